Background: an optimization exercise with open tools, aiming at small area, a short achievable clock period and few clock cycles. Do not read the settings as production practice.
Function was checked by simulation only, so behaviour that the tests miss may differ from the original.
Order is by start time. A run may have started before the one above it ended, and the first run may already hold edits.
The series may have gaps, and a smaller design here may also do less where the tests do not look.

### run.sh
#!/bin/bash
# synth_recipe.tcl (not shown) runs the flow's synth.tcl, then flattens the netlist and writes it again
# the make line also repeats each setting of config.mk as NAME=value (left out here)
make -C /OpenROAD-flow-scripts/flow DESIGN_CONFIG=/design/flow/config.mk WORK_HOME=/design/flow/orfs CLKGATE_MAP_FILE= SYNTH_SCRIPT=/design/flow/synth_recipe.tcl finish
### config.mk
export PLATFORM = sky130hd
export DESIGN_NAME = csg_ray_span_combine
export DESIGN_NICKNAME = csg_ray_span_combine
export VERILOG_FILES = /design/flow/design.v
export SDC_FILE = /design/flow/constraint.sdc
export NUM_CORES = 4
export LEC_CHECK = 0
export CAP_MARGIN = 20
export CORE_MARGIN = 2
export CORE_UTILIZATION = 40
export SLEW_MARGIN = 20
### constraint.sdc
create_clock -name core_clock -period 5.5 [get_ports {clk}]
set_input_delay 1.1000 -clock core_clock [delete_from_list [all_inputs] [get_ports {clk}]]
set_output_delay 1.1000 -clock core_clock [all_outputs]
set_load 0.01 [all_outputs]
### design.v
package csgsc_pkg;
  localparam int LIST_DEPTH_DEF = 16;
  localparam int DIST_W = 32;
  localparam int TAG_W = 16;
  localparam int CMD_W = 2;
  localparam int OP_W = 2;
  localparam logic [CMD_W-1:0] CMD_APPEND_A = 2'd0;
  localparam logic [CMD_W-1:0] CMD_APPEND_B = 2'd1;
  localparam logic [CMD_W-1:0] CMD_COMBINE = 2'd2;
  localparam logic [OP_W-1:0] OP_UNION = 2'd0;
  localparam logic [OP_W-1:0] OP_INTER = 2'd1;
  localparam logic [OP_W-1:0] OP_DIFF = 2'd2;
  typedef struct packed {
    logic [CMD_W-1:0] command;
    logic signed [DIST_W-1:0] hit_distance;
    logic [TAG_W-1:0] hit_tag;
  } cmd_beat_t;
  typedef struct packed {
    logic signed [DIST_W-1:0] out_distance;
    logic [TAG_W-1:0] out_tag;
    logic out_valid;
    logic out_last;
    logic overflow;
  } res_beat_t;
  typedef struct packed {
    logic signed [DIST_W-1:0] hit_dist;
    logic [TAG_W-1:0] tag;
  } hit_t;
  typedef struct packed {
    logic append_a;
    logic append_b;
    logic start;
    logic step;
    logic flush;
  } ctl_t;
  typedef struct packed {
    logic walk_done;
    logic step_blocked;
    logic out_can_load;
  } sts_t;
endpackage
module csg_ray_span_combine (
  input  logic                       clk,
  input  logic                       rst,
  input  logic                       cfg_write_en,
  input  logic [csgsc_pkg::OP_W-1:0] cfg_write_data,
  input  logic                       cmd_valid,
  output logic                       cmd_ready,
  input  csgsc_pkg::cmd_beat_t       cmd_beat,
  output logic                       res_valid,
  input  logic                       res_ready,
  output csgsc_pkg::res_beat_t       res_beat
);
  localparam int HW = csgsc_pkg::DIST_W + csgsc_pkg::TAG_W;
  logic          rdy;
  logic          iv;
  logic [1:0]    icmd;
  logic [HW-1:0] ihit;
  logic [HW-1:0] mem_a [0:15];
  logic [HW-1:0] mem_b [0:15];
  logic [3:0]    wpa, wpb, rpa, rpb;
  logic [4:0]    occa, occb;      
  logic [4:0]    cna, cnb;        
  logic          drop_new;
  logic [1:0]    bool_op;
  logic          qv;              
  logic [4:0]    qla, qlb;
  logic          qovf;
  logic          wv;              
  logic [4:0]    wla, wlb;        
  logic          wovf;
  logic          ina, inb, was_in;
  logic          pv, pfin, pval, povf;
  logic [HW-1:0] phit;
  logic          rfull;
  logic app_a, app_b, comb, proc_ok, acc;
  assign acc   = rdy && cmd_valid;
  assign app_a = iv && (icmd == csgsc_pkg::CMD_APPEND_A);
  assign app_b = iv && (icmd == csgsc_pkg::CMD_APPEND_B);
  assign comb  = iv && (icmd == csgsc_pkg::CMD_COMBINE);
  logic wr_a, wr_b, drop_a, drop_b;
  assign drop_a = app_a && cna[4];
  assign drop_b = app_b && cnb[4];
  assign wr_a   = app_a && !cna[4] && !occa[4];
  assign wr_b   = app_b && !cnb[4] && !occb[4];
  always_comb begin
    case (icmd)
      csgsc_pkg::CMD_APPEND_A: proc_ok = cna[4] || !occa[4];
      csgsc_pkg::CMD_APPEND_B: proc_ok = cnb[4] || !occb[4];
      csgsc_pkg::CMD_COMBINE:  proc_ok = !qv;
      default:                 proc_ok = 1'b1;
    endcase
  end
  logic       iv_n;
  logic [1:0] icmd_n;
  logic       rdy_n;
  logic [4:0] occa_up, occb_up;
  logic       qv_up;
  assign iv_n    = acc || (iv && !proc_ok);
  assign icmd_n  = acc ? cmd_beat.command : icmd;
  logic [4:0] cna_n, cnb_n;
  assign cna_n   = (comb && proc_ok) ? 5'd0 : cna + {4'd0, wr_a};
  assign cnb_n   = (comb && proc_ok) ? 5'd0 : cnb + {4'd0, wr_b};
  assign occa_up = occa + {4'd0, wr_a};
  assign occb_up = occb + {4'd0, wr_b};
  assign qv_up   = qv || (comb && wv);
  always_comb begin
    rdy_n = 1'b1;
    if (iv_n) begin
      case (icmd_n)
        csgsc_pkg::CMD_APPEND_A: rdy_n = cna_n[4] || !occa_up[4];
        csgsc_pkg::CMD_APPEND_B: rdy_n = cnb_n[4] || !occb_up[4];
        csgsc_pkg::CMD_COMBINE:  rdy_n = !qv_up;
        default:                 rdy_n = 1'b1;
      endcase
    end
  end
  logic [HW-1:0] ha, hb, sel;
  logic a_left, b_left, take_a, ina_n, inb_n, now_in, kept;
  logic empty_c, last_s, res_free, pcur, need_slot, go, emit, wdone, wfree;
  assign ha = mem_a[rpa];
  assign hb = mem_b[rpb];
  assign a_left = wla != 5'd0;
  assign b_left = wlb != 5'd0;
  logic signed [csgsc_pkg::DIST_W-1:0] da, db;
  assign da = ha[HW-1:csgsc_pkg::TAG_W];
  assign db = hb[HW-1:csgsc_pkg::TAG_W];
  assign take_a = a_left && (!b_left || (da < db));
  assign ina_n = ina ^ take_a;
  assign inb_n = inb ^ !take_a;
  assign sel = take_a ? ha : hb;
  always_comb begin
    case (bool_op)
      csgsc_pkg::OP_INTER: now_in = ina_n & inb_n;
      csgsc_pkg::OP_DIFF:  now_in = ina_n & ~inb_n;
      default:             now_in = ina_n | inb_n;
    endcase
  end
  assign kept    = now_in != was_in;
  assign empty_c = !a_left && !b_left;
  assign last_s  = (wla == 5'd1 && !b_left) || (wlb == 5'd1 && !a_left);
  assign res_free  = !rfull || res_ready;
  assign pcur      = pv && !pfin;
  assign need_slot = empty_c || kept || (last_s && !pcur);
  assign go    = wv && (!need_slot || !pv || res_free);
  assign emit  = pv && res_free && (pfin || (go && need_slot));
  assign wdone = go && (empty_c || last_s);
  assign wfree = !wv || wdone;
  always_ff @(posedge clk) begin
    if (wr_a) mem_a[wpa] <= ihit;
    if (wr_b) mem_b[wpb] <= ihit;
    if (acc) begin
      icmd <= cmd_beat.command;
      ihit <= {cmd_beat.hit_distance, cmd_beat.hit_tag};
    end
  end
  always_ff @(posedge clk) begin
    if (rst) begin
      rdy <= 1'b1;
      iv <= 1'b0;
      wpa <= '0; wpb <= '0; rpa <= '0; rpb <= '0;
      occa <= '0; occb <= '0; cna <= '0; cnb <= '0;
      drop_new <= 1'b0;
      bool_op <= csgsc_pkg::OP_UNION;
      qv <= 1'b0;
      wv <= 1'b0;
      pv <= 1'b0;
      rfull <= 1'b0;
    end else begin
      rdy <= rdy_n;
      iv <= iv_n;
      if (cfg_write_en) bool_op <= cfg_write_data;
      if (wr_a) begin wpa <= wpa + 4'd1; cna <= cna + 5'd1; end
      if (wr_b) begin wpb <= wpb + 4'd1; cnb <= cnb + 5'd1; end
      if (drop_a || drop_b) drop_new <= 1'b1;
      occa <= occa + {4'd0, wr_a} - {4'd0, go && !empty_c && take_a};
      occb <= occb + {4'd0, wr_b} - {4'd0, go && !empty_c && !take_a};
      if (comb && proc_ok) begin
        cna <= '0; cnb <= '0; drop_new <= 1'b0;
      end
      if (wfree) begin
        wv <= qv || (comb && proc_ok);
        qv <= 1'b0;
      end else if (comb && proc_ok) begin
        qv <= 1'b1;
      end
      if (go && !empty_c) begin
        if (take_a) begin rpa <= rpa + 4'd1; end
        else        begin rpb <= rpb + 4'd1; end
      end
      if (go && need_slot) pv <= 1'b1;
      else if (emit) pv <= 1'b0;
      if (emit) rfull <= 1'b1;
      else if (res_ready) rfull <= 1'b0;
    end
  end
  always_ff @(posedge clk) begin
    if (wfree) begin
      if (qv) begin
        wla <= qla; wlb <= qlb; wovf <= qovf;
      end else begin
        wla <= cna; wlb <= cnb; wovf <= drop_new;
      end
      ina <= 1'b0; inb <= 1'b0; was_in <= 1'b0;
    end else if (go) begin
      if (take_a) wla <= wla - 5'd1;
      else        wlb <= wlb - 5'd1;
      ina <= ina_n; inb <= inb_n; was_in <= now_in;
    end
    if (comb && proc_ok && !(wfree && !qv)) begin
      qla <= cna; qlb <= cnb; qovf <= drop_new;
    end
  end
  always_ff @(posedge clk) begin
    if (go && need_slot) begin
      if (empty_c || !kept) begin
        if (!pcur || empty_c) begin
          phit <= '0; pval <= 1'b0; povf <= wovf;
        end
      end else begin
        phit <= sel; pval <= 1'b1; povf <= wovf;
      end
      pfin <= empty_c || last_s;
    end else if (go && last_s) begin
      pfin <= 1'b1;
    end
    if (emit) begin
      res_beat.out_distance <= phit[HW-1:csgsc_pkg::TAG_W];
      res_beat.out_tag      <= phit[csgsc_pkg::TAG_W-1:0];
      res_beat.out_valid    <= pval;
      res_beat.out_last     <= pfin;
      res_beat.overflow     <= povf;
    end
  end
  assign cmd_ready = rdy;
  assign res_valid = rfull;
endmodule
==> results.sh, run 1 <==
export IMPL_failed_checks="setup timing"
export IMPL_min_period_ns=5.68
export IMPL_maxClockFrequency_mhz=176
export IMPL_io_buffer_count=109
export IMPL_critPathLaunchType="flip-flop"
export IMPL_drv_cap=0
export IMPL_finish_instance_area_mm2=0.0812
export IMPL_area_growth_pct=20.1
export IMPL_drtAntennaViolNets=0
export IMPL_antenna_found_initial=4
export IMPL_async_reset_ff_frac=0
export IMPL_min_path_type="reg2reg"
export IMPL_die_w_um=415
export IMPL_drive_gt1_frac=0.333
export IMPL_preCtsSetupSlack_ns=-0.360
export IMPL_setup_viol=83
export IMPL_cp_data_required_time_ns=6.01
export IMPL_grt_overflow=0
export IMPL_synth_edf_count=1708
export IMPL_core_area_mm2=0.168
export IMPL_synth_top_area_cell="edfxtp_1"
export IMPL_initial_core_util=0.403
export IMPL_max_clock_path_buffers=3
export IMPL_yosys_top_cells_area="edfxtp_1, mux4_2, dfxtp_1"
export IMPL_drtIter0Drc=3518
export IMPL_whs_ns=0.404
export IMPL_critPathMaxFanout=8
export IMPL_hpwlAfterDp_mm=94.2
export IMPL_critical_path_class="reg2reg"
export IMPL_synth_main_ff_cell="edfxtp_1"
export IMPL_place_congestion=0.807
export IMPL_finalNetCount=3525
export IMPL_tightest_slew_ns=1.10
export IMPL_cts_root_buf="clkbuf_16"
export IMPL_grt_pass1_wl_mm=237
export IMPL_wire_per_inst_um=28.9
export IMPL_setup_tns_ns=-5.09
export IMPL_slew_headroom=0.264
export IMPL_drc=0
export IMPL_clk_latency_ns=0.84
export IMPL_filler_cell_count=13400
export IMPL_dieArea_mm2=0.172
export IMPL_numCtsBuffers=178
export IMPL_finalCritPeriodShare=1.03
export IMPL_critPathArrivalTime_ns=6.18
export IMPL_synth_cell_types=60
export IMPL_reg2regPathDepth=24
export IMPL_cts_tree="done"
export IMPL_synth_fp_nets=3071
export IMPL_chipHeight_um=415
export IMPL_hold_viol=0
export IMPL_yosys_warnings=1
export IMPL_clock_skew_ns=0.0386
export IMPL_cts_hold_buf=0
export IMPL_grt_max_degree=49
export IMPL_avgViaCountPerCell=5.59
export IMPL_yosys_area_top_type_share=0.759
export IMPL_synthesis_area_mm2=0.0676
export IMPL_status="complete, but fails checks"
export IMPL_grt_usage=0.192
export IMPL_syn_avg_cell_area_um2=22.9
export IMPL_boundaryPins=110
export IMPL_path_clk_slew_ns=0.06
export IMPL_rsz0062_at_grt="yes"
export IMPL_synthCells=2958
export IMPL_grt_pass1_vias=32500
export IMPL_placed_area_mm2=0.0737
export IMPL_num_rows=150
export IMPL_clock_sinks=1766
export IMPL_worstHoldPathCells=0
export IMPL_final_max_slew_viol_count=0
export IMPL_ys_ff_latch=1766
export IMPL_yosysSeqAreaShare=0.776
export IMPL_htree_levels=4
export IMPL_dr_pass1_iters=5
export IMPL_num_vias=32200
export IMPL_wirelength_mm=167
export IMPL_critPathCaptureType="flip-flop"
export IMPL_layout_setup_ws_ns=-0.179
layer usage:
metal,GRT usage,vias up,part of all wire
met2,0.305,1111,0.48
li1,-,13400,-
met4,0.0470,0,0.020
met3,0.0333,211,0.063
met1,0.276,17500,0.43
met5,0,-,0
final timing paths:
path	start	to	slack, ns
setup / recovery	flip-flop	phit[10]	-0.18
hold / removal	phit[0]	res_beat[3]	0.40
setup reg to reg	flip-flop	phit[10]	-0.18
hold reg to reg	phit[0]	res_beat[3]	0.40
cell usage in the layout (no fill, tap or decap), types with 5 or more instances in the layout:
| cell | instances |
|---|---|
| a21oi_1 | 21 |
| a31oi_1 | 8 |
| buf_12 | 60 |
| buf_16 | 13 |
| buf_4 | 192 |
| buf_6 | 24 |
| buf_8 | 6 |
| bufinv_16 | 10 |
| clkbuf_1 | 41 |
| clkbuf_16 | 186 |
| clkdlybuf4s50_1 | 109 |
| clkinv_1 | 52 |
| clkinv_2 | 28 |
| dfxtp_1 | 50 |
| dfxtp_4 | 8 |
| edfxtp_1 | 1708 |
| ha_1 | 33 |
| ha_4 | 21 |
| inv_1 | 52 |
| inv_6 | 7 |
| mux2_2 | 5 |
| mux2i_1 | 81 |
| mux4_2 | 478 |
| nand2_1 | 33 |
| nand2b_1 | 10 |
| nand3_1 | 14 |
| nand4_1 | 12 |
| nor2_1 | 70 |
| nor2_2 | 8 |
| nor2_4 | 61 |
| nor2b_1 | 9 |
| nor3_1 | 5 |
| nor3_2 | 11 |
| o21ai_0 | 8 |
| xnor2_1 | 12 |
| xor2_1 | 14 |
registers in the layout, summed over array words and instances, names as in the netlist, 48 cells and up, named ones only:
signal,count
phit,48
mem_b,768
res_beat,51
mem_a,768
ihit,48
cell usage after synthesis, drive strengths merged, types with 2 or more instances:
| cell type | count |
|---|---|
| a2111oi | 2 |
| a211oi | 2 |
| a21boi | 2 |
| a21oi | 25 |
| a221oi | 2 |
| a31oi | 9 |
| and2 | 2 |
| and3 | 4 |
| buf | 40 |
| clkbuf | 98 |
| dfxtp | 58 |
| edfxtp | 1708 |
| ha | 56 |
| inv | 56 |
| mux2 | 11 |
| mux2i | 84 |
| mux4 | 478 |
| nand2 | 36 |
| nand2b | 10 |
| nand3 | 16 |
| nand3b | 3 |
| nand4 | 12 |
| nor2 | 139 |
| nor2b | 10 |
| nor3 | 17 |
| nor4 | 3 |
| nor4b | 4 |
| o21a | 2 |
| o21ai | 16 |
| o31ai | 3 |
| or2 | 2 |
| or3 | 5 |
| or4 | 3 |
| xnor2 | 13 |
| xor2 | 15 |
stage by stage:
| stage | cells | utilization |
|---|---|---|
| floorplan | 2958 | - |
| finish | 5769 | 0.484 |
| CTS | 5744 | 0.478 |
| global route | 5769 | 0.484 |
| global placement | 5380 | 0.440 |
| detailed placement | 5382 | 0.440 |
critical path: stages (launching register included):
cell	delay (ns)
dfxtp_4	0.37
buf_12	0.15
buf_12	0.15
buf_12	0.13
buf_4	0.13
mux4_2	0.48
mux4_2	0.56
ha_4	0.27
a21oi_1	0.18
o21ai_2	0.11
a21oi_1	0.16
buf_4	0.14
nand4b_1	0.12
or4_4	0.57
and3_4	0.20
mux2i_2	0.18
buf_4	0.16
buf_12	0.09
nor2_4	0.03
xnor2_2	0.26
o31ai_4	0.13
a21oi_4	0.20
buf_12	0.18
buf_12	0.16
buf_16	0.16
repair_timing:
item                       in CTS  in global routing
pin swaps                      27                 48
setup buffers                  21                 21
setup endpoints to repair     173                181
gates resized for setup        63                155
cloned                          9                  9
area by class of cell:
type | instances | area (um^2) | area share
Antenna cell | 1 | 2.50 | 0.0000308
Clock buffer | 221 | 4650 | 0.0572
Clock inverter | 111 | 932 | 0.0115
Inverter | 56 | 215 | 0.00265
Multi-Input combinational cell | 998 | 15500 | 0.191
Sequential cell | 1766 | 52500 | 0.646
Tap cell | 2204 | 2760 | 0.0340
Timing Repair Buffer | 412 | 4660 | 0.0574
logic make-up after synthesis:
logic type | after synthesis | synth area share
flip-flops | 1766 | 0.776
multiplexers | 573 | 0.174
AND/OR/NAND/NOR | 269 | 0.0188
buffers and inverters | 194 | 0.0111
AO/OA/AOI/OAI | 72 | 0.00676
adder cells (fa/ha/maj) | 56 | 0.0104
XOR/XNOR | 28 | 0.00363
Testbench counts, summed over its fixed seeds: cycles 5,864.
Power of run 1 is not shown: the default activity estimate is doubtful for this run.
==> run 2, diff against run 1 <==
==> design.v (replaced) <==
package csgsc_pkg;
  localparam int LIST_DEPTH_DEF = 16;
  localparam int DIST_W = 32;
  localparam int TAG_W = 16;
  localparam int CMD_W = 2;
  localparam int OP_W = 2;
  localparam logic [CMD_W-1:0] CMD_APPEND_A = 2'd0;
  localparam logic [CMD_W-1:0] CMD_APPEND_B = 2'd1;
  localparam logic [CMD_W-1:0] CMD_COMBINE = 2'd2;
  localparam logic [OP_W-1:0] OP_UNION = 2'd0;
  localparam logic [OP_W-1:0] OP_INTER = 2'd1;
  localparam logic [OP_W-1:0] OP_DIFF = 2'd2;
  typedef struct packed {
    logic [CMD_W-1:0] command;
    logic signed [DIST_W-1:0] hit_distance;
    logic [TAG_W-1:0] hit_tag;
  } cmd_beat_t;
  typedef struct packed {
    logic signed [DIST_W-1:0] out_distance;
    logic [TAG_W-1:0] out_tag;
    logic out_valid;
    logic out_last;
    logic overflow;
  } res_beat_t;
  typedef struct packed {
    logic signed [DIST_W-1:0] hit_dist;
    logic [TAG_W-1:0] tag;
  } hit_t;
  typedef struct packed {
    logic append_a;
    logic append_b;
    logic start;
    logic step;
    logic flush;
  } ctl_t;
  typedef struct packed {
    logic walk_done;
    logic step_blocked;
    logic out_can_load;
  } sts_t;
endpackage
module csg_ray_span_combine (
  input  logic                       clk,
  input  logic                       rst,
  input  logic                       cfg_write_en,
  input  logic [csgsc_pkg::OP_W-1:0] cfg_write_data,
  input  logic                       cmd_valid,
  output logic                       cmd_ready,
  input  csgsc_pkg::cmd_beat_t       cmd_beat,
  output logic                       res_valid,
  input  logic                       res_ready,
  output csgsc_pkg::res_beat_t       res_beat
);
  localparam int DW = csgsc_pkg::DIST_W;
  localparam int TW = csgsc_pkg::TAG_W;
  localparam int HW = DW + TW;
  localparam int QD = 2;              
  logic          rdy;
  logic          iv;
  logic [1:0]    icmd;
  logic [HW-1:0] ihit;
  logic [HW-1:0] mem_a [0:15];
  logic [HW-1:0] mem_b [0:15];
  logic [3:0]    wpa, wpb, rpa, rpb, rpa2, rpb2;
  logic [4:0]    occa, occb;      
  logic [4:0]    cna, cnb;        
  logic          drop_new;
  logic [1:0]    bool_op;
  logic signed [DW-1:0] hda0, hda1, hdb0, hdb1;
  logic          cab;             
  logic [4:0]    qla [0:QD-1];
  logic [4:0]    qlb [0:QD-1];
  logic          qovf [0:QD-1];
  logic [$clog2(QD+1)-1:0] qn;
  logic          wv;              
  logic [4:0]    wla, wlb;        
  logic          wovf;
  logic          ina, inb, was_in;
  logic          pv, pfin, pval, povf;
  logic [HW-1:0] phit;
  logic          rfull;
  logic app_a, app_b, comb, proc_ok, acc, qfull;
  assign acc   = rdy && cmd_valid;
  assign app_a = iv && (icmd == csgsc_pkg::CMD_APPEND_A);
  assign app_b = iv && (icmd == csgsc_pkg::CMD_APPEND_B);
  assign comb  = iv && (icmd == csgsc_pkg::CMD_COMBINE);
  assign qfull = qn == QD;
  logic wr_a, wr_b, drop_a, drop_b, push;
  assign drop_a = app_a && cna[4];
  assign drop_b = app_b && cnb[4];
  assign wr_a   = app_a && !cna[4] && !occa[4];
  assign wr_b   = app_b && !cnb[4] && !occb[4];
  always_comb begin
    case (icmd)
      csgsc_pkg::CMD_APPEND_A: proc_ok = cna[4] || !occa[4];
      csgsc_pkg::CMD_APPEND_B: proc_ok = cnb[4] || !occb[4];
      csgsc_pkg::CMD_COMBINE:  proc_ok = !qfull;
      default:                 proc_ok = 1'b1;
    endcase
  end
  assign push = comb && !qfull;
  logic       iv_n;
  logic [1:0] icmd_n;
  logic       rdy_n;
  logic [4:0] occa_up, occb_up, cna_n, cnb_n;
  logic       qfull_up;
  assign iv_n    = acc || (iv && !proc_ok);
  assign icmd_n  = acc ? cmd_beat.command : icmd;
  assign cna_n   = push ? 5'd0 : cna + {4'd0, wr_a};
  assign cnb_n   = push ? 5'd0 : cnb + {4'd0, wr_b};
  assign occa_up = occa + {4'd0, wr_a};
  assign occb_up = occb + {4'd0, wr_b};
  assign qfull_up = qfull || (push && wv && (qn == QD - 1));
  always_comb begin
    rdy_n = 1'b1;
    if (iv_n) begin
      case (icmd_n)
        csgsc_pkg::CMD_APPEND_A: rdy_n = cna_n[4] || !occa_up[4];
        csgsc_pkg::CMD_APPEND_B: rdy_n = cnb_n[4] || !occb_up[4];
        csgsc_pkg::CMD_COMBINE:  rdy_n = !qfull_up;
        default:                 rdy_n = 1'b1;
      endcase
    end
  end
  logic a_left, b_left, take_a, ina_n, inb_n, now_in, kept;
  logic empty_c, last_s, res_free, pcur, need_slot, go, emit, wdone, wfree;
  logic pop_a, pop_b;
  logic [HW-1:0] sel;
  assign a_left = wla != 5'd0;
  assign b_left = wlb != 5'd0;
  assign take_a = a_left && (!b_left || cab);
  assign ina_n = ina ^ take_a;
  assign inb_n = inb ^ !take_a;
  assign sel = take_a ? {hda0, mem_a[rpa][TW-1:0]} : {hdb0, mem_b[rpb][TW-1:0]};
  always_comb begin
    case (bool_op)
      csgsc_pkg::OP_INTER: now_in = ina_n & inb_n;
      csgsc_pkg::OP_DIFF:  now_in = ina_n & ~inb_n;
      default:             now_in = ina_n | inb_n;
    endcase
  end
  assign kept    = now_in != was_in;
  assign empty_c = !a_left && !b_left;
  assign last_s  = (wla == 5'd1 && !b_left) || (wlb == 5'd1 && !a_left);
  assign res_free  = !rfull || res_ready;
  assign pcur      = pv && !pfin;
  assign need_slot = empty_c || kept || (last_s && !pcur);
  assign go    = wv && (!need_slot || !pv || res_free);
  assign emit  = pv && res_free && (pfin || (go && need_slot));
  assign wdone = go && (empty_c || last_s);
  assign wfree = !wv || wdone;
  assign pop_a = go && !empty_c && take_a;
  assign pop_b = go && !empty_c && !take_a;
  logic wa_h0, wa_h1, wb_h0, wb_h1;
  assign wa_h0 = wr_a && (pop_a ? (occa == 5'd1) : (occa == 5'd0));
  assign wa_h1 = wr_a && (pop_a ? (occa == 5'd2) : (occa == 5'd1));
  assign wb_h0 = wr_b && (pop_b ? (occb == 5'd1) : (occb == 5'd0));
  assign wb_h1 = wr_b && (pop_b ? (occb == 5'd2) : (occb == 5'd1));
  logic c_a, c_b, c_0;
  assign c_a = hda1 < hdb0;
  assign c_b = hda0 < hdb1;
  assign c_0 = hda0 < hdb0;
  always_ff @(posedge clk) begin
    if (wr_a) mem_a[wpa] <= ihit;
    if (wr_b) mem_b[wpb] <= ihit;
    if (acc) begin
      icmd <= cmd_beat.command;
      ihit <= {cmd_beat.hit_distance, cmd_beat.hit_tag};
    end
    cab <= pop_a ? c_a : pop_b ? c_b : c_0;
    if (wa_h0)      hda0 <= ihit[HW-1:TW];
    else if (pop_a) hda0 <= hda1;
    if (wa_h1)      hda1 <= ihit[HW-1:TW];
    else if (pop_a) hda1 <= mem_a[rpa2][HW-1:TW];
    if (wb_h0)      hdb0 <= ihit[HW-1:TW];
    else if (pop_b) hdb0 <= hdb1;
    if (wb_h1)      hdb1 <= ihit[HW-1:TW];
    else if (pop_b) hdb1 <= mem_b[rpb2][HW-1:TW];
  end
  always_ff @(posedge clk) begin
    if (rst) begin
      rdy <= 1'b1;
      iv <= 1'b0;
      wpa <= '0; wpb <= '0; rpa <= '0; rpb <= '0;
      rpa2 <= 4'd2; rpb2 <= 4'd2;
      occa <= '0; occb <= '0; cna <= '0; cnb <= '0;
      drop_new <= 1'b0;
      bool_op <= csgsc_pkg::OP_UNION;
      qn <= '0;
      wv <= 1'b0;
      pv <= 1'b0;
      rfull <= 1'b0;
    end else begin
      rdy <= rdy_n;
      iv <= iv_n;
      if (cfg_write_en) bool_op <= cfg_write_data;
      if (wr_a) wpa <= wpa + 4'd1;
      if (wr_b) wpb <= wpb + 4'd1;
      if (drop_a || drop_b) drop_new <= 1'b1;
      cna <= cna_n;
      cnb <= cnb_n;
      if (push) drop_new <= 1'b0;
      occa <= occa + {4'd0, wr_a} - {4'd0, pop_a};
      occb <= occb + {4'd0, wr_b} - {4'd0, pop_b};
      if (wfree) wv <= (qn != '0) || push;
      qn <= qn + (push && !(wfree && qn == '0)) - (wfree && qn != '0);
      if (pop_a) begin rpa <= rpa + 4'd1; rpa2 <= rpa2 + 4'd1; end
      if (pop_b) begin rpb <= rpb + 4'd1; rpb2 <= rpb2 + 4'd1; end
      if (go && need_slot) pv <= 1'b1;
      else if (emit) pv <= 1'b0;
      if (emit) rfull <= 1'b1;
      else if (res_ready) rfull <= 1'b0;
    end
  end
  logic qpop;
  assign qpop = wfree && qn != '0;
  always_ff @(posedge clk) begin
    for (int i = 0; i < QD; i++) begin
      if (push && !(wfree && qn == '0) &&
          (int'(qn) - (qpop ? 1 : 0) == i)) begin
        qla[i] <= cna; qlb[i] <= cnb; qovf[i] <= drop_new;
      end else if (qpop && i < QD - 1) begin
        qla[i] <= qla[i+1]; qlb[i] <= qlb[i+1]; qovf[i] <= qovf[i+1];
      end
    end
  end
  always_ff @(posedge clk) begin
    if (wfree) begin
      if (qn != '0) begin
        wla <= qla[0]; wlb <= qlb[0]; wovf <= qovf[0];
      end else begin
        wla <= cna; wlb <= cnb; wovf <= drop_new;
      end
      ina <= 1'b0; inb <= 1'b0; was_in <= 1'b0;
    end else if (go) begin
      if (take_a) wla <= wla - 5'd1;
      else        wlb <= wlb - 5'd1;
      ina <= ina_n; inb <= inb_n; was_in <= now_in;
    end
  end
  always_ff @(posedge clk) begin
    if (go && need_slot) begin
      if (empty_c || !kept) begin
        phit <= '0; pval <= 1'b0;
      end else begin
        phit <= sel; pval <= 1'b1;
      end
      povf <= wovf;
      pfin <= empty_c || last_s;
    end else if (go && last_s) begin
      pfin <= 1'b1;
    end
    if (emit) begin
      res_beat.out_distance <= phit[HW-1:TW];
      res_beat.out_tag      <= phit[TW-1:0];
      res_beat.out_valid    <= pval;
      res_beat.out_last     <= pfin;
      res_beat.overflow     <= povf;
    end
  end
  assign cmd_ready = rdy;
  assign res_valid = rfull;
endmodule
==> run 2 against run 1 <==
  * Now clean on timing, DRC and antenna
  * Via count grew 14%
  * Die area grew 12%
  * Synthesized cell count grew 20%
==> results.sh, run 2 <==
export IMPL_htree_levels=4
export IMPL_numCtsBuffers=190
export IMPL_num_vias=36700
export IMPL_grt_usage=0.199
export IMPL_wirelength_mm=192
export IMPL_critPathLaunchType="flip-flop"
export IMPL_reg2reg_to="hda0[18]"
export IMPL_synth_fp_nets=3737
export IMPL_worstHoldPathCells=0
export IMPL_largestRegisters="mem_a (768), mem_b (768), res_beat (51)"
export IMPL_path_clk_slew_ns=0.06
export IMPL_post_cts_resized=0
export IMPL_rrSetupSlack_ns=0.86
export IMPL_cp_data_required_time_ns=6.05
export IMPL_die_w_um=439
export IMPL_drc=0
export IMPL_initial_core_util=0.403
export IMPL_max_clock_path_buffers=3
export IMPL_post_cts_buffers=0
export IMPL_min_path_type="reg2reg"
export IMPL_finalCritPeriodShare=0.843
export IMPL_hold_path_end="res_beat[22]"
export IMPL_setup_viol=0
export IMPL_yosys_warnings=4
export IMPL_yosysSeqAreaShare=0.754
export IMPL_synthesis_area_mm2=0.0756
export IMPL_boundaryPins=110
export IMPL_grt_pass1_vias=36800
export IMPL_async_reset_ff_frac=0
export IMPL_drtAntennaViolNets=0
export IMPL_hpwlAfterDp_mm=108
export IMPL_ys_ff_latch=1923
export IMPL_reg2regPathDepth=12
export IMPL_grt_overflow=0
export IMPL_critPathMaxFanout=32
export IMPL_maxClockFrequency_mhz=216
export IMPL_synth_main_ff_cell="edfxtp_1"
export IMPL_synthTopCellsByCount="edfxtp_1, mux4_2, nand2_1, ha_1, mux2_1"
export IMPL_dieArea_mm2=0.193
export IMPL_yosys_area_top_type_share=0.733
export IMPL_tightest_slew_ns=1.09
export IMPL_clock_sinks=1923
export IMPL_chipHeight_um=439
export IMPL_dr_pass1_iters=16
export IMPL_critPathCaptureType="flip-flop"
export IMPL_yosys_cell_count_top_type="edfxtp_1"
export IMPL_r2r_start="wlb[0]"
export IMPL_mostFrequentLayoutCells="edfxtp_1, mux4_2, clkbuf_16"
export IMPL_final_common_cell="edfxtp_1"
export IMPL_setup_tns_ns=0
export IMPL_grt_pass1_wl_mm=271
export IMPL_hold_viol=0
export IMPL_synthCells=3553
export IMPL_finalNetCount=4019
export IMPL_io_buffer_count=109
export IMPL_cts_hold_buf=0
export IMPL_core_area_mm2=0.188
export IMPL_status="no timing/DRC/antenna violations"
export IMPL_clk_latency_ns=0.82
export IMPL_synth_top_area_cell="edfxtp_1"
export IMPL_drv_cap=0
export IMPL_clock_skew_ns=0.0274
export IMPL_slew_headroom=0.273
export IMPL_rsz0062_at_grt="no"
export IMPL_grt_max_degree=59
export IMPL_place_congestion=0.852
export IMPL_final_max_slew_viol_count=0
export IMPL_num_rows=159
export IMPL_synth_cell_types=74
export IMPL_drtIter0Drc=4081
export IMPL_critPathArrivalTime_ns=5.19
export IMPL_synth_edf_count=1847
export IMPL_cts_tree="done"
export IMPL_worstHoldStart="phit[19]"
export IMPL_avgViaCountPerCell=5.66
export IMPL_cts_root_buf="clkbuf_16"
export IMPL_area_growth_pct=15.7
export IMPL_min_period_ns=4.64
export IMPL_syn_avg_cell_area_um2=21.3
export IMPL_drive_gt1_frac=0.251
export IMPL_critical_path_class="reg2reg"
export IMPL_filler_cell_count=15600
export IMPL_wire_per_inst_um=29.5
export IMPL_yosys_top_cells_area="edfxtp_1, mux4_2, ha_1"
export IMPL_antenna_found_initial=4
==> run 2: changes by cell type after synthesis, moves of 32 or more <==
cell	change
nand2_1	+120
mux2_1	+101
ha_1	+71
a21oi_1	+69
mux2i_1	-72
edfxtp_1	+139
nor2_1	-32
==> run 2: worst max-delay path: stages (launching register included) <==
cell	delay [ns]
edfxtp_1	0.45
inv_1	0.12
ha_1	0.20
or4b_4	0.53
a2111oi_2	0.38
o31ai_1	0.15
a211oi_1	0.37
a211o_1	0.52
nand2_2	0.23
inv_4	0.23
mux2i_4	0.23
buf_4	0.55
mux2_1	0.39
==> run 2: layout make-up <==
class | count | area, um^2 | area share
Sequential cell | 1923 | 57000 | 0.652
Multi-Input combinational cell | 1391 | 17900 | 0.205
Clock buffer | 233 | 5090 | 0.0582
Tap cell | 2495 | 3120 | 0.0357
Timing Repair Buffer | 241 | 2650 | 0.0303
Clock inverter | 119 | 1330 | 0.0152
Inverter | 88 | 337 | 0.00385
Antenna cell | 2 | 5.00 | 0.0000572
==> run 2: cells by family after synthesis <==
kind of cell	after synthesis	synth area share
flip-flops	1923	0.754
multiplexers	636	0.168
AND/OR/NAND/NOR	385	0.0234
buffers and inverters	239	0.0131
AO/OA/AOI/OAI	197	0.0157
adder cells (fa/ha/maj)	127	0.0210
XOR/XNOR	46	0.00533
==> run 2: worst max-delay path by stage <==
stage | to | cells past startpoint | slack, ns | start
6_report | hda0[18] | 12 | 0.86 | wlb[0]
5_1_grt | hda0[18] | 12 | 0.69 | wlb[0]
4_1_cts | hda0[18] | 12 | 0.92 | wlb[0]
3_5_place_dp | hdb0[5] | 12 | 0.95 | wlb[0]
3_3_place_gp | hdb0[5] | 12 | 1.03 | wlb[0]
2_1_floorplan | mem_b[3][0] | 4 | 0.26 | icmd[0]
==> run 2: through the flow <==
stage | cells | setup slack [ns] | utilization | instance area [um^2] | hold slack, ns
2_1_floorplan | 3553 | 0.261 | - | 75600 | 0.400
3_3_place_gp | 6111 | 1.03 | 0.429 | 80600 | 0.403
3_5_place_dp | 6118 | 0.950 | 0.430 | 80800 | 0.405
4_1_cts | 6470 | 0.917 | 0.464 | 87200 | 0.418
5_1_grt | 6490 | 0.691 | 0.466 | 87500 | 0.433
6_report | 6492 | 0.863 | 0.466 | 87500 | 0.415
==> run 2: routing by layer <==
| layer | vias to the layer above | share of wire | GRT usage | routed length (um) |
|---|---|---|---|---|
| li1 | 15200 | - | - | - |
| met1 | 19800 | 0.42 | 0.277 | 80600 |
| met2 | 1399 | 0.49 | 0.323 | 93400 |
| met3 | 267 | 0.064 | 0.0309 | 12300 |
| met4 | 0 | 0.027 | 0.0605 | 5250 |
| met5 | - | 0 | 0 | 0 |
Testbench counts for the RTL of run 2, summed over its fixed seeds: cycles 5,631.
Power of run 2 is not shown: the default activity estimate is doubtful for this run.
==> run 3, diff against run 2 <==
--- a/design.v
+++ b/design.v
@@ -54,11 +54,10 @@
   localparam int DW = csgsc_pkg::DIST_W;
   localparam int TW = csgsc_pkg::TAG_W;
   localparam int HW = DW + TW;
-  localparam int QD = 2;              
-  logic          rdy;
-  logic          iv;
-  logic [1:0]    icmd;
+  localparam int QD = 3;              
+  logic          rdy;             
   logic [HW-1:0] ihit;
+  assign ihit = {cmd_beat.hit_distance, cmd_beat.hit_tag};
   logic [HW-1:0] mem_a [0:15];
   logic [HW-1:0] mem_b [0:15];
   logic [3:0]    wpa, wpb, rpa, rpb, rpa2, rpb2;
@@ -79,52 +78,28 @@
   logic          pv, pfin, pval, povf;
   logic [HW-1:0] phit;
   logic          rfull;
-  logic app_a, app_b, comb, proc_ok, acc, qfull;
+  logic          pop_a, pop_b;    
+  logic app_a, app_b, push, acc;
   assign acc   = rdy && cmd_valid;
-  assign app_a = iv && (icmd == csgsc_pkg::CMD_APPEND_A);
-  assign app_b = iv && (icmd == csgsc_pkg::CMD_APPEND_B);
-  assign comb  = iv && (icmd == csgsc_pkg::CMD_COMBINE);
-  assign qfull = qn == QD;
-  logic wr_a, wr_b, drop_a, drop_b, push;
+  assign app_a = acc && (cmd_beat.command == csgsc_pkg::CMD_APPEND_A);
+  assign app_b = acc && (cmd_beat.command == csgsc_pkg::CMD_APPEND_B);
+  assign push  = acc && (cmd_beat.command == csgsc_pkg::CMD_COMBINE);
+  logic wr_a, wr_b, drop_a, drop_b;
   assign drop_a = app_a && cna[4];
   assign drop_b = app_b && cnb[4];
-  assign wr_a   = app_a && !cna[4] && !occa[4];
-  assign wr_b   = app_b && !cnb[4] && !occb[4];
-  always_comb begin
-    case (icmd)
-      csgsc_pkg::CMD_APPEND_A: proc_ok = cna[4] || !occa[4];
-      csgsc_pkg::CMD_APPEND_B: proc_ok = cnb[4] || !occb[4];
-      csgsc_pkg::CMD_COMBINE:  proc_ok = !qfull;
-      default:                 proc_ok = 1'b1;
-    endcase
-  end
-  assign push = comb && !qfull;
-  logic       iv_n;
-  logic [1:0] icmd_n;
-  logic       rdy_n;
-  logic [4:0] occa_up, occb_up, cna_n, cnb_n;
-  logic       qfull_up;
-  assign iv_n    = acc || (iv && !proc_ok);
-  assign icmd_n  = acc ? cmd_beat.command : icmd;
-  assign cna_n   = push ? 5'd0 : cna + {4'd0, wr_a};
-  assign cnb_n   = push ? 5'd0 : cnb + {4'd0, wr_b};
-  assign occa_up = occa + {4'd0, wr_a};
-  assign occb_up = occb + {4'd0, wr_b};
-  assign qfull_up = qfull || (push && wv && (qn == QD - 1));
-  always_comb begin
-    rdy_n = 1'b1;
-    if (iv_n) begin
-      case (icmd_n)
-        csgsc_pkg::CMD_APPEND_A: rdy_n = cna_n[4] || !occa_up[4];
-        csgsc_pkg::CMD_APPEND_B: rdy_n = cnb_n[4] || !occb_up[4];
-        csgsc_pkg::CMD_COMBINE:  rdy_n = !qfull_up;
-        default:                 rdy_n = 1'b1;
-      endcase
-    end
-  end
+  assign wr_a   = app_a && !cna[4];
+  assign wr_b   = app_b && !cnb[4];
+  logic [4:0] occa_n, occb_n, cna_n, cnb_n;
+  logic [$clog2(QD+1)-1:0] qn_n;
+  logic rdy_n;
+  assign cna_n  = push ? 5'd0 : cna + {4'd0, wr_a};
+  assign cnb_n  = push ? 5'd0 : cnb + {4'd0, wr_b};
+  assign occa_n = occa + {4'd0, wr_a} - {4'd0, pop_a};
+  assign occb_n = occb + {4'd0, wr_b} - {4'd0, pop_b};
+  assign rdy_n  = (cna_n[4] || !occa_n[4]) && (cnb_n[4] || !occb_n[4]) &&
+                  (qn_n != QD);
   logic a_left, b_left, take_a, ina_n, inb_n, now_in, kept;
   logic empty_c, last_s, res_free, pcur, need_slot, go, emit, wdone, wfree;
-  logic pop_a, pop_b;
   logic [HW-1:0] sel;
   assign a_left = wla != 5'd0;
   assign b_left = wlb != 5'd0;
@@ -146,7 +121,9 @@
   assign pcur      = pv && !pfin;
   assign need_slot = empty_c || kept || (last_s && !pcur);
   assign go    = wv && (!need_slot || !pv || res_free);
-  assign emit  = pv && res_free && (pfin || (go && need_slot));
+  logic fin_now;
+  assign fin_now = go && last_s && !kept;
+  assign emit  = pv && res_free && (pfin || (go && need_slot) || fin_now);
   assign wdone = go && (empty_c || last_s);
   assign wfree = !wv || wdone;
   assign pop_a = go && !empty_c && take_a;
@@ -163,10 +140,6 @@
   always_ff @(posedge clk) begin
     if (wr_a) mem_a[wpa] <= ihit;
     if (wr_b) mem_b[wpb] <= ihit;
-    if (acc) begin
-      icmd <= cmd_beat.command;
-      ihit <= {cmd_beat.hit_distance, cmd_beat.hit_tag};
-    end
     cab <= pop_a ? c_a : pop_b ? c_b : c_0;
     if (wa_h0)      hda0 <= ihit[HW-1:TW];
     else if (pop_a) hda0 <= hda1;
@@ -180,7 +153,6 @@
   always_ff @(posedge clk) begin
     if (rst) begin
       rdy <= 1'b1;
-      iv <= 1'b0;
       wpa <= '0; wpb <= '0; rpa <= '0; rpb <= '0;
       rpa2 <= 4'd2; rpb2 <= 4'd2;
       occa <= '0; occb <= '0; cna <= '0; cnb <= '0;
@@ -192,7 +164,6 @@
       rfull <= 1'b0;
     end else begin
       rdy <= rdy_n;
-      iv <= iv_n;
       if (cfg_write_en) bool_op <= cfg_write_data;
       if (wr_a) wpa <= wpa + 4'd1;
       if (wr_b) wpb <= wpb + 4'd1;
@@ -200,10 +171,10 @@
       cna <= cna_n;
       cnb <= cnb_n;
       if (push) drop_new <= 1'b0;
-      occa <= occa + {4'd0, wr_a} - {4'd0, pop_a};
-      occb <= occb + {4'd0, wr_b} - {4'd0, pop_b};
+      occa <= occa_n;
+      occb <= occb_n;
       if (wfree) wv <= (qn != '0) || push;
-      qn <= qn + (push && !(wfree && qn == '0)) - (wfree && qn != '0);
+      qn <= qn_n;
       if (pop_a) begin rpa <= rpa + 4'd1; rpa2 <= rpa2 + 4'd1; end
       if (pop_b) begin rpb <= rpb + 4'd1; rpb2 <= rpb2 + 4'd1; end
       if (go && need_slot) pv <= 1'b1;
@@ -214,6 +185,7 @@
   end
   logic qpop;
   assign qpop = wfree && qn != '0;
+  assign qn_n = qn + (push && !(wfree && qn == '0)) - qpop;
   always_ff @(posedge clk) begin
     for (int i = 0; i < QD; i++) begin
       if (push && !(wfree && qn == '0) &&
@@ -254,7 +226,7 @@
       res_beat.out_distance <= phit[HW-1:TW];
       res_beat.out_tag      <= phit[TW-1:0];
       res_beat.out_valid    <= pval;
-      res_beat.out_last     <= pfin;
+      res_beat.out_last     <= pfin || fin_now;
       res_beat.overflow     <= povf;
     end
   end
==> run 3 against run 2 <==
  * Setup slack lost 0.20 ns
  * Clock skew grew 0.010 ns
  * Count of clock-buffer cells in the layout grew 1
  * Fmax shrank 4.1%
  * Global-route usage shrank 0.77 points
  * Sequential share of layout area grew 0.066 points
  * Worst hold slack is essentially flat
  * Die area shrank 1.5%
  * Critical endpoint is now qlb[1][2]
==> results.sh, run 3 <==
export IMPL_status="no timing/DRC/antenna violations"
export IMPL_reg2reg_to="qlb[1][2]"
export IMPL_critical_path_class="reg2reg"
export IMPL_wire_per_inst_um=28.3
export IMPL_drtAntennaViolNets=0
export IMPL_drc=0
export IMPL_synth_main_ff_cell="edfxtp_1"
export IMPL_grt_usage=0.191
export IMPL_drive_gt1_frac=0.273
export IMPL_final_util=0.462
export IMPL_highest_layer="met4"
export IMPL_avgViaCountPerCell=5.54
export IMPL_finalCritPeriodShare=0.879
export IMPL_yosys_top_cells_area="edfxtp_1, mux4_2, ha_1"
export IMPL_yosys_warnings=4
export IMPL_async_reset_ff_frac=0
export IMPL_critPathMaxFanout=12
export IMPL_num_rows=158
export IMPL_layout_setup_ws_ns=0.663
export IMPL_drv_cap=0
export IMPL_critPathArrivalTime_ns=5.24
export IMPL_cp_slowest_cell="or4b_1"
export IMPL_syn_avg_cell_area_um2=21.2
export IMPL_tightest_slew_ns=1.08
export IMPL_grt_overflow=0
export IMPL_wirelength_mm=182
export IMPL_synth_fp_nets=3704
export IMPL_final_max_slew_viol_count=0
export IMPL_crit_path_frequent_cell="ha_1"
export IMPL_drtIter0Drc=3901
export IMPL_clk_latency_ns=0.81
export IMPL_hpwlAfterDp_mm=100
export IMPL_rsz0062_at_grt="no"
export IMPL_final_common_cell="edfxtp_1"
export IMPL_rrSetupSlack_ns=0.66
export IMPL_yosys_cell_count_top_type="edfxtp_1"
export IMPL_setup_viol=0
export IMPL_ys_ff_latch=1883
export IMPL_finalNetCount=3979
export IMPL_yosysSeqAreaShare=0.750
export IMPL_preCtsSetupSlack_ns=0.663
export IMPL_cp_top_family="compound AO/OA/AOI/OAI gates"
export IMPL_grt_max_degree=58
export IMPL_boundaryPins=110
export IMPL_die_w_um=435
export IMPL_min_path_type="reg2reg"
export IMPL_synthesis_area_mm2=0.0745
export IMPL_cts_tree="done"
export IMPL_whs_ns=0.415
export IMPL_wl_met1_mm=76.6
export IMPL_reg2regPathDepth=15
export IMPL_cp_data_required_time_ns=5.90
export IMPL_initial_core_util=0.402
export IMPL_dr_pass1_iters=5
export IMPL_area_growth_pct=15.0
export IMPL_route_met3_wl_mm=11.8
export IMPL_crit_path_end="qlb[1][2]"
export IMPL_cts_root_buf="clkbuf_16"
export IMPL_numCtsBuffers=186
export IMPL_cp_startpoint="wla[0]"
export IMPL_synth_edf_count=1810
export IMPL_htree_levels=4
export IMPL_placed_cells=6080
export IMPL_grt_pass1_vias=36300
export IMPL_wl_met2_mm=87.9
export IMPL_path_clk_slew_ns=0.06
export IMPL_r2r_start="wla[0]"
export IMPL_antenna_found_initial=5
export IMPL_post_cts_resized=0
export IMPL_path_cells="inv_1, ha_1, or4b_1, o21a_2, a32o_1, nor3b_2, xor2_1, a21oi_1, o21a_1, nor2_1, ha_1, ha_1, nor4b_2, buf_4, o21bai_1"
export IMPL_num_vias=35600
export IMPL_dieArea_mm2=0.190
export IMPL_synthCells=3514
export IMPL_slew_headroom=0.278
export IMPL_io_buffer_count=109
export IMPL_hold_viol=0
export IMPL_synth_top_area_cell="edfxtp_1"
export IMPL_place_congestion=0.811
export IMPL_grt_pass1_wl_mm=261
export IMPL_cts_hold_buf=0
export IMPL_critPathLaunchType="flip-flop"
export IMPL_synth_cell_types=69
export IMPL_critPathCaptureType="flip-flop"
export IMPL_max_clock_path_buffers=3
export IMPL_path_buf_inv=2
export IMPL_cp_depth=15
export IMPL_mostFrequentLayoutCells="edfxtp_1, mux4_2, clkbuf_16"
export IMPL_post_cts_buffers=0
export IMPL_clock_sinks=1883
export IMPL_maxClockFrequency_mhz=207
export IMPL_min_period_ns=4.84
export IMPL_core_area_mm2=0.185
export IMPL_chipHeight_um=435
export IMPL_synthTopCellsByCount="edfxtp_1, mux4_2, mux2_2, nand2_1, ha_1"
export IMPL_clock_skew_ns=0.0374
export IMPL_fin_cells=6423
export IMPL_crit_path_max_incr_delay_ns=0.63
export IMPL_yosys_area_top_type_share=0.730
export IMPL_largestRegisters="mem_a (768), mem_b (768), res_beat (51)"
run 3: cell count changes in the layout (fill, tap and decap cells not counted), sizes merged, moves of 12 or more:
cell	before	now
edfxtp	1847	1810
inv	91	110
nand2	158	139
mux2i	14	30
bufinv	26	12
nand3	27	15
run 3: layer usage:
metal	vias up	track usage
li1	15000	-
met1	19100	0.264
met3	251	0.0348
met2	1200	0.307
met5	-	0
met4	0	0.0623
run 3: cell type report:
class	instances	area [um^2]
Antenna cell	4	10.0
Clock buffer	234	4920
Clock inverter	104	910
Fill cell	15400	99600
Inverter	102	383
Multi-Input combinational cell	1373	18000
Sequential cell	1883	55800
Tap cell	2480	3100
Timing Repair Buffer	243	2490
run 3: logic make-up (layout without fill, tap and decap cells):
| kind of cell | Yosys count | in the layout | share of synthesized area |
|---|---|---|---|
| compound gates | 185 | 185 | 0.0150 |
| xor+xnor | 39 | 39 | 0.00459 |
| fa+ha+maj | 133 | 133 | 0.0226 |
| buf+inv | 258 | 683 | 0.0138 |
| flops | 1883 | 1883 | 0.750 |
| mux | 662 | 662 | 0.173 |
| other cells | 0 | 4 | 0 |
| simple gates | 354 | 354 | 0.0219 |
run 3: worst min-delay path by stage:
stage / from / endpoint / cells after the start
final: phit[21] / res_beat[24] / 0
after global placement: povf / res_beat[0] / 0
after global routing: phit[18] / res_beat[21] / 0
after floorplan: wovf / povf / 0
after CTS: phit[21] / res_beat[24] / 0
after detailed placement: phit[21] / res_beat[24] / 0
run 3: through the flow:
stage          area [um^2]  TNS (ns)
2_1_floorplan        74500    -70.02
3_3_place_gp         79800         0
3_5_place_dp         79800         0
4_1_cts              85600         0
5_1_grt              85600         0
6_report             85600         0
Testbench counts for the RTL of run 3, summed over its fixed seeds: cycles 5,580.
Power of run 3 is not shown: the default activity estimate is doubtful for this run.
==> run 4, diff against run 3 <==
==> design.v (replaced) <==
package csgsc_pkg;
  localparam int LIST_DEPTH_DEF = 16;
  localparam int DIST_W = 32;
  localparam int TAG_W = 16;
  localparam int CMD_W = 2;
  localparam int OP_W = 2;
  localparam logic [CMD_W-1:0] CMD_APPEND_A = 2'd0;
  localparam logic [CMD_W-1:0] CMD_APPEND_B = 2'd1;
  localparam logic [CMD_W-1:0] CMD_COMBINE = 2'd2;
  localparam logic [OP_W-1:0] OP_UNION = 2'd0;
  localparam logic [OP_W-1:0] OP_INTER = 2'd1;
  localparam logic [OP_W-1:0] OP_DIFF = 2'd2;
  typedef struct packed {
    logic [CMD_W-1:0] command;
    logic signed [DIST_W-1:0] hit_distance;
    logic [TAG_W-1:0] hit_tag;
  } cmd_beat_t;
  typedef struct packed {
    logic signed [DIST_W-1:0] out_distance;
    logic [TAG_W-1:0] out_tag;
    logic out_valid;
    logic out_last;
    logic overflow;
  } res_beat_t;
  typedef struct packed {
    logic signed [DIST_W-1:0] hit_dist;
    logic [TAG_W-1:0] tag;
  } hit_t;
  typedef struct packed {
    logic append_a;
    logic append_b;
    logic start;
    logic step;
    logic flush;
  } ctl_t;
  typedef struct packed {
    logic walk_done;
    logic step_blocked;
    logic out_can_load;
  } sts_t;
endpackage
module csg_ray_span_combine (
  input  logic                       clk,
  input  logic                       rst,
  input  logic                       cfg_write_en,
  input  logic [csgsc_pkg::OP_W-1:0] cfg_write_data,
  input  logic                       cmd_valid,
  output logic                       cmd_ready,
  input  csgsc_pkg::cmd_beat_t       cmd_beat,
  output logic                       res_valid,
  input  logic                       res_ready,
  output csgsc_pkg::res_beat_t       res_beat
);
  localparam int DW = csgsc_pkg::DIST_W;
  localparam int TW = csgsc_pkg::TAG_W;
  localparam int HW = DW + TW;
  localparam int RW = HW + 3;
  localparam int QD = 3;              
  localparam int QW = $clog2(QD + 1);
  logic          rdy;             
  logic [HW-1:0] mem_a [0:15];
  logic [HW-1:0] mem_b [0:15];
  logic [3:0]    wpa, wpb;        
  logic [3:0]    rpa, rpb;        
  logic [3:0]    rpa2, rpb2;      
  logic [4:0]    occa, occb;      
  logic [4:0]    cna, cnb;        
  logic          drop_new;
  logic [1:0]    bool_op;
  logic signed [DW-1:0] hda0, hda1, hdb0, hdb1;
  logic          cab;             
  logic [4:0]    qla [0:QD-1];
  logic [4:0]    qlb [0:QD-1];
  logic          qovf [0:QD-1];
  logic [QW-1:0] qn;
  logic          wv;              
  logic [4:0]    wla, wlb;        
  logic          a_left, b_left;  
  logic          last1;           
  logic          wovf;
  logic          ina, inb, was_in;
  logic          pv, pfin, pval, povf;
  logic [HW-1:0] phit;
  logic          rfull;           
  logic          sv;              
  logic [RW-1:0] sbeat;
  logic acc, app_a, app_b, push, wr_a, wr_b, drop_a, drop_b;
  logic [HW-1:0] ihit;
  assign ihit  = {cmd_beat.hit_distance, cmd_beat.hit_tag};
  assign acc   = rdy && cmd_valid;
  assign app_a = acc && (cmd_beat.command == csgsc_pkg::CMD_APPEND_A);
  assign app_b = acc && (cmd_beat.command == csgsc_pkg::CMD_APPEND_B);
  assign push  = acc && (cmd_beat.command == csgsc_pkg::CMD_COMBINE);
  assign drop_a = app_a && cna[4];
  assign drop_b = app_b && cnb[4];
  assign wr_a   = app_a && !cna[4];
  assign wr_b   = app_b && !cnb[4];
  logic take_a, go, pop_a, pop_b, empty_c;
  logic kept_a, kept_b, kept, need_slot, fin_now, pcur, emit, wdone, wfree;
  logic ospace;
  function automatic logic inside_f(input logic [1:0] op, input logic a,
                                    input logic b);
    case (op)
      csgsc_pkg::OP_INTER: inside_f = a & b;
      csgsc_pkg::OP_DIFF:  inside_f = a & ~b;
      default:             inside_f = a | b;
    endcase
  endfunction
  assign empty_c = !a_left && !b_left;
  assign take_a  = a_left && (!b_left || cab);
  assign ospace  = !sv;
  assign go      = wv && (!pv || ospace);
  assign pop_a   = go && take_a;
  assign pop_b   = go && !take_a && b_left;
  assign kept_a  = inside_f(bool_op, !ina, inb) != was_in;
  assign kept_b  = inside_f(bool_op, ina, !inb) != was_in;
  assign kept    = !empty_c && (take_a ? kept_a : kept_b);
  assign pcur      = pv && !pfin;
  assign need_slot = empty_c || kept || (last1 && !pcur);
  assign fin_now = go && last1 && !kept;
  assign emit    = pv && ospace && (pfin || (go && need_slot) || fin_now);
  assign wdone   = go && (empty_c || last1);
  assign wfree   = !wv || wdone;
  logic wa_h0, wa_h1, wb_h0, wb_h1;
  assign wa_h0 = wr_a && (pop_a ? (occa == 5'd1) : (occa == 5'd0));
  assign wa_h1 = wr_a && (pop_a ? (occa == 5'd2) : (occa == 5'd1));
  assign wb_h0 = wr_b && (pop_b ? (occb == 5'd1) : (occb == 5'd0));
  assign wb_h1 = wr_b && (pop_b ? (occb == 5'd2) : (occb == 5'd1));
  logic c_a, c_b, c_0;
  assign c_a = hda1 < hdb0;
  assign c_b = hda0 < hdb1;
  assign c_0 = hda0 < hdb0;
  logic [4:0] occa_n, occb_n, cna_n, cnb_n, wla_n, wlb_n;
  logic [QW-1:0] qn_n;
  logic qpop, qpush;
  assign cna_n  = push ? 5'd0 : cna + {4'd0, wr_a};
  assign cnb_n  = push ? 5'd0 : cnb + {4'd0, wr_b};
  assign occa_n = occa + {4'd0, wr_a} - {4'd0, pop_a};
  assign occb_n = occb + {4'd0, wr_b} - {4'd0, pop_b};
  assign qpop   = wfree && qn != '0;
  assign qpush  = push && !(wfree && qn == '0);
  assign qn_n   = qn + QW'(qpush) - QW'(qpop);
  always_comb begin
    if (wfree) begin
      wla_n = qn != '0 ? qla[0] : cna;
      wlb_n = qn != '0 ? qlb[0] : cnb;
    end else begin
      wla_n = wla - {4'd0, pop_a};
      wlb_n = wlb - {4'd0, pop_b};
    end
  end
  logic rdy_n;
  assign rdy_n = (cna_n[4] || !occa_n[4]) && (cnb_n[4] || !occb_n[4]) &&
                 (qn_n != QD);
  logic rload;
  logic [RW-1:0] pbeat;
  assign rload = !rfull || res_ready;
  assign pbeat = {phit, pval, pfin || fin_now, povf};
  always_ff @(posedge clk) begin
    if (wr_a) mem_a[wpa] <= ihit;
    if (wr_b) mem_b[wpb] <= ihit;
    cab <= pop_a ? c_a : pop_b ? c_b : c_0;
    if (wa_h0)      hda0 <= ihit[HW-1:TW];
    else if (pop_a) hda0 <= hda1;
    if (wa_h1)      hda1 <= ihit[HW-1:TW];
    else if (pop_a) hda1 <= mem_a[rpa2][HW-1:TW];
    if (wb_h0)      hdb0 <= ihit[HW-1:TW];
    else if (pop_b) hdb0 <= hdb1;
    if (wb_h1)      hdb1 <= ihit[HW-1:TW];
    else if (pop_b) hdb1 <= mem_b[rpb2][HW-1:TW];
  end
  always_ff @(posedge clk) begin
    if (rst) begin
      rdy <= 1'b1;
      wpa <= '0; wpb <= '0; rpa <= '0; rpb <= '0;
      rpa2 <= 4'd2; rpb2 <= 4'd2;
      occa <= '0; occb <= '0; cna <= '0; cnb <= '0;
      drop_new <= 1'b0;
      bool_op <= csgsc_pkg::OP_UNION;
      qn <= '0;
      wv <= 1'b0;
      pv <= 1'b0;
      rfull <= 1'b0;
      sv <= 1'b0;
    end else begin
      rdy <= rdy_n;
      if (cfg_write_en) bool_op <= cfg_write_data;
      if (wr_a) wpa <= wpa + 4'd1;
      if (wr_b) wpb <= wpb + 4'd1;
      if (pop_a) begin rpa <= rpa + 4'd1; rpa2 <= rpa2 + 4'd1; end
      if (pop_b) begin rpb <= rpb + 4'd1; rpb2 <= rpb2 + 4'd1; end
      occa <= occa_n;
      occb <= occb_n;
      cna <= cna_n;
      cnb <= cnb_n;
      if (push) drop_new <= 1'b0;
      else if (drop_a || drop_b) drop_new <= 1'b1;
      qn <= qn_n;
      if (wfree) wv <= (qn != '0) || push;
      if (go && need_slot) pv <= 1'b1;
      else if (emit) pv <= 1'b0;
      if (rload) rfull <= sv || emit;
      sv <= rload ? (sv && emit) : (sv || emit);
    end
  end
  always_ff @(posedge clk) begin
    for (int i = 0; i < QD; i++) begin
      if (qpush && (int'(qn) - (qpop ? 1 : 0) == i)) begin
        qla[i] <= cna; qlb[i] <= cnb; qovf[i] <= drop_new;
      end else if (qpop && i < QD - 1) begin
        qla[i] <= qla[i+1]; qlb[i] <= qlb[i+1]; qovf[i] <= qovf[i+1];
      end
    end
  end
  always_ff @(posedge clk) begin
    wla <= wla_n;
    wlb <= wlb_n;
    a_left <= wla_n != 5'd0;
    b_left <= wlb_n != 5'd0;
    last1 <= (wla_n == 5'd1 && wlb_n == 5'd0) || (wla_n == 5'd0 && wlb_n == 5'd1);
    if (wfree) begin
      wovf <= qn != '0 ? qovf[0] : drop_new;
      ina <= 1'b0; inb <= 1'b0; was_in <= 1'b0;
    end else if (go && !empty_c) begin
      ina <= ina ^ take_a;
      inb <= inb ^ !take_a;
      was_in <= inside_f(bool_op, ina ^ take_a, inb ^ !take_a);
    end
  end
  always_ff @(posedge clk) begin
    if (go && need_slot) begin
      if (kept) begin
        phit <= take_a ? {hda0, mem_a[rpa][TW-1:0]} : {hdb0, mem_b[rpb][TW-1:0]};
        pval <= 1'b1;
      end else begin
        phit <= '0; pval <= 1'b0;
      end
      povf <= wovf;
      pfin <= empty_c || last1;
    end else if (go && last1) begin
      pfin <= 1'b1;
    end
  end
  always_ff @(posedge clk) begin
    if (rload) res_beat <= sv ? sbeat : pbeat;
    if (emit && !(rload && !sv)) sbeat <= pbeat;
  end
  assign cmd_ready = rdy;
  assign res_valid = rfull;
endmodule
==> run 4 against run 3 <==
  * Synthesized cell count is 2.9% higher
  * Fmax grew 41%
  * Flip-flop and latch count increased by 55
  * Critical endpoint is now rdy
  * Largest cell class unchanged
==> results.sh, run 4 <==
export IMPL_largestRegisters="mem_a (768), mem_b (768)"
export IMPL_drtIter0Drc=3559
export IMPL_num_rows=160
export IMPL_dr_pass1_iters=6
export IMPL_met3_usage=0.0447
export IMPL_synthCells=3617
export IMPL_num_vias=35600
export IMPL_min_period_ns=3.42
export IMPL_whs_ns=0.435
export IMPL_cts_hold_buf=0
export IMPL_grt_usage=0.177
export IMPL_yosys_top_cells_area="edfxtp_1, mux4_2, mux2_2"
export IMPL_worstHoldPathCells=0
export IMPL_final_common_cell="edfxtp_1"
export IMPL_yosys_area_top_type_share=0.724
export IMPL_critPathLaunchType="primary input"
export IMPL_grt_pass1_vias=36000
export IMPL_critPathArrivalTime_ns=4.13
export IMPL_drv_cap=0
export IMPL_max_clock_path_buffers=3
export IMPL_htree_levels=4
export IMPL_r2r_start="pv"
export IMPL_path_cells="clkdlybuf4s50_1, nand2_1, nor2_1, nand3b_1, ha_1, inv_1, ha_1, inv_1, fa_1, inv_1, a21oi_1, nor2_1, or3_1, a21oi_1, o21ai_0, and3_1"
export IMPL_core_area_mm2=0.190
export IMPL_synthesis_area_mm2=0.0767
export IMPL_critical_path_class="in2reg"
export IMPL_place_congestion=0.791
export IMPL_finalCritPeriodShare=0.622
export IMPL_final_max_slew_viol_count=0
export IMPL_hpwlAfterDp_mm=104
export IMPL_boundaryPins=110
export IMPL_clock_skew_ns=0.0275
export IMPL_clock_sinks=1938
export IMPL_top_usage_layer="met2"
export IMPL_mostFrequentLayoutCells="edfxtp_1, mux4_2, clkbuf_16"
export IMPL_grt_pass1_wl_mm=253
export IMPL_initial_core_util=0.403
export IMPL_status="no timing/DRC/antenna violations"
export IMPL_worstHoldStart="wovf"
export IMPL_numCtsBuffers=199
export IMPL_rsz0062_at_grt="no"
export IMPL_finish_instance_area_mm2=0.0880
export IMPL_ys_ff_latch=1938
export IMPL_wirelength_mm=173
export IMPL_cp_data_required_time_ns=6.21
export IMPL_tightest_slew_ns=1.01
export IMPL_cts_root_buf="clkbuf_16"
export IMPL_min_path_type="reg2reg"
export IMPL_syn_avg_cell_area_um2=21.2
export IMPL_maxClockFrequency_mhz=292
export IMPL_synth_main_ff_cell="edfxtp_1"
export IMPL_critPathMaxFanout=3
export IMPL_grt_max_degree=93
export IMPL_reg2regPathDepth=7
export IMPL_synth_cell_types=68
export IMPL_yosys_cell_count_top_type="edfxtp_1"
export IMPL_dieArea_mm2=0.195
export IMPL_layout_setup_ws_ns=2.08
export IMPL_synth_top_area_cell="edfxtp_1"
export IMPL_cp_top_family="simple AND/OR/NAND/NOR gates"
export IMPL_path_buf_inv=4
export IMPL_path_clk_slew_ns=0.06
export IMPL_grtUsageMet1=0.261
export IMPL_hold_path_end="povf"
export IMPL_post_cts_buffers=0
export IMPL_grt_use_met2=0.263
export IMPL_setup_viol=0
export IMPL_rrSetupSlack_ns=2.20
export IMPL_yosysSeqAreaShare=0.747
export IMPL_finalNetCount=4061
export IMPL_area_growth_pct=14.7
export IMPL_synth_edf_count=1851
export IMPL_yosys_warnings=4
export IMPL_synthTopCellsByCount="edfxtp_1, mux4_2, nand2_1, mux2_2, ha_1"
export IMPL_crit_path_frequent_cell="inv_1"
export IMPL_drive_gt1_frac=0.285
export IMPL_slew_headroom=0.326
export IMPL_cts_tree="done"
export IMPL_crit_path_max_incr_delay_ns=0.49
export IMPL_die_w_um=442
export IMPL_reg2reg_to="hdb0[9]"
export IMPL_async_reset_ff_frac=0
export IMPL_chipHeight_um=442
export IMPL_filler_cell_count=15700
export IMPL_avgViaCountPerCell=5.43
export IMPL_synth_fp_nets=3805
export IMPL_cp_slowest_cell="clkdlybuf4s50_1"
export IMPL_grt_overflow=0
export IMPL_wire_per_inst_um=26.4
export IMPL_critPathCaptureType="flip-flop"
export IMPL_seqCellArea_mm2=0.0574
export IMPL_post_cts_resized=0
export IMPL_hold_viol=0
export IMPL_antenna_found_initial=10
export IMPL_clk_latency_ns=0.83
export IMPL_io_buffer_count=109
export IMPL_drtAntennaViolNets=0
export IMPL_preCtsSetupSlack_ns=1.29
export IMPL_multiInputGateArea_mm2=0.0185
export IMPL_placed_area_mm2=0.0815
export IMPL_drc=0
## run 4: changes by cell type after synthesis, sizes merged, moves of 10 or more
cell	change
mux2i	-17
nor3	-18
o21ai	-10
edfxtp	+41
nand2	+25
mux2	+55
dfxtp	+14
clkbuf	-24
nor2	+13
buf	+28
## run 4: worst max-delay path by stage
| stage | start | endpoint | slack [ns] | cells past startpoint |
|---|---|---|---|---|
| 2_1_floorplan | cmd_valid | mem_a[0][0] | -0.35 | 6 |
| 3_3_place_gp | cmd_valid | rdy | 1.22 | 17 |
| 3_5_place_dp | cmd_valid | rdy | 1.29 | 17 |
| 4_1_cts | cab | sbeat[28] | 2.10 | 9 |
| 5_1_grt | cmd_valid | rdy | 1.88 | 17 |
| 6_report | cmd_valid | rdy | 2.08 | 16 |
## run 4: kinds of logic (layout without fill, tap and decap cells)
| kind of cell | Yosys count | in the layout | share of synthesized area |
|---|---|---|---|
| flip-flops | 1938 | 1938 | 0.747 |
| multiplexers | 700 | 700 | 0.174 |
| AND/OR/NAND/NOR | 368 | 368 | 0.0217 |
| buffers and inverters | 261 | 685 | 0.0161 |
| AO/OA/AOI/OAI | 173 | 173 | 0.0139 |
| adder cells (fa/ha/maj) | 131 | 131 | 0.0216 |
| XOR/XNOR | 46 | 46 | 0.00535 |
| other | 0 | 5 | 0 |
## run 4: final cells by class
| type | instances | area share |
|---|---|---|
| flip-flops and latches | 1938 | 0.652 |
| multi-input cells | 1418 | 0.210 |
| clock buffers | 256 | 0.0598 |
| well taps | 2511 | 0.0357 |
| repair buffers | 215 | 0.0242 |
| clock inverters | 113 | 0.0145 |
| inverters | 101 | 0.00431 |
| diodes | 5 | 0.000142 |
## run 4: metrics by stage
step | util | instances | setup TNS [ns]
after global routing | 0.462 | 6553 | 0
after CTS | 0.462 | 6552 | 0
final | 0.462 | 6557 | 0
after detailed placement | 0.428 | 6183 | 0
after floorplan | - | 3617 | -49.82
after global placement | 0.428 | 6183 | 0
## run 4: per-layer routing
metal,vias up,share of wire
met1,18900,0.45
met2,1081,0.45
met5,-,0.00016
met4,6,0.018
met3,215,0.077
li1,15400,-
Testbench counts for the RTL of run 4, summed over its fixed seeds: cycles 5,580.
Power of run 4 is not shown: the default activity estimate is doubtful for this run.
==> run 5, diff against run 4 <==
--- a/design.v
+++ b/design.v
@@ -54,7 +54,6 @@
   localparam int DW = csgsc_pkg::DIST_W;
   localparam int TW = csgsc_pkg::TAG_W;
   localparam int HW = DW + TW;
-  localparam int RW = HW + 3;
   localparam int QD = 3;              
   localparam int QW = $clog2(QD + 1);
   logic          rdy;             
@@ -79,11 +78,10 @@
   logic          last1;           
   logic          wovf;
   logic          ina, inb, was_in;
+  logic          wfin;            
   logic          pv, pfin, pval, povf;
   logic [HW-1:0] phit;
   logic          rfull;           
-  logic          sv;              
-  logic [RW-1:0] sbeat;
   logic acc, app_a, app_b, push, wr_a, wr_b, drop_a, drop_b;
   logic [HW-1:0] ihit;
   assign ihit  = {cmd_beat.hit_distance, cmd_beat.hit_tag};
@@ -97,7 +95,8 @@
   assign wr_b   = app_b && !cnb[4];
   logic take_a, go, pop_a, pop_b, empty_c;
   logic kept_a, kept_b, kept, need_slot, fin_now, pcur, emit, wdone, wfree;
-  logic ospace;
+  logic quiet, fin_step;
+  logic rload;
   function automatic logic inside_f(input logic [1:0] op, input logic a,
                                     input logic b);
     case (op)
@@ -108,17 +107,25 @@
   endfunction
   assign empty_c = !a_left && !b_left;
   assign take_a  = a_left && (!b_left || cab);
-  assign ospace  = !sv;
-  assign go      = wv && (!pv || ospace);
+  assign rload   = !rfull || res_ready;
+  assign go      = wv && (!pv || rload);
   assign pop_a   = go && take_a;
   assign pop_b   = go && !take_a && b_left;
   assign kept_a  = inside_f(bool_op, !ina, inb) != was_in;
   assign kept_b  = inside_f(bool_op, ina, !inb) != was_in;
   assign kept    = !empty_c && (take_a ? kept_a : kept_b);
+  always_comb begin
+    case (bool_op)
+      csgsc_pkg::OP_INTER: quiet = (!a_left && !ina) || (!b_left && !inb);
+      csgsc_pkg::OP_DIFF:  quiet = (!a_left && !ina) || (!b_left && inb);
+      default:             quiet = (!a_left && ina) || (!b_left && inb);
+    endcase
+  end
+  assign fin_step  = !wfin && (empty_c || last1 || quiet);
   assign pcur      = pv && !pfin;
-  assign need_slot = empty_c || kept || (last1 && !pcur);
-  assign fin_now = go && last1 && !kept;
-  assign emit    = pv && ospace && (pfin || (go && need_slot) || fin_now);
+  assign need_slot = !wfin && (empty_c || kept || (fin_step && !pcur));
+  assign fin_now = go && fin_step && !kept;
+  assign emit    = pv && rload && (pfin || (go && need_slot) || fin_now);
   assign wdone   = go && (empty_c || last1);
   assign wfree   = !wv || wdone;
   logic wa_h0, wa_h1, wb_h0, wb_h1;
@@ -149,13 +156,14 @@
       wlb_n = wlb - {4'd0, pop_b};
     end
   end
-  logic rdy_n;
-  assign rdy_n = (cna_n[4] || !occa_n[4]) && (cnb_n[4] || !occb_n[4]) &&
-                 (qn_n != QD);
-  logic rload;
-  logic [RW-1:0] pbeat;
-  assign rload = !rfull || res_ready;
-  assign pbeat = {phit, pval, pfin || fin_now, povf};
+  logic rdy_n, a16_n, b16_n, na16_n, nb16_n, qf_n;
+  assign na16_n = !push && (wr_a ? (cna == 5'd15) : cna[4]);
+  assign nb16_n = !push && (wr_b ? (cnb == 5'd15) : cnb[4]);
+  assign a16_n  = wr_a ? (pop_a ? occa[4] : (occa == 5'd15)) : (!pop_a && occa[4]);
+  assign b16_n  = wr_b ? (pop_b ? occb[4] : (occb == 5'd15)) : (!pop_b && occb[4]);
+  assign qf_n   = qpush ? (qpop ? (qn == QW'(QD)) : (qn == QW'(QD - 1)))
+                        : (!qpop && (qn == QW'(QD)));
+  assign rdy_n  = (na16_n || !a16_n) && (nb16_n || !b16_n) && !qf_n;
   always_ff @(posedge clk) begin
     if (wr_a) mem_a[wpa] <= ihit;
     if (wr_b) mem_b[wpb] <= ihit;
@@ -181,7 +189,6 @@
       wv <= 1'b0;
       pv <= 1'b0;
       rfull <= 1'b0;
-      sv <= 1'b0;
     end else begin
       rdy <= rdy_n;
       if (cfg_write_en) bool_op <= cfg_write_data;
@@ -199,8 +206,7 @@
       if (wfree) wv <= (qn != '0) || push;
       if (go && need_slot) pv <= 1'b1;
       else if (emit) pv <= 1'b0;
-      if (rload) rfull <= sv || emit;
-      sv <= rload ? (sv && emit) : (sv || emit);
+      if (rload) rfull <= emit;
     end
   end
   always_ff @(posedge clk) begin
@@ -221,10 +227,12 @@
     if (wfree) begin
       wovf <= qn != '0 ? qovf[0] : drop_new;
       ina <= 1'b0; inb <= 1'b0; was_in <= 1'b0;
+      wfin <= 1'b0;
     end else if (go && !empty_c) begin
       ina <= ina ^ take_a;
       inb <= inb ^ !take_a;
       was_in <= inside_f(bool_op, ina ^ take_a, inb ^ !take_a);
+      if (fin_step) wfin <= 1'b1;
     end
   end
   always_ff @(posedge clk) begin
@@ -236,14 +244,13 @@
         phit <= '0; pval <= 1'b0;
       end
       povf <= wovf;
-      pfin <= empty_c || last1;
-    end else if (go && last1) begin
+      pfin <= fin_step;
+    end else if (go && fin_step) begin
       pfin <= 1'b1;
     end
   end
   always_ff @(posedge clk) begin
-    if (rload) res_beat <= sv ? sbeat : pbeat;
-    if (emit && !(rload && !sv)) sbeat <= pbeat;
+    if (emit) res_beat <= {phit, pval, pfin || fin_now, povf};
   end
   assign cmd_ready = rdy;
   assign res_valid = rfull;
==> run 5 against run 4 <==
  * Still clean on timing, DRC and antenna
  * Sequential share of layout area hardly changed
  * First-iteration DRC count up 9.9%
  * Flip-flop and latch count down 51
  * Utilization about the same
  * Clock skew up 0.021 ns
  * Fmax is 16% lower
  * Worst hold slack lost 0.023 ns
  * Routed wire length is 3.6% higher
  * Cell area down 2.7%
  * Global-route usage increased by 1.1 points
  * Synthesized area fell by 2.7%
  * Critical path type is now reg2reg
  * Largest cell class unchanged
==> results.sh, run 5 <==
export IMPL_drtAntennaViolNets=0
export IMPL_post_cts_resized=0
export IMPL_syn_avg_cell_area_um2=21.1
export IMPL_finalNetCount=3974
export IMPL_htree_levels=4
export IMPL_synth_top_area_cell="edfxtp_1"
export IMPL_path_clk_slew_ns=0.06
export IMPL_cp_data_required_time_ns=5.89
export IMPL_dieArea_mm2=0.190
export IMPL_drv_cap=0
export IMPL_async_reset_ff_frac=0
export IMPL_r2r_start="b_left"
export IMPL_rrSetupSlack_ns=1.41
export IMPL_max_clock_path_buffers=3
export IMPL_synth_fp_nets=3724
export IMPL_grt_pass1_vias=36000
export IMPL_critPathArrivalTime_ns=4.48
export IMPL_grt_pass1_wl_mm=260
export IMPL_finish_instance_area_mm2=0.0857
export IMPL_placed_area_mm2=0.0794
export IMPL_final_common_cell="edfxtp_1"
export IMPL_largestRegisters="mem_a (768), mem_b (768), res_beat (51)"
export IMPL_min_period_ns=4.09
export IMPL_finalCritPeriodShare=0.744
export IMPL_clk_latency_ns=0.83
export IMPL_synthTopCellsByCount="edfxtp_1, mux4_2, nand2_1, ha_1, nor2_1"
export IMPL_reg2reg_to="hdb1[9]"
export IMPL_yosys_top_cells_area="edfxtp_1, mux4_2, dfxtp_1"
export IMPL_core_area_mm2=0.185
export IMPL_setup_viol=0
export IMPL_synthesis_area_mm2=0.0747
export IMPL_io_buffer_count=109
export IMPL_reg2regPathDepth=9
export IMPL_critPathLaunchType="flip-flop"
export IMPL_ys_ff_latch=1887
export IMPL_critical_path_class="reg2reg"
export IMPL_hold_path_end="res_beat[13]"
export IMPL_yosysSeqAreaShare=0.747
export IMPL_boundaryPins=110
export IMPL_grt_overflow=0
export IMPL_drive_gt1_frac=0.280
export IMPL_critPathCaptureType="flip-flop"
export IMPL_tightest_slew_ns=1.12
export IMPL_area_growth_pct=14.7
export IMPL_synthCells=3534
export IMPL_final_util=0.462
export IMPL_clock_sinks=1887
export IMPL_place_congestion=0.832
export IMPL_numCtsBuffers=191
export IMPL_slew_headroom=0.251
export IMPL_wirelength_mm=179
export IMPL_synth_edf_count=1800
export IMPL_setup_tns_ns=0
export IMPL_maxClockFrequency_mhz=244
export IMPL_clock_skew_ns=0.0484
export IMPL_post_cts_buffers=0
export IMPL_worstHoldPathCells=0
export IMPL_cts_hold_buf=0
export IMPL_wire_per_inst_um=27.9
export IMPL_synth_main_ff_cell="edfxtp_1"
export IMPL_drtIter0Drc=3910
export IMPL_chipHeight_um=436
export IMPL_grt_max_degree=52
export IMPL_status="no timing/DRC/antenna violations"
export IMPL_hpwlAfterDp_mm=109
export IMPL_cts_tree="done"
export IMPL_yosys_cell_count_top_type="edfxtp_1"
export IMPL_min_path_type="reg2reg"
export IMPL_yosys_warnings=4
export IMPL_worstHoldStart="phit[10]"
export IMPL_mostFrequentLayoutCells="edfxtp_1, mux4_2, clkbuf_16"
export IMPL_cts_root_buf="clkbuf_16"
export IMPL_drc=0
export IMPL_final_max_slew_viol_count=0
export IMPL_grt_usage=0.188
export IMPL_yosys_area_top_type_share=0.724
export IMPL_die_w_um=436
export IMPL_synth_cell_types=58
export IMPL_antenna_found_initial=10
export IMPL_num_vias=35400
export IMPL_critPathMaxFanout=50
export IMPL_hold_viol=0
export IMPL_num_rows=158
export IMPL_dr_pass1_iters=5
export IMPL_initial_core_util=0.403
export IMPL_rsz0062_at_grt="no"
export IMPL_avgViaCountPerCell=5.50
## run 5: cell types whose count changed after synthesis, moves of 18 or more
cell / change
mux2_4: +28
mux2_1: -18
o21ai_0: +21
buf_2: +23
edfxtp_1: -51
mux2_2: -61
## run 5: metal layers
layer,track usage,vias up,part of all wire
met5,0,-,0
met4,0.0536,0,0.024
met3,0.0378,238,0.069
met2,0.297,1125,0.48
met1,0.267,19000,0.43
li1,-,15000,-
## run 5: area by class of cell
class / instances / area, um^2
inverters: 93 / 349
flip-flops and latches: 1887 / 55800
well taps: 2480 / 3100
clock inverters: 113 / 1210
multi-input cells: 1392 / 18100
diodes: 3 / 7.51
repair buffers: 219 / 2030
fillers: 15500 / 99800
clock buffers: 240 / 5050
## run 5: how the worst max path moves through the flow
stage                          from  endpoint  slack (ns)  depth (start not counted)
final                        b_left   hdb1[9]        1.41                          9
after global routing         b_left  hdb1[15]        1.09                          9
after CTS                    b_left  hdb1[15]        1.41                          9
after detailed placement  res_ready   hdb1[8]        0.91                          8
after global placement    res_ready   hdb1[8]        0.95                          8
after floorplan           res_ready   phit[0]        0.88                          4
## run 5: kinds of logic after synthesis
logic type	synth area share
fa+ha+maj	0.0225
xor+xnor	0.00563
mux	0.173
compound gates	0.0146
buf+inv	0.0148
flops	0.747
simple gates	0.0227
## run 5: metrics by stage
step,hold WS (ns),setup slack [ns],cells
detailed placement,0.405,0.912,6071
CTS,0.415,1.41,6424
floorplan,0.400,0.879,3534
global placement,0.401,0.949,6071
global route,0.420,1.09,6425
finish,0.412,1.41,6427
## run 5: worst max-delay path, cell delays in order (launching register included)
cell and delay, ns:
dfxtp_1 0.38, nand2b_1 0.14, nand2_2 0.09, buf_4 0.52, nand4_1 0.79, inv_1 0.48, o21ai_0 0.17, nand2b_2 0.11
buf_4 0.40, nand2_2 0.54
Testbench counts for the RTL of run 5, summed over its fixed seeds: cycles 5,559.
Power of run 5 is not shown: the default activity estimate is doubtful for this run.
==> run 6, diff against run 5 <==
--- a/config.mk
+++ b/config.mk
@@ -8,4 +8,5 @@
 export CAP_MARGIN = 20
 export CORE_MARGIN = 2
 export CORE_UTILIZATION = 40
+export SETUP_SLACK_MARGIN = 2.6
 export SLEW_MARGIN = 20
==> run 6 against run 5 <==
  * Synthesized cell count unchanged
  * Worst hold slack got worse by 0.0081 ns
  * Clock skew increased by 0.023 ns
  * Register-to-register slack improved by 1.2 ns
  * Critical endpoint is now occb[4]
==> results.sh, run 6 <==
export IMPL_grt_pass1_vias=36000
export IMPL_critPathLaunchType="primary input"
export IMPL_drv_cap=0
export IMPL_grt_pass1_wl_mm=258
export IMPL_synth_main_ff_cell="edfxtp_1"
export IMPL_maxClockFrequency_mhz=342
export IMPL_mostFrequentLayoutCells="edfxtp_1, mux4_2, clkbuf_16"
export IMPL_yosys_cell_count_top_type="edfxtp_1"
export IMPL_yosysSeqAreaShare=0.747
export IMPL_multiInputGateArea_mm2=0.0185
export IMPL_drtAntennaViolNets=0
export IMPL_synthCells=3534
export IMPL_grt_usage=0.186
export IMPL_wirelength_mm=182
export IMPL_drive_gt1_frac=0.302
export IMPL_max_clock_path_buffers=3
export IMPL_chipHeight_um=436
export IMPL_clk_latency_ns=0.86
export IMPL_fin_cells=6508
export IMPL_antenna_found_initial=8
export IMPL_min_period_ns=2.92
export IMPL_boundaryPins=110
export IMPL_path_clk_slew_ns=0.06
export IMPL_synth_cell_types=58
export IMPL_finalCritPeriodShare=0.531
export IMPL_clock_sinks=1887
export IMPL_largestRegisters="mem_a (768), mem_b (768), res_beat (51)"
export IMPL_cp_data_required_time_ns=6.27
export IMPL_wire_per_inst_um=27.9
export IMPL_critPathMaxFanout=5
export IMPL_slew_headroom=0.199
export IMPL_cts_root_buf="clkbuf_16"
export IMPL_avgViaCountPerCell=5.49
export IMPL_async_reset_ff_frac=0
export IMPL_synth_edf_count=1800
export IMPL_area_growth_pct=16.7
export IMPL_initial_core_util=0.403
export IMPL_critPathCaptureType="flip-flop"
export IMPL_tightest_slew_ns=1.20
export IMPL_htree_levels=4
export IMPL_setup_viol=0
export IMPL_io_buffer_count=109
export IMPL_grt_max_degree=74
export IMPL_num_vias=35700
export IMPL_hold_viol=0
export IMPL_hpwlAfterDp_mm=106
export IMPL_status="no timing/DRC/antenna violations"
export IMPL_drc=0
export IMPL_core_area_mm2=0.185
export IMPL_clock_skew_ns=0.0715
export IMPL_final_common_cell="edfxtp_1"
export IMPL_ys_ff_latch=1887
export IMPL_die_w_um=436
export IMPL_yosys_top_cells_area="edfxtp_1, mux4_2, dfxtp_1"
export IMPL_placed_cells=6078
export IMPL_critical_path_class="in2reg"
export IMPL_num_rows=158
export IMPL_synthesis_area_mm2=0.0747
export IMPL_critPathArrivalTime_ns=3.69
export IMPL_dieArea_mm2=0.190
export IMPL_drtIter0Drc=3637
export IMPL_cts_tree="done"
export IMPL_syn_avg_cell_area_um2=21.1
export IMPL_rsz0062_at_grt="yes"
export IMPL_cts_hold_buf=0
export IMPL_dr_pass1_iters=5
export IMPL_grt_overflow=0
export IMPL_yosys_area_top_type_share=0.724
export IMPL_numCtsBuffers=191
export IMPL_filler_cell_count=15400
export IMPL_synthTopCellsByCount="edfxtp_1, mux4_2, nand2_1, ha_1, nor2_1"
export IMPL_final_max_slew_viol_count=0
export IMPL_synth_top_area_cell="edfxtp_1"
export IMPL_yosys_warnings=4
export IMPL_min_path_type="reg2reg"
export IMPL_setup_tns_ns=0
export IMPL_finalNetCount=4058
export IMPL_synth_fp_nets=3724
export IMPL_place_congestion=0.818
export IMPL_seqCellArea_mm2=0.0558
==> run 6: stage by stage <==
stage	utilization	instance area, um^2	hold WS (ns)	setup WS (ns)
after global routing	0.470	87100	0.422	2.49
after global placement	0.429	79600	0.404	1.12
after CTS	0.467	86500	0.402	2.33
after detailed placement	0.429	79600	0.405	1.07
after floorplan	-	75100	0.400	1.99
final	0.470	87200	0.404	2.58
==> run 6: path summary, 6_finish.rpt <==
check / from / endpoint / slack [ns] / cells after the start
max: res_ready / occb[4] / 2.58 / 12
min: phit[1] / res_beat[4] / 0.40 / 0
max reg2reg: pv / occa[4] / 2.60 / 12
min reg2reg: phit[1] / res_beat[4] / 0.40 / 0
==> run 6: kinds of logic (layout without fill, tap and decap cells) <==
kind of cell / count (synthesis) / count (layout) / share of synthesized area
AOI/OAI and AO/OA: 185 / 188 / 0.0146
xor gates and xnor gates: 48 / 48 / 0.00563
adders and majority gates: 133 / 133 / 0.0225
buffers and inverters: 255 / 742 / 0.0148
DFF: 1887 / 1887 / 0.747
muxes: 647 / 647 / 0.173
other: 0 / 1 / 0
and+or+nand+nor: 379 / 382 / 0.0227
==> run 6: cell type report <==
class	count	share of cell area
timing repair buffer	297	0.0352
clock inverter	120	0.0159
tap	2480	0.0356
sequential	1887	0.641
clock buffer	232	0.0567
antenna	1	0.0000287
multi-input combinational	1398	0.212
inverter	93	0.00401
==> run 6: timing repair <==
| item | 4_1_cts | 5_1_grt |
|---|---|---|
| cloned | 4 | 6 |
| setup buffers | 36 | 31 |
| pin swaps | 13 | 12 |
| gates resized for setup | 46 | 44 |
| setup endpoints to repair | 1615 | 838 |
==> run 6: layer usage <==
metal	global-route usage	wire length, um	vias to the layer above	share of wire
met5	0	26	-	0.00014
met4	0.0443	4120	4	0.023
met3	0.0309	11800	227	0.065
met2	0.296	86700	1145	0.48
met1	0.270	79200	19100	0.44
li1	-	-	15200	-
==> run 6: worst max-delay path, stage by stage <==
cell and delay, ns:
clkdlybuf4s50_1 0.47, nand3b_1 0.16, buf_6 0.14, nand4_1 0.18, buf_12 0.21, xnor2_1 0.14
ha_2 0.20, fa_2 0.37, a21oi_1 0.15, nor2_1 0.06, or3_1 0.35, a21oi_1 0.15
Power of run 6 is not shown: the default activity estimate is doubtful for this run.
==> run 7, diff against run 6 <==
--- a/design.v
+++ b/design.v
@@ -142,18 +142,45 @@
   logic qpop, qpush;
   assign cna_n  = push ? 5'd0 : cna + {4'd0, wr_a};
   assign cnb_n  = push ? 5'd0 : cnb + {4'd0, wr_b};
-  assign occa_n = occa + {4'd0, wr_a} - {4'd0, pop_a};
-  assign occb_n = occb + {4'd0, wr_b} - {4'd0, pop_b};
+  logic [4:0] occa_p, occa_m, occb_p, occb_m;
+  assign occa_p = occa + 5'd1;
+  assign occa_m = occa - 5'd1;
+  assign occb_p = occb + 5'd1;
+  assign occb_m = occb - 5'd1;
+  assign occa_n = pop_a ? (wr_a ? occa : occa_m) : (wr_a ? occa_p : occa);
+  assign occb_n = pop_b ? (wr_b ? occb : occb_m) : (wr_b ? occb_p : occb);
   assign qpop   = wfree && qn != '0;
   assign qpush  = push && !(wfree && qn == '0);
   assign qn_n   = qn + QW'(qpush) - QW'(qpop);
+  logic [4:0] la_src, lb_src, wla_m, wlb_m;
+  logic al_n, bl_n, l1_n, al_src, bl_src, l1_src;
+  logic wla1, wlb1, wla2, wlb2;
+  assign la_src = qn != '0 ? qla[0] : cna;
+  assign lb_src = qn != '0 ? qlb[0] : cnb;
+  assign al_src = la_src != 5'd0;
+  assign bl_src = lb_src != 5'd0;
+  assign l1_src = (la_src == 5'd1 && !bl_src) || (lb_src == 5'd1 && !al_src);
+  assign wla_m = wla - 5'd1;
+  assign wlb_m = wlb - 5'd1;
+  assign wla1 = wla == 5'd1;
+  assign wlb1 = wlb == 5'd1;
+  assign wla2 = wla == 5'd2;
+  assign wlb2 = wlb == 5'd2;
   always_comb begin
     if (wfree) begin
-      wla_n = qn != '0 ? qla[0] : cna;
-      wlb_n = qn != '0 ? qlb[0] : cnb;
+      wla_n = la_src; wlb_n = lb_src;
+      al_n = al_src; bl_n = bl_src; l1_n = l1_src;
+    end else if (pop_a) begin
+      wla_n = wla_m; wlb_n = wlb;
+      al_n = !wla1; bl_n = b_left;
+      l1_n = (wla2 && !b_left) || (wla1 && wlb1);
+    end else if (pop_b) begin
+      wla_n = wla; wlb_n = wlb_m;
+      al_n = a_left; bl_n = !wlb1;
+      l1_n = (wlb2 && !a_left) || (wlb1 && wla1);
     end else begin
-      wla_n = wla - {4'd0, pop_a};
-      wlb_n = wlb - {4'd0, pop_b};
+      wla_n = wla; wlb_n = wlb;
+      al_n = a_left; bl_n = b_left; l1_n = last1;
     end
   end
   logic rdy_n, a16_n, b16_n, na16_n, nb16_n, qf_n;
@@ -221,9 +248,9 @@
   always_ff @(posedge clk) begin
     wla <= wla_n;
     wlb <= wlb_n;
-    a_left <= wla_n != 5'd0;
-    b_left <= wlb_n != 5'd0;
-    last1 <= (wla_n == 5'd1 && wlb_n == 5'd0) || (wla_n == 5'd0 && wlb_n == 5'd1);
+    a_left <= al_n;
+    b_left <= bl_n;
+    last1 <= l1_n;
     if (wfree) begin
       wovf <= qn != '0 ? qovf[0] : drop_new;
       ina <= 1'b0; inb <= 1'b0; was_in <= 1'b0;
==> run 7 against run 6 <==
  * Sequential share of layout area grew 0.42 points
  * Global-route usage is 0.42 points higher
  * Die area up 0.10%
  * First-iteration DRC count rose by 16%
  * Critical path type unchanged
  * Cell area down 0.42%
  * Routed wire length down 0.13%
  * Non-clock buffer count down 8
  * Final cell count is 0.91% higher
  * Worst hold slack improved by 0.012 ns
  * Register-to-register slack better by 0.09 ns
  * Critical path depth down 4
  * Critical endpoint is now hda1[11]
==> results.sh, run 7 <==
export IMPL_clk_latency_ns=0.83
export IMPL_setup_tns_ns=0
export IMPL_reg2reg_to="res_beat[41]"
export IMPL_yosysSeqAreaShare=0.748
export IMPL_critPathLaunchType="primary input"
export IMPL_path_clk_slew_ns=0.06
export IMPL_grt_overflow=0
export IMPL_finalCritPeriodShare=0.516
export IMPL_seqCellArea_mm2=0.0560
export IMPL_dieArea_mm2=0.190
export IMPL_cts_root_buf="clkbuf_16"
export IMPL_synthTopCellsByCount="edfxtp_1, mux4_2, nand2_1, ha_1, mux2_2"
export IMPL_critPathCaptureType="flip-flop"
export IMPL_finalNetCount=4116
export IMPL_worstHoldStart="phit[43]"
export IMPL_max_clock_path_buffers=3
export IMPL_yosys_top_cells_area="edfxtp_1, mux4_2, ha_1"
export IMPL_tightest_slew_ns=1.02
export IMPL_rsz0062_at_grt="no"
export IMPL_antenna_found_initial=11
export IMPL_area_growth_pct=16.1
export IMPL_die_w_um=436
export IMPL_synthCells=3613
export IMPL_synth_fp_nets=3800
export IMPL_synthesis_area_mm2=0.0748
export IMPL_initial_core_util=0.403
export IMPL_synth_edf_count=1813
export IMPL_wirelength_mm=182
export IMPL_synth_cell_types=70
export IMPL_largestRegisters="mem_a (768), mem_b (768), res_beat (51)"
export IMPL_place_congestion=0.806
export IMPL_avgViaCountPerCell=5.54
export IMPL_final_common_cell="edfxtp_1"
export IMPL_hold_path_end="res_beat[46]"
export IMPL_critPathMaxFanout=32
export IMPL_num_rows=158
export IMPL_min_path_type="reg2reg"
export IMPL_synth_top_area_cell="edfxtp_1"
export IMPL_wire_per_inst_um=27.7
export IMPL_clock_sinks=1887
export IMPL_yosys_warnings=4
export IMPL_cp_data_required_time_ns=6.06
export IMPL_status="no timing/DRC/antenna violations"
export IMPL_critPathArrivalTime_ns=3.40
export IMPL_core_area_mm2=0.186
export IMPL_grt_max_degree=77
export IMPL_drtIter0Drc=4217
export IMPL_critical_path_class="in2reg"
export IMPL_drc=0
export IMPL_mostFrequentLayoutCells="edfxtp_1, mux4_2, clkbuf_16"
export IMPL_drtAntennaViolNets=0
export IMPL_yosys_cell_count_top_type="edfxtp_1"
export IMPL_maxClockFrequency_mhz=352
export IMPL_io_buffer_count=109
export IMPL_boundaryPins=110
export IMPL_chipHeight_um=436
export IMPL_hold_viol=0
export IMPL_hpwlAfterDp_mm=112
export IMPL_num_vias=36400
export IMPL_r2r_start="bool_op[1]"
export IMPL_reg2regPathDepth=9
export IMPL_grt_pass1_vias=36800
export IMPL_synth_main_ff_cell="edfxtp_1"
export IMPL_htree_levels=4
export IMPL_dr_pass1_iters=6
export IMPL_setup_viol=0
export IMPL_rrSetupSlack_ns=2.69
export IMPL_numCtsBuffers=192
export IMPL_filler_cell_count=15300
export IMPL_grt_pass1_wl_mm=265
export IMPL_ys_ff_latch=1887
export IMPL_drive_gt1_frac=0.285
export IMPL_multiInputGateArea_mm2=0.0184
export IMPL_drv_cap=0
export IMPL_worstHoldPathCells=0
export IMPL_clock_skew_ns=0.0372
export IMPL_async_reset_ff_frac=0
export IMPL_cts_tree="done"
export IMPL_yosys_area_top_type_share=0.728
export IMPL_slew_headroom=0.320
export IMPL_cts_hold_buf=0
export IMPL_syn_avg_cell_area_um2=20.7
export IMPL_grt_usage=0.191
export IMPL_final_max_slew_viol_count=0
export IMPL_min_period_ns=2.84
run 7: cell type report:
cell class | instances | area share
inverter | 94 | 0.00428
tap | 2480 | 0.0358
sequential | 1887 | 0.645
clock buffer | 241 | 0.0588
clock inverter | 108 | 0.0111
multi-input combinational | 1465 | 0.212
antenna | 3 | 0.0000865
timing repair buffer | 289 | 0.0331
run 7: per-stage QoR:
stage / hold slack [ns] / setup WS [ns] / instances / util / cell area (um^2)
after floorplan: 0.400 / 1.81 / 3613 / - / 75300
after global placement: 0.406 / 1.33 / 6154 / 0.430 / 79800
after detailed placement: 0.405 / 1.20 / 6154 / 0.430 / 79800
after CTS: 0.419 / 2.56 / 6536 / 0.465 / 86400
after global routing: 0.422 / 2.57 / 6564 / 0.467 / 86800
final: 0.416 / 2.66 / 6567 / 0.468 / 86800
run 7: what timing repair did:
action                                 4_1_cts  5_1_grt
pin swaps                                   16        5
setup endpoints to repair                 1207      790
gates resized for setup                     76       37
cloned                                       4        3
endpoints found under the hold margin        0        0
setup buffers                               29       25
run 7: cell families (layout without fill, tap and decap cells):
group           Yosys count  count (layout)  share of synthesized area
mux                     612             612                      0.164
xor+xnor                 49              49                    0.00574
compound gates          228             228                     0.0189
other cells               0               3                          0
buf+inv                 264             732                     0.0148
simple gates            443             446                     0.0263
flops                  1887            1887                      0.748
fa+ha+maj               130             130                     0.0218
run 7: worst max-delay path, cell delays in order:
cell             delay (ns)
clkdlybuf4s50_1        0.45
nand3b_1               0.22
or3_4                  0.43
inv_8                  0.20
nand3_4                0.17
a21oi_4                0.17
buf_12                 0.22
mux2_2                 0.37
run 7: metal layers:
layer	vias up	global-route usage	routed length (um)
met1	19400	0.287	81600
met2	1260	0.287	83400
met3	213	0.0353	13100
met5	-	0	0
li1	15500	-	-
met4	0	0.0493	3580
run 7: how the worst max path moves through the flow:
stage                            start            to  slack [ns]  depth (start not counted)
after CTS                 cmd_beat[48]      hda1[11]        2.56                          8
after detailed placement     res_ready       hda0[2]        1.20                          8
after global routing        bool_op[0]  res_beat[41]        2.57                          9
final                     cmd_beat[48]      hda1[11]        2.66                          8
after global placement       res_ready      hda0[13]        1.33                          8
after floorplan              res_ready       hdb0[0]        1.81                          5
Testbench counts for the RTL of run 7, summed over its fixed seeds: cycles 5,559.
Power of run 7 is not shown: the default activity estimate is doubtful for this run.
==> run 8, diff against run 7 <==
==> flow/run.sh (new file) <==
#!/bin/bash
# Standard layout, with the port buffers made from buf_4 instead of the
# slow delay buffer buffer_ports picks by default.
set -euo pipefail
export BUFFER_PORTS_ARGS="-buffer_cell sky130_fd_sc_hd__buf_4"
bash standard.sh > standard_flow.log 2>&1
==> standard.sh (new file) <==
#!/bin/bash
# synth_recipe.tcl (not shown) runs the flow's synth.tcl, then flattens the netlist and writes it again
# the make line also repeats each setting of config.mk as NAME=value (left out here)
make -C /OpenROAD-flow-scripts/flow DESIGN_CONFIG=/design/flow/config.mk WORK_HOME=/design/flow/orfs CLKGATE_MAP_FILE= SYNTH_SCRIPT=/design/flow/synth_recipe.tcl "${@:-finish}"
removed: run.sh
==> run 8 against run 7 <==
  * Worst hold slack lost 0.0041 ns
  * Synthesized area stayed put
  * Via count is 0.12% lower
  * Global-route usage fell by 0.077 points
  * Utilization is essentially flat
  * Highest routed layer is now met5
  * Still clean on timing, DRC and antenna
  * Register-to-register slack got worse by 0.03 ns
  * Non-clock buffer count fell by 43
  * Cell area about the same
==> results.sh, run 8 <==
export IMPL_status="no timing/DRC/antenna violations"
export IMPL_wirelength_mm=182
export IMPL_cp_data_required_time_ns=5.95
export IMPL_drc=0
export IMPL_clk_latency_ns=0.83
export IMPL_setup_tns_ns=0
export IMPL_largestRegisters="mem_a (768), mem_b (768), res_beat (51)"
export IMPL_yosys_cell_count_top_type="edfxtp_1"
export IMPL_drtIter0Drc=4015
export IMPL_wire_per_inst_um=27.9
export IMPL_setup_viol=0
export IMPL_synth_main_ff_cell="edfxtp_1"
export IMPL_place_congestion=0.859
export IMPL_yosysSeqAreaShare=0.748
export IMPL_slew_headroom=0.218
export IMPL_chipHeight_um=436
export IMPL_dr_pass1_iters=7
export IMPL_clock_sinks=1887
export IMPL_max_clock_path_buffers=3
export IMPL_core_area_mm2=0.186
export IMPL_grt_pass1_wl_mm=263
export IMPL_synth_edf_count=1813
export IMPL_die_w_um=436
export IMPL_synth_comb_area_leader="multiplexers"
export IMPL_path_clk_slew_ns=0.06
export IMPL_async_reset_ff_frac=0
export IMPL_muxShareOfSynthArea=0.164
export IMPL_avgViaCountPerCell=5.56
export IMPL_finalNetCount=4077
export IMPL_boundaryPins=110
export IMPL_yosys_area_top_type_share=0.728
export IMPL_path_buf_inv=3
export IMPL_cts_root_buf="clkbuf_16"
export IMPL_clock_skew_ns=0.0297
export IMPL_rsz0062_at_grt="yes"
export IMPL_yosys_top_cells_area="edfxtp_1, mux4_2, ha_1"
export IMPL_final_common_cell="edfxtp_1"
export IMPL_cts_hold_buf=0
export IMPL_synth_cell_types=70
export IMPL_cp_top_family="simple AND/OR/NAND/NOR gates"
export IMPL_synthSimpleGateAreaFrac=0.0263
export IMPL_yosys_warnings=4
export IMPL_path_cells="buf_4, nand4b_1, nor2_4, buf_4, nand2_4, nor2_4, buf_8"
export IMPL_drive_gt1_frac=0.307
export IMPL_synth_compound_area_frac=0.0189
export IMPL_ys_ff_latch=1887
export IMPL_maxClockFrequency_mhz=348
export IMPL_drtAntennaViolNets=0
export IMPL_drv_cap=0
export IMPL_htree_levels=4
export IMPL_antenna_found_initial=11
export IMPL_min_period_ns=2.87
export IMPL_synth_fp_nets=3800
export IMPL_grt_pass1_vias=36800
export IMPL_numCtsBuffers=193
export IMPL_area_growth_pct=16.1
export IMPL_tightest_slew_ns=1.17
export IMPL_critPathCaptureType="flip-flop"
export IMPL_critPathLaunchType="primary input"
export IMPL_diodes=0
export IMPL_grt_usage=0.190
export IMPL_num_rows=158
export IMPL_cts_tree="done"
export IMPL_finalCritPeriodShare=0.522
export IMPL_cp_slowest_cell="nor2_4"
export IMPL_hold_viol=0
export IMPL_final_max_slew_viol_count=0
export IMPL_critPathArrivalTime_ns=3.32
export IMPL_critical_path_class="in2reg"
export IMPL_io_buffer_count=109
export IMPL_synthCells=3613
export IMPL_synthAdderAreaFrac=0.0218
export IMPL_synth_top_area_cell="edfxtp_1"
export IMPL_hpwlAfterDp_mm=104
export IMPL_synthesis_area_mm2=0.0748
export IMPL_grt_max_degree=75
export IMPL_num_vias=36300
export IMPL_syn_avg_cell_area_um2=20.7
export IMPL_grt_overflow=0
export IMPL_critPathMaxFanout=39
export IMPL_crit_path_max_incr_delay_ns=0.40
export IMPL_synthTopCellsByCount="edfxtp_1, mux4_2, nand2_1, ha_1, mux2_2"
export IMPL_initial_core_util=0.403
export IMPL_dieArea_mm2=0.190
export IMPL_min_path_type="reg2reg"
export IMPL_mostFrequentLayoutCells="edfxtp_1, mux4_2, clkbuf_16"
export IMPL_whs_ns=0.412
export IMPL_synth_xor_xnor_area_share=0.00574
[run 8: cell counts after synthesis]
Identical to the previous run, type by type.
[run 8: final timing paths]
kind | from | end | slack, ns | depth (start not counted)
setup / recovery | cmd_beat[49] | mem_b[7][43] | 2.63 | 7
hold / removal | phit[3] | res_beat[6] | 0.41 | 0
setup reg to reg | bool_op[0] | res_beat[40] | 2.66 | 10
hold reg to reg | phit[3] | res_beat[6] | 0.41 | 0
[run 8: final cells by class]
cell class              instances  area (um^2)
fillers                     15300        98900
flip-flops and latches       1887        56000
multi-input cells            1468        18400
clock buffers                 253         5270
well taps                    2480         3100
repair buffers                246         2470
clock inverters               106         1170
inverters                      94          390
[run 8: metal layers]
metal  up-vias  track usage  part of all wire
li1      15400            -                 -
met1     19400        0.268              0.42
met2      1268        0.310              0.49
met3       244       0.0297             0.065
met4         2       0.0469             0.024
met5         -            0          0.000071
[run 8: kinds of logic after synthesis]
family | Yosys count
muxes | 612
buffers and inverters | 264
and+or+nand+nor | 443
xor gates and xnor gates | 49
adders and majority gates | 130
AOI/OAI and AO/OA | 228
DFF | 1887
[run 8: timing repair]
| item | CTS | global route |
|---|---|---|
| pin swaps | 9 | 11 |
| setup buffers | 19 | 29 |
| setup endpoints to repair | 463 | 523 |
| gates cloned | 6 | 6 |
| hold endpoints to repair | 0 | 0 |
| gates resized for setup | 36 | 26 |
[run 8: metrics by stage]
| stage | cell area (um^2) | std cells | util | setup slack [ns] |
|---|---|---|---|---|
| after floorplan | 75300 | 3613 | - | 1.81 |
| after global placement | 79300 | 6112 | 0.427 | 1.41 |
| after detailed placement | 79300 | 6114 | 0.427 | 1.49 |
| after CTS | 86200 | 6498 | 0.465 | 2.49 |
| after global routing | 86800 | 6534 | 0.467 | 2.57 |
| final | 86800 | 6534 | 0.467 | 2.63 |
Power of run 8 is not shown: the default activity estimate is doubtful for this run.
==> run 9, diff against run 8 <==
--- a/design.v
+++ b/design.v
@@ -133,10 +133,25 @@
   assign wa_h1 = wr_a && (pop_a ? (occa == 5'd2) : (occa == 5'd1));
   assign wb_h0 = wr_b && (pop_b ? (occb == 5'd1) : (occb == 5'd0));
   assign wb_h1 = wr_b && (pop_b ? (occb == 5'd2) : (occb == 5'd1));
+  function automatic logic lt_f(input logic [DW-1:0] a, input logic [DW-1:0] b);
+    logic [DW-1:0] l, e;
+    logic [DW-1:0] a2, b2;
+    a2 = {~a[DW-1], a[DW-2:0]};
+    b2 = {~b[DW-1], b[DW-2:0]};
+    l = ~a2 & b2;
+    e = ~(a2 ^ b2);
+    for (int w = 1; w < DW; w = w * 2) begin
+      for (int i = 0; i + w < DW; i = i + 2 * w) begin
+        l[i] = l[i + w] | (e[i + w] & l[i]);
+        e[i] = e[i + w] & e[i];
+      end
+    end
+    lt_f = l[0];
+  endfunction
   logic c_a, c_b, c_0;
-  assign c_a = hda1 < hdb0;
-  assign c_b = hda0 < hdb1;
-  assign c_0 = hda0 < hdb0;
+  assign c_a = lt_f(hda1, hdb0);
+  assign c_b = lt_f(hda0, hdb1);
+  assign c_0 = lt_f(hda0, hdb0);
   logic [4:0] occa_n, occb_n, cna_n, cnb_n, wla_n, wlb_n;
   logic [QW-1:0] qn_n;
   logic qpop, qpush;
==> run.sh (new file) <==
#!/bin/bash
# synth_recipe.tcl (not shown) runs the flow's synth.tcl, then flattens the netlist and writes it again
# the make line also repeats each setting of config.mk as NAME=value (left out here)
make -C /OpenROAD-flow-scripts/flow DESIGN_CONFIG=/design/flow/config.mk WORK_HOME=/design/flow/orfs CLKGATE_MAP_FILE= SYNTH_SCRIPT=/design/flow/synth_recipe.tcl finish
--- a/config.mk
+++ b/config.mk
@@ -8,5 +8,5 @@
 export CAP_MARGIN = 20
 export CORE_MARGIN = 2
 export CORE_UTILIZATION = 40
-export SETUP_SLACK_MARGIN = 2.6
+export SETUP_SLACK_MARGIN = 3.0
 export SLEW_MARGIN = 20
removed: flow/run.sh
removed: standard.sh
==> run 9 against run 8 <==
  * Critical path depth down 1
  * Critical endpoint is now hda1[25]
  * Routed wire length up 19%
  * Sequential share of layout area down 2.9 points
  * Still clean on timing, DRC and antenna
  * Highest routed layer unchanged
==> results.sh, run 9 <==
export IMPL_grt_overflow=0
export IMPL_filler_cell_count=14800
export IMPL_hold_viol=0
export IMPL_critPathCaptureType="flip-flop"
export IMPL_antenna_found_initial=16
export IMPL_synthTopCellsByCount="edfxtp_1, mux4_2, nand2_1, ha_1, mux2_2"
export IMPL_largestRegisters="mem_a (768), mem_b (768), res_beat (51)"
export IMPL_drive_gt1_frac=0.351
export IMPL_slew_headroom=0.332
export IMPL_synth_compound_area_frac=0.0192
export IMPL_synthSimpleGateAreaFrac=0.0259
export IMPL_min_path_type="reg2reg"
export IMPL_synth_top_area_cell="edfxtp_1"
export IMPL_clock_skew_ns=0.0521
export IMPL_critPathMaxFanout=7
export IMPL_drtAntennaViolNets=0
export IMPL_grt_pass1_wl_mm=301
export IMPL_path_clk_slew_ns=0.06
export IMPL_layout_setup_ws_ns=2.86
export IMPL_critPathArrivalTime_ns=3.19
export IMPL_drc=0
export IMPL_place_congestion=0.814
export IMPL_grt_pass1_vias=38500
export IMPL_ys_ff_latch=1887
export IMPL_multiInputGateArea_mm2=0.0197
export IMPL_syn_avg_cell_area_um2=20.8
export IMPL_clk_latency_ns=0.86
export IMPL_chipHeight_um=436
export IMPL_avgViaCountPerCell=5.81
export IMPL_synth_fp_nets=3776
export IMPL_grt_usage=0.226
export IMPL_max_clock_path_buffers=3
export IMPL_status="no timing/DRC/antenna violations"
export IMPL_drtIter0Drc=5525
export IMPL_dieArea_mm2=0.190
export IMPL_cts_tree="done"
export IMPL_synthAdderAreaFrac=0.0219
export IMPL_setup_viol=0
export IMPL_preCtsSetupSlack_ns=1.30
export IMPL_finalNetCount=4315
export IMPL_yosys_top_cells_area="edfxtp_1, mux4_2, ha_1"
export IMPL_cts_hold_buf=0
export IMPL_num_rows=158
export IMPL_final_max_slew_viol_count=0
export IMPL_rsz0062_at_grt="yes"
export IMPL_initial_core_util=0.403
export IMPL_hpwlAfterDp_mm=103
export IMPL_die_w_um=436
export IMPL_min_period_ns=2.64
export IMPL_num_vias=39400
export IMPL_final_util=0.489
export IMPL_final_common_cell="edfxtp_1"
export IMPL_grt_max_degree=59
export IMPL_cp_data_required_time_ns=6.06
export IMPL_cts_root_buf="clkbuf_16"
export IMPL_synthCells=3588
export IMPL_finalCritPeriodShare=0.479
export IMPL_setup_tns_ns=0
export IMPL_mostFrequentLayoutCells="edfxtp_1, mux4_2, clkbuf_16"
export IMPL_critPathLaunchType="flip-flop"
export IMPL_maxClockFrequency_mhz=379
export IMPL_drv_cap=0
export IMPL_core_area_mm2=0.186
export IMPL_wire_per_inst_um=32.1
export IMPL_dr_pass1_iters=6
export IMPL_synth_main_ff_cell="edfxtp_1"
export IMPL_synthesis_area_mm2=0.0748
export IMPL_synth_cell_types=63
export IMPL_yosys_area_top_type_share=0.728
export IMPL_io_buffer_count=109
export IMPL_clock_sinks=1887
export IMPL_area_growth_pct=21.5
export IMPL_muxShareOfSynthArea=0.165
export IMPL_critical_path_class="reg2reg"
export IMPL_boundaryPins=110
export IMPL_synth_comb_area_leader="multiplexers"
export IMPL_synth_edf_count=1813
export IMPL_seqCellArea_mm2=0.0560
export IMPL_wirelength_mm=217
export IMPL_yosys_cell_count_top_type="edfxtp_1"
export IMPL_yosysSeqAreaShare=0.748
export IMPL_synth_xor_xnor_area_share=0.00515
export IMPL_tightest_slew_ns=1.00
export IMPL_htree_levels=4
export IMPL_numCtsBuffers=193
export IMPL_async_reset_ff_frac=0
export IMPL_yosys_warnings=4
-- run 9: cell types whose count changed after synthesis, moves of 9 or more --
cell,change
nand2_1,-13
nor2_1,-39
nor3_1,-9
and2_1,+15
and3_1,+9
and4_1,+11
-- run 9: area by class of cell --
cell class / instances / share of cell area
timing repair inverter: 2 / 0.000179
tap: 2480 / 0.0342
clock buffer: 244 / 0.0555
inverter: 93 / 0.00411
clock inverter: 112 / 0.0130
multi-input combinational: 1525 / 0.217
timing repair buffer: 425 / 0.0598
antenna: 4 / 0.000110
sequential: 1887 / 0.616
-- run 9: critical path: stages (launching register included) --
cell	delay, ns
dfxtp_4	0.36
buf_12	0.15
buf_12	0.16
clkbuf_16	0.16
mux4_2	0.52
mux4_2	0.64
mux2_4	0.33
-- run 9: cells by family (layout without fill, tap and decap cells) --
| family | count (synthesis) | after routing |
|---|---|---|
| xor+xnor | 44 | 44 |
| mux | 619 | 619 |
| simple gates | 411 | 488 |
| fa+ha+maj | 131 | 131 |
| buf+inv | 261 | 876 |
| compound gates | 235 | 243 |
| other cells | 0 | 4 |
| flops | 1887 | 1887 |
-- run 9: path summary, 6_finish.rpt --
check            start           end  slack [ns]  cells past startpoint
max          flip-flop      hda1[25]        2.86                      6
min           phit[42]  res_beat[45]        0.41                      0
max reg2reg  flip-flop      hda1[25]        2.86                      6
min reg2reg   phit[42]  res_beat[45]        0.41                      0
-- run 9: metrics by stage --
stage                     hold slack [ns]  std cells  cell area (um^2)
final                               0.408       6772             90800
after global routing                0.411       6770             90800
after CTS                           0.411       6729             90100
after detailed placement            0.405       6075             79600
after global placement              0.403       6075             79700
after floorplan                     0.400       3588             75800
-- run 9: per-layer routing --
layer	vias to the layer above	wire, um	track usage
met5	-	59	0
met4	10	5860	0.0660
met3	313	19500	0.0385
met2	1955	103000	0.354
met1	21100	88900	0.324
li1	16000	-	-
-- run 9: repair_timing --
item                                     CTS  global route
endpoints found under the hold margin      0             0
gates cloned                             105            11
pin swaps                                 45            16
setup buffers                            193            27
gates resized for setup                  420            51
endpoints found under the setup margin  2058          1387
Testbench counts for the RTL of run 9, summed over its fixed seeds: cycles 5,559.
Power of run 9 is not shown: the default activity estimate is doubtful for this run.
==> run 10, diff against run 9 <==
==> flow/run.sh (new file) <==
#!/bin/bash
# Standard layout, with the port buffers made from buf_4 instead of the
# slow delay buffer buffer_ports picks by default.
set -euo pipefail
export BUFFER_PORTS_ARGS="-buffer_cell sky130_fd_sc_hd__buf_4"
bash standard.sh > standard_flow.log 2>&1
==> standard.sh (new file) <==
#!/bin/bash
# synth_recipe.tcl (not shown) runs the flow's synth.tcl, then flattens the netlist and writes it again
# the make line also repeats each setting of config.mk as NAME=value (left out here)
make -C /OpenROAD-flow-scripts/flow DESIGN_CONFIG=/design/flow/config.mk WORK_HOME=/design/flow/orfs CLKGATE_MAP_FILE= SYNTH_SCRIPT=/design/flow/synth_recipe.tcl "${@:-finish}"
removed: run.sh
==> run 10 against run 9 <==
  * Critical path depth is the same
  * Non-clock buffer count down 114
  * Synthesized area unchanged
==> results.sh, run 10 <==
export IMPL_tightest_slew_ns=1.12
export IMPL_finalCritPeriodShare=0.480
export IMPL_num_rows=158
export IMPL_clk_latency_ns=0.83
export IMPL_maxClockFrequency_mhz=379
export IMPL_yosysSeqAreaShare=0.748
export IMPL_synth_fp_nets=3776
export IMPL_hpwlAfterDp_mm=99.5
export IMPL_clock_sinks=1887
export IMPL_min_period_ns=2.64
export IMPL_drtAntennaViolNets=0
export IMPL_grt_overflow=0
export IMPL_wire_per_inst_um=30.1
export IMPL_critical_path_class="in2reg"
export IMPL_die_w_um=436
export IMPL_synth_main_ff_cell="edfxtp_1"
export IMPL_wirelength_mm=198
export IMPL_max_clock_path_buffers=3
export IMPL_core_area_mm2=0.186
export IMPL_finalNetCount=4145
export IMPL_clock_skew_ns=0.0363
export IMPL_setup_viol=0
export IMPL_boundaryPins=110
export IMPL_min_path_type="reg2reg"
export IMPL_avgViaCountPerCell=5.62
export IMPL_grt_usage=0.199
export IMPL_dr_pass1_iters=7
export IMPL_numCtsBuffers=186
export IMPL_async_reset_ff_frac=0
export IMPL_setup_tns_ns=0
export IMPL_cts_root_buf="clkbuf_16"
export IMPL_synth_cell_types=63
export IMPL_cts_tree="done"
export IMPL_drc=0
export IMPL_critPathLaunchType="primary input"
export IMPL_dieArea_mm2=0.190
export IMPL_ys_ff_latch=1887
export IMPL_yosys_top_cells_area="edfxtp_1, mux4_2, ha_1"
export IMPL_yosys_warnings=4
export IMPL_yosys_area_top_type_share=0.728
export IMPL_critPathCaptureType="flip-flop"
export IMPL_rsz0062_at_grt="yes"
export IMPL_placed_area_mm2=0.0793
export IMPL_antenna_found_initial=9
export IMPL_num_vias=37100
export IMPL_area_growth_pct=18.6
export IMPL_synth_top_area_cell="edfxtp_1"
export IMPL_cts_hold_buf=0
export IMPL_syn_avg_cell_area_um2=20.8
export IMPL_chipHeight_um=436
export IMPL_yosys_cell_count_top_type="edfxtp_1"
export IMPL_synth_edf_count=1813
export IMPL_top_usage_layer="met2"
export IMPL_cp_data_required_time_ns=5.92
export IMPL_slew_headroom=0.253
export IMPL_drv_cap=0
export IMPL_finish_instance_area_mm2=0.0887
export IMPL_io_buffer_count=109
export IMPL_hold_viol=0
export IMPL_place_congestion=0.804
export IMPL_critPathArrivalTime_ns=3.06
export IMPL_grt_pass1_wl_mm=273
export IMPL_status="no timing/DRC/antenna violations"
export IMPL_drive_gt1_frac=0.329
export IMPL_largestRegisters="mem_a (768), mem_b (768), res_beat (51)"
export IMPL_initial_core_util=0.403
export IMPL_final_max_slew_viol_count=0
export IMPL_path_cells="buf_6, and3b_1, nand3b_1, buf_4, nor3b_2, and2_4"
export IMPL_grt_pass1_vias=37200
export IMPL_synthCells=3588
export IMPL_final_common_cell="edfxtp_1"
export IMPL_grt_use_met2=0.308
export IMPL_critPathMaxFanout=48
export IMPL_synthesis_area_mm2=0.0748
export IMPL_path_clk_slew_ns=0.06
export IMPL_crit_path_max_incr_delay_ns=0.92
export IMPL_filler_cell_count=15100
export IMPL_synthTopCellsByCount="edfxtp_1, mux4_2, nand2_1, ha_1, mux2_2"
export IMPL_cp_slowest_cell="and2_4"
export IMPL_grtUsageMet1=0.290
export IMPL_htree_levels=4
export IMPL_met3_usage=0.0415
export IMPL_drtIter0Drc=4254
export IMPL_grt_max_degree=66
export IMPL_mostFrequentLayoutCells="edfxtp_1, mux4_2, clkbuf_16"
run 10: path summary, 6_finish.rpt:
| check | startpoint | end | depth (start not counted) | slack (ns) |
|---|---|---|---|---|
| min reg2reg | phit[46] | res_beat[49] | 0 | 0.41 |
| min | phit[46] | res_beat[49] | 0 | 0.41 |
| max reg2reg | rdy | mem_b[11][32] | 6 | 2.87 |
| max | cmd_beat[49] | mem_b[11][32] | 6 | 2.86 |
run 10: logic make-up after synthesis:
family                   share of synthesized area
flip-flops                                   0.748
multiplexers                                 0.165
AND/OR/NAND/NOR                             0.0259
buffers and inverters                       0.0146
AO/OA/AOI/OAI                               0.0192
adder cells (fa/ha/maj)                     0.0219
XOR/XNOR                                   0.00515
run 10: layer usage:
metal / share of wire / routed length [um]
met1: 0.42 / 84300
met2: 0.47 / 93900
met3: 0.078 / 15500
met4: 0.023 / 4630
met5: 0 / 0
run 10: through the flow:
| step | utilization | std cells | setup slack, ns | hold slack [ns] |
|---|---|---|---|---|
| 2_1_floorplan | - | 3588 | 2.33 | 0.400 |
| 3_3_place_gp | 0.427 | 6053 | 1.75 | 0.402 |
| 3_5_place_dp | 0.427 | 6053 | 1.67 | 0.405 |
| 4_1_cts | 0.471 | 6518 | 2.76 | 0.415 |
| 5_1_grt | 0.478 | 6593 | 2.75 | 0.422 |
| 6_report | 0.478 | 6594 | 2.86 | 0.414 |
run 10: cell type report:
type	instances	area [um^2]	area share
Clock buffer	221	4850	0.0547
Tap cell	2480	3100	0.0350
Inverter	93	368	0.00415
Timing Repair inverter	1	8.76	0.0000988
Multi-Input combinational cell	1477	19200	0.217
Timing Repair Buffer	311	4020	0.0453
Antenna cell	1	2.50	0.0000282
Clock inverter	123	1130	0.0127
Sequential cell	1887	56000	0.631
run 10: critical path: cells and delay by family:
kind | cells | cell delay [ns]
buf+inv | 2 | 0.28
simple gates | 4 | 1.59
run 10: timing repair:
action / in CTS / in global routing
hold endpoints to repair: 0 / 0
pin swaps: 20 / 25
setup buffers: 81 / 38
setup endpoints to repair: 1882 / 1535
gates cloned: 40 / 36
gates resized for setup: 143 / 59
Power of run 10 is not shown: the default activity estimate is doubtful for this run.
==> run 11, diff against run 10 <==
--- a/design.v
+++ b/design.v
@@ -148,6 +148,17 @@
     end
     lt_f = l[0];
   endfunction
+  logic [DW-1:0] rd_da, rd_db;
+  logic [TW-1:0] rd_ta, rd_tb;
+  always_comb begin
+    rd_da = '0; rd_db = '0; rd_ta = '0; rd_tb = '0;
+    for (int i = 0; i < 16; i++) begin
+      rd_da = rd_da | (mem_a[i][HW-1:TW] & {DW{rpa2 == 4'(i)}});
+      rd_db = rd_db | (mem_b[i][HW-1:TW] & {DW{rpb2 == 4'(i)}});
+      rd_ta = rd_ta | (mem_a[i][TW-1:0] & {TW{rpa == 4'(i)}});
+      rd_tb = rd_tb | (mem_b[i][TW-1:0] & {TW{rpb == 4'(i)}});
+    end
+  end
   logic c_a, c_b, c_0;
   assign c_a = lt_f(hda1, hdb0);
   assign c_b = lt_f(hda0, hdb1);
@@ -213,11 +224,11 @@
     if (wa_h0)      hda0 <= ihit[HW-1:TW];
     else if (pop_a) hda0 <= hda1;
     if (wa_h1)      hda1 <= ihit[HW-1:TW];
-    else if (pop_a) hda1 <= mem_a[rpa2][HW-1:TW];
+    else if (pop_a) hda1 <= rd_da;
     if (wb_h0)      hdb0 <= ihit[HW-1:TW];
     else if (pop_b) hdb0 <= hdb1;
     if (wb_h1)      hdb1 <= ihit[HW-1:TW];
-    else if (pop_b) hdb1 <= mem_b[rpb2][HW-1:TW];
+    else if (pop_b) hdb1 <= rd_db;
   end
   always_ff @(posedge clk) begin
     if (rst) begin
@@ -280,7 +291,7 @@
   always_ff @(posedge clk) begin
     if (go && need_slot) begin
       if (kept) begin
-        phit <= take_a ? {hda0, mem_a[rpa][TW-1:0]} : {hdb0, mem_b[rpb][TW-1:0]};
+        phit <= take_a ? {hda0, rd_ta} : {hdb0, rd_tb};
         pval <= 1'b1;
       end else begin
         phit <= '0; pval <= 1'b0;
==> run 11 against run 10 <==
  * Global-route usage grew 5.7 points
  * Synthesized cell count grew 28%
  * Clock skew grew 0.016 ns
  * Final cell count grew 16%
  * Largest cell class unchanged
  * Setup slack lost 0.12 ns
  * Sequential share of layout area shrank 0.89 points
  * Count of clock-buffer cells in the layout grew 8
  * Flip-flop and latch count shrank 16
  * Critical endpoint is now res_beat[21]
  * Routed wire length grew 23%
==> results.sh, run 11 <==
export IMPL_grt_pass1_wl_mm=341
export IMPL_maxClockFrequency_mhz=363
export IMPL_path_cells="buf_6"
export IMPL_whs_ns=0.413
export IMPL_drv_cap=0
export IMPL_grt_max_degree=49
export IMPL_path_clk_slew_ns=0.06
export IMPL_boundaryPins=110
export IMPL_critical_path_class="reg2out"
export IMPL_fin_cells=7630
export IMPL_drive_gt1_frac=0.235
export IMPL_synth_cell_types=77
export IMPL_yosysSeqAreaShare=0.756
export IMPL_status="no timing/DRC/antenna violations"
export IMPL_synthesis_area_mm2=0.0735
export IMPL_initial_core_util=0.402
export IMPL_chipHeight_um=433
export IMPL_clock_sinks=1871
export IMPL_synth_edf_count=1813
export IMPL_ys_ff_latch=1871
export IMPL_antenna_found_initial=5
export IMPL_core_area_mm2=0.183
export IMPL_finalCritPeriodShare=0.501
export IMPL_drtAntennaViolNets=0
export IMPL_hpwlAfterDp_mm=137
export IMPL_clk_latency_ns=0.86
export IMPL_crit_path_max_incr_delay_ns=0.59
export IMPL_io_buffer_count=109
export IMPL_finalNetCount=5210
export IMPL_place_congestion=0.873
export IMPL_drtIter0Drc=7318
export IMPL_synth_main_ff_cell="edfxtp_1"
export IMPL_synthTopCellsByCount="edfxtp_1, nand2_1, a22oi_1, nor2_1, clkbuf_1"
export IMPL_final_util=0.489
export IMPL_yosys_area_top_type_share=0.741
export IMPL_grt_usage=0.256
export IMPL_largestRegisters="mem_a (768), mem_b (768), res_beat (51)"
export IMPL_critPathLaunchType="flip-flop"
export IMPL_synth_top_area_cell="edfxtp_1"
export IMPL_mostFrequentLayoutCells="edfxtp_1, nand2_1, a22oi_1"
export IMPL_max_clock_path_buffers=3
export IMPL_dieArea_mm2=0.187
export IMPL_cp_depth=1
export IMPL_rrSetupSlack_ns=2.79
export IMPL_clock_skew_ns=0.0522
export IMPL_numCtsBuffers=186
export IMPL_critPathCaptureType="output port"
export IMPL_final_common_cell="edfxtp_1"
export IMPL_reg2regPathDepth=8
export IMPL_slew_headroom=0.448
export IMPL_cts_root_buf="clkbuf_16"
export IMPL_grt_overflow=0
export IMPL_cts_tree="done"
export IMPL_tightest_slew_ns=0.827
export IMPL_yosys_warnings=4
export IMPL_setup_viol=0
export IMPL_cp_top_family="flip-flops"
export IMPL_die_w_um=433
export IMPL_drc=0
export IMPL_cp_slowest_cell="edfxtp_1"
export IMPL_yosys_cell_count_top_type="edfxtp_1"
export IMPL_min_path_type="reg2reg"
export IMPL_min_period_ns=2.75
export IMPL_htree_levels=4
export IMPL_yosys_top_cells_area="edfxtp_1, a22oi_1, ha_1"
export IMPL_synth_fp_nets=4794
export IMPL_final_max_slew_viol_count=0
export IMPL_num_vias=46700
export IMPL_syn_avg_cell_area_um2=16.0
export IMPL_critPathMaxFanout=1
export IMPL_hold_viol=0
export IMPL_wirelength_mm=244
export IMPL_worstHoldPathCells=0
export IMPL_filler_cell_count=15100
export IMPL_area_growth_pct=21.7
export IMPL_dr_pass1_iters=9
export IMPL_setup_tns_ns=0
export IMPL_wire_per_inst_um=32.0
export IMPL_rsz0062_at_grt="yes"
export IMPL_num_rows=157
export IMPL_critPathArrivalTime_ns=1.65
export IMPL_path_buf_inv=1
export IMPL_async_reset_ff_frac=0
export IMPL_avgViaCountPerCell=6.13
export IMPL_placed_cells=7035
export IMPL_cp_data_required_time_ns=4.40
export IMPL_grt_pass1_vias=44600
export IMPL_synthCells=4593
==> run 11: changes by cell type after synthesis, moves of 93 or more <==
cell / delta
a22o_1: +99
nor2_1: +123
mux4_2: -476
a22oi_1: +276
nand2_1: +124
clkbuf_1: +93
==> run 11: repair_timing <==
action                                  4_1_cts  5_1_grt
gates cloned                                 36        5
hold buffers                                  0        0
endpoints found under the setup margin     1864      423
resized for setup                           437      198
pin swaps                                    70       58
setup buffers                               144       65
==> run 11: path summary, 6_finish.rpt <==
check / startpoint / to
worst max register to register: rdy / hda1[14]
worst max-delay path: res_beat[21] / res_beat[21]
worst min register to register: phit[20] / res_beat[23]
worst min-delay path: phit[20] / res_beat[23]
==> run 11: cell families (layout without fill, tap and decap cells) <==
group	Yosys count	count (layout)	synth area share
AOI/OAI and AO/OA	1087	1096	0.109
xor gates and xnor gates	46	46	0.00548
adders and majority gates	144	144	0.0245
buffers and inverters	386	940	0.0216
DFF	1871	1871	0.756
muxes	186	186	0.0277
other	0	2	0
and+or+nand+nor	873	881	0.0559
==> run 11: through the flow <==
stage | setup slack, ns | cell area (um^2)
4_1_cts | 2.72 | 87900
2_1_floorplan | 1.78 | 74000
3_3_place_gp | 1.60 | 78200
6_report | 2.75 | 89400
3_5_place_dp | 1.55 | 78200
5_1_grt | 2.77 | 89400
==> run 11: layout make-up <==
cell class	instances	area, um^2	share of cell area
multi-input combinational	2353	18500	0.207
tap	2464	3080	0.0345
timing repair buffer	476	5490	0.0613
inverter	119	517	0.00578
timing repair inverter	2	15.0	0.000168
sequential	1871	55700	0.622
antenna	2	5.00	0.0000560
clock inverter	114	1360	0.0152
clock buffer	229	4840	0.0541
==> run 11: layer usage <==
| metal | global-route usage | vias up | routed length, um |
|---|---|---|---|
| met5 | 0 | - | 12 |
| met4 | 0.0967 | 2 | 9070 |
| met3 | 0.0496 | 445 | 26700 |
| met2 | 0.407 | 3148 | 115000 |
| met1 | 0.350 | 23800 | 93300 |
| li1 | - | 19300 | - |
Testbench counts for the RTL of run 11, summed over its fixed seeds: cycles 5,559.
Power of run 11 is not shown: the default activity estimate is doubtful for this run.
==> run 12, diff against run 11 <==
--- a/config.mk
+++ b/config.mk
@@ -8,5 +8,6 @@
 export CAP_MARGIN = 20
 export CORE_MARGIN = 2
 export CORE_UTILIZATION = 40
+export CTS_BUF_LIST = sky130_fd_sc_hd__clkbuf_8
 export SETUP_SLACK_MARGIN = 3.0
 export SLEW_MARGIN = 20
==> run 12 against run 11 <==
  * Global-route usage grew 0.068 points
  * Largest cell class unchanged
  * Worst hold slack worse by 0.055 ns
  * Count of clock-buffer cells in the layout is 102 higher
  * Sequential share of layout area down 0.074 points
  * Flip-flop and latch count is the same
==> results.sh, run 12 <==
export IMPL_status="no timing/DRC/antenna violations"
export IMPL_cts_root_buf="clkbuf_8"
export IMPL_reg2reg_to="hda0[0]"
export IMPL_cp_top_family="flip-flops"
export IMPL_cp_startpoint="res_beat[21]"
export IMPL_synthTopCellsByCount="edfxtp_1, nand2_1, a22oi_1, nor2_1, clkbuf_1"
export IMPL_critPathMaxFanout=1
export IMPL_grt_overflow=0
export IMPL_grt_max_degree=49
export IMPL_area_growth_pct=21.8
export IMPL_placed_cells=7035
export IMPL_synthCells=4593
export IMPL_placed_area_mm2=0.0782
export IMPL_finish_instance_area_mm2=0.0895
export IMPL_critical_path_class="reg2out"
export IMPL_mostFrequentLayoutCells="edfxtp_1, clkbuf_8, nand2_1"
export IMPL_boundaryPins=110
export IMPL_drive_gt1_frac=0.253
export IMPL_finalCritPeriodShare=0.530
export IMPL_crit_path_max_incr_delay_ns=0.58
export IMPL_antenna_found_initial=9
export IMPL_grt_pass1_vias=45800
export IMPL_rsz0062_at_grt="yes"
export IMPL_reg2regPathDepth=9
export IMPL_synth_main_ff_cell="edfxtp_1"
export IMPL_drv_cap=0
export IMPL_drtIter0Drc=6955
export IMPL_synth_cell_types=77
export IMPL_num_vias=47700
export IMPL_drc=0
export IMPL_numCtsBuffers=317
export IMPL_crit_path_end="res_beat[21]"
export IMPL_dieArea_mm2=0.187
export IMPL_yosys_cell_count_top_type="edfxtp_1"
export IMPL_synth_fp_nets=4794
export IMPL_drtAntennaViolNets=0
export IMPL_rrSetupSlack_ns=2.60
export IMPL_fin_cells=7838
export IMPL_num_rows=157
export IMPL_yosys_warnings=4
export IMPL_synth_edf_count=1813
export IMPL_cts_hold_buf=0
export IMPL_yosys_area_top_type_share=0.741
export IMPL_htree_levels=5
export IMPL_final_max_slew_viol_count=0
export IMPL_yosysSeqAreaShare=0.756
export IMPL_finalNetCount=5367
export IMPL_cp_slowest_cell="edfxtp_1"
export IMPL_max_clock_path_buffers=4
export IMPL_place_congestion=0.873
export IMPL_final_common_cell="edfxtp_1"
export IMPL_cp_depth=1
export IMPL_async_reset_ff_frac=0
export IMPL_avgViaCountPerCell=6.09
export IMPL_tightest_slew_ns=0.820
export IMPL_critPathLaunchType="flip-flop"
export IMPL_hold_viol=0
export IMPL_syn_avg_cell_area_um2=16.0
export IMPL_synth_top_area_cell="edfxtp_1"
export IMPL_clk_latency_ns=1.03
export IMPL_wirelength_mm=249
export IMPL_min_period_ns=2.91
export IMPL_largestRegisters="mem_a (768), mem_b (768), res_beat (51)"
export IMPL_clock_sinks=1871
export IMPL_yosys_top_cells_area="edfxtp_1, a22oi_1, ha_1"
export IMPL_min_path_type="in2reg"
export IMPL_setup_viol=0
export IMPL_critPathCaptureType="output port"
export IMPL_slew_headroom=0.448
export IMPL_hpwlAfterDp_mm=137
export IMPL_initial_core_util=0.402
export IMPL_ys_ff_latch=1871
export IMPL_cts_tree="done"
export IMPL_maxClockFrequency_mhz=343
export IMPL_dr_pass1_iters=8
export IMPL_clock_skew_ns=0.0805
export IMPL_core_area_mm2=0.183
export IMPL_die_w_um=433
export IMPL_path_cells="buf_6"
export IMPL_synthesis_area_mm2=0.0735
export IMPL_critPathArrivalTime_ns=1.81
export IMPL_grt_pass1_wl_mm=343
export IMPL_cp_data_required_time_ns=4.40
export IMPL_chipHeight_um=433
export IMPL_path_clk_slew_ns=0.06
export IMPL_grt_usage=0.257
export IMPL_io_buffer_count=109
export IMPL_r2r_start="rdy"
export IMPL_path_buf_inv=1
export IMPL_wire_per_inst_um=31.8
export IMPL_setup_tns_ns=0
## run 12: cell counts after synthesis
Identical to the previous run, type by type.
## run 12: stage by stage
stage               hold WS (ns)  utilization  setup slack (ns)
finish                     0.358        0.490              2.59
global route               0.346        0.490              2.55
floorplan                  0.400            -              1.78
CTS                        0.277        0.477              2.52
detailed placement         0.405        0.427              1.55
global placement           0.402        0.427              1.60
## run 12: repair_timing
item / in CTS / in global routing
gates resized for setup: 423 / 288
endpoints found under the setup margin: 1850 / 533
setup buffers: 161 / 64
gates cloned: 29 / 22
pin swaps: 75 / 61
## run 12: final cells by class
type | count | area (um^2)
Fill cell | 15200 | 93300
Sequential cell | 1871 | 55700
Multi-Input combinational cell | 2351 | 18800
Timing Repair Buffer | 504 | 5890
Clock buffer | 331 | 4560
Tap cell | 2464 | 3080
Clock inverter | 189 | 973
Inverter | 119 | 519
Timing Repair inverter | 2 | 20.0
Antenna cell | 7 | 17.5
## run 12: routing by layer
layer | track usage | wire [um] | vias to the layer above
met4 | 0.105 | 10800 | 6
met5 | 0 | 41 | -
li1 | - | - | 19600
met2 | 0.404 | 116000 | 3247
met1 | 0.348 | 94800 | 24300
met3 | 0.0540 | 27800 | 535
## run 12: how the worst min path moves through the flow
stage | start | to | slack [ns] | depth (start not counted)
3_3_place_gp | phit[21] | res_beat[24] | 0.40 | 0
5_1_grt | cfg_write_data[0] | bool_op[0] | 0.35 | 3
2_1_floorplan | wovf | povf | 0.40 | 0
4_1_cts | cfg_write_data[0] | bool_op[0] | 0.28 | 3
6_report | cfg_write_data[0] | bool_op[0] | 0.36 | 3
3_5_place_dp | povf | res_beat[0] | 0.40 | 0
## run 12: logic make-up after synthesis
group | Yosys count | synth area share
buffers and inverters | 386 | 0.0216
DFF | 1871 | 0.756
adders and majority gates | 144 | 0.0245
muxes | 186 | 0.0277
and+or+nand+nor | 873 | 0.0559
xor gates and xnor gates | 46 | 0.00548
AOI/OAI and AO/OA | 1087 | 0.109
Power of run 12 is not shown: the default activity estimate is doubtful for this run.
==> run 13, diff against run 12 <==
--- a/design.v
+++ b/design.v
@@ -148,17 +148,6 @@
     end
     lt_f = l[0];
   endfunction
-  logic [DW-1:0] rd_da, rd_db;
-  logic [TW-1:0] rd_ta, rd_tb;
-  always_comb begin
-    rd_da = '0; rd_db = '0; rd_ta = '0; rd_tb = '0;
-    for (int i = 0; i < 16; i++) begin
-      rd_da = rd_da | (mem_a[i][HW-1:TW] & {DW{rpa2 == 4'(i)}});
-      rd_db = rd_db | (mem_b[i][HW-1:TW] & {DW{rpb2 == 4'(i)}});
-      rd_ta = rd_ta | (mem_a[i][TW-1:0] & {TW{rpa == 4'(i)}});
-      rd_tb = rd_tb | (mem_b[i][TW-1:0] & {TW{rpb == 4'(i)}});
-    end
-  end
   logic c_a, c_b, c_0;
   assign c_a = lt_f(hda1, hdb0);
   assign c_b = lt_f(hda0, hdb1);
@@ -224,11 +213,11 @@
     if (wa_h0)      hda0 <= ihit[HW-1:TW];
     else if (pop_a) hda0 <= hda1;
     if (wa_h1)      hda1 <= ihit[HW-1:TW];
-    else if (pop_a) hda1 <= rd_da;
+    else if (pop_a) hda1 <= mem_a[rpa2][HW-1:TW];
     if (wb_h0)      hdb0 <= ihit[HW-1:TW];
     else if (pop_b) hdb0 <= hdb1;
     if (wb_h1)      hdb1 <= ihit[HW-1:TW];
-    else if (pop_b) hdb1 <= rd_db;
+    else if (pop_b) hdb1 <= mem_b[rpb2][HW-1:TW];
   end
   always_ff @(posedge clk) begin
     if (rst) begin
@@ -291,7 +280,7 @@
   always_ff @(posedge clk) begin
     if (go && need_slot) begin
       if (kept) begin
-        phit <= take_a ? {hda0, rd_ta} : {hdb0, rd_tb};
+        phit <= take_a ? {hda0, mem_a[rpa][TW-1:0]} : {hdb0, mem_b[rpb][TW-1:0]};
         pval <= 1'b1;
       end else begin
         phit <= '0; pval <= 1'b0;
--- a/config.mk
+++ b/config.mk
@@ -8,6 +8,5 @@
 export CAP_MARGIN = 20
 export CORE_MARGIN = 2
 export CORE_UTILIZATION = 40
-export CTS_BUF_LIST = sky130_fd_sc_hd__clkbuf_8
-export SETUP_SLACK_MARGIN = 3.0
+export SETUP_SLACK_MARGIN = 3.3
 export SLEW_MARGIN = 20
==> run 13 against run 12 <==
  * Synthesized cell count fell by 22%
  * Utilization rose by 3.2 points
  * Critical path depth rose by 9
  * Die area rose by 1.7%
  * Routed wire length fell by 4.0%
  * Critical path type is now reg2reg
  * Critical endpoint is now res_beat[6]
  * Largest cell class unchanged
==> results.sh, run 13 <==
export IMPL_seqCellArea_mm2=0.0560
export IMPL_clk_latency_ns=0.85
export IMPL_multiInputGateArea_mm2=0.0207
export IMPL_mostFrequentLayoutCells="edfxtp_1, mux4_2, buf_12"
export IMPL_yosys_cell_count_top_type="edfxtp_1"
export IMPL_finish_instance_area_mm2=0.0968
export IMPL_clock_sinks=1887
export IMPL_core_area_mm2=0.186
export IMPL_setup_viol=0
export IMPL_critical_path_class="reg2reg"
export IMPL_ys_ff_latch=1887
export IMPL_clock_skew_ns=0.0323
export IMPL_grt_overflow=0
export IMPL_syn_avg_cell_area_um2=20.8
export IMPL_cp_slowest_cell="o31a_4"
export IMPL_largestRegisters="mem_a (768), mem_b (768), res_beat (51)"
export IMPL_yosys_warnings=4
export IMPL_yosysSeqAreaShare=0.748
export IMPL_preCtsSetupSlack_ns=1.78
export IMPL_chipHeight_um=436
export IMPL_layout_setup_ws_ns=2.89
export IMPL_cts_root_buf="clkbuf_16"
export IMPL_drtAntennaViolNets=0
export IMPL_grt_max_degree=60
export IMPL_path_clk_slew_ns=0.06
export IMPL_cts_tree="done"
export IMPL_dieArea_mm2=0.190
export IMPL_synth_comb_area_leader="multiplexers"
export IMPL_yosys_top_cells_area="edfxtp_1, mux4_2, ha_1"
export IMPL_min_path_type="reg2reg"
export IMPL_place_congestion=0.817
export IMPL_synth_xor_xnor_area_share=0.00515
export IMPL_rsz0062_at_grt="yes"
export IMPL_area_growth_pct=29.4
export IMPL_io_buffer_count=109
export IMPL_final_util=0.521
export IMPL_final_max_slew_viol_count=0
export IMPL_synthCells=3588
export IMPL_hold_viol=0
export IMPL_async_reset_ff_frac=0
export IMPL_grt_pass1_vias=39900
export IMPL_critPathMaxFanout=5
export IMPL_max_clock_path_buffers=3
export IMPL_wire_per_inst_um=34.3
export IMPL_min_period_ns=2.61
export IMPL_final_common_cell="edfxtp_1"
export IMPL_synthesis_area_mm2=0.0748
export IMPL_filler_cell_count=14100
export IMPL_crit_path_frequent_cell="buf_12"
export IMPL_numCtsBuffers=192
export IMPL_crit_path_max_incr_delay_ns=0.39
export IMPL_critPathCaptureType="flip-flop"
export IMPL_synthAdderAreaFrac=0.0219
export IMPL_num_rows=158
export IMPL_placed_area_mm2=0.0795
export IMPL_setup_tns_ns=0
export IMPL_num_vias=41300
export IMPL_yosys_area_top_type_share=0.728
export IMPL_synth_cell_types=63
export IMPL_synth_fp_nets=3776
export IMPL_dr_pass1_iters=5
export IMPL_boundaryPins=110
export IMPL_antenna_found_initial=15
export IMPL_grt_usage=0.235
export IMPL_grt_pass1_wl_mm=314
export IMPL_critPathLaunchType="flip-flop"
export IMPL_drv_cap=0
export IMPL_synthTopCellsByCount="edfxtp_1, mux4_2, nand2_1, ha_1, mux2_2"
export IMPL_worstHoldPathCells=0
export IMPL_path_cells="inv_2, ha_4, xor2_1, o21ai_0, a21o_1, o31a_4, buf_12, buf_12, o211a_4, buf_12"
export IMPL_drc=0
export IMPL_cp_data_required_time_ns=6.08
export IMPL_hpwlAfterDp_mm=104
export IMPL_synth_top_area_cell="edfxtp_1"
export IMPL_die_w_um=436
export IMPL_status="no timing/DRC/antenna violations"
export IMPL_finalNetCount=4534
export IMPL_synthSimpleGateAreaFrac=0.0259
export IMPL_slew_headroom=0.290
export IMPL_synth_compound_area_frac=0.0192
export IMPL_finalCritPeriodShare=0.475
export IMPL_critPathArrivalTime_ns=3.19
export IMPL_muxShareOfSynthArea=0.165
export IMPL_drtIter0Drc=5724
export IMPL_synth_edf_count=1813
export IMPL_drive_gt1_frac=0.418
export IMPL_initial_core_util=0.403
export IMPL_htree_levels=4
export IMPL_maxClockFrequency_mhz=383
export IMPL_reg2regPathDepth=10
export IMPL_tightest_slew_ns=1.07
export IMPL_avgViaCountPerCell=5.91
export IMPL_synth_main_ff_cell="edfxtp_1"
export IMPL_wirelength_mm=239
## run 13: cell types whose count changed in the layout (fill, tap and decap cells not counted), moves of 123 or more
cell       previous run  this run
a22oi_1             275         0
buf_12               76       227
buf_4               268       145
clkbuf_16            18       211
clkbuf_8            331         6
mux4_2                4       480
nand2_1             286       142
## run 13: per-layer routing
metal	track usage	up-vias	share of wire
li1	-	16500	-
met1	0.328	22000	0.38
met2	0.363	2311	0.46
met3	0.0562	480	0.11
met4	0.0784	12	0.046
met5	0	-	0.00036
## run 13: area by class of cell
type,instances,area share
clock inverters,100,0.0100
well taps,2480,0.0321
flip-flops and latches,1887,0.579
repair inverters,2,0.000181
diodes,2,0.0000517
multi-input cells,1532,0.214
repair buffers,638,0.108
inverters,93,0.00409
clock buffers,250,0.0530
## run 13: logic make-up after synthesis
family,count (synthesis)
multiplexers,619
AO/OA/AOI/OAI,235
flip-flops,1887
AND/OR/NAND/NOR,411
adder cells (fa/ha/maj),131
buffers and inverters,261
XOR/XNOR,44
## run 13: final timing paths
| path | startpoint | to | slack [ns] |
|---|---|---|---|
| worst min-delay path | phit[43] | res_beat[46] | 0.42 |
| worst max-delay path | bool_op[0] | res_beat[6] | 2.89 |
| worst min register to register | phit[43] | res_beat[46] | 0.42 |
| worst max register to register | bool_op[0] | res_beat[6] | 2.89 |
## run 13: critical path: cells and delay by family (launching register included)
kind / cells / cell delay, ns
compound gates: 4 / 1.05
xor+xnor: 1 / 0.21
fa+ha+maj: 1 / 0.29
buf+inv: 4 / 0.44
flops: 1 / 0.33
## run 13: through the flow
step / hold slack [ns] / cells
floorplan: 0.400 / 3588
global placement: 0.404 / 6069
detailed placement: 0.405 / 6070
CTS: 0.419 / 6844
global route: 0.425 / 6983
finish: 0.417 / 6984
## run 13: what timing repair did
action,in CTS,in global routing
setup buffers,287,91
resized for setup,554,196
endpoints found under the setup margin,2057,1957
pin swaps,54,49
gates cloned,137,47
hold buffers,0,0
Testbench counts for the RTL of run 13, summed over its fixed seeds: cycles 5,559.
Power of run 13 is not shown: the default activity estimate is doubtful for this run.
==> run 14, diff against run 13 <==
--- a/config.mk
+++ b/config.mk
@@ -7,6 +7,6 @@
 export LEC_CHECK = 0
 export CAP_MARGIN = 20
 export CORE_MARGIN = 2
-export CORE_UTILIZATION = 40
-export SETUP_SLACK_MARGIN = 3.3
+export CORE_UTILIZATION = 55
+export SETUP_SLACK_MARGIN = 3.0
 export SLEW_MARGIN = 20
==> run 14 against run 13 <==
  * Global-route usage rose by 5.4 points
  * Non-clock buffer count shrank 324
  * Synthesized cell count is the same
  * Register-to-register slack worse by 0.096 ns
  * First-iteration DRC count shrank 17%
  * Synthesized area did not move
  * Clock skew shrank 0.0086 ns
  * Flip-flop and latch count unchanged
  * Worst hold slack is essentially flat
  * Critical path type is now in2reg
  * Via count shrank 7.7%
  * Sequential share of layout area rose by 6.2 points
==> results.sh, run 14 <==
export IMPL_min_path_type="reg2reg"
export IMPL_dr_pass1_iters=6
export IMPL_largestRegisters="mem_a (768), mem_b (768), res_beat (51)"
export IMPL_synthCells=3588
export IMPL_yosys_top_cells_area="edfxtp_1, mux4_2, ha_1"
export IMPL_die_w_um=373
export IMPL_synth_fp_nets=3776
export IMPL_maxClockFrequency_mhz=364
export IMPL_whs_ns=0.417
export IMPL_cts_tree="done"
export IMPL_tightest_slew_ns=1.14
export IMPL_drc=0
export IMPL_path_clk_slew_ns=0.06
export IMPL_critPathCaptureType="flip-flop"
export IMPL_status="no timing/DRC/antenna violations"
export IMPL_initial_core_util=0.553
export IMPL_syn_avg_cell_area_um2=20.8
export IMPL_async_reset_ff_frac=0
export IMPL_yosys_area_top_type_share=0.728
export IMPL_area_growth_pct=16.8
export IMPL_min_period_ns=2.75
export IMPL_grt_usage=0.289
export IMPL_synth_top_area_cell="edfxtp_1"
export IMPL_chipHeight_um=373
export IMPL_cp_data_required_time_ns=5.93
export IMPL_ys_ff_latch=1887
export IMPL_grt_overflow=0
export IMPL_critical_path_class="in2reg"
export IMPL_yosys_cell_count_top_type="edfxtp_1"
export IMPL_final_max_slew_viol_count=0
export IMPL_synth_cell_types=63
export IMPL_slew_headroom=0.242
export IMPL_placed_cells=5362
export IMPL_drive_gt1_frac=0.332
export IMPL_fin_cells=5909
export IMPL_grt_max_degree=50
export IMPL_drv_cap=0
export IMPL_wire_per_inst_um=34.5
export IMPL_final_common_cell="edfxtp_1"
export IMPL_worstHoldStart="phit[40]"
export IMPL_r2r_start="cna[4]"
export IMPL_boundaryPins=110
export IMPL_io_buffer_count=109
export IMPL_htree_levels=4
export IMPL_num_vias=38100
export IMPL_hpwlAfterDp_mm=98.5
export IMPL_hold_viol=0
export IMPL_dieArea_mm2=0.139
export IMPL_mostFrequentLayoutCells="edfxtp_1, mux4_2, buf_4"
export IMPL_drtIter0Drc=4761
export IMPL_finalNetCount=4152
export IMPL_finalCritPeriodShare=0.499
export IMPL_yosysSeqAreaShare=0.748
export IMPL_num_rows=135
export IMPL_synth_edf_count=1813
export IMPL_clk_latency_ns=0.81
export IMPL_grt_pass1_wl_mm=282
export IMPL_cp_startpoint="cmd_beat[49]"
export IMPL_numCtsBuffers=188
export IMPL_avgViaCountPerCell=6.45
export IMPL_drtAntennaViolNets=0
export IMPL_antenna_found_initial=7
export IMPL_core_area_mm2=0.135
export IMPL_critPathMaxFanout=12
export IMPL_yosys_warnings=4
export IMPL_grt_pass1_vias=38400
export IMPL_cts_root_buf="clkbuf_16"
export IMPL_setup_tns_ns=0
export IMPL_critPathLaunchType="primary input"
export IMPL_place_congestion=0.834
export IMPL_synthesis_area_mm2=0.0748
export IMPL_rsz0062_at_grt="yes"
export IMPL_setup_viol=0
export IMPL_critPathArrivalTime_ns=3.17
export IMPL_wirelength_mm=204
export IMPL_clock_sinks=1887
export IMPL_final_util=0.646
export IMPL_clock_skew_ns=0.0236
export IMPL_synth_main_ff_cell="edfxtp_1"
export IMPL_max_clock_path_buffers=3
export IMPL_synthTopCellsByCount="edfxtp_1, mux4_2, nand2_1, ha_1, mux2_2"
==> run 14: kinds of logic (layout without fill, tap and decap cells) <==
family / Yosys count / after routing / synth area share
buffers and inverters: 261 / 758 / 0.0146
AND/OR/NAND/NOR: 411 / 449 / 0.0259
adder cells (fa/ha/maj): 131 / 131 / 0.0219
AO/OA/AOI/OAI: 235 / 236 / 0.0192
multiplexers: 619 / 619 / 0.165
XOR/XNOR: 44 / 44 / 0.00515
flip-flops: 1887 / 1887 / 0.748
other: 0 / 4 / 0
==> run 14: metal layers <==
metal	global-route usage	vias up	routed length [um]
li1	-	15600	-
met1	0.420	20400	82800
met2	0.457	1813	97400
met3	0.0502	319	17200
met4	0.0855	2	6300
met5	0	-	8
==> run 14: through the flow <==
step	instance area, um^2	worst slack, ns
global route	87300	2.79
global placement	78400	1.53
CTS	86300	2.80
floorplan	75800	2.33
detailed placement	78500	1.50
finish	87300	2.75
==> run 14: timing repair <==
action	CTS	global route
pin swaps	30	20
setup buffers	82	48
setup endpoints to repair	1996	1274
cloned	42	16
hold buffers	0	0
gates resized for setup	129	48
==> run 14: layout make-up <==
class                      count  area, um^2
antenna                        4        10.0
clock buffer                 234        5060
clock inverter               116         880
fill                        9124       47800
inverter                      93         380
multi-input combinational   1479       19200
sequential                  1887       56000
tap                         1781        2230
timing repair buffer         314        3610
timing repair inverter         1        8.76
==> run 14: path summary, 6_finish.rpt <==
path                                      to  slack (ns)  cells after the start
worst max register to register  mem_a[4][26]        2.79                      5
worst min-delay path            res_beat[43]        0.42                      0
worst min register to register  res_beat[43]        0.42                      0
worst max-delay path            mem_a[4][26]        2.75                      6
==> run 14: critical path, stage by stage <==
cell     delay, ns
buf_4         0.12
or4_4         0.65
inv_12        0.16
nand2_4       0.06
nor2_4        0.38
and2_2        0.67
Power of run 14 is not shown: the default activity estimate is doubtful for this run.
==> run 15, diff against run 14 <==
--- a/config.mk
+++ b/config.mk
@@ -7,6 +7,8 @@
 export LEC_CHECK = 0
 export CAP_MARGIN = 20
 export CORE_MARGIN = 2
-export CORE_UTILIZATION = 55
+export CORE_UTILIZATION = 40
+export CTS_CLUSTER_DIAMETER = 100
+export CTS_CLUSTER_SIZE = 30
 export SETUP_SLACK_MARGIN = 3.0
 export SLEW_MARGIN = 20
==> run 15 against run 14 <==
  * Flip-flop and latch count unchanged
  * Critical path type unchanged
  * First-iteration DRC count increased by 5.4%
  * Still clean on timing, DRC and antenna
  * Critical endpoint is now mem_a[2][37]
  * Clock skew increased by 0.020 ns
  * Fmax decreased by 1.9%
==> results.sh, run 15 <==
export IMPL_final_util=0.462
export IMPL_status="no timing/DRC/antenna violations"
export IMPL_worstHoldStart="phit[43]"
export IMPL_synthesis_area_mm2=0.0748
export IMPL_drtAntennaViolNets=0
export IMPL_grt_pass1_vias=36200
export IMPL_synth_top_area_cell="edfxtp_1"
export IMPL_yosys_cell_count_top_type="edfxtp_1"
export IMPL_dr_pass1_iters=5
export IMPL_clk_latency_ns=0.74
export IMPL_area_growth_pct=14.7
export IMPL_yosys_area_top_type_share=0.728
export IMPL_antenna_found_initial=11
export IMPL_synthTopCellsByCount="edfxtp_1, mux4_2, nand2_1, ha_1, mux2_2"
export IMPL_r2r_start="rdy"
export IMPL_finalCritPeriodShare=0.509
export IMPL_num_rows=158
export IMPL_critPathCaptureType="flip-flop"
export IMPL_synth_cell_types=63
export IMPL_syn_avg_cell_area_um2=20.8
export IMPL_numCtsBuffers=74
export IMPL_preCtsSetupSlack_ns=1.67
export IMPL_clock_sinks=1887
export IMPL_grt_overflow=0
export IMPL_drv_cap=0
export IMPL_final_max_slew_viol_count=0
export IMPL_wire_per_inst_um=32.3
export IMPL_ys_ff_latch=1887
export IMPL_slew_headroom=0.167
export IMPL_critPathMaxFanout=18
export IMPL_wirelength_mm=208
export IMPL_grt_pass1_wl_mm=279
export IMPL_cp_startpoint="cmd_valid"
export IMPL_met3_usage=0.0466
export IMPL_top_usage_layer="met2"
export IMPL_synthCells=3588
export IMPL_core_area_mm2=0.186
export IMPL_min_path_type="reg2reg"
export IMPL_setup_viol=0
export IMPL_boundaryPins=110
export IMPL_min_period_ns=2.80
export IMPL_tightest_slew_ns=1.25
export IMPL_cp_data_required_time_ns=5.87
export IMPL_drtIter0Drc=5017
export IMPL_synth_main_ff_cell="edfxtp_1"
export IMPL_drive_gt1_frac=0.320
export IMPL_critPathArrivalTime_ns=3.17
export IMPL_grt_use_met2=0.323
export IMPL_filler_cell_count=15300
export IMPL_rsz0062_at_grt="yes"
export IMPL_critical_path_class="in2reg"
export IMPL_mostFrequentLayoutCells="edfxtp_1, mux4_2, buf_4"
export IMPL_final_common_cell="edfxtp_1"
export IMPL_hold_viol=0
export IMPL_cts_root_buf="clkbuf_16"
export IMPL_yosys_warnings=4
export IMPL_largestRegisters="mem_a (768), mem_b (768), res_beat (51)"
export IMPL_initial_core_util=0.403
export IMPL_drc=0
export IMPL_maxClockFrequency_mhz=357
export IMPL_max_clock_path_buffers=3
export IMPL_avgViaCountPerCell=5.81
export IMPL_num_vias=37300
export IMPL_grt_usage=0.206
export IMPL_htree_levels=3
export IMPL_path_clk_slew_ns=0.10
export IMPL_critPathLaunchType="primary input"
export IMPL_dieArea_mm2=0.190
export IMPL_die_w_um=436
export IMPL_grt_max_degree=66
export IMPL_synth_fp_nets=3776
export IMPL_finalNetCount=4114
export IMPL_async_reset_ff_frac=0
export IMPL_chipHeight_um=436
export IMPL_cts_tree="done"
export IMPL_setup_tns_ns=0
export IMPL_layout_setup_ws_ns=2.70
export IMPL_yosysSeqAreaShare=0.748
export IMPL_hpwlAfterDp_mm=99.5
export IMPL_yosys_top_cells_area="edfxtp_1, mux4_2, ha_1"
export IMPL_grtUsageMet1=0.296
export IMPL_clock_skew_ns=0.0440
export IMPL_place_congestion=0.804
export IMPL_whs_ns=0.428
export IMPL_io_buffer_count=109
export IMPL_synth_edf_count=1813
==> run 15: cell types whose count changed in the layout (fill, tap and decap cells not counted), sizes merged, moves of 2 or more <==
| cell | change |
|---|---|
| and2 | +32 |
| bufinv | -10 |
| diode | -2 |
| clkinv | -87 |
| buf | +30 |
| o211a | +2 |
| o21ai | +5 |
| and3 | -4 |
| clkinvlp | -7 |
| and4 | +2 |
| clkbuf | -138 |
==> run 15: worst paths after layout <==
check	cells past startpoint	slack, ns	endpoint
setup / recovery	6	2.70	mem_a[2][37]
setup reg to reg	5	2.76	mem_a[2][37]
hold reg to reg	0	0.43	res_beat[46]
hold / removal	0	0.43	res_beat[46]
==> run 15: critical path: stages <==
cell and delay, ns:
buf_4 0.10, nand2_1 0.07, or4_4 0.53, nor3_4 0.27, buf_4 0.27, and2_2 0.80
==> run 15: routing by layer <==
layer | wire length [um] | up-vias | part of all wire
met3 | 20300 | 204 | 0.098
met2 | 98900 | 1679 | 0.48
met4 | 5080 | 2 | 0.024
met1 | 83400 | 20100 | 0.40
li1 | - | 15400 | -
met5 | 13 | - | 0.000063
==> run 15: kinds of logic (layout without fill, tap and decap cells) <==
group | after synthesis | after routing | synth area share
xor+xnor | 44 | 44 | 0.00515
compound gates | 235 | 243 | 0.0192
mux | 619 | 619 | 0.165
simple gates | 411 | 479 | 0.0259
buf+inv | 261 | 544 | 0.0146
flops | 1887 | 1887 | 0.748
fa+ha+maj | 131 | 131 | 0.0219
other cells | 0 | 2 | 0
==> run 15: layout make-up <==
class,count,area [um^2],area share
clock buffers,86,1960,0.0229
well taps,2480,3100,0.0362
multi-input cells,1516,19600,0.228
repair inverters,1,8.76,0.000102
flip-flops and latches,1887,56000,0.653
inverters,93,394,0.00460
repair buffers,353,4510,0.0526
clock inverters,11,193,0.00225
diodes,2,5.00,0.0000584
==> run 15: per-stage QoR <==
step | std cells | instance area [um^2]
finish | 6429 | 85700
global route | 6427 | 85700
global placement | 6053 | 79300
detailed placement | 6053 | 79300
floorplan | 3588 | 75800
CTS | 6308 | 83900
==> run 15: timing repair <==
| action | 4_1_cts | 5_1_grt |
|---|---|---|
| cloned | 63 | 42 |
| setup buffers | 95 | 77 |
| hold buffers | 0 | 0 |
| pin swaps | 31 | 21 |
| gates resized for setup | 134 | 64 |
| setup endpoints to repair | 1901 | 1339 |
Power of run 15 is not shown: the default activity estimate is doubtful for this run.
==> run 16, diff against run 15 <==
--- a/config.mk
+++ b/config.mk
@@ -8,7 +8,7 @@
 export CAP_MARGIN = 20
 export CORE_MARGIN = 2
 export CORE_UTILIZATION = 40
-export CTS_CLUSTER_DIAMETER = 100
-export CTS_CLUSTER_SIZE = 30
+export CTS_CLUSTER_DIAMETER = 120
+export CTS_CLUSTER_SIZE = 22
 export SETUP_SLACK_MARGIN = 3.0
 export SLEW_MARGIN = 20
==> run 16 against run 15 <==
  * Cell area down 0.20%
  * Register-to-register slack better by 0.04 ns
  * Non-clock buffer count shrank 30
  * Fmax increased by 2.0%
  * Routed wire length shrank 1.6%
  * Still clean
  * Largest cell class unchanged
  * Critical endpoint is now mem_a[13][12]
==> results.sh, run 16 <==
export IMPL_status="no timing/DRC/antenna violations"
export IMPL_synthTopCellsByCount="edfxtp_1, mux4_2, nand2_1, ha_1, mux2_2"
export IMPL_hold_viol=0
export IMPL_clock_sinks=1887
export IMPL_setup_viol=0
export IMPL_htree_levels=3
export IMPL_grt_overflow=0
export IMPL_synth_compound_area_frac=0.0192
export IMPL_avgViaCountPerCell=5.78
export IMPL_yosys_area_top_type_share=0.728
export IMPL_yosys_warnings=4
export IMPL_yosysSeqAreaShare=0.748
export IMPL_synth_xor_xnor_area_share=0.00515
export IMPL_final_max_slew_viol_count=0
export IMPL_dieArea_mm2=0.190
export IMPL_synth_cell_types=63
export IMPL_clock_skew_ns=0.0409
export IMPL_finalNetCount=4092
export IMPL_synthSimpleGateAreaFrac=0.0259
export IMPL_worstHoldStart="phit[41]"
export IMPL_area_growth_pct=14.4
export IMPL_muxShareOfSynthArea=0.165
export IMPL_chipHeight_um=436
export IMPL_drive_gt1_frac=0.315
export IMPL_place_congestion=0.804
export IMPL_critPathCaptureType="flip-flop"
export IMPL_filler_cell_count=15300
export IMPL_synth_top_area_cell="edfxtp_1"
export IMPL_hpwlAfterDp_mm=99.5
export IMPL_r2r_start="rdy"
export IMPL_setup_tns_ns=0
export IMPL_diodes=0
export IMPL_io_buffer_count=109
export IMPL_synth_comb_area_leader="multiplexers"
export IMPL_drtAntennaViolNets=0
export IMPL_initial_core_util=0.403
export IMPL_die_w_um=436
export IMPL_yosys_cell_count_top_type="edfxtp_1"
export IMPL_maxClockFrequency_mhz=364
export IMPL_num_rows=158
export IMPL_min_path_type="reg2reg"
export IMPL_grt_pass1_vias=36100
export IMPL_core_area_mm2=0.186
export IMPL_drv_cap=0
export IMPL_num_vias=37000
export IMPL_cts_tree="done"
export IMPL_grt_max_degree=66
export IMPL_critPathArrivalTime_ns=3.11
export IMPL_fin_cells=6407
export IMPL_yosys_top_cells_area="edfxtp_1, mux4_2, ha_1"
export IMPL_synthesis_area_mm2=0.0748
export IMPL_drc=0
export IMPL_cts_root_buf="clkbuf_16"
export IMPL_wirelength_mm=204
export IMPL_grt_pass1_wl_mm=278
export IMPL_clk_latency_ns=0.77
export IMPL_syn_avg_cell_area_um2=20.8
export IMPL_final_common_cell="edfxtp_1"
export IMPL_synth_edf_count=1813
export IMPL_wire_per_inst_um=31.9
export IMPL_drtIter0Drc=4717
export IMPL_rsz0062_at_grt="yes"
export IMPL_cp_startpoint="cmd_valid"
export IMPL_cts_hold_buf=0
export IMPL_critical_path_class="in2reg"
export IMPL_finalCritPeriodShare=0.499
export IMPL_boundaryPins=110
export IMPL_critPathLaunchType="primary input"
export IMPL_ys_ff_latch=1887
export IMPL_slew_headroom=0.271
export IMPL_antenna_found_initial=7
export IMPL_synth_fp_nets=3776
export IMPL_min_period_ns=2.75
export IMPL_largestRegisters="mem_a (768), mem_b (768), res_beat (51)"
export IMPL_synth_main_ff_cell="edfxtp_1"
export IMPL_cp_data_required_time_ns=5.86
export IMPL_max_clock_path_buffers=3
export IMPL_grt_usage=0.205
export IMPL_path_clk_slew_ns=0.09
export IMPL_numCtsBuffers=95
export IMPL_async_reset_ff_frac=0
export IMPL_synthCells=3588
export IMPL_placed_cells=6053
export IMPL_synthAdderAreaFrac=0.0219
export IMPL_mostFrequentLayoutCells="edfxtp_1, mux4_2, buf_4"
export IMPL_critPathMaxFanout=48
export IMPL_dr_pass1_iters=7
export IMPL_tightest_slew_ns=1.09
==> run 16: cell counts after synthesis <==
No cell type changed its count.
==> run 16: kinds of logic after synthesis <==
group,Yosys count
xor+xnor,44
fa+ha+maj,131
buf+inv,261
compound gates,235
mux,619
simple gates,411
flops,1887
==> run 16: layout make-up <==
type,instances,area [um^2],area share
repair buffers,323,4080,0.0477
well taps,2480,3100,0.0363
repair inverters,2,13.8,0.000161
clock buffers,115,2490,0.0292
clock inverters,5,50.0,0.000585
multi-input cells,1502,19500,0.228
flip-flops and latches,1887,56000,0.654
inverters,93,373,0.00436
==> run 16: per-stage QoR <==
| step | hold slack (ns) | worst slack, ns | utilization | area [um^2] |
|---|---|---|---|---|
| detailed placement | 0.405 | 1.67 | 0.427 | 79300 |
| global route | 0.431 | 2.74 | 0.461 | 85600 |
| CTS | 0.427 | 2.76 | 0.454 | 84300 |
| floorplan | 0.400 | 2.33 | - | 75800 |
| global placement | 0.402 | 1.75 | 0.427 | 79300 |
| finish | 0.426 | 2.75 | 0.461 | 85600 |
==> run 16: worst paths after layout <==
check                           cells past startpoint            end  slack [ns]
worst max-delay path                                6  mem_a[13][12]        2.75
worst min register to register                      0   res_beat[44]        0.43
worst max register to register                      5  mem_a[13][12]        2.80
worst min-delay path                                0   res_beat[44]        0.43
==> run 16: repair_timing <==
| action | CTS | global route |
|---|---|---|
| endpoints found under the setup margin | 1899 | 1191 |
| setup buffers | 89 | 52 |
| cloned | 60 | 33 |
| gates resized for setup | 134 | 73 |
| pin swaps | 33 | 21 |
==> run 16: critical path: stages <==
cell and delay (ns):
buf_8 0.09, nand2_4 0.04, or4_4 0.61, buf_12 0.19, inv_12 0.06, and4_4 0.95
==> run 16: layer usage <==
layer  GRT usage  wire [um]  part of all wire  vias up
met4      0.0439       5010             0.025        0
met1       0.301      84700              0.41    19900
met3      0.0371      18200             0.089      225
met2       0.322      96500              0.47     1563
li1            -          -                 -    15400
met5           0          0                 0        -
Power of run 16 is not shown: the default activity estimate is doubtful for this run.
==> run 17, diff against run 16 <==
--- a/design.v
+++ b/design.v
@@ -129,10 +129,10 @@
   assign wdone   = go && (empty_c || last1);
   assign wfree   = !wv || wdone;
   logic wa_h0, wa_h1, wb_h0, wb_h1;
-  assign wa_h0 = wr_a && (pop_a ? (occa == 5'd1) : (occa == 5'd0));
-  assign wa_h1 = wr_a && (pop_a ? (occa == 5'd2) : (occa == 5'd1));
-  assign wb_h0 = wr_b && (pop_b ? (occb == 5'd1) : (occb == 5'd0));
-  assign wb_h1 = wr_b && (pop_b ? (occb == 5'd2) : (occb == 5'd1));
+  assign wa_h0 = pop_a ? (occa == 5'd1) : (occa == 5'd0);
+  assign wa_h1 = pop_a ? (occa == 5'd2) : (occa == 5'd1);
+  assign wb_h0 = pop_b ? (occb == 5'd1) : (occb == 5'd0);
+  assign wb_h1 = pop_b ? (occb == 5'd2) : (occb == 5'd1);
   function automatic logic lt_f(input logic [DW-1:0] a, input logic [DW-1:0] b);
     logic [DW-1:0] l, e;
     logic [DW-1:0] a2, b2;
@@ -207,8 +207,8 @@
                         : (!qpop && (qn == QW'(QD)));
   assign rdy_n  = (na16_n || !a16_n) && (nb16_n || !b16_n) && !qf_n;
   always_ff @(posedge clk) begin
-    if (wr_a) mem_a[wpa] <= ihit;
-    if (wr_b) mem_b[wpb] <= ihit;
+    if (!occa[4]) mem_a[wpa] <= ihit;
+    if (!occb[4]) mem_b[wpb] <= ihit;
     cab <= pop_a ? c_a : pop_b ? c_b : c_0;
     if (wa_h0)      hda0 <= ihit[HW-1:TW];
     else if (pop_a) hda0 <= hda1;
@@ -253,7 +253,7 @@
   end
   always_ff @(posedge clk) begin
     for (int i = 0; i < QD; i++) begin
-      if (qpush && (int'(qn) - (qpop ? 1 : 0) == i)) begin
+      if (int'(qn) - (qpop ? 1 : 0) == i) begin
         qla[i] <= cna; qlb[i] <= cnb; qovf[i] <= drop_new;
       end else if (qpop && i < QD - 1) begin
         qla[i] <= qla[i+1]; qlb[i] <= qlb[i+1]; qovf[i] <= qovf[i+1];
--- a/config.mk
+++ b/config.mk
@@ -8,7 +8,5 @@
 export CAP_MARGIN = 20
 export CORE_MARGIN = 2
 export CORE_UTILIZATION = 40
-export CTS_CLUSTER_DIAMETER = 120
-export CTS_CLUSTER_SIZE = 22
 export SETUP_SLACK_MARGIN = 3.0
 export SLEW_MARGIN = 20
==> run 17 against run 16 <==
  * Largest cell class unchanged
  * First-iteration DRC count fell by 10%
  * Clock skew fell by 0.0092 ns
  * Fmax rose by 5.7%
  * Count of clock-buffer cells in the layout rose by 130
  * Flip-flop and latch count did not move
==> results.sh, run 17 <==
export IMPL_status="no timing/DRC/antenna violations"
export IMPL_hpwlAfterDp_mm=105
export IMPL_synthTopCellsByCount="edfxtp_1, mux4_2, nand2_1, ha_1, mux2_2"
export IMPL_synth_cell_types=70
export IMPL_rsz0062_at_grt="yes"
export IMPL_antenna_found_initial=8
export IMPL_grt_max_degree=59
export IMPL_wire_per_inst_um=29.7
export IMPL_clock_sinks=1887
export IMPL_io_buffer_count=109
export IMPL_num_rows=158
export IMPL_drtIter0Drc=4230
export IMPL_numCtsBuffers=190
export IMPL_hold_viol=0
export IMPL_yosysSeqAreaShare=0.748
export IMPL_num_vias=37000
export IMPL_maxClockFrequency_mhz=385
export IMPL_slew_headroom=0.288
export IMPL_drv_cap=0
export IMPL_placed_area_mm2=0.0793
export IMPL_worstHoldPathCells=0
export IMPL_critPathMaxFanout=2
export IMPL_final_common_cell="edfxtp_1"
export IMPL_initial_core_util=0.403
export IMPL_cts_root_buf="clkbuf_16"
export IMPL_clk_latency_ns=0.83
export IMPL_synth_top_area_cell="edfxtp_1"
export IMPL_mostFrequentLayoutCells="edfxtp_1, mux4_2, clkbuf_16"
export IMPL_synthCells=3592
export IMPL_grt_pass1_vias=37200
export IMPL_filler_cell_count=15200
export IMPL_finish_instance_area_mm2=0.0872
export IMPL_boundaryPins=110
export IMPL_dieArea_mm2=0.190
export IMPL_synthesis_area_mm2=0.0748
export IMPL_chipHeight_um=436
export IMPL_drive_gt1_frac=0.312
export IMPL_finalNetCount=4084
export IMPL_reg2regPathDepth=8
export IMPL_grt_pass1_wl_mm=276
export IMPL_place_congestion=0.844
export IMPL_async_reset_ff_frac=0
export IMPL_area_growth_pct=16.7
export IMPL_cp_data_required_time_ns=6.18
export IMPL_min_period_ns=2.60
export IMPL_avgViaCountPerCell=5.65
export IMPL_synth_fp_nets=3779
export IMPL_critPathCaptureType="flip-flop"
export IMPL_wirelength_mm=194
export IMPL_grt_overflow=0
export IMPL_yosys_top_cells_area="edfxtp_1, mux4_2, ha_1"
export IMPL_setup_tns_ns=0
export IMPL_path_clk_slew_ns=0.06
export IMPL_final_max_slew_viol_count=0
export IMPL_finalCritPeriodShare=0.472
export IMPL_syn_avg_cell_area_um2=20.8
export IMPL_grt_usage=0.202
export IMPL_final_util=0.470
export IMPL_yosys_cell_count_top_type="edfxtp_1"
export IMPL_core_area_mm2=0.186
export IMPL_cts_tree="done"
export IMPL_largestRegisters="mem_a (768), mem_b (768), res_beat (51)"
export IMPL_critPathArrivalTime_ns=3.27
export IMPL_clock_skew_ns=0.0316
export IMPL_max_clock_path_buffers=3
export IMPL_dr_pass1_iters=5
export IMPL_critical_path_class="reg2reg"
export IMPL_drtAntennaViolNets=0
export IMPL_die_w_um=436
export IMPL_tightest_slew_ns=1.06
export IMPL_critPathLaunchType="flip-flop"
export IMPL_yosys_area_top_type_share=0.728
export IMPL_htree_levels=4
export IMPL_yosys_warnings=4
export IMPL_ys_ff_latch=1887
export IMPL_synth_main_ff_cell="edfxtp_1"
export IMPL_min_path_type="reg2reg"
export IMPL_drc=0
export IMPL_synth_edf_count=1813
export IMPL_setup_viol=0
[run 17: critical path, stage by stage, from the launching register on]
cell and delay (ns):
edfxtp_1 0.37, inv_1 0.09, ha_1 0.32, nand4_1 0.16
o21ai_0 0.20, a21oi_1 0.06, a2111oi_1 0.55, a2111oi_0 0.20
a311oi_2 0.49
[run 17: area by class of cell]
| type | count | area (um^2) | area share |
|---|---|---|---|
| multi-input combinational | 1464 | 18900 | 0.216 |
| antenna | 2 | 5.00 | 0.0000574 |
| tap | 2480 | 3100 | 0.0356 |
| sequential | 1887 | 56000 | 0.642 |
| inverter | 90 | 352 | 0.00403 |
| clock buffer | 245 | 5010 | 0.0575 |
| clock inverter | 108 | 998 | 0.0114 |
| timing repair buffer | 264 | 2910 | 0.0334 |
[run 17: logic make-up (layout without fill, tap and decap cells)]
group	Yosys count	in the layout	synth area share
AO/OA/AOI/OAI	238	244	0.0199
XOR/XNOR	47	47	0.00551
adder cells (fa/ha/maj)	130	130	0.0218
buffers and inverters	254	707	0.0140
flip-flops	1887	1887	0.748
multiplexers	613	613	0.164
other	0	2	0
AND/OR/NAND/NOR	423	430	0.0263
[run 17: worst paths after layout]
check            from           end  slack, ns
max          hda0[19]           cab       2.90
min          phit[22]  res_beat[25]       0.42
max reg2reg  hda0[19]           cab       2.90
min reg2reg  phit[22]  res_beat[25]       0.42
[run 17: metal layers]
metal,global-route usage,up-vias,share of wire,wire length (um)
met4,0.0490,6,0.024,4570
met5,0,-,0.00016,31
li1,-,15400,-,-
met1,0.287,19900,0.42,82400
met2,0.324,1343,0.48,93600
met3,0.0357,243,0.071,13800
[run 17: per-stage QoR]
step	std cells	hold slack (ns)	setup slack, ns
2_1_floorplan	3592	0.400	2.41
3_3_place_gp	6084	0.402	1.79
3_5_place_dp	6085	0.405	1.71
4_1_cts	6499	0.417	2.75
5_1_grt	6538	0.426	2.84
6_report	6540	0.416	2.90
[run 17: timing repair]
item,CTS,global route
hold buffers,0,0
gates resized for setup,119,55
setup endpoints to repair,956,509
setup buffers,47,32
pin swaps,13,9
gates cloned,14,7
Testbench counts for the RTL of run 17, summed over its fixed seeds: cycles 5,559.
Power of run 17 is not shown: the default activity estimate is doubtful for this run.
==> run 18, diff against run 17 <==
--- a/config.mk
+++ b/config.mk
@@ -8,5 +8,7 @@
 export CAP_MARGIN = 20
 export CORE_MARGIN = 2
 export CORE_UTILIZATION = 40
+export CTS_CLUSTER_DIAMETER = 120
+export CTS_CLUSTER_SIZE = 22
 export SETUP_SLACK_MARGIN = 3.0
 export SLEW_MARGIN = 20
==> run 18 against run 17 <==
  * Highest routed layer unchanged
  * Still clean
  * Cell area decreased by 3.6%
  * Flip-flop and latch count is the same
  * Setup slack worse by 0.025 ns
  * Non-clock buffer count is 6 higher
  * Global-route usage is essentially flat
  * Critical path type unchanged
  * Die area unchanged
  * Critical path depth unchanged
  * Routed wire length up 0.62%
  * First-iteration DRC count up 0.69%
  * Final cell count fell by 3.2%
==> results.sh, run 18 <==
export IMPL_yosys_top_cells_area="edfxtp_1, mux4_2, ha_1"
export IMPL_drtAntennaViolNets=0
export IMPL_dr_pass1_iters=6
export IMPL_cp_data_required_time_ns=6.03
export IMPL_critPathArrivalTime_ns=3.15
export IMPL_yosys_area_top_type_share=0.728
export IMPL_die_w_um=436
export IMPL_cp_top_family="simple AND/OR/NAND/NOR gates"
export IMPL_tightest_slew_ns=1.00
export IMPL_antenna_found_initial=12
export IMPL_clock_sinks=1887
export IMPL_cp_slowest_cell="edfxtp_1"
export IMPL_fin_cells=6329
export IMPL_synthesis_area_mm2=0.0748
export IMPL_finalCritPeriodShare=0.477
export IMPL_cts_tree="done"
export IMPL_clock_skew_ns=0.0408
export IMPL_drtIter0Drc=4259
export IMPL_largestRegisters="mem_a (768), mem_b (768), res_beat (51)"
export IMPL_area_growth_pct=12.5
export IMPL_final_max_slew_viol_count=0
export IMPL_synth_main_ff_cell="edfxtp_1"
export IMPL_cts_root_buf="clkbuf_16"
export IMPL_ys_ff_latch=1887
export IMPL_syn_avg_cell_area_um2=20.8
export IMPL_dieArea_mm2=0.190
export IMPL_yosys_cell_count_top_type="edfxtp_1"
export IMPL_grt_overflow=0
export IMPL_drc=0
export IMPL_finalNetCount=3996
export IMPL_critPathCaptureType="flip-flop"
export IMPL_min_period_ns=2.62
export IMPL_chipHeight_um=436
export IMPL_path_buf_inv=3
export IMPL_place_congestion=0.844
export IMPL_synth_cell_types=70
export IMPL_setup_viol=0
export IMPL_min_path_type="reg2reg"
export IMPL_wire_per_inst_um=30.9
export IMPL_io_buffer_count=109
export IMPL_num_rows=158
export IMPL_critical_path_class="reg2reg"
export IMPL_clk_latency_ns=0.78
export IMPL_critPathLaunchType="flip-flop"
export IMPL_hold_viol=0
export IMPL_placed_cells=6085
export IMPL_max_clock_path_buffers=3
export IMPL_final_common_cell="edfxtp_1"
export IMPL_synth_fp_nets=3779
export IMPL_async_reset_ff_frac=0
export IMPL_core_area_mm2=0.186
export IMPL_hpwlAfterDp_mm=105
export IMPL_synth_edf_count=1813
export IMPL_setup_tns_ns=0
export IMPL_grt_max_degree=59
export IMPL_synthCells=3592
export IMPL_htree_levels=3
export IMPL_yosysSeqAreaShare=0.748
export IMPL_numCtsBuffers=96
export IMPL_grt_pass1_vias=36300
export IMPL_num_vias=36300
export IMPL_crit_path_max_incr_delay_ns=0.52
export IMPL_rsz0062_at_grt="yes"
export IMPL_avgViaCountPerCell=5.74
export IMPL_initial_core_util=0.403
export IMPL_maxClockFrequency_mhz=381
export IMPL_status="no timing/DRC/antenna violations"
export IMPL_drive_gt1_frac=0.295
export IMPL_path_cells="and4b_2, or3_4, o211a_4, a21oi_2, bufinv_8, buf_12, o211a_4, buf_12"
export IMPL_drv_cap=0
export IMPL_synth_top_area_cell="edfxtp_1"
export IMPL_mostFrequentLayoutCells="edfxtp_1, mux4_2, nand2_1"
export IMPL_yosys_warnings=4
export IMPL_synthTopCellsByCount="edfxtp_1, mux4_2, nand2_1, ha_1, mux2_2"
export IMPL_boundaryPins=110
export IMPL_grt_pass1_wl_mm=275
export IMPL_grt_usage=0.202
export IMPL_wirelength_mm=196
export IMPL_slew_headroom=0.328
export IMPL_critPathMaxFanout=8
export IMPL_path_clk_slew_ns=0.10
==> run 18: changes by cell type in the layout (fill, tap and decap cells not counted), sizes merged <==
| cell | previous run | this run |
|---|---|---|
| buf | 259 | 262 |
| and2 | 27 | 28 |
| diode | 2 | 6 |
| inv | 94 | 93 |
| bufinv | 11 | 1 |
| clkbuf | 249 | 130 |
| clkinvlp | 8 | 0 |
| clkinv | 85 | 5 |
| o211a | 7 | 6 |
==> run 18: worst register-to-register path, stage by stage (launching register included) <==
cell	delay [ns]
edfxtp_1	0.52
and4b_2	0.28
or3_4	0.39
o211a_4	0.25
a21oi_2	0.14
bufinv_8	0.20
buf_12	0.14
o211a_4	0.29
buf_12	0.15
==> run 18: final timing paths <==
| kind | cells after the start | end | startpoint | slack [ns] |
|---|---|---|---|---|
| max | 8 | res_beat[28] | a_left | 2.88 |
| min | 0 | res_beat[31] | phit[28] | 0.42 |
| max reg2reg | 8 | res_beat[28] | a_left | 2.88 |
| min reg2reg | 0 | res_beat[31] | phit[28] | 0.42 |
==> run 18: cell families (layout without fill, tap and decap cells) <==
family,count (synthesis),in the layout,synth area share
other cells,0,6,0
flops,1887,1887,0.748
mux,613,613,0.164
simple gates,423,431,0.0263
xor+xnor,47,47,0.00551
fa+ha+maj,130,130,0.0218
buf+inv,254,492,0.0140
compound gates,238,243,0.0199
==> run 18: what timing repair did <==
action | CTS | global route
endpoints found under the setup margin | 942 | 671
gates resized for setup | 108 | 69
gates cloned | 20 | 6
pin swaps | 18 | 12
hold buffers | 0 | 0
setup buffers | 58 | 22
==> run 18: stage by stage <==
step	setup WS [ns]	hold WS, ns	utilization	instance area [um^2]
global placement	1.79	0.402	0.427	79300
global route	2.84	0.435	0.453	84100
CTS	2.75	0.425	0.450	83500
finish	2.88	0.424	0.453	84100
detailed placement	1.71	0.405	0.427	79300
floorplan	2.41	0.400	-	75500
==> run 18: layout make-up <==
| class | instances | area, um^2 |
|---|---|---|
| Antenna cell | 6 | 15.0 |
| Clock inverter | 9 | 153 |
| Sequential cell | 1887 | 56000 |
| Multi-Input combinational cell | 1464 | 18900 |
| Tap cell | 2480 | 3100 |
| Clock buffer | 123 | 2530 |
| Timing Repair Buffer | 270 | 3070 |
| Fill cell | 15500 | 102000 |
| Inverter | 90 | 359 |
==> run 18: routing by layer <==
layer	routed length, um	share of wire	track usage
met5	57	0.00029	0
met4	4660	0.024	0.0521
met3	14100	0.072	0.0310
met2	93900	0.48	0.325
met1	82800	0.42	0.289
Power of run 18 is not shown: the default activity estimate is doubtful for this run.
==> run 19, diff against run 18 <==
--- a/config.mk
+++ b/config.mk
@@ -5,6 +5,7 @@
 export SDC_FILE = /design/flow/constraint.sdc
 export NUM_CORES = 4
 export LEC_CHECK = 0
+export ABC_CLOCK_PERIOD_IN_PS = 2500
 export CAP_MARGIN = 20
 export CORE_MARGIN = 2
 export CORE_UTILIZATION = 40
==> run 19 against run 18 <==
  * Clock skew is the same
  * Final cell count is the same
  * Flip-flop and latch count unchanged
  * Global-route usage is the same
  * Synthesized cell count stayed put
  * Via count unchanged
==> results.sh, run 19 <==
export IMPL_status="no timing/DRC/antenna violations"
export IMPL_fin_cells=6329
export IMPL_setup_tns_ns=0
export IMPL_critPathMaxFanout=8
export IMPL_dr_pass1_iters=6
export IMPL_grt_pass1_vias=36300
export IMPL_final_common_cell="edfxtp_1"
export IMPL_die_w_um=436
export IMPL_synth_xor_xnor_area_share=0.00551
export IMPL_reg2reg_to="res_beat[28]"
export IMPL_largestRegisters="mem_a (768), mem_b (768), res_beat (51)"
export IMPL_hpwlAfterDp_mm=105
export IMPL_maxClockFrequency_mhz=381
export IMPL_critPathArrivalTime_ns=3.15
export IMPL_synthTopCellsByCount="edfxtp_1, mux4_2, nand2_1, ha_1, mux2_2"
export IMPL_worstHoldStart="phit[28]"
export IMPL_finalCritPeriodShare=0.477
export IMPL_min_period_ns=2.62
export IMPL_synth_comb_area_leader="multiplexers"
export IMPL_yosysSeqAreaShare=0.748
export IMPL_clk_latency_ns=0.78
export IMPL_area_growth_pct=12.5
export IMPL_min_path_type="reg2reg"
export IMPL_place_congestion=0.844
export IMPL_cts_tree="done"
export IMPL_num_rows=158
export IMPL_finalNetCount=3996
export IMPL_grt_overflow=0
export IMPL_yosys_area_top_type_share=0.728
export IMPL_drtAntennaViolNets=0
export IMPL_clock_sinks=1887
export IMPL_grt_max_degree=59
export IMPL_path_clk_slew_ns=0.10
export IMPL_wirelength_mm=196
export IMPL_synth_fp_nets=3779
export IMPL_wire_per_inst_um=30.9
export IMPL_yosys_cell_count_top_type="edfxtp_1"
export IMPL_critPathCaptureType="flip-flop"
export IMPL_synthSimpleGateAreaFrac=0.0263
export IMPL_dieArea_mm2=0.190
export IMPL_r2r_start="a_left"
export IMPL_hold_path_end="res_beat[31]"
export IMPL_seqCellArea_mm2=0.0560
export IMPL_initial_core_util=0.403
export IMPL_worstHoldPathCells=0
export IMPL_num_vias=36300
export IMPL_synthCells=3592
export IMPL_critPathLaunchType="flip-flop"
export IMPL_core_area_mm2=0.186
export IMPL_io_buffer_count=109
export IMPL_tightest_slew_ns=1.00
export IMPL_reg2regPathDepth=8
export IMPL_synth_top_area_cell="edfxtp_1"
export IMPL_drive_gt1_frac=0.295
export IMPL_synth_cell_types=70
export IMPL_synthAdderAreaFrac=0.0218
export IMPL_drv_cap=0
export IMPL_async_reset_ff_frac=0
export IMPL_numCtsBuffers=96
export IMPL_avgViaCountPerCell=5.74
export IMPL_syn_avg_cell_area_um2=20.8
export IMPL_mostFrequentLayoutCells="edfxtp_1, mux4_2, nand2_1"
export IMPL_cts_root_buf="clkbuf_16"
export IMPL_final_max_slew_viol_count=0
export IMPL_clock_skew_ns=0.0408
export IMPL_filler_cell_count=15500
export IMPL_yosys_top_cells_area="edfxtp_1, mux4_2, ha_1"
export IMPL_rrSetupSlack_ns=2.88
export IMPL_slew_headroom=0.328
export IMPL_synthesis_area_mm2=0.0748
export IMPL_hold_viol=0
export IMPL_yosys_warnings=4
export IMPL_ys_ff_latch=1887
export IMPL_synth_main_ff_cell="edfxtp_1"
export IMPL_max_clock_path_buffers=3
export IMPL_rsz0062_at_grt="yes"
export IMPL_antenna_found_initial=12
export IMPL_critical_path_class="reg2reg"
export IMPL_chipHeight_um=436
export IMPL_boundaryPins=110
export IMPL_cp_data_required_time_ns=6.03
export IMPL_grt_pass1_wl_mm=275
export IMPL_drtIter0Drc=4259
export IMPL_muxShareOfSynthArea=0.164
export IMPL_placed_cells=6085
export IMPL_setup_viol=0
export IMPL_synth_compound_area_frac=0.0199
export IMPL_drc=0
export IMPL_multiInputGateArea_mm2=0.0189
export IMPL_htree_levels=3
export IMPL_synth_edf_count=1813
export IMPL_grt_usage=0.202
==> run 19: cell type report <==
cell class,count,area share
Multi-Input combinational cell,1464,0.225
Clock inverter,9,0.00181
Timing Repair Buffer,270,0.0365
Sequential cell,1887,0.665
Antenna cell,6,0.000178
Tap cell,2480,0.0369
Inverter,90,0.00427
Clock buffer,123,0.0301
==> run 19: timing repair <==
| item | in CTS | in global routing |
|---|---|---|
| gates cloned | 20 | 6 |
| pin swaps | 18 | 12 |
| setup endpoints to repair | 942 | 671 |
| setup buffers | 58 | 22 |
| gates resized for setup | 108 | 69 |
| hold endpoints to repair | 0 | 0 |
| hold buffers | 0 | 0 |
==> run 19: worst max path at each step <==
stage | startpoint | end | slack [ns] | cells past startpoint
2_1_floorplan | res_ready | qla[1][0] | 2.41 | 9
3_3_place_gp | res_ready | qla[1][4] | 1.79 | 8
3_5_place_dp | res_ready | qla[1][4] | 1.71 | 8
4_1_cts | hdb1[28] | cab | 2.75 | 7
5_1_grt | hdb0[9] | cab | 2.84 | 7
6_report | a_left | res_beat[28] | 2.88 | 8
==> run 19: through the flow <==
| step | hold slack (ns) | setup WS [ns] | area, um^2 | util |
|---|---|---|---|---|
| finish | 0.424 | 2.88 | 84100 | 0.453 |
| global route | 0.435 | 2.84 | 84100 | 0.453 |
| CTS | 0.425 | 2.75 | 83500 | 0.450 |
| detailed placement | 0.405 | 1.71 | 79300 | 0.427 |
| global placement | 0.402 | 1.79 | 79300 | 0.427 |
| floorplan | 0.400 | 2.41 | 75500 | - |
==> run 19: cell families (layout without fill, tap and decap cells) <==
group,count (synthesis),after routing
adder cells (fa/ha/maj),130,130
XOR/XNOR,47,47
AND/OR/NAND/NOR,423,431
AO/OA/AOI/OAI,238,243
flip-flops,1887,1887
other,0,6
buffers and inverters,254,492
multiplexers,613,613
==> run 19: metal layers <==
layer  track usage  part of all wire  vias to the layer above
met5             0           0.00029                        -
met4        0.0521             0.024                       10
met3        0.0310             0.072                      192
met2         0.325              0.48                     1335
met1         0.289              0.42                    19700
li1              -                 -                    15100
==> run 19: worst max-delay path, stage by stage (launching register included) <==
cell and delay (ns):
edfxtp_1 0.52, and4b_2 0.28, or3_4 0.39, o211a_4 0.25
a21oi_2 0.14, bufinv_8 0.20, buf_12 0.14, o211a_4 0.28
buf_12 0.15
Power of run 19 is not shown: the default activity estimate is doubtful for this run.
==> run 20, diff against run 19 <==
--- a/config.mk
+++ b/config.mk
@@ -5,11 +5,10 @@
 export SDC_FILE = /design/flow/constraint.sdc
 export NUM_CORES = 4
 export LEC_CHECK = 0
-export ABC_CLOCK_PERIOD_IN_PS = 2500
 export CAP_MARGIN = 20
 export CORE_MARGIN = 2
 export CORE_UTILIZATION = 40
 export CTS_CLUSTER_DIAMETER = 120
 export CTS_CLUSTER_SIZE = 22
-export SETUP_SLACK_MARGIN = 3.0
+export SETUP_SLACK_MARGIN = 3.15
 export SLEW_MARGIN = 20
==> run 20 against run 19 <==
  * Fmax down 1.4%
  * Still clean
  * First-iteration DRC count is 3.4% higher
  * Critical endpoint is now res_beat[18]
  * Largest cell class unchanged
  * Utilization is 1.5 points higher
==> results.sh, run 20 <==
export IMPL_synthCells=3592
export IMPL_initial_core_util=0.403
export IMPL_maxClockFrequency_mhz=376
export IMPL_slew_headroom=0.400
export IMPL_synth_edf_count=1813
export IMPL_synth_top_area_cell="edfxtp_1"
export IMPL_mostFrequentLayoutCells="edfxtp_1, mux4_2, nand2_1"
export IMPL_largestRegisters="mem_a (768), mem_b (768), res_beat (51)"
export IMPL_grt_pass1_wl_mm=278
export IMPL_reg2regPathDepth=10
export IMPL_avgViaCountPerCell=5.78
export IMPL_setup_tns_ns=0
export IMPL_drc=0
export IMPL_cp_data_required_time_ns=6.01
export IMPL_wire_per_inst_um=31.0
export IMPL_place_congestion=0.854
export IMPL_tightest_slew_ns=0.901
export IMPL_synth_fp_nets=3779
export IMPL_worstHoldStart="phit[27]"
export IMPL_hold_path_end="res_beat[30]"
export IMPL_cts_tree="done"
export IMPL_rsz0062_at_grt="yes"
export IMPL_ys_ff_latch=1887
export IMPL_cts_root_buf="clkbuf_16"
export IMPL_drtIter0Drc=4402
export IMPL_yosys_warnings=4
export IMPL_drive_gt1_frac=0.326
export IMPL_dr_pass1_iters=5
export IMPL_max_clock_path_buffers=3
export IMPL_htree_levels=3
export IMPL_antenna_found_initial=3
export IMPL_area_growth_pct=16.3
export IMPL_drtAntennaViolNets=0
export IMPL_dieArea_mm2=0.190
export IMPL_clock_sinks=1887
export IMPL_synthesis_area_mm2=0.0748
export IMPL_yosysSeqAreaShare=0.748
export IMPL_chipHeight_um=436
export IMPL_critPathCaptureType="flip-flop"
export IMPL_boundaryPins=110
export IMPL_critPathLaunchType="flip-flop"
export IMPL_yosys_cell_count_top_type="edfxtp_1"
export IMPL_grt_max_degree=56
export IMPL_grt_pass1_vias=36600
export IMPL_synth_main_ff_cell="edfxtp_1"
export IMPL_clk_latency_ns=0.79
export IMPL_yosys_area_top_type_share=0.728
export IMPL_syn_avg_cell_area_um2=20.8
export IMPL_drv_cap=0
export IMPL_min_period_ns=2.66
export IMPL_filler_cell_count=15100
export IMPL_io_buffer_count=109
export IMPL_numCtsBuffers=98
export IMPL_yosys_top_cells_area="edfxtp_1, mux4_2, ha_1"
export IMPL_hpwlAfterDp_mm=105
export IMPL_critPathMaxFanout=7
export IMPL_core_area_mm2=0.186
export IMPL_num_vias=37100
export IMPL_finalNetCount=4104
export IMPL_synth_cell_types=70
export IMPL_critical_path_class="reg2reg"
export IMPL_grt_usage=0.204
export IMPL_finalCritPeriodShare=0.483
export IMPL_final_max_slew_viol_count=0
export IMPL_grt_overflow=0
export IMPL_r2r_start="bool_op[0]"
export IMPL_synthTopCellsByCount="edfxtp_1, mux4_2, nand2_1, ha_1, mux2_2"
export IMPL_min_path_type="reg2reg"
export IMPL_critPathArrivalTime_ns=3.16
export IMPL_clock_skew_ns=0.0555
export IMPL_final_common_cell="edfxtp_1"
export IMPL_setup_viol=0
export IMPL_num_rows=158
export IMPL_path_clk_slew_ns=0.10
export IMPL_worstHoldPathCells=0
export IMPL_reg2reg_to="res_beat[18]"
export IMPL_async_reset_ff_frac=0
export IMPL_die_w_um=436
export IMPL_status="no timing/DRC/antenna violations"
export IMPL_rrSetupSlack_ns=2.84
export IMPL_hold_viol=0
export IMPL_wirelength_mm=199
export IMPL_cts_hold_buf=0
-- run 20: area by class of cell --
class	count	area (um^2)	area share
sequential	1887	56000	0.644
multi-input combinational	1456	19500	0.224
antenna	1	2.50	0.0000288
timing repair buffer	384	5340	0.0615
inverter	90	350	0.00403
tap	2480	3100	0.0357
clock buffer	118	2530	0.0291
clock inverter	10	159	0.00183
-- run 20: worst max-delay path, cell delays in order, from the launching register on --
cell and delay [ns]:
dfxtp_2 0.35, inv_2 0.04, ha_4 0.28, xor2_1 0.18, nor2_2 0.08, o32a_1 0.36
a31o_2 0.29, a21oi_4 0.16, inv_4 0.11, o211a_4 0.33, buf_12 0.17
-- run 20: timing repair --
action	in CTS	in global routing
setup endpoints to repair	1306	651
gates cloned	43	14
resized for setup	294	134
endpoints found under the hold margin	0	0
setup buffers	106	38
pin swaps	16	29
-- run 20: metal layers --
metal | global-route usage | wire, um
met5 | 0 | 43
met4 | 0.0534 | 4790
met3 | 0.0263 | 14000
met2 | 0.323 | 94900
met1 | 0.301 | 85600
-- run 20: how the worst max path moves through the flow --
stage                          start            to  slack [ns]
after floorplan            res_ready     qla[1][0]        2.42
after global placement     res_ready     qlb[1][4]        1.81
after detailed placement   res_ready     qlb[1][4]        1.77
after CTS                  flip-flop      hda1[24]        2.92
after global routing      bool_op[0]  res_beat[17]        2.78
final                     bool_op[0]  res_beat[18]        2.84
-- run 20: cell families after synthesis --
kind of cell,Yosys count,synth area share
XOR/XNOR,47,0.00551
buffers and inverters,254,0.0140
adder cells (fa/ha/maj),130,0.0218
multiplexers,613,0.164
AO/OA/AOI/OAI,238,0.0199
flip-flops,1887,0.748
AND/OR/NAND/NOR,423,0.0263
-- run 20: metrics by stage --
stage          setup slack, ns  hold slack, ns  std cells  area [um^2]  utilization
4_1_cts                   2.92           0.408       6373        85600        0.461
6_report                  2.84           0.403       6426        86900        0.468
5_1_grt                   2.78           0.410       6425        86900        0.468
3_5_place_dp              1.77           0.405       6096        79500        0.428
2_1_floorplan             2.42           0.400       3592        75600            -
3_3_place_gp              1.81           0.404       6095        79400        0.428
Power of run 20 is not shown: the default activity estimate is doubtful for this run.
==> run 21, diff against run 20 <==
--- a/config.mk
+++ b/config.mk
@@ -8,7 +8,7 @@
 export CAP_MARGIN = 20
 export CORE_MARGIN = 2
 export CORE_UTILIZATION = 40
-export CTS_CLUSTER_DIAMETER = 120
-export CTS_CLUSTER_SIZE = 22
-export SETUP_SLACK_MARGIN = 3.15
+export CTS_CLUSTER_DIAMETER = 100
+export CTS_CLUSTER_SIZE = 18
+export SETUP_SLACK_MARGIN = 3.0
 export SLEW_MARGIN = 20
==> run 21 against run 20 <==
  * Setup slack better by 0.071 ns
  * Final cell count decreased by 0.79%
  * Worst hold slack gained 0.021 ns
  * Clock skew is 0.015 ns higher
  * Critical path type unchanged
  * Critical endpoint is now mem_a[11][31]
  * Largest cell class unchanged
==> results.sh, run 21 <==
export IMPL_async_reset_ff_frac=0
export IMPL_filler_cell_count=15400
export IMPL_mostFrequentLayoutCells="edfxtp_1, mux4_2, nand2_1"
export IMPL_path_cells="ha_1, and3_4, buf_6"
export IMPL_rsz0062_at_grt="yes"
export IMPL_finalCritPeriodShare=0.470
export IMPL_cp_top_family="adder cells"
export IMPL_path_buf_inv=1
export IMPL_core_area_mm2=0.186
export IMPL_largestRegisters="mem_a (768), mem_b (768), res_beat (51)"
export IMPL_synth_top_area_cell="edfxtp_1"
export IMPL_grt_pass1_wl_mm=272
export IMPL_final_common_cell="edfxtp_1"
export IMPL_numCtsBuffers=116
export IMPL_syn_avg_cell_area_um2=20.8
export IMPL_htree_levels=3
export IMPL_wirelength_mm=197
export IMPL_dr_pass1_iters=5
export IMPL_cts_tree="done"
export IMPL_clock_sinks=1887
export IMPL_cp_data_required_time_ns=5.90
export IMPL_clk_latency_ns=0.82
export IMPL_rrSetupSlack_ns=2.91
export IMPL_avgViaCountPerCell=5.74
export IMPL_place_congestion=0.844
export IMPL_setup_tns_ns=0
export IMPL_whs_ns=0.424
export IMPL_hpwlAfterDp_mm=105
export IMPL_cts_hold_buf=0
export IMPL_yosys_top_cells_area="edfxtp_1, mux4_2, ha_1"
export IMPL_synth_edf_count=1813
export IMPL_synthesis_area_mm2=0.0748
export IMPL_max_clock_path_buffers=3
export IMPL_critPathCaptureType="flip-flop"
export IMPL_synth_fp_nets=3779
export IMPL_preCtsSetupSlack_ns=1.71
export IMPL_boundaryPins=110
export IMPL_crit_path_max_incr_delay_ns=0.55
export IMPL_min_period_ns=2.59
export IMPL_grt_usage=0.200
export IMPL_drc=0
export IMPL_critPathArrivalTime_ns=2.99
export IMPL_synth_cell_types=70
export IMPL_synthTopCellsByCount="edfxtp_1, mux4_2, nand2_1, ha_1, mux2_2"
export IMPL_final_util=0.457
export IMPL_hold_viol=0
export IMPL_dieArea_mm2=0.190
export IMPL_yosysSeqAreaShare=0.748
export IMPL_num_vias=36600
export IMPL_yosys_cell_count_top_type="edfxtp_1"
export IMPL_drive_gt1_frac=0.301
export IMPL_tightest_slew_ns=1.04
export IMPL_slew_headroom=0.306
export IMPL_synthCells=3592
export IMPL_antenna_found_initial=13
export IMPL_grt_pass1_vias=36300
export IMPL_critPathMaxFanout=35
export IMPL_chipHeight_um=436
export IMPL_drv_cap=0
export IMPL_finalNetCount=4035
export IMPL_io_buffer_count=109
export IMPL_layout_setup_ws_ns=2.91
export IMPL_cts_root_buf="clkbuf_16"
export IMPL_cp_slowest_cell="ha_1"
export IMPL_ys_ff_latch=1887
export IMPL_maxClockFrequency_mhz=386
export IMPL_grt_max_degree=59
export IMPL_r2r_start="wpa[0]"
export IMPL_num_rows=158
export IMPL_area_growth_pct=13.5
export IMPL_critPathLaunchType="flip-flop"
export IMPL_synth_main_ff_cell="edfxtp_1"
export IMPL_worstHoldPathCells=0
export IMPL_yosys_area_top_type_share=0.728
export IMPL_clock_skew_ns=0.0701
export IMPL_wire_per_inst_um=30.9
export IMPL_status="no timing/DRC/antenna violations"
export IMPL_yosys_warnings=4
export IMPL_path_clk_slew_ns=0.09
export IMPL_critical_path_class="reg2reg"
export IMPL_worstHoldStart="povf"
export IMPL_min_path_type="reg2reg"
export IMPL_drtIter0Drc=4361
export IMPL_die_w_um=436
export IMPL_grt_overflow=0
export IMPL_setup_viol=0
export IMPL_initial_core_util=0.403
export IMPL_drtAntennaViolNets=0
export IMPL_hold_path_end="res_beat[0]"
export IMPL_reg2regPathDepth=3
export IMPL_final_max_slew_viol_count=0
export IMPL_reg2reg_to="mem_a[11][31]"
==> run 21: worst max path at each step <==
stage / start / endpoint / slack, ns / depth (start not counted)
global route: bool_op[0] / res_beat[7] / 2.88 / 10
CTS: wpb[0] / mem_b[15][43] / 2.67 / 4
detailed placement: res_ready / qla[1][4] / 1.71 / 8
floorplan: res_ready / qla[1][0] / 2.41 / 9
global placement: res_ready / qla[1][4] / 1.79 / 8
finish: wpa[0] / mem_a[11][31] / 2.91 / 3
==> run 21: area by class of cell <==
type / count / area (um^2) / share of cell area
sequential: 1887 / 56000 / 0.660
clock buffer: 151 / 3080 / 0.0363
timing repair buffer: 286 / 3220 / 0.0380
inverter: 90 / 352 / 0.00414
clock inverter: 10 / 193 / 0.00227
antenna: 4 / 10.0 / 0.000118
tap: 2480 / 3100 / 0.0366
multi-input combinational: 1467 / 18900 / 0.223
==> run 21: metrics by stage <==
| step | cells | cell area [um^2] |
|---|---|---|
| floorplan | 3592 | 75500 |
| global placement | 6084 | 79300 |
| detailed placement | 6085 | 79300 |
| CTS | 6321 | 84100 |
| global route | 6374 | 84900 |
| finish | 6375 | 84900 |
==> run 21: cell families after synthesis <==
family,count (synthesis),synth area share
AO/OA/AOI/OAI,238,0.0199
XOR/XNOR,47,0.00551
adder cells (fa/ha/maj),130,0.0218
buffers and inverters,254,0.0140
flip-flops,1887,0.748
multiplexers,613,0.164
AND/OR/NAND/NOR,423,0.0263
==> run 21: routing by layer <==
layer	global-route usage	vias to the layer above	wire (um)
li1	-	15200	-
met3	0.0379	222	16500
met4	0.0580	12	5230
met5	0	-	70
met2	0.319	1456	94000
met1	0.282	19700	81200
==> run 21: repair_timing <==
action,CTS,global route
cloned,16,14
setup buffers,59,36
pin swaps,18,21
gates resized for setup,120,81
endpoints found under the setup margin,977,815
Power of run 21 is not shown: the default activity estimate is doubtful for this run.
==> run 22, diff against run 21 <==
--- a/config.mk
+++ b/config.mk
@@ -8,7 +8,8 @@
 export CAP_MARGIN = 20
 export CORE_MARGIN = 2
 export CORE_UTILIZATION = 40
-export CTS_CLUSTER_DIAMETER = 100
-export CTS_CLUSTER_SIZE = 18
+export CTS_CLUSTER_DIAMETER = 120
+export CTS_CLUSTER_SIZE = 22
+export PLACE_DENSITY = 0.75
 export SETUP_SLACK_MARGIN = 3.0
 export SLEW_MARGIN = 20
==> run 22 against run 21 <==
  * Synthesized cell count unchanged
  * Count of clock-buffer cells in the layout decreased by 34
  * Register-to-register slack about the same
  * Worst hold slack got worse by 0.0014 ns
  * Clock skew decreased by 0.030 ns
  * Cell area decreased by 1.2%
  * Critical path depth increased by 6
  * Non-clock buffer count decreased by 14
  * Synthesized area unchanged
==> results.sh, run 22 <==
export IMPL_status="no timing/DRC/antenna violations"
export IMPL_slew_headroom=0.227
export IMPL_critPathCaptureType="flip-flop"
export IMPL_syn_avg_cell_area_um2=20.8
export IMPL_cts_hold_buf=0
export IMPL_htree_levels=3
export IMPL_critPathLaunchType="flip-flop"
export IMPL_grt_max_degree=55
export IMPL_path_clk_slew_ns=0.09
export IMPL_hold_viol=0
export IMPL_hpwlAfterDp_mm=102
export IMPL_max_clock_path_buffers=3
export IMPL_wire_per_inst_um=29.7
export IMPL_critPathMaxFanout=6
export IMPL_largestRegisters="mem_a (768), mem_b (768), res_beat (51)"
export IMPL_synth_edf_count=1813
export IMPL_clock_sinks=1887
export IMPL_dieArea_mm2=0.190
export IMPL_numCtsBuffers=96
export IMPL_avgViaCountPerCell=5.87
export IMPL_yosys_top_cells_area="edfxtp_1, mux4_2, ha_1"
export IMPL_finalNetCount=3992
export IMPL_synth_top_area_cell="edfxtp_1"
export IMPL_core_area_mm2=0.186
export IMPL_ys_ff_latch=1887
export IMPL_setup_viol=0
export IMPL_drive_gt1_frac=0.288
export IMPL_boundaryPins=110
export IMPL_cts_tree="done"
export IMPL_num_vias=37100
export IMPL_synthesis_area_mm2=0.0748
export IMPL_chipHeight_um=436
export IMPL_dr_pass1_iters=8
export IMPL_drc=0
export IMPL_r2r_start="bool_op[0]"
export IMPL_min_path_type="reg2reg"
export IMPL_synthTopCellsByCount="edfxtp_1, mux4_2, nand2_1, ha_1, mux2_2"
export IMPL_async_reset_ff_frac=0
export IMPL_yosysSeqAreaShare=0.748
export IMPL_grt_usage=0.190
export IMPL_place_congestion=0.885
export IMPL_drtAntennaViolNets=0
export IMPL_drv_cap=0
export IMPL_worstHoldStart="phit[28]"
export IMPL_initial_core_util=0.403
export IMPL_tightest_slew_ns=1.16
export IMPL_yosys_cell_count_top_type="edfxtp_1"
export IMPL_rrSetupSlack_ns=2.92
export IMPL_grt_pass1_vias=36600
export IMPL_final_common_cell="edfxtp_1"
export IMPL_rsz0062_at_grt="yes"
export IMPL_synth_fp_nets=3779
export IMPL_cp_data_required_time_ns=6.00
export IMPL_clock_skew_ns=0.0396
export IMPL_clk_latency_ns=0.77
export IMPL_drtIter0Drc=5207
export IMPL_reg2regPathDepth=9
export IMPL_hold_path_end="res_beat[31]"
export IMPL_die_w_um=436
export IMPL_wirelength_mm=188
export IMPL_mostFrequentLayoutCells="edfxtp_1, mux4_2, nand2_1"
export IMPL_synth_cell_types=70
export IMPL_maxClockFrequency_mhz=388
export IMPL_cts_root_buf="clkbuf_16"
export IMPL_yosys_warnings=4
export IMPL_min_period_ns=2.58
export IMPL_area_growth_pct=12.2
export IMPL_io_buffer_count=109
export IMPL_grt_overflow=0
export IMPL_num_rows=158
export IMPL_setup_tns_ns=0
export IMPL_critical_path_class="reg2reg"
export IMPL_grt_pass1_wl_mm=263
export IMPL_synthCells=3592
export IMPL_yosys_area_top_type_share=0.728
export IMPL_synth_main_ff_cell="edfxtp_1"
export IMPL_finalCritPeriodShare=0.469
export IMPL_worstHoldPathCells=0
export IMPL_reg2reg_to="res_beat[31]"
export IMPL_final_max_slew_viol_count=0
export IMPL_antenna_found_initial=12
export IMPL_critPathArrivalTime_ns=3.08
## run 22: cell counts after synthesis
Identical to the previous run, type by type.
## run 22: layout make-up
type | instances | area, um^2
clock inverter | 6 | 58.8
tap | 2480 | 3100
multi-input combinational | 1458 | 18700
fill | 15100 | 102000
clock buffer | 117 | 2540
timing repair buffer | 272 | 3090
antenna | 4 | 10.0
inverter | 90 | 352
sequential | 1887 | 56000
## run 22: stage by stage
stage | setup slack, ns | instances | instance area (um^2) | hold WS (ns) | utilization
finish | 2.92 | 6314 | 83900 | 0.423 | 0.452
global route | 2.86 | 6311 | 83800 | 0.429 | 0.452
CTS | 2.83 | 6274 | 83200 | 0.425 | 0.448
detailed placement | 1.61 | 6085 | 79300 | 0.405 | 0.427
global placement | 1.71 | 6085 | 79300 | 0.402 | 0.427
floorplan | 2.41 | 3592 | 75500 | 0.400 | -
## run 22: how the worst max path moves through the flow
stage	start	endpoint	slack, ns
detailed placement	res_ready	hda0[30]	1.61
global route	bool_op[0]	res_beat[31]	2.86
finish	bool_op[0]	res_beat[31]	2.92
CTS	wpb[0]	mem_b[11][39]	2.83
global placement	res_ready	hdb0[12]	1.71
floorplan	res_ready	qla[1][0]	2.41
## run 22: logic make-up (layout without fill, tap and decap cells)
family          after synthesis  count (layout)  synth area share
other cells                   0               4                 0
compound gates              238             243            0.0199
mux                         613             613             0.164
flops                      1887            1887             0.748
buf+inv                     254             485            0.0140
simple gates                423             425            0.0263
xor+xnor                     47              47           0.00551
fa+ha+maj                   130             130            0.0218
## run 22: metal layers
layer / vias up / routed length (um) / GRT usage
met4: 18 / 7830 / 0.0717
li1: 15100 / - / -
met2: 2135 / 91100 / 0.309
met3: 335 / 18200 / 0.0318
met1: 19500 / 70500 / 0.258
met5: - / 112 / 0
## run 22: worst max-delay path: stages (launching register included)
cell	delay (ns)
dfxtp_2	0.34
inv_2	0.04
ha_4	0.28
xor2_1	0.16
nor2_1	0.09
o32ai_2	0.39
nor3_2	0.10
o31a_4	0.45
o211a_4	0.30
clkbuf_16	0.17
## run 22: repair_timing
| action | CTS | global route |
|---|---|---|
| cloned | 11 | 13 |
| setup buffers | 55 | 23 |
| pin swaps | 13 | 19 |
| endpoints found under the setup margin | 781 | 607 |
| gates resized for setup | 101 | 52 |
Power of run 22 is not shown: the default activity estimate is doubtful for this run.
==> run 23, diff against run 22 <==
--- a/config.mk
+++ b/config.mk
@@ -10,6 +10,6 @@
 export CORE_UTILIZATION = 40
 export CTS_CLUSTER_DIAMETER = 120
 export CTS_CLUSTER_SIZE = 22
-export PLACE_DENSITY = 0.75
 export SETUP_SLACK_MARGIN = 3.0
 export SLEW_MARGIN = 20
+export TNS_END_PERCENT = 20
==> run 23 against run 22 <==
  * Non-clock buffer count shrank 30
  * First-iteration DRC count shrank 13%
  * Fmax shrank 3.2%
  * Via count shrank 2.0%
  * Utilization shrank 0.55 points
  * Synthesized area is the same
  * Clock skew grew 0.015 ns
  * Worst hold slack gained 0.0057 ns
  * Still clean on timing, DRC and antenna
  * Sequential share of layout area grew 0.81 points
  * Count of clock-buffer cells in the layout grew 8
==> results.sh, run 23 <==
export IMPL_synth_main_ff_cell="edfxtp_1"
export IMPL_filler_cell_count=15600
export IMPL_drv_cap=0
export IMPL_drtIter0Drc=4521
export IMPL_critPathLaunchType="flip-flop"
export IMPL_numCtsBuffers=96
export IMPL_synth_fp_nets=3779
export IMPL_num_rows=158
export IMPL_yosys_top_cells_area="edfxtp_1, mux4_2, ha_1"
export IMPL_clock_skew_ns=0.0545
export IMPL_cts_root_buf="clkbuf_16"
export IMPL_min_period_ns=2.66
export IMPL_placed_area_mm2=0.0789
export IMPL_syn_avg_cell_area_um2=20.8
export IMPL_antenna_found_initial=9
export IMPL_dieArea_mm2=0.190
export IMPL_critPathCaptureType="flip-flop"
export IMPL_setup_tns_ns=0
export IMPL_yosys_warnings=4
export IMPL_synth_cell_types=70
export IMPL_placed_cells=6088
export IMPL_die_w_um=436
export IMPL_grt_overflow=0
export IMPL_grt_pass1_vias=35900
export IMPL_min_path_type="reg2reg"
export IMPL_rsz0062_at_grt="yes"
export IMPL_chipHeight_um=436
export IMPL_synth_xor_xnor_area_share=0.00551
export IMPL_synth_top_area_cell="edfxtp_1"
export IMPL_drive_gt1_frac=0.279
export IMPL_htree_levels=3
export IMPL_mostFrequentLayoutCells="edfxtp_1, mux4_2, nand2_1"
export IMPL_synthTopCellsByCount="edfxtp_1, mux4_2, nand2_1, ha_1, mux2_2"
export IMPL_clock_sinks=1887
export IMPL_slew_headroom=0.302
export IMPL_critical_path_class="reg2reg"
export IMPL_wire_per_inst_um=31.0
export IMPL_synthAdderAreaFrac=0.0218
export IMPL_drtAntennaViolNets=0
export IMPL_clk_latency_ns=0.76
export IMPL_final_max_slew_viol_count=0
export IMPL_yosys_area_top_type_share=0.728
export IMPL_yosysSeqAreaShare=0.748
export IMPL_finalNetCount=3966
export IMPL_max_clock_path_buffers=3
export IMPL_area_growth_pct=10.8
export IMPL_synthCells=3592
export IMPL_synthesis_area_mm2=0.0748
export IMPL_muxShareOfSynthArea=0.164
export IMPL_yosys_cell_count_top_type="edfxtp_1"
export IMPL_grt_pass1_wl_mm=274
export IMPL_cts_tree="done"
export IMPL_final_util=0.446
export IMPL_setup_viol=0
export IMPL_critPathMaxFanout=26
export IMPL_avgViaCountPerCell=5.77
export IMPL_largestRegisters="mem_a (768), mem_b (768), res_beat (51)"
export IMPL_synth_compound_area_frac=0.0199
export IMPL_fin_cells=6295
export IMPL_status="no timing/DRC/antenna violations"
export IMPL_core_area_mm2=0.186
export IMPL_synth_edf_count=1813
export IMPL_synth_comb_area_leader="multiplexers"
export IMPL_async_reset_ff_frac=0
export IMPL_hpwlAfterDp_mm=108
export IMPL_io_buffer_count=109
export IMPL_maxClockFrequency_mhz=375
export IMPL_grt_usage=0.201
export IMPL_boundaryPins=110
export IMPL_dr_pass1_iters=7
export IMPL_ys_ff_latch=1887
export IMPL_critPathArrivalTime_ns=3.03
export IMPL_hold_viol=0
export IMPL_num_vias=36300
export IMPL_tightest_slew_ns=1.04
export IMPL_path_clk_slew_ns=0.10
export IMPL_cts_hold_buf=0
export IMPL_wirelength_mm=195
export IMPL_finalCritPeriodShare=0.484
export IMPL_synthSimpleGateAreaFrac=0.0263
export IMPL_place_congestion=0.864
export IMPL_cp_data_required_time_ns=5.87
export IMPL_final_common_cell="edfxtp_1"
export IMPL_initial_core_util=0.403
export IMPL_finish_instance_area_mm2=0.0828
export IMPL_drc=0
export IMPL_grt_max_degree=64
-- run 23: cell counts after synthesis --
No cell type changed its count.
-- run 23: final timing paths --
check              start             to  slack, ns  depth (start not counted)
setup reg to reg  wpa[0]  mem_a[11][15]       2.84                          3
hold / removal      pval    res_beat[2]       0.43                          0
setup / recovery  wpa[0]  mem_a[11][15]       2.84                          3
hold reg to reg     pval    res_beat[2]       0.43                          0
-- run 23: repair_timing --
action / CTS / global route
resized for setup: 63 / 23
endpoints found under the setup margin: 789 / 807
gates cloned: 9 / 4
setup buffers: 56 / 4
pin swaps: 18 / 7
-- run 23: area by class of cell --
type,count,area [um^2],area share
diodes,2,5.00,0.0000604
inverters,90,343,0.00414
well taps,2480,3100,0.0375
clock buffers,125,2550,0.0308
flip-flops and latches,1887,56000,0.676
clock inverters,7,106,0.00128
repair buffers,242,2440,0.0295
multi-input cells,1462,18300,0.221
-- run 23: cell families after synthesis --
| kind of cell | after synthesis |
|---|---|
| simple gates | 423 |
| fa+ha+maj | 130 |
| flops | 1887 |
| mux | 613 |
| xor+xnor | 47 |
| buf+inv | 254 |
| compound gates | 238 |
-- run 23: worst max-delay path, stage by stage (launching register included) --
cell and delay (ns):
dfxtp_1 0.44, ha_1 0.46, and3_4 0.70, buf_4 0.65
-- run 23: routing by layer --
layer | share of wire | wire (um) | GRT usage
met1 | 0.42 | 82500 | 0.288
met2 | 0.49 | 94600 | 0.326
met3 | 0.066 | 13000 | 0.0286
met4 | 0.026 | 4990 | 0.0487
met5 | 0.000067 | 13 | 0
-- run 23: metrics by stage --
step / setup WS, ns / hold slack (ns)
2_1_floorplan: 2.41 / 0.400
5_1_grt: 2.79 / 0.437
6_report: 2.84 / 0.428
3_5_place_dp: 1.62 / 0.406
3_3_place_gp: 1.73 / 0.403
4_1_cts: 2.79 / 0.427
Power of run 23 is not shown: the default activity estimate is doubtful for this run.
==> run 24, diff against run 23 <==
--- a/config.mk
+++ b/config.mk
@@ -10,6 +10,6 @@
 export CORE_UTILIZATION = 40
 export CTS_CLUSTER_DIAMETER = 120
 export CTS_CLUSTER_SIZE = 22
+export PLACE_DENSITY = 0.85
 export SETUP_SLACK_MARGIN = 3.0
 export SLEW_MARGIN = 20
-export TNS_END_PERCENT = 20
==> run 24 against run 23 <==
  * Register-to-register slack worse by 0.05 ns
  * Still clean
  * Via count is 12% higher
  * Synthesized cell count unchanged
  * Die area unchanged
  * Non-clock buffer count increased by 81
  * Fmax decreased by 2.0%
  * First-iteration DRC count increased by 56%
  * Global-route usage rose by 2.6 points
==> results.sh, run 24 <==
export IMPL_status="no timing/DRC/antenna violations"
export IMPL_drv_cap=0
export IMPL_ys_ff_latch=1887
export IMPL_synth_cell_types=70
export IMPL_cp_top_family="multiplexers"
export IMPL_yosys_area_top_type_share=0.728
export IMPL_critPathArrivalTime_ns=3.25
export IMPL_yosysSeqAreaShare=0.748
export IMPL_drc=0
export IMPL_antenna_found_initial=16
export IMPL_reg2regPathDepth=8
export IMPL_layout_setup_ws_ns=2.78
export IMPL_rsz0062_at_grt="yes"
export IMPL_synthCells=3592
export IMPL_grt_usage=0.227
export IMPL_min_period_ns=2.72
export IMPL_setup_tns_ns=0
export IMPL_num_rows=158
export IMPL_cp_data_required_time_ns=6.03
export IMPL_maxClockFrequency_mhz=368
export IMPL_synth_main_ff_cell="edfxtp_1"
export IMPL_numCtsBuffers=96
export IMPL_slew_headroom=0.157
export IMPL_synthTopCellsByCount="edfxtp_1, mux4_2, nand2_1, ha_1, mux2_2"
export IMPL_dieArea_mm2=0.190
export IMPL_avgViaCountPerCell=6.38
export IMPL_hold_viol=0
export IMPL_boundaryPins=110
export IMPL_preCtsSetupSlack_ns=1.59
export IMPL_final_max_slew_viol_count=0
export IMPL_grt_pass1_wl_mm=308
export IMPL_drive_gt1_frac=0.302
export IMPL_clk_latency_ns=0.78
export IMPL_initial_core_util=0.403
export IMPL_async_reset_ff_frac=0
export IMPL_max_clock_path_buffers=3
export IMPL_drtIter0Drc=7038
export IMPL_drtAntennaViolNets=0
export IMPL_area_growth_pct=13.6
export IMPL_wire_per_inst_um=35.3
export IMPL_place_congestion=0.920
export IMPL_placed_area_mm2=0.0792
export IMPL_cts_tree="done"
export IMPL_syn_avg_cell_area_um2=20.8
export IMPL_crit_path_frequent_cell="buf_12"
export IMPL_yosys_top_cells_area="edfxtp_1, mux4_2, ha_1"
export IMPL_dr_pass1_iters=16
export IMPL_critical_path_class="reg2reg"
export IMPL_worstHoldPathCells=0
export IMPL_num_vias=40600
export IMPL_critPathMaxFanout=6
export IMPL_path_buf_inv=5
export IMPL_finalCritPeriodShare=0.494
export IMPL_htree_levels=3
export IMPL_die_w_um=436
export IMPL_min_path_type="reg2reg"
export IMPL_largestRegisters="mem_a (768), mem_b (768), res_beat (51)"
export IMPL_grt_max_degree=78
export IMPL_path_cells="buf_12, buf_12, buf_12, buf_12, buf_16, mux4_2, mux4_2, mux2_4"
export IMPL_cts_root_buf="clkbuf_16"
export IMPL_tightest_slew_ns=1.26
export IMPL_wirelength_mm=225
export IMPL_critPathLaunchType="flip-flop"
export IMPL_crit_path_max_incr_delay_ns=0.55
export IMPL_hpwlAfterDp_mm=111
export IMPL_mostFrequentLayoutCells="edfxtp_1, mux4_2, nand2_1"
export IMPL_yosys_cell_count_top_type="edfxtp_1"
export IMPL_grt_pass1_vias=40600
export IMPL_synth_top_area_cell="edfxtp_1"
export IMPL_synth_edf_count=1813
export IMPL_reg2reg_to="hda1[15]"
export IMPL_grt_overflow=0
export IMPL_final_common_cell="edfxtp_1"
export IMPL_synth_fp_nets=3779
export IMPL_chipHeight_um=436
export IMPL_hold_path_end="res_beat[6]"
export IMPL_finish_instance_area_mm2=0.0849
export IMPL_synthesis_area_mm2=0.0748
export IMPL_yosys_warnings=4
export IMPL_cp_slowest_cell="mux4_2"
export IMPL_core_area_mm2=0.186
export IMPL_clock_skew_ns=0.0565
export IMPL_clock_sinks=1887
export IMPL_critPathCaptureType="flip-flop"
export IMPL_setup_viol=0
export IMPL_io_buffer_count=109
export IMPL_worstHoldStart="phit[3]"
export IMPL_path_clk_slew_ns=0.10
export IMPL_finalNetCount=4044
export IMPL_rrSetupSlack_ns=2.78
run 24: final cells by class:
class | count | area (um^2)
clock inverter | 5 | 83.8
inverter | 90 | 348
sequential | 1887 | 56000
multi-input combinational | 1459 | 18900
clock buffer | 119 | 2570
timing repair buffer | 323 | 3950
tap | 2480 | 3100
antenna | 6 | 15.0
fill | 14400 | 101000
run 24: per-layer routing:
| layer | vias up | share of wire | global-route usage |
|---|---|---|---|
| met5 | - | 0.00070 | 0 |
| met4 | 24 | 0.074 | 0.134 |
| met3 | 971 | 0.13 | 0.0555 |
| met2 | 3903 | 0.48 | 0.374 |
| met1 | 20600 | 0.31 | 0.271 |
| li1 | 15200 | - | - |
run 24: through the flow:
stage          cells  hold slack (ns)   util
4_1_cts         6310            0.420  0.452
3_3_place_gp    6088            0.401  0.427
2_1_floorplan   3592            0.400      -
5_1_grt         6367            0.430  0.458
3_5_place_dp    6088            0.405  0.427
6_report        6369            0.417  0.458
run 24: logic make-up (layout without fill, tap and decap cells):
family / Yosys count / count (layout) / share of synthesized area
buf+inv: 254 / 537 / 0.0140
compound gates: 238 / 246 / 0.0199
flops: 1887 / 1887 / 0.748
other cells: 0 / 6 / 0
simple gates: 423 / 423 / 0.0263
fa+ha+maj: 130 / 130 / 0.0218
mux: 613 / 613 / 0.164
xor+xnor: 47 / 47 / 0.00551
run 24: worst max-delay path by stage:
stage,startpoint,slack [ns],depth (start not counted),to
after floorplan,res_ready,2.41,9,qla[1][0]
after global placement,res_ready,1.67,7,hdb0[15]
after detailed placement,res_ready,1.59,7,hda1[8]
after CTS,wpb[3],2.71,3,mem_b[14][9]
after global routing,flip-flop,2.79,8,hda1[15]
final,flip-flop,2.78,8,hda1[15]
run 24: timing repair:
| item | in CTS | in global routing |
|---|---|---|
| hold buffers | 0 | 0 |
| setup buffers | 70 | 45 |
| resized for setup | 143 | 92 |
| hold endpoints to repair | 0 | 0 |
| setup endpoints to repair | 1182 | 1020 |
| pin swaps | 16 | 21 |
| gates cloned | 28 | 7 |
Power of run 24 is not shown: the default activity estimate is doubtful for this run.
==> run 25, diff against run 24 <==
--- a/config.mk
+++ b/config.mk
@@ -10,6 +10,7 @@
 export CORE_UTILIZATION = 40
 export CTS_CLUSTER_DIAMETER = 120
 export CTS_CLUSTER_SIZE = 22
-export PLACE_DENSITY = 0.85
+export PLACE_DENSITY = 0.75
 export SETUP_SLACK_MARGIN = 3.0
 export SLEW_MARGIN = 20
+export TNS_END_PERCENT = 50
==> run 25 against run 24 <==
  * Final cell count fell by 0.99%
  * Routed wire length is 16% lower
  * Flip-flop and latch count unchanged
  * Die area stayed put
  * First-iteration DRC count fell by 21%
  * Register-to-register slack improved by 0.03 ns
  * Critical path type unchanged
  * Critical endpoint is now mem_b[4][30]
  * Highest routed layer unchanged
==> results.sh, run 25 <==
export IMPL_status="no timing/DRC/antenna violations"
export IMPL_min_path_type="reg2reg"
export IMPL_synthTopCellsByCount="edfxtp_1, mux4_2, nand2_1, ha_1, mux2_2"
export IMPL_synth_main_ff_cell="edfxtp_1"
export IMPL_clock_sinks=1887
export IMPL_yosys_area_top_type_share=0.728
export IMPL_final_max_slew_viol_count=0
export IMPL_grt_usage=0.195
export IMPL_worstHoldPathCells=0
export IMPL_critPathArrivalTime_ns=3.05
export IMPL_critPathMaxFanout=48
export IMPL_chipHeight_um=436
export IMPL_drtAntennaViolNets=0
export IMPL_grt_pass1_wl_mm=268
export IMPL_yosys_warnings=4
export IMPL_critical_path_class="reg2reg"
export IMPL_path_clk_slew_ns=0.10
export IMPL_wirelength_mm=189
export IMPL_tightest_slew_ns=1.19
export IMPL_finalNetCount=3981
export IMPL_numCtsBuffers=98
export IMPL_worstHoldStart="phit[18]"
export IMPL_drv_cap=0
export IMPL_cp_data_required_time_ns=5.86
export IMPL_yosysSeqAreaShare=0.748
export IMPL_critPathLaunchType="flip-flop"
export IMPL_place_congestion=0.879
export IMPL_final_common_cell="edfxtp_1"
export IMPL_setup_viol=0
export IMPL_synthesis_area_mm2=0.0748
export IMPL_boundaryPins=110
export IMPL_drc=0
export IMPL_htree_levels=3
export IMPL_ys_ff_latch=1887
export IMPL_drtIter0Drc=5561
export IMPL_slew_headroom=0.210
export IMPL_rsz0062_at_grt="yes"
export IMPL_cts_hold_buf=0
export IMPL_avgViaCountPerCell=5.91
export IMPL_cts_root_buf="clkbuf_16"
export IMPL_rrSetupSlack_ns=2.81
export IMPL_reg2regPathDepth=4
export IMPL_synth_cell_types=70
export IMPL_crit_path_max_incr_delay_ns=0.90
export IMPL_initial_core_util=0.403
export IMPL_path_buf_inv=2
export IMPL_setup_tns_ns=0
export IMPL_num_rows=158
export IMPL_clock_skew_ns=0.0768
export IMPL_grt_overflow=0
export IMPL_maxClockFrequency_mhz=372
export IMPL_path_cells="inv_1, ha_1, and3_4, buf_4"
export IMPL_synth_top_area_cell="edfxtp_1"
export IMPL_area_growth_pct=11.5
export IMPL_hold_path_end="res_beat[21]"
export IMPL_core_area_mm2=0.186
export IMPL_r2r_start="wpb[0]"
export IMPL_synth_edf_count=1813
export IMPL_synth_fp_nets=3779
export IMPL_clk_latency_ns=0.79
export IMPL_dr_pass1_iters=6
export IMPL_min_period_ns=2.69
export IMPL_finalCritPeriodShare=0.489
export IMPL_wire_per_inst_um=30.0
export IMPL_hold_viol=0
export IMPL_grt_pass1_vias=37100
export IMPL_cp_slowest_cell="buf_4"
export IMPL_async_reset_ff_frac=0
export IMPL_reg2reg_to="mem_b[4][30]"
export IMPL_cts_tree="done"
export IMPL_die_w_um=436
export IMPL_cp_top_family="buffers and inverters"
export IMPL_mostFrequentLayoutCells="edfxtp_1, mux4_2, nand2_1, buf_4, ha_1"
export IMPL_largestRegisters="mem_a (768), mem_b (768), res_beat (51)"
export IMPL_syn_avg_cell_area_um2=20.8
export IMPL_synthCells=3592
export IMPL_antenna_found_initial=11
export IMPL_critPathCaptureType="flip-flop"
export IMPL_drive_gt1_frac=0.288
export IMPL_hpwlAfterDp_mm=100
export IMPL_yosys_top_cells_area="edfxtp_1, mux4_2, ha_1"
export IMPL_dieArea_mm2=0.190
export IMPL_max_clock_path_buffers=3
export IMPL_io_buffer_count=109
export IMPL_yosys_cell_count_top_type="edfxtp_1"
export IMPL_num_vias=37300
export IMPL_grt_max_degree=52
export IMPL_whs_ns=0.413
[run 25: cell count changes in the layout (fill, tap and decap cells not counted), sizes merged, moves of 4 or more]
| cell | before | now |
|---|---|---|
| buf | 316 | 252 |
| clkbuf | 125 | 119 |
| clkinv | 2 | 6 |
| diode | 6 | 2 |
| inv | 92 | 96 |
[run 25: worst max-delay path by stage]
| stage | from | endpoint | slack [ns] | cells after the start |
|---|---|---|---|---|
| floorplan | res_ready | qla[1][0] | 2.41 | 9 |
| global placement | res_ready | hdb0[27] | 1.47 | 7 |
| detailed placement | res_ready | hdb1[15] | 1.60 | 7 |
| CTS | res_beat[50] | res_beat[50] | 2.87 | 1 |
| global route | wpb[0] | mem_b[4][30] | 2.81 | 4 |
| finish | wpb[0] | mem_b[4][30] | 2.81 | 4 |
[run 25: repair_timing]
item                                    4_1_cts  5_1_grt
endpoints found under the setup margin      870      785
resized for setup                            77       43
pin swaps                                    20       13
setup buffers                                60        9
cloned                                       13        3
[run 25: layer usage]
layer	up-vias	GRT usage	wire (um)
li1	15100	-	-
met1	19700	0.260	69500
met2	2163	0.320	92300
met3	373	0.0344	19200
met4	8	0.0804	8290
met5	-	0	47
[run 25: worst register-to-register path: cells and delay by family, from the launching register on]
kind / cells / cell delay [ns]
AND/OR/NAND/NOR: 1 / 0.29
flip-flops: 1 / 0.38
buffers and inverters: 2 / 1.00
adder cells (fa/ha/maj): 1 / 0.54
[run 25: cell families (layout without fill, tap and decap cells)]
| logic type | Yosys count | count (layout) | synth area share |
|---|---|---|---|
| flip-flops | 1887 | 1887 | 0.748 |
| multiplexers | 613 | 613 | 0.164 |
| AND/OR/NAND/NOR | 423 | 425 | 0.0263 |
| buffers and inverters | 254 | 475 | 0.0140 |
| AO/OA/AOI/OAI | 238 | 247 | 0.0199 |
| adder cells (fa/ha/maj) | 130 | 130 | 0.0218 |
| XOR/XNOR | 47 | 47 | 0.00551 |
| other | 0 | 2 | 0 |
[run 25: stage by stage]
stage               cells  worst slack, ns  area (um^2)   util
floorplan            3592             2.41        75000      -
global placement     6088             1.47        79000  0.425
detailed placement   6089             1.60        79000  0.426
CTS                  6292             2.87        83100  0.447
global route         6305             2.81        83300  0.449
finish               6306             2.81        83300  0.449
[run 25: cell type report]
cell class | count | area [um^2]
diodes | 2 | 5.00
clock buffers | 118 | 2550
clock inverters | 12 | 196
fillers | 15100 | 102000
inverters | 90 | 343
multi-input cells | 1462 | 18600
flip-flops and latches | 1887 | 56000
well taps | 2480 | 3100
repair buffers | 255 | 2590
Power of run 25 is not shown: the default activity estimate is doubtful for this run.
==> run 26, diff against run 25 <==
--- a/config.mk
+++ b/config.mk
@@ -11,6 +11,5 @@
 export CTS_CLUSTER_DIAMETER = 120
 export CTS_CLUSTER_SIZE = 22
 export PLACE_DENSITY = 0.75
-export SETUP_SLACK_MARGIN = 3.0
+export SETUP_SLACK_MARGIN = 2.9
 export SLEW_MARGIN = 20
-export TNS_END_PERCENT = 50
==> run 26 against run 25 <==
  * Critical path depth unchanged
  * Synthesized area did not move
  * First-iteration DRC count fell by 8.5%
  * Still clean on timing, DRC and antenna
  * Critical endpoint is now mem_b[15][25]
  * Final cell count fell by 0.13%
  * Routed wire length decreased by 3.1%
  * Sequential share of layout area up 0.51 points
  * Global-route usage shrank 0.69 points
  * Worst hold slack improved by 0.012 ns
  * Clock skew down 0.034 ns
  * Synthesized cell count unchanged
  * Die area did not move
==> results.sh, run 26 <==
export IMPL_grt_overflow=0
export IMPL_wl_met1_mm=70.6
export IMPL_setup_tns_ns=0
export IMPL_drive_gt1_frac=0.277
export IMPL_final_max_slew_viol_count=0
export IMPL_wirelength_mm=184
export IMPL_core_area_mm2=0.186
export IMPL_synth_top_area_cell="edfxtp_1"
export IMPL_critPathLaunchType="flip-flop"
export IMPL_mostFrequentLayoutCells="edfxtp_1, mux4_2, nand2_1"
export IMPL_io_buffer_count=109
export IMPL_cts_tree="done"
export IMPL_reg2reg_to="mem_b[15][25]"
export IMPL_dieArea_mm2=0.190
export IMPL_ys_ff_latch=1887
export IMPL_synthesis_area_mm2=0.0748
export IMPL_num_rows=158
export IMPL_synthCells=3592
export IMPL_synthTopCellsByCount="edfxtp_1, mux4_2, nand2_1, ha_1, mux2_2"
export IMPL_initial_core_util=0.403
export IMPL_clock_sinks=1887
export IMPL_tightest_slew_ns=1.19
export IMPL_synth_cell_types=70
export IMPL_critPathCaptureType="flip-flop"
export IMPL_maxClockFrequency_mhz=376
export IMPL_setup_viol=0
export IMPL_critPathArrivalTime_ns=3.04
export IMPL_die_w_um=436
export IMPL_grt_pass1_vias=36400
export IMPL_path_clk_slew_ns=0.10
export IMPL_boundaryPins=110
export IMPL_slew_headroom=0.205
export IMPL_yosys_cell_count_top_type="edfxtp_1"
export IMPL_r2r_start="wpb[0]"
export IMPL_clk_latency_ns=0.76
export IMPL_highest_layer="met5"
export IMPL_final_common_cell="edfxtp_1"
export IMPL_min_path_type="reg2reg"
export IMPL_htree_levels=3
export IMPL_drtIter0Drc=5088
export IMPL_place_congestion=0.912
export IMPL_yosysSeqAreaShare=0.748
export IMPL_rsz0062_at_grt="yes"
export IMPL_syn_avg_cell_area_um2=20.8
export IMPL_antenna_found_initial=4
export IMPL_cts_hold_buf=0
export IMPL_drtAntennaViolNets=0
export IMPL_area_growth_pct=10.7
export IMPL_num_vias=36700
export IMPL_synth_edf_count=1813
export IMPL_dr_pass1_iters=6
export IMPL_critPathMaxFanout=25
export IMPL_grt_pass1_wl_mm=260
export IMPL_critical_path_class="reg2reg"
export IMPL_drc=0
export IMPL_rrSetupSlack_ns=2.84
export IMPL_yosys_top_cells_area="edfxtp_1, mux4_2, ha_1"
export IMPL_cts_root_buf="clkbuf_16"
export IMPL_hpwlAfterDp_mm=103
export IMPL_yosys_warnings=4
export IMPL_synth_fp_nets=3779
export IMPL_chipHeight_um=436
export IMPL_route_met3_wl_mm=17.9
export IMPL_synth_main_ff_cell="edfxtp_1"
export IMPL_finalNetCount=3949
export IMPL_wire_per_inst_um=29.1
export IMPL_clock_skew_ns=0.0432
export IMPL_grt_usage=0.189
export IMPL_min_period_ns=2.66
export IMPL_worstHoldStart="phit[22]"
export IMPL_reg2regPathDepth=4
export IMPL_finalCritPeriodShare=0.484
export IMPL_hold_viol=0
export IMPL_worstHoldPathCells=0
export IMPL_max_clock_path_buffers=3
export IMPL_status="no timing/DRC/antenna violations"
export IMPL_wl_met2_mm=88.6
export IMPL_cp_data_required_time_ns=5.88
export IMPL_hold_path_end="res_beat[25]"
export IMPL_largestRegisters="mem_a (768), mem_b (768), res_beat (51)"
export IMPL_avgViaCountPerCell=5.83
export IMPL_yosys_area_top_type_share=0.728
export IMPL_async_reset_ff_frac=0
export IMPL_drv_cap=0
export IMPL_numCtsBuffers=96
export IMPL_grt_max_degree=73
-- run 26: cell types whose count changed in the layout (fill, tap and decap cells not counted), moves of 7 or more --
cell | previous run | this run
buf_4 | 190 | 178
buf_8 | 8 | 1
clkbuf_1 | 19 | 49
mux2_4 | 29 | 9
buf_6 | 20 | 29
mux2_2 | 92 | 112
-- run 26: cell families after synthesis --
| family | count (synthesis) | share of synthesized area |
|---|---|---|
| flip-flops | 1887 | 0.748 |
| multiplexers | 613 | 0.164 |
| AND/OR/NAND/NOR | 423 | 0.0263 |
| buffers and inverters | 254 | 0.0140 |
| AO/OA/AOI/OAI | 238 | 0.0199 |
| adder cells (fa/ha/maj) | 130 | 0.0218 |
| XOR/XNOR | 47 | 0.00551 |
-- run 26: metal layers --
metal	vias up	GRT usage
met3	284	0.0325
met1	19500	0.261
li1	15000	-
met5	-	0
met4	2	0.0616
met2	1984	0.304
-- run 26: cell type report --
cell class / count / area (um^2)
clock buffers: 146 / 2610
clock inverters: 7 / 144
well taps: 2480 / 3100
fillers: 15200 / 103000
diodes: 1 / 2.50
flip-flops and latches: 1887 / 56000
inverters: 90 / 343
repair buffers: 231 / 2170
multi-input cells: 1456 / 18400
-- run 26: how the worst max path moves through the flow --
| stage | from | to | slack (ns) | depth (start not counted) |
|---|---|---|---|---|
| 3_5_place_dp | res_ready | hda1[28] | 1.66 | 7 |
| 5_1_grt | wpb[1] | mem_b[15][31] | 2.72 | 4 |
| 6_report | wpb[0] | mem_b[15][25] | 2.84 | 4 |
| 3_3_place_gp | res_ready | hda1[17] | 1.79 | 7 |
| 2_1_floorplan | res_ready | qla[1][0] | 2.41 | 9 |
| 4_1_cts | wpb[0] | mem_b[15][31] | 2.82 | 4 |
-- run 26: what timing repair did --
action / in CTS / in global routing
endpoints found under the setup margin: 487 / 240
resized for setup: 53 / 35
cloned: 4 / 2
setup buffers: 38 / 13
pin swaps: 10 / 12
-- run 26: through the flow --
step | hold slack [ns] | cell area [um^2] | std cells | utilization | worst slack, ns
finish | 0.425 | 82700 | 6298 | 0.446 | 2.84
global route | 0.428 | 82700 | 6297 | 0.446 | 2.72
global placement | 0.401 | 78900 | 6087 | 0.425 | 1.79
CTS | 0.422 | 82400 | 6282 | 0.444 | 2.82
floorplan | 0.400 | 75000 | 3592 | - | 2.41
detailed placement | 0.405 | 78900 | 6087 | 0.425 | 1.66
-- run 26: worst max-delay path, stage by stage (launching register included) --
cell,delay (ns)
dfxtp_1,0.44
ha_1,0.19
nor2b_1,0.29
and3_4,0.73
buf_4,0.63
Power of run 26 is not shown: the default activity estimate is doubtful for this run.
==> run 27, diff against run 26 <==
--- a/config.mk
+++ b/config.mk
@@ -11,5 +11,5 @@
 export CTS_CLUSTER_DIAMETER = 120
 export CTS_CLUSTER_SIZE = 22
 export PLACE_DENSITY = 0.75
-export SETUP_SLACK_MARGIN = 2.9
+export SETUP_SLACK_MARGIN = 3.1
 export SLEW_MARGIN = 20
==> run 27 against run 26 <==
  * Utilization increased by 1.8 points
  * Fmax up 2.5%
  * Worst hold slack worse by 0.028 ns
  * Synthesized cell count stayed put
  * Global-route usage is 0.87 points higher
  * Flip-flop and latch count unchanged
  * First-iteration DRC count rose by 5.7%
  * Cell area rose by 4.0%
  * Count of clock-buffer cells in the layout down 23
  * Setup slack improved by 0.066 ns
  * Die area is the same
  * Critical endpoint is now res_beat[39]
==> results.sh, run 27 <==
export IMPL_final_max_slew_viol_count=0
export IMPL_cts_tree="done"
export IMPL_reg2reg_to="res_beat[7]"
export IMPL_synthesis_area_mm2=0.0748
export IMPL_largestRegisters="mem_a (768), mem_b (768), res_beat (51)"
export IMPL_yosys_area_top_type_share=0.728
export IMPL_mostFrequentLayoutCells="edfxtp_1, mux4_2, nand2_1"
export IMPL_reg2regPathDepth=10
export IMPL_die_w_um=436
export IMPL_synth_top_area_cell="edfxtp_1"
export IMPL_drtIter0Drc=5376
export IMPL_finalNetCount=4064
export IMPL_cp_startpoint="res_beat[39]"
export IMPL_multiInputGateArea_mm2=0.0193
export IMPL_grt_overflow=0
export IMPL_tightest_slew_ns=0.948
export IMPL_hpwlAfterDp_mm=101
export IMPL_wirelength_mm=198
export IMPL_htree_levels=3
export IMPL_final_common_cell="edfxtp_1"
export IMPL_synth_edf_count=1813
export IMPL_drive_gt1_frac=0.316
export IMPL_rsz0062_at_grt="yes"
export IMPL_synth_cell_types=70
export IMPL_chipHeight_um=436
export IMPL_synthCells=3592
export IMPL_yosysSeqAreaShare=0.748
export IMPL_status="no timing/DRC/antenna violations"
export IMPL_path_clk_slew_ns=0.09
export IMPL_wire_per_inst_um=31.0
export IMPL_critPathLaunchType="flip-flop"
export IMPL_synth_fp_nets=3779
export IMPL_critPathCaptureType="output port"
export IMPL_syn_avg_cell_area_um2=20.8
export IMPL_seqCellArea_mm2=0.0560
export IMPL_path_cells="buf_6"
export IMPL_grt_pass1_wl_mm=271
export IMPL_path_buf_inv=1
export IMPL_cp_depth=1
export IMPL_clock_sinks=1887
export IMPL_grt_max_degree=61
export IMPL_finalCritPeriodShare=0.472
export IMPL_grt_usage=0.197
export IMPL_num_vias=38100
export IMPL_clk_latency_ns=0.77
export IMPL_drtAntennaViolNets=0
export IMPL_synthTopCellsByCount="edfxtp_1, mux4_2, nand2_1, ha_1, mux2_2"
export IMPL_dr_pass1_iters=5
export IMPL_critical_path_class="reg2out"
export IMPL_avgViaCountPerCell=5.96
export IMPL_yosys_warnings=4
export IMPL_io_buffer_count=109
export IMPL_area_growth_pct=15.1
export IMPL_clock_skew_ns=0.0483
export IMPL_cp_slowest_cell="edfxtp_1"
export IMPL_grt_pass1_vias=37100
export IMPL_numCtsBuffers=95
export IMPL_critPathArrivalTime_ns=1.50
export IMPL_slew_headroom=0.366
export IMPL_synth_main_ff_cell="edfxtp_1"
export IMPL_crit_path_max_incr_delay_ns=0.55
export IMPL_cts_hold_buf=0
export IMPL_placed_cells=6086
export IMPL_place_congestion=0.910
export IMPL_hold_viol=0
export IMPL_r2r_start="b_left"
export IMPL_critPathMaxFanout=1
export IMPL_yosys_top_cells_area="edfxtp_1, mux4_2, ha_1"
export IMPL_drc=0
export IMPL_boundaryPins=110
export IMPL_ys_ff_latch=1887
export IMPL_filler_cell_count=14800
export IMPL_async_reset_ff_frac=0
export IMPL_maxClockFrequency_mhz=385
export IMPL_dieArea_mm2=0.190
export IMPL_core_area_mm2=0.186
export IMPL_min_period_ns=2.60
export IMPL_cp_top_family="flip-flops"
export IMPL_yosys_cell_count_top_type="edfxtp_1"
export IMPL_initial_core_util=0.403
export IMPL_antenna_found_initial=12
export IMPL_rrSetupSlack_ns=2.92
export IMPL_cts_root_buf="clkbuf_16"
export IMPL_cp_data_required_time_ns=4.40
export IMPL_min_path_type="reg2reg"
export IMPL_fin_cells=6395
export IMPL_setup_viol=0
export IMPL_num_rows=158
export IMPL_setup_tns_ns=0
export IMPL_max_clock_path_buffers=3
export IMPL_crit_path_end="res_beat[39]"
export IMPL_drv_cap=0
[run 27: cell counts after synthesis]
No cell type changed its count.
[run 27: layout make-up]
type / instances / area share
Timing Repair Buffer: 343 / 0.0544
Clock inverter: 7 / 0.00111
Sequential cell: 1887 / 0.651
Antenna cell: 5 / 0.000145
Clock buffer: 123 / 0.0291
Tap cell: 2480 / 0.0361
Inverter: 90 / 0.00409
Multi-Input combinational cell: 1460 / 0.224
[run 27: cells by family (layout without fill, tap and decap cells)]
family / count (synthesis) / count (layout) / synth area share
AOI/OAI and AO/OA: 238 / 244 / 0.0199
xor gates and xnor gates: 47 / 47 / 0.00551
adders and majority gates: 130 / 130 / 0.0218
buffers and inverters: 254 / 563 / 0.0140
DFF: 1887 / 1887 / 0.748
muxes: 613 / 613 / 0.164
other: 0 / 5 / 0
and+or+nand+nor: 423 / 426 / 0.0263
[run 27: metal layers]
| metal | vias to the layer above | GRT usage | routed length [um] |
|---|---|---|---|
| met5 | - | 0 | 60 |
| met4 | 10 | 0.0735 | 9610 |
| met3 | 393 | 0.0330 | 20700 |
| met2 | 2375 | 0.323 | 96000 |
| met1 | 20100 | 0.266 | 72000 |
| li1 | 15200 | - | - |
[run 27: worst min path at each step]
| stage | slack [ns] | from | to | cells after the start |
|---|---|---|---|---|
| after floorplan | 0.40 | wovf | povf | 0 |
| after global placement | 0.40 | povf | res_beat[0] | 0 |
| after detailed placement | 0.40 | phit[30] | res_beat[33] | 0 |
| after CTS | 0.40 | phit[30] | res_beat[33] | 0 |
| after global routing | 0.42 | phit[0] | res_beat[3] | 0 |
| final | 0.40 | phit[30] | res_beat[33] | 0 |
[run 27: repair_timing]
action,CTS,global route
pin swaps,22,20
cloned,35,26
gates resized for setup,217,145
setup buffers,78,34
endpoints found under the setup margin,1002,562
[run 27: through the flow]
stage / area [um^2] / worst slack, ns / hold slack [ns] / util
final: 86000 / 2.90 / 0.397 / 0.463
after global routing: 86000 / 2.85 / 0.417 / 0.463
after CTS: 84500 / 2.86 / 0.403 / 0.455
after detailed placement: 79300 / 1.56 / 0.405 / 0.427
after global placement: 79300 / 1.59 / 0.401 / 0.427
after floorplan: 75600 / 2.42 / 0.400 / -
Power of run 27 is not shown: the default activity estimate is doubtful for this run.

==> port drivers added, routing unchanged <==
The flow's constraints put no driver on any port. The routed layouts listed below were extracted and timed again, unchanged, in two steps. Step 1 sets driving cells, clkbuf_16 on the clock port and buf_2 on the other inputs (assumed; they add their load-dependent delay and slew). Step 2 adds t to the input delays and takes it off the output delays; t is the mean of the earliest and latest rising clock arrival at the registers after step 1. Input paths then give back, and output paths get back, about the clock's delay inside the block. a / b / c = ideal ports / drivers / drivers and shift; a / b = the first two.
run | t, ns | slack for setup (ns) | worst setup path at the end | latest minus earliest clock arrival (ns)
run 1 | 0.907 | -0.179 / -0.179 / -0.179 | register to register | 0.039 / 0.038
run 2 | 0.895 | 0.863 / 0.863 / 0.863 | register to register | 0.030 / 0.029
run 3 | 0.881 | 0.663 / 0.663 / 0.663 | register to register | 0.038 / 0.038
run 4 | 0.901 | 2.079 / 2.130 / 1.229 | input to register | 0.029 / 0.029
run 5 | 0.880 | 1.410 / 1.410 / 0.847 | input to register | 0.056 / 0.056
run 6 | 0.902 | 2.579 / 2.595 / 1.727 | input to register | 0.073 / 0.073
run 7 | 0.893 | 2.661 / 2.588 / 1.821 | input to register | 0.041 / 0.041
run 8 | 0.889 | 2.627 / 2.660 / 1.789 | input to register | 0.033 / 0.033
run 9 | 0.914 | 2.863 / 2.860 / 2.145 | input to register | 0.063 / 0.063
run 10 | 0.891 | 2.862 / 2.817 / 2.008 | input to register | 0.043 / 0.043
run 11 | 0.923 | 2.746 / 2.653 / 1.936 | input to register | 0.059 / 0.059
run 12 | 1.101 | 2.587 / 2.490 / 1.792 | input to register | 0.104 / 0.104
run 13 | 0.922 | 2.886 / 2.886 / 2.073 | input to register | 0.044 / 0.044
run 14 | 0.879 | 2.754 / 2.793 / 1.930 | input to register | 0.025 / 0.025
run 15 | 0.808 | 2.701 / 2.722 / 1.913 | input to register | 0.051 / 0.051
run 16 | 0.837 | 2.754 / 2.783 / 1.947 | input to register | 0.041 / 0.041
run 17 | 0.905 | 2.902 / 2.833 / 2.292 | input to register | 0.047 / 0.046
run 18 | 0.849 | 2.878 / 2.850 / 2.295 | input to register | 0.044 / 0.045
run 19 | 0.849 | 2.878 / 2.850 / 2.295 | input to register | 0.044 / 0.045
run 20 | 0.851 | 2.842 / 2.842 / 2.265 | input to register | 0.060 / 0.059
run 21 | 0.869 | 2.912 / 2.831 / 2.329 | input to register | 0.071 / 0.071
run 22 | 0.827 | 2.922 / 2.889 / 2.213 | input to register | 0.044 / 0.044
run 23 | 0.823 | 2.836 / 2.786 / 2.224 | input to register | 0.066 / 0.066
run 24 | 0.845 | 2.783 / 2.783 / 2.307 | input to register | 0.063 / 0.063
run 25 | 0.840 | 2.812 / 2.812 / 2.212 | input to register | 0.082 / 0.082
run 26 | 0.817 | 2.838 / 2.838 / 2.188 | input to register | 0.047 / 0.047
run 27 | 0.840 | 2.904 / 2.811 / 2.309 | input to register | 0.051 / 0.050
For run 10, which loses most, drivers alone change the setup slack by -0.045 ns; drivers and shift together by -0.854 ns.
